What follows belongs to an exercise in optimizing a design on an open flow for small area; a production flow would make more cautious choices. At most, simulation tests tie the RTL to the original design; equivalence was not proved. Order is by start time. A run may have started before the one above it ended, and the first run may already hold edits. Not every run is shown, and edits may drop behaviour that the tests do not exercise. For runs 3, 4 and 18, only the layout was checked, not whether the RTL still works. Power figures rest on the tool's default switching activity, not on a simulated workload. No driver is modelled on the clock port, so clocking that relies on it looks cheaper here than on a real chip.

--- flow/config.mk ---
export PLATFORM = sky130hd
export DESIGN_NAME = data_memory_responder
export DESIGN_NICKNAME = data_memory_responder
export VERILOG_FILES = /design/flow/design.v
export SDC_FILE = /design/flow/constraint.sdc
export NUM_CORES = 8
export LEC_CHECK = 0
export CAP_MARGIN = 20
export CORE_MARGIN = 2
export CORE_UTILIZATION = 25
export PLACE_DENSITY = 0.3
export SLEW_MARGIN = 20
--- flow/design.v ---
`timescale 1ns/1ps
module data_memory_responder #(
    parameter int BLOCK_ADDR_WIDTH = 6,
    parameter int LATENCY          = 5
) (
    input  logic         CLK,
    input  logic         RESET,
    input  logic         MEM_READ,
    input  logic         MEM_WRITE,
    input  logic [27:0]  MEM_ADDRESS,
    input  logic [127:0] MEM_WRITEDATA,
    output logic [127:0] MEM_READDATA,
    output logic         MEM_BUSYWAIT
);
    localparam int         DEPTH        = 2 ** BLOCK_ADDR_WIDTH;
    localparam logic [7:0] LATENCY_LOAD = 8'(LATENCY);
    typedef enum logic [1:0] {
        IDLE,
        BUSY,
        DONE
    } state_t;
    state_t                      state;
    state_t                      state_next;
    logic [7:0]                  count;
    logic                        op_write;
    logic [BLOCK_ADDR_WIDTH-1:0] addr_q;
    logic [127:0]                wdata_q;
    logic [127:0]                mem [DEPTH];
    logic                        request;
    logic                        last_cycle;
    assign request    = MEM_READ | MEM_WRITE;
    assign last_cycle = (state == BUSY) && (count == 8'd1);
    if (BLOCK_ADDR_WIDTH < 28) begin : g_addr_alias
        logic unused_addr_bits;
        assign unused_addr_bits = ^MEM_ADDRESS[27:BLOCK_ADDR_WIDTH];
    end
    always_ff @(posedge CLK or negedge RESET) begin
        if (!RESET) begin
            state <= IDLE;
        end else begin
            state <= state_next;
        end
    end
    always_comb begin
        state_next   = state;
        MEM_BUSYWAIT = 1'b0;
        case (state)
            IDLE: begin
                MEM_BUSYWAIT = request;
                if (request) begin
                    state_next = BUSY;
                end
            end
            BUSY: begin
                MEM_BUSYWAIT = 1'b1;
                if (count == 8'd1) begin
                    state_next = DONE;
                end
            end
            DONE:    state_next = IDLE;
            default: state_next = IDLE;
        endcase
        if (!RESET) begin
            MEM_BUSYWAIT = 1'b0;
        end
    end
    always_ff @(posedge CLK or negedge RESET) begin
        if (!RESET) begin
            count        <= '0;
            op_write     <= 1'b0;
            addr_q       <= '0;
            wdata_q      <= '0;
            MEM_READDATA <= '0;
        end else begin
            if (state == IDLE && request) begin
                op_write <= MEM_WRITE;
                addr_q   <= MEM_ADDRESS[BLOCK_ADDR_WIDTH-1:0];
                wdata_q  <= MEM_WRITEDATA;
                count    <= LATENCY_LOAD;
            end else if (state == BUSY && count != 8'd1) begin
                count <= count - 8'd1;
            end
            if (last_cycle && !op_write) begin
                MEM_READDATA <= mem[addr_q];
            end
        end
    end
    always_ff @(posedge CLK or negedge RESET) begin
        if (!RESET) begin
            for (int i = 0; i < DEPTH; i++) begin
                mem[i] <= '0;
            end
        end else if (last_cycle && op_write) begin
            mem[addr_q] <= wdata_q;
        end
    end
endmodule
--- flow/constraint.sdc ---
create_clock -name core_clock -period 10.0 [get_ports {CLK}]
set_input_delay 2.0000 -clock core_clock [delete_from_list [all_inputs] [get_ports {CLK}]]
set_output_delay 2.0000 -clock core_clock [all_outputs]
set_load 0.01 [all_outputs]
--- flow/run.sh ---
#!/bin/bash
# synth_recipe.tcl (not shown) runs the flow's synth.tcl, then flattens the netlist and writes it again
# the make line also repeats each setting of config.mk as NAME=value (left out here)
make -C /OpenROAD-flow-scripts/flow DESIGN_CONFIG=/design/flow/config.mk WORK_HOME=/design/flow/orfs CLKGATE_MAP_FILE= SYNTH_SCRIPT=/design/flow/synth_recipe.tcl finish
==> results.py, run 1 <==
metrics = {
    "run_status": {
        "outcome": "timing/DRC/antenna clean",
    },
    "global_route": {
        "grt_remaining_overflow": 0,
        "grt_pass1_wl_mm": 2844,
        "grt_start_max_net_pins": 159,
        "grt_pass1_vias": 258600,
        "antenna_found_initial": 381,
        "grtUsageTotal": 0.2926,
    },
    "timing": {
        "fin_skew_ns": 0.09743,
        "setup_violations": 0,
        "fin_crit_sh": 0.6439,
        "maxSlewViolCount": 0,
        "maxSlewHeadroom": 0.1171,
        "hold_violations": 0,
        "final.min_clock_period_ns": 6.439,
        "fmax_mhz": 155.3,
        "rsz0062_at_grt": "false",
        "fin_ws_ns": 3.561,
        "finalSetupTns_ns": 0,
        "worst_slew_pin_slew_ns": 1.324,
    },
    "clock_network": {
        "cts_buffers": 1166,
        "cts_tree": "built",
        "cts.repair.resized": 0,
        "clk_pin_slew_ns": 0.06,
        "max-clock-path-buffers": 6,
        "holdBufCountCts": 0,
        "cts_htree_levels": 7,
        "post_cts_buffers": 0,
        "cts.sinks": 8465,
        "root_buffer": "clkbuf_16",
        "clk_latency_ns": 1.31,
    },
    "setup_path": {
        "cp_slowest_cell": "dfrtp_4",
        "endpoint_kind": "flip-flop",
        "crit_path_max_fanout": 43,
        "arrival_ns": 7.60,
        "path_buf_inv": 4,
        "worst-endpoint-required_ns": 11.16,
        "critPathLaunchType": "flip-flop",
        "cp_cell_sequence": "buf_12, nand4b_4, buf_4, nor2_4, buf_4, buf_4, a22oi_1, nand4_1, nand4b_1, nor4_1, nor3_1",
        "cp_slowest_stage_delay_ns": 0.84,
        "critPathTopFamily": "buffers and inverters",
        "crit_type": "reg2reg",
        "path_common_cell": "buf_4",
    },
    "synth": {
        "synth-seq-area-share": 0.5800,
        "synth_cell_types": 76,
        "synth_area_um2": 365200,
        "ys_dominant_reg_cell": "dfrtp_1",
        "synthTopCellsByArea": "dfrtp_1 (58%), mux2_2 (25%), a22oi_1 (5.4%), buf_2 (1.8%), clkbuf_1 (1.3%)",
        "netlist.area_leader.share": 0.5800,
        "ys_seq_elements": 8465,
        "synthCells": 26460,
        "postSynthAreaPerCell_um2": 13.80,
        "synth_nets": 26620,
        "synth_top_area_cell": "dfrtp_1",
        "synth_warnings": 2,
        "synth_edf_count": 0,
        "synthArstFlopShare": 1.000,
    },
    "placement": {
        "gp_congestion": 0.7476,
        "dp_hpwl_mm": 1241,
        "io_buffer_count": 266,
        "dpl.cell_count": 44510,
        "place_ws_ns": 3.707,
    },
    "power": {
        "p_leak_uw": 0.2007,
        "power_density_nw_per_um2": 229.7,
        "combPwrFrac": 0.201,
        "switchingPower_uw": 34650,
        "p_int_uw": 63950,
        "clockPowerShare": 0.411,
        "ir_drop_mv": 0.2042,
        "switching_share": 0.3514,
        "p_seq_frac": 0.387,
    },
    "route": {
        "via_count": 256600,
        "drt_pass1_iterations": 6,
        "vias_per_cell": 5.516,
        "wl_per_cell_um": 47.48,
        "drcViolationCount": 0,
        "totalWireLength_mm": 2209,
        "drt_iter0_drc": 26430,
        "ant_nets": 0,
    },
    "die": {
        "ios": 289,
        "fp.dieW_mm": 1.213,
        "dieArea_um2": 1471000,
        "rows": 444,
        "initial_utilization": 0.2504,
        "die_y_mm": 1.213,
        "core_area_um2": 1459000,
    },
    "final_layout": {
        "syn2layout_area_growth_pct": 17.52,
        "drive_gt1_frac": 0.4214,
        "final_nets": 26440,
        "instances_no_fill": 46520,
        "nFillCells": 146600,
    },
    "flow_run": {
        "drv_cap": 0,
    },
    "min_path": {
        "hp-class": "reg2reg",
    },
}
-- kinds of logic (layout without fill, tap and decap cells) --
group | Yosys count | in the layout | synth area share
buffers and inverters | 2850 | 3415 | 0.03489
other | 0 | 92 | 0
and+or+nand+nor | 2490 | 2490 | 0.03667
xor gates and xnor gates | 4 | 4 | 0.00009594
DFF | 8465 | 8465 | 0.5800
adders and majority gates | 2 | 2 | 0.00006851
muxes | 8445 | 8445 | 0.2597
AOI/OAI and AO/OA | 4202 | 4202 | 0.08853
-- area by class of cell --
type | count | area, um2 | area share
Tap cell | 19400 | 24270 | 0.05655
Clock inverter | 122 | 1085 | 0.002527
Inverter | 3 | 11.26 | 0.00002623
Antenna cell | 92 | 230.2 | 0.0005364
Clock buffer | 1793 | 34610 | 0.08063
Timing Repair Buffer | 1497 | 15060 | 0.03508
Sequential cell | 8465 | 212000 | 0.4939
Multi-Input combinational cell | 15140 | 142000 | 0.3307
-- layout by cell type, fill, tap and decap left out, drive strengths merged, types with 7 or more instances in the layout --
master            n
bufinv           16
nand2b            9
o2bb2ai         103
clkbuf         1793
nor4bb            7
o211ai           11
a22o            472
buf            1232
nand4           504
o21ai           101
and3            241
a221oi          425
inv              11
a222oi           36
a22oi          2610
dfrtp          8465
nor2            247
nor3            265
or4              80
mux2           8261
a21oi           179
and4             49
a2bb2oi          24
mux2i           184
nand2           629
clkinv           97
a211oi           23
diode            92
nor4            131
or3              79
clkdlybuf4s50   265
nand4b           29
o22ai           107
a2111oi          76
o22a              9
nand3           181
a221o            11
-- sequential cells by signal, indices dropped and copies added (netlist names) --
name	flops
addr_q	6
mem	8192
wdata_q	128
MEM_READDATA	128
state	2
count	8
op_write	1
-- tightest hold or removal path, delay by kind of cell (launching register included) --
family / cells / cell delay, ns
flops: 1 / 0.34
simple gates: 2 / 0.10
-- power by group through the flow --
stage,combinational [uW],sequential [uW],clock [uW]
after global placement,19600,38700,0
after floorplan,7790,37700,0
after global routing,20200,38400,43000
after detailed placement,19700,38700,0
final,19900,38200,40600
after CTS,19700,38100,41500
-- synth_stat cells (128+ instances only) --
master	instances
and3_1	240
a22oi_1	2610
buf_2	1341
nor3_1	255
a21oi_1	179
a221oi_1	425
nand2_1	626
nor4_1	130
buf_1	128
dfrtp_1	8465
nand3_1	180
mux2_2	8261
a22o_1	472
clkbuf_1	1298
nor2_1	232
nand4_1	503
mux2i_1	184
-- per-layer routing --
layer  global-route usage  share of wire
met1               0.4147           0.46
met5                    0        0.00010
met3              0.03955          0.051
met2               0.4730           0.46
met4              0.06885          0.026
-- final timing paths --
check / endpoint / depth (start not counted) / startpoint / slack, ns
worst max-delay path: MEM_READDATA[57] / 11 / addr_q[1] / 3.56
worst max register to register: MEM_READDATA[57] / 11 / addr_q[1] / 3.56
max in group asynchronous: wdata_q[58] / 5 / RESET / 5.81
worst min register to register: wdata_q[70] / 2 / wdata_q[70] / 0.47
worst min-delay path: wdata_q[70] / 2 / wdata_q[70] / 0.47
min in group asynchronous: mem[46][95] / 2 / RESET / 0.88
-- per-stage QoR --
stage               hold WS [ns]  power [uW]    util  instance area (um2)
floorplan                 0.4720       45480       -               365200
global placement          0.4692       58250  0.2693               392900
detailed placement        0.4644       58450  0.2696               393200
CTS                       0.4781       99410  0.2940               428900
global route              0.4999      101600  0.2941               429000
finish                    0.4692       98590  0.2942               429200
==> inputs of run 2 (changes only) <==
==> flow/design.v (replaced) <==
`timescale 1ns/1ps
module data_memory_responder #(
    parameter int BLOCK_ADDR_WIDTH = 6,
    parameter int LATENCY          = 5
) (
    input  logic         CLK,
    input  logic         RESET,
    input  logic         MEM_READ,
    input  logic         MEM_WRITE,
    input  logic [27:0]  MEM_ADDRESS,
    input  logic [127:0] MEM_WRITEDATA,
    output logic [127:0] MEM_READDATA,
    output logic         MEM_BUSYWAIT
);
    localparam int NRING = 11;
    logic [2:0]   st;
    logic         op_wr;
    logic [5:0]   addr_q;
    logic [2:0]   ph6;    
    logic [1:0]   ph4;    
    logic [127:0] buf_q;  
    logic [127:0] buf_d;
    logic         idle;
    logic         request;
    assign idle    = (st == 3'd0);
    assign request = MEM_READ | MEM_WRITE;
    logic unused_addr_bits;
    assign unused_addr_bits = ^MEM_ADDRESS[27:6];
    assign MEM_BUSYWAIT = idle ? (request & RESET) : (st != 3'd6);
    always_ff @(posedge CLK or negedge RESET) begin
        if (!RESET) begin
            st  <= 3'd0;
            ph6 <= 3'd0;
            ph4 <= 2'd0;
        end else begin
            if (idle) st <= request ? 3'd1 : 3'd0;
            else      st <= (st == 3'd6) ? 3'd0 : st + 3'd1;
            ph6 <= (ph6 == 3'd5) ? 3'd0 : ph6 + 3'd1;
            ph4 <= ph4 + 2'd1;
        end
    end
    always_ff @(posedge CLK) begin
        if (idle) begin
            op_wr  <= MEM_WRITE;
            addr_q <= MEM_ADDRESS[5:0];
        end
    end
    function automatic logic [3:0] ring_of(input logic [5:0] a);
        logic [5:0] q;
        q = a / 6'd6;
        if (a >= 6'd60) ring_of = 4'd10;
        else            ring_of = q[3:0];
    endfunction
    function automatic logic [2:0] slot_of(input logic [5:0] a);
        logic [5:0] m;
        m = (a >= 6'd60) ? a - 6'd60 : a % 6'd6;
        slot_of = m[2:0];
    endfunction
    logic [5:0]       rd_addr;
    logic             rd_now;
    logic             wr_now;
    logic [3:0]       rd_ring, wr_ring;
    logic [2:0]       rd_slot, wr_slot;
    logic [NRING-1:0] rd_sel;    
    logic [NRING-1:0] wr_sel;    
    logic [NRING-1:0] tap_v;
    logic [127:0]     tap_d [NRING];
    assign rd_addr = idle ? MEM_ADDRESS[5:0] : addr_q;
    assign rd_now  = idle ? (MEM_READ & ~MEM_WRITE) : (~op_wr & (st != 3'd6));
    assign wr_now  = ~idle & op_wr;
    assign rd_ring = ring_of(rd_addr);
    assign rd_slot = slot_of(rd_addr);
    assign wr_ring = ring_of(addr_q);
    assign wr_slot = slot_of(addr_q);
    logic ph6_rd_hit, ph4_rd_hit, ph6_wr_hit, ph4_wr_hit;
    assign ph6_rd_hit = (ph6 == ((rd_slot == 3'd0) ? 3'd0 : 3'd6 - rd_slot));
    assign ph4_rd_hit = (ph4 == 2'(3'd4 - rd_slot));
    assign ph6_wr_hit = (ph6 == 3'd5 - wr_slot);
    assign ph4_wr_hit = (ph4 == 2'(3'd3 - wr_slot));
    for (genvar r = 0; r < NRING; r++) begin : g_rsel
        if (r < 10) begin : g6
            assign rd_sel[r] = rd_now & (rd_ring == 4'(r)) & ph6_rd_hit;
            assign wr_sel[r] = wr_now & (wr_ring == 4'(r)) & ph6_wr_hit;
        end else begin : g4
            assign rd_sel[r] = rd_now & (rd_ring == 4'(r)) & ph4_rd_hit;
            assign wr_sel[r] = wr_now & (wr_ring == 4'(r)) & ph4_wr_hit;
        end
    end
    for (genvar r = 0; r < NRING; r++) begin : g_ring
        localparam int R = (r < 10) ? 6 : 4;
        logic [127:0] line_q [R];
        logic [R-1:0] valid_q;
        always_ff @(posedge CLK) begin
            line_q[0] <= wr_sel[r] ? buf_q : line_q[R-1];
            for (int p = 1; p < R; p++) line_q[p] <= line_q[p-1];
        end
        always_ff @(posedge CLK or negedge RESET) begin
            if (!RESET) valid_q <= '0;
            else        valid_q <= {valid_q[R-2:0], wr_sel[r] | valid_q[R-1]};
        end
        assign tap_d[r] = line_q[0];
        assign tap_v[r] = valid_q[0];
    end
    always_comb begin
        buf_d = buf_q;
        if (idle & MEM_WRITE) buf_d = MEM_WRITEDATA;
        if (|rd_sel) begin
            buf_d = '0;
            for (int r = 0; r < NRING; r++)
                if (rd_sel[r] & tap_v[r]) buf_d = buf_d | tap_d[r];
        end
    end
    always_ff @(posedge CLK) buf_q <= buf_d;
    always_ff @(posedge CLK or negedge RESET) begin
        if (!RESET)                     MEM_READDATA <= '0;
        else if (st == 3'd5 && !op_wr)  MEM_READDATA <= buf_d;
    end
endmodule
==> results.py, run 2 <==
metrics = {
    "global_route": {
        "grt_pass1_vias": 102300,
        "antenna_found_initial": 71,
        "grt_pass1_wl_mm": 844.9,
        "grt_start_max_net_pins": 66,
        "grt_remaining_overflow": 0,
        "grtUsageTotal": 0.1446,
    },
    "timing": {
        "hold_slack_ns": 0.2697,
        "hold_violations": 0,
        "maxSlewViolCount": 0,
        "fin_crit_sh": 0.7077,
        "setup_violations": 0,
        "fmax_mhz": 141.3,
        "fin_ws_ns": 2.923,
        "final.min_clock_period_ns": 7.077,
        "rsz0062_at_grt": "false",
        "fin_skew_ns": 0.06706,
        "finalSetupTns_ns": 0,
        "worst_slew_pin_slew_ns": 1.071,
        "maxSlewHeadroom": 0.2860,
    },
    "power": {
        "switching_share": 0.2668,
        "switchingPower_uw": 23700,
        "p_leak_uw": 0.09939,
        "p_int_uw": 65150,
        "power_density_nw_per_um2": 355.5,
        "ir_drop_mv": 0.5308,
        "p_total_uw": 88850,
        "p_seq_frac": 0.515,
        "clockPowerShare": 0.373,
        "combPwrFrac": 0.112,
    },
    "setup_path": {
        "arrival_ns": 8.14,
        "critPathTopFamily": "compound AO/OA/AOI/OAI gates",
        "crit_type": "in2reg",
        "path_buf_inv": 4,
        "path_common_cell": "nand2_1",
        "critPathLaunchType": "input port",
        "cp_slowest_cell": "o22a_4",
        "cp_slowest_stage_delay_ns": 0.82,
        "crit_path_max_fanout": 36,
        "endpoint_kind": "flip-flop",
        "worst-endpoint-required_ns": 11.06,
        "cp_cell_sequence": "clkdlybuf4s50_1, nand2b_1, o2111ai_1, nand2_1, a21oi_1, nand2_1, nand2_1, inv_1, ha_1, nor2_1, o2111ai_1, a21oi_1, o22a_4, buf_4, and3_4, buf_12, a222oi_1, a22oi_1, mux2_2",
    },
    "final_layout": {
        "final_cell_mix": "dfxtp_1 (8326), mux2_2 (1485), clkbuf_16 (888)",
        "largest_register": "g_ring.line_q",
        "layout_commonest_cell": "dfxtp_1",
        "reg.largest.list": "g_ring.line_q (8192), MEM_READDATA (128), buf_q (128)",
        "syn2layout_area_growth_pct": 22.59,
        "final_nets": 13470,
        "utilization": 0.3076,
        "nFillCells": 79250,
        "drive_gt1_frac": 0.2266,
        "largest_reg_flops": 8192,
    },
    "route": {
        "drt_pass1_iterations": 5,
        "drcViolationCount": 0,
        "vias_per_cell": 3.817,
        "wl_per_cell_um": 24.42,
        "drt_iter0_drc": 4951,
        "totalWireLength_mm": 608.1,
        "via_count": 95070,
        "ant_nets": 0,
    },
    "flow_run": {
        "drv_cap": 0,
    },
    "die": {
        "fp.dieW_um": 907.1,
        "initial_utilization": 0.2509,
        "core_area_um2": 812600,
        "die_y_um": 907.1,
        "rows": 331,
        "dieArea_um2": 822800,
        "ios": 289,
    },
    "synth": {
        "ys_dominant_reg_cell": "dfxtp_1",
        "synth_warnings": 13,
        "synth_common_cells": "dfxtp_1 (8326), mux2_2 (1485), clkbuf_1 (425)",
        "synth_most_common_cell": "dfxtp_1",
        "netlist.area_leader.share": 0.8175,
        "ys_seq_elements": 8527,
        "synthArstFlopShare": 0.02345,
        "synth_area_um2": 203900,
        "synth_edf_count": 1,
        "synthCells": 12550,
        "postSynthAreaPerCell_um2": 16.25,
        "synth_top_area_cell": "dfxtp_1",
        "synth_nets": 12710,
        "synthTopCellsByArea": "dfxtp_1 (82%), mux2_2 (8.2%), dfrtp_1 (2.5%), a22oi_1 (1.2%), clkbuf_1 (0.78%)",
        "synth-seq-area-share": 0.8422,
        "synth_cell_types": 86,
    },
    "clock_network": {
        "max-clock-path-buffers": 4,
        "root_buffer": "clkbuf_16",
        "cts.sinks": 8527,
        "cts_tree": "built",
        "holdBufCountCts": 0,
        "cts_buffers": 875,
        "cts_htree_levels": 6,
        "clk_latency_ns": 1.13,
        "post_cts_buffers": 0,
        "clk_pin_slew_ns": 0.06,
        "cts.repair.resized": 0,
    },
    "min_path": {
        "hp-class": "reg2reg",
    },
    "placement": {
        "place_ws_ns": 1.749,
        "io_buffer_count": 266,
        "dp_hpwl_mm": 338.6,
        "gp_congestion": 0.7051,
    },
    "run_status": {
        "outcome": "timing/DRC/antenna clean",
    },
}
## run 2: layer usage
layer	vias to the layer above	routed length, um	track usage
met1	48280	283400	0.1946
met2	1789	291600	0.2480
met3	897	20520	0.01917
met4	0	12620	0.03147
met5	-	0	0
li1	44100	-	-
## run 2: path summary, 6_finish.rpt
| path | cells past startpoint | from | endpoint | slack (ns) |
|---|---|---|---|---|
| worst min register to register | 0 | g_ring[10].line_q[2][120] | g_ring[10].line_q[3][120] | 0.27 |
| worst max-delay path | 19 | MEM_ADDRESS[5] | MEM_READDATA[26] | 2.92 |
| worst max register to register | 17 | st[1] | MEM_READDATA[26] | 3.09 |
| worst min-delay path | 0 | g_ring[10].line_q[2][120] | g_ring[10].line_q[3][120] | 0.27 |
| max in group asynchronous | 3 | RESET | g_ring[7].valid_q[4] | 6.98 |
| min in group asynchronous | 1 | RESET | MEM_READDATA[26] | 0.77 |
## run 2: kinds of logic (layout without fill, tap and decap cells)
| logic type | after synthesis | after routing | synth area share |
|---|---|---|---|
| multiplexers | 1560 | 1560 | 0.08571 |
| AO/OA/AOI/OAI | 1131 | 1131 | 0.04310 |
| flip-flops | 8527 | 8527 | 0.8422 |
| AND/OR/NAND/NOR | 717 | 717 | 0.01592 |
| XOR/XNOR | 15 | 15 | 0.0006444 |
| adder cells (fa/ha/maj) | 2 | 2 | 0.0001227 |
| buffers and inverters | 597 | 2109 | 0.01232 |
| other | 0 | 23 | 0 |
## run 2: stage by stage
| stage | cells | cell area [um2] |
|---|---|---|
| finish | 24910 | 250000 |
| global route | 24890 | 249900 |
| CTS | 24880 | 249900 |
| detailed placement | 23260 | 220000 |
| global placement | 23260 | 220000 |
| floorplan | 12550 | 203900 |
## run 2: area by class of cell
cell class / count / area (um2) / area share
flip-flops and latches: 8527 / 171700 / 0.6870
well taps: 10820 / 13540 / 0.05417
diodes: 23 / 57.56 / 0.0002303
clock inverters: 300 / 3692 / 0.01477
inverters: 18 / 72.57 / 0.0002903
multi-input cells: 3425 / 30000 / 0.1200
clock buffers: 1326 / 26180 / 0.1047
repair buffers: 465 / 4707 / 0.01883
## run 2: worst register-to-register path: cells and delay by family, from the launching register on
| kind | cells | cell delay, ns |
|---|---|---|
| AO/OA/AOI/OAI | 4 | 1.92 |
| multiplexers | 2 | 0.68 |
| buffers and inverters | 5 | 1.68 |
| flip-flops | 1 | 0.61 |
| adder cells (fa/ha/maj) | 1 | 0.26 |
| AND/OR/NAND/NOR | 5 | 1.72 |
## run 2: power by group through the flow
stage / Sequential [uW] / Combinational, uW / Clock [uW]
after floorplan: 44200 / 5530 / 0
after global placement: 46400 / 10400 / 0
after detailed placement: 46500 / 10500 / 0
after CTS: 46000 / 10500 / 34200
after global routing: 46700 / 10700 / 35600
final: 45800 / 9980 / 33100
==> inputs of run 3 (changes only) <==
--- a/flow/design.v
+++ b/flow/design.v
@@ -37,4 +37,4 @@
             else      st <= (st == 3'd6) ? 3'd0 : st + 3'd1;
-            ph6 <= (ph6 == 3'd5) ? 3'd0 : ph6 + 3'd1;
-            ph4 <= ph4 + 2'd1;
+            ph6 <= ph6_n;
+            ph4 <= ph4_n;
         end
@@ -60,5 +60,4 @@
     logic             rd_now;
-    logic             wr_now;
-    logic [3:0]       rd_ring, wr_ring;
-    logic [2:0]       rd_slot, wr_slot;
+    logic [3:0]       rd_ring;
+    logic [2:0]       rd_slot;
     logic [NRING-1:0] rd_sel;    
@@ -69,12 +68,7 @@
     assign rd_now  = idle ? (MEM_READ & ~MEM_WRITE) : (~op_wr & (st != 3'd6));
-    assign wr_now  = ~idle & op_wr;
     assign rd_ring = ring_of(rd_addr);
     assign rd_slot = slot_of(rd_addr);
-    assign wr_ring = ring_of(addr_q);
-    assign wr_slot = slot_of(addr_q);
-    logic ph6_rd_hit, ph4_rd_hit, ph6_wr_hit, ph4_wr_hit;
+    logic ph6_rd_hit, ph4_rd_hit;
     assign ph6_rd_hit = (ph6 == ((rd_slot == 3'd0) ? 3'd0 : 3'd6 - rd_slot));
     assign ph4_rd_hit = (ph4 == 2'(3'd4 - rd_slot));
-    assign ph6_wr_hit = (ph6 == 3'd5 - wr_slot);
-    assign ph4_wr_hit = (ph4 == 2'(3'd3 - wr_slot));
     for (genvar r = 0; r < NRING; r++) begin : g_rsel
@@ -82,8 +76,36 @@
             assign rd_sel[r] = rd_now & (rd_ring == 4'(r)) & ph6_rd_hit;
-            assign wr_sel[r] = wr_now & (wr_ring == 4'(r)) & ph6_wr_hit;
         end else begin : g4
             assign rd_sel[r] = rd_now & (rd_ring == 4'(r)) & ph4_rd_hit;
-            assign wr_sel[r] = wr_now & (wr_ring == 4'(r)) & ph4_wr_hit;
         end
     end
+    logic             st_busy_n;
+    logic             op_wr_n;
+    logic [5:0]       addr_n;
+    logic [2:0]       ph6_n;
+    logic [1:0]       ph4_n;
+    logic [3:0]       wr_ring_n;
+    logic [2:0]       wr_slot_n;
+    logic [NRING-1:0] wr_sel_n;
+    logic [NRING-1:0] wr_sel_nq;   
+    assign st_busy_n = idle ? request : (st != 3'd6);
+    assign op_wr_n   = idle ? MEM_WRITE : op_wr;
+    assign addr_n    = idle ? MEM_ADDRESS[5:0] : addr_q;
+    assign ph6_n     = (ph6 == 3'd5) ? 3'd0 : ph6 + 3'd1;
+    assign ph4_n     = ph4 + 2'd1;
+    assign wr_ring_n = ring_of(addr_n);
+    assign wr_slot_n = slot_of(addr_n);
+    for (genvar r = 0; r < NRING; r++) begin : g_wsel
+        if (r < 10) begin : g6
+            assign wr_sel_n[r] = st_busy_n & op_wr_n & (wr_ring_n == 4'(r))
+                               & (ph6_n == 3'd5 - wr_slot_n);
+        end else begin : g4
+            assign wr_sel_n[r] = st_busy_n & op_wr_n & (wr_ring_n == 4'(r))
+                               & (ph4_n == 2'(3'd3 - wr_slot_n));
+        end
+    end
+    always_ff @(posedge CLK or negedge RESET) begin
+        if (!RESET) wr_sel <= '0;
+        else        wr_sel <= wr_sel_n;
+    end
+    always_ff @(posedge CLK) wr_sel_nq <= ~wr_sel_n;
     for (genvar r = 0; r < NRING; r++) begin : g_ring
@@ -93,3 +115,3 @@
         always_ff @(posedge CLK) begin
-            line_q[0] <= wr_sel[r] ? buf_q : line_q[R-1];
+            line_q[0] <= (buf_q & {128{wr_sel[r]}}) | (line_q[R-1] & {128{wr_sel_nq[r]}});
             for (int p = 1; p < R; p++) line_q[p] <= line_q[p-1];
@@ -113,5 +135,13 @@
     always_ff @(posedge CLK) buf_q <= buf_d;
+    logic rd_done, rd_done_nq, rd_done_n;
+    assign rd_done_n = ~idle & ~op_wr & (st == 3'd4);
     always_ff @(posedge CLK or negedge RESET) begin
-        if (!RESET)                     MEM_READDATA <= '0;
-        else if (st == 3'd5 && !op_wr)  MEM_READDATA <= buf_d;
+        if (!RESET) rd_done <= 1'b0;
+        else        rd_done <= rd_done_n;
+    end
+    always_ff @(posedge CLK) rd_done_nq <= ~rd_done_n;
+    always_ff @(posedge CLK or negedge RESET) begin
+        if (!RESET) MEM_READDATA <= '0;
+        else        MEM_READDATA <= (buf_d & {128{rd_done}})
+                                  | (MEM_READDATA & {128{rd_done_nq}});
     end
--- a/flow/config.mk
+++ b/flow/config.mk
@@ -9,4 +9,6 @@
 export CORE_MARGIN = 2
-export CORE_UTILIZATION = 25
-export PLACE_DENSITY = 0.3
+export CORE_UTILIZATION = 50
+export CTS_CLUSTER_DIAMETER = 40
+export CTS_CLUSTER_SIZE = 34
+export PLACE_DENSITY = 0.6
 export SLEW_MARGIN = 20
==> results.py, run 3 <==
metrics = {
    "synth": {
        "synth_warnings": 13,
        "synth_cell_types": 77,
        "synth_most_common_cell": "dfxtp_1",
        "synth_edf_count": 0,
        "synthCells": 12630,
        "ys_dominant_reg_cell": "dfxtp_1",
        "synth_top_area_cell": "dfxtp_1",
        "synthArstFlopShare": 0.02479,
        "netlist.area_leader.share": 0.8329,
        "synth_area_um2": 200400,
        "synthTopCellsByArea": "dfxtp_1 (83%), a22o_1 (7.2%), dfrtp_1 (2.6%), clkbuf_1 (1.2%), a22oi_1 (0.94%)",
        "synth_nets": 12800,
        "synth_common_cells": "dfxtp_1 (8339), a22o_1 (1638), clkbuf_1 (620)",
        "synth-seq-area-share": 0.8594,
        "ys_seq_elements": 8551,
        "postSynthAreaPerCell_um2": 15.86,
    },
    "setup_path": {
        "critPathLaunchType": "input port",
        "endpoint_kind": "flip-flop",
        "r2r_start": "st[0]",
        "worst-endpoint-required_ns": 10.96,
        "reg2reg_to": "MEM_READDATA[69]",
        "r2r_slack_ns": 2.27,
        "reg2reg_depth": 20,
        "crit_path_max_fanout": 12,
        "arrival_ns": 9.41,
        "crit_type": "in2reg",
    },
    "final_layout": {
        "multi_input_area_um2": 25490,
        "syn2layout_area_growth_pct": 15.87,
        "largest_register": "g_ring.line_q",
        "ff_latch_area_um2": 172300,
        "nFillCells": 29830,
        "utilization": 0.5819,
        "instances_no_fill": 18830,
        "reg.largest.list": "g_ring.line_q (8192), MEM_READDATA (128), buf_q (128)",
        "drive_gt1_frac": 0.1055,
        "layout_commonest_cell": "dfxtp_1",
        "largest_reg_flops": 8192,
        "stdcell_area_um2": 232200,
        "final_nets": 13160,
        "final_cell_mix": "dfxtp_1 (8327), a22o_1 (1638), clkbuf_16 (658)",
    },
    "clock_network": {
        "cts_tree": "built",
        "post_cts_buffers": 0,
        "root_buffer": "clkbuf_16",
        "cts.repair.resized": 0,
        "cts.sinks": 8551,
        "holdBufCountCts": 0,
        "cts_buffers": 641,
        "max-clock-path-buffers": 4,
        "clk_latency_ns": 1.10,
        "clk_pin_slew_ns": 0.07,
        "cts_htree_levels": 6,
    },
    "route": {
        "totalWireLength_mm": 543.2,
        "vias_per_cell": 5.401,
        "drt_iter0_drc": 9456,
        "drcViolationCount": 0,
        "via_count": 101700,
        "wl_per_cell_um": 28.85,
        "drt_pass1_iterations": 6,
        "ant_nets": 0,
    },
    "min_path": {
        "min_to": "g_ring[1].line_q[4][83]",
        "hp-class": "reg2reg",
        "whs_path_depth": 0,
        "hp-start": "g_ring[1].line_q[3][83]",
    },
    "flow_run": {
        "drv_cap": 0,
    },
    "global_route": {
        "grt_start_max_net_pins": 96,
        "grt_remaining_overflow": 0,
        "antenna_found_initial": 41,
        "grt_pass1_vias": 102700,
        "grt_pass1_wl_mm": 770.3,
        "grtUsageTotal": 0.2620,
    },
    "placement": {
        "postPlaceCellArea_um2": 209000,
        "dp_hpwl_mm": 273.3,
        "dpl.cell_count": 17620,
        "gp_congestion": 0.8084,
        "io_buffer_count": 266,
    },
    "power": {
        "ir_drop_mv": 0.2862,
        "p_leak_uw": 0.09166,
        "power_density_nw_per_um2": 349.1,
    },
    "die": {
        "fp.dieW_um": 637.1,
        "core_area_um2": 399100,
        "die_y_um": 637.1,
        "initial_utilization": 0.5022,
        "dieArea_um2": 405900,
        "rows": 232,
        "ios": 289,
    },
    "timing": {
        "rsz0062_at_grt": "false",
        "fin_crit_sh": 0.8449,
        "maxSlewViolCount": 0,
        "finalSetupTns_ns": 0,
        "fin_skew_ns": 0.04925,
        "fmax_mhz": 118.4,
        "final.min_clock_period_ns": 8.449,
        "hold_violations": 0,
        "maxSlewHeadroom": 0.1468,
        "worst_slew_pin_slew_ns": 1.280,
        "setup_violations": 0,
    },
    "run_status": {
        "outcome": "timing/DRC/antenna clean",
    },
}
[run 3: through the flow]
step | setup slack, ns | hold WS, ns | total power (uW)
3_3_place_gp | 0.9227 | 0.3096 | 53530
5_1_grt | 1.411 | 0.2978 | 83630
3_5_place_dp | 0.6660 | 0.3121 | 53840
6_report | 1.551 | 0.2968 | 81080
2_1_floorplan | 3.132 | 0.3096 | 48550
4_1_cts | 1.806 | 0.3013 | 81210
[run 3: cell families after synthesis]
kind of cell,after synthesis,synth area share
AND/OR/NAND/NOR,777,0.01792
multiplexers,45,0.002322
XOR/XNOR,9,0.0003933
flip-flops,8551,0.8594
buffers and inverters,750,0.01464
adder cells (fa/ha/maj),3,0.0001873
AO/OA/AOI/OAI,2499,0.1052
[run 3: power by group]
group	internal [uW]	switching (uW)	leakage, uW
logic	2970	5070	0.0103
registers	41600	3860	0.0701
clock network	14200	13400	0.0112
total	58800	22300	0.0917
[run 3: how the worst max path moves through the flow]
stage | from | endpoint | slack, ns | depth (start not counted)
global route | MEM_ADDRESS[5] | MEM_READDATA[31] | 1.41 | 23
global placement | MEM_ADDRESS[5] | MEM_READDATA[69] | 0.92 | 21
CTS | MEM_ADDRESS[5] | MEM_READDATA[69] | 1.81 | 21
detailed placement | MEM_ADDRESS[5] | MEM_READDATA[69] | 0.67 | 21
floorplan | MEM_ADDRESS[4] | MEM_READDATA[24] | 3.13 | 23
finish | MEM_ADDRESS[5] | MEM_READDATA[69] | 1.55 | 21
[run 3: cell type report]
class	count	area share
inverter	27	0.0004364
clock buffer	732	0.07360
tap	5265	0.02836
antenna	12	0.0001293
sequential	8551	0.7420
clock inverter	468	0.02648
timing repair buffer	439	0.01918
multi-input combinational	3333	0.1098
[run 3: layer usage]
layer  vias up  track usage  wire length [um]
li1      44560            -                 -
met1     52080       0.3772            244200
met2      4069       0.4094            244300
met3       978      0.03911             37100
met4         2      0.08128             17500
met5         -            0                13
[run 3: worst max-delay path: stages]
cell and delay (ns):
clkdlybuf4s50_1 0.61, nand2b_1 0.30, mux2i_1 0.33, ha_1 0.38
o21a_1 0.21, a211o_1 0.30, a22oi_1 0.32, a22o_1 0.37
a221oi_1 0.20, a21oi_1 0.40, inv_1 0.09, ha_1 0.23
or2_2 0.32, o41ai_1 0.42, and3_1 0.58, a21o_1 0.44
or2_2 0.66, buf_4 0.47, o211ai_1 0.19, o31a_1 0.33
a22o_1 0.18
==> inputs of run 4 (changes only) <==
--- a/flow/config.mk
+++ b/flow/config.mk
@@ -10,4 +10,4 @@
 export CORE_UTILIZATION = 50
-export CTS_CLUSTER_DIAMETER = 40
-export CTS_CLUSTER_SIZE = 34
+export CTS_CLUSTER_DIAMETER = 60
+export CTS_CLUSTER_SIZE = 30
 export PLACE_DENSITY = 0.6
==> results.py, run 4 <==
metrics = {
    "power": {
        "ir_drop_mv": 0.2839,
        "p_leak_uw": 0.08813,
        "power_density_nw_per_um2": 332.9,
    },
    "timing": {
        "fin_crit_sh": 0.8537,
        "rsz0062_at_grt": "false",
        "hold_slack_ns": 0.2915,
        "fin_ws_ns": 1.463,
        "fmax_mhz": 117.1,
        "finalSetupTns_ns": 0,
        "maxSlewViolCount": 0,
        "worst_slew_pin_slew_ns": 1.203,
        "hold_violations": 0,
        "fin_skew_ns": 0.05627,
        "setup_violations": 0,
        "final.min_clock_period_ns": 8.537,
        "maxSlewHeadroom": 0.1980,
    },
    "min_path": {
        "hp-class": "reg2reg",
        "min_to": "g_ring[2].line_q[3][15]",
        "hp-start": "g_ring[2].line_q[2][15]",
        "whs_path_depth": 0,
    },
    "synth": {
        "synth_fa_ha_area_frac": 0.0001873,
        "yosys.area_share.xor_xnor": 0.0003933,
        "synth_comb_area_leader": "compound AO/OA/AOI/OAI gates",
        "synth_mux_area_frac": 0.002322,
        "synth_compound_area_frac": 0.1052,
        "synth-simple-area-share": 0.01792,
        "synth-seq-area-share": 0.8594,
        "synthArstFlopShare": 0.02479,
        "synthTopCellsByArea": "dfxtp_1 (83%), a22o_1 (7.2%), dfrtp_1 (2.6%), clkbuf_1 (1.2%), a22oi_1 (0.94%)",
        "synth_common_cells": "dfxtp_1 (8339), a22o_1 (1638), clkbuf_1 (620)",
        "synth_area_um2": 200400,
        "synth_cell_types": 77,
        "synth_edf_count": 0,
        "postSynthAreaPerCell_um2": 15.86,
        "ys_seq_elements": 8551,
        "synth_most_common_cell": "dfxtp_1",
        "netlist.area_leader.share": 0.8329,
        "synth_nets": 12800,
        "ys_dominant_reg_cell": "dfxtp_1",
        "synth_warnings": 13,
        "synthCells": 12630,
        "synth_top_area_cell": "dfxtp_1",
    },
    "flow_run": {
        "drv_cap": 0,
    },
    "global_route": {
        "use_met2": 0.4050,
        "grtUsageMet3": 0.03821,
        "met1_usage": 0.3759,
        "grt_start_max_net_pins": 96,
        "grt_pass1_vias": 100200,
        "grt_remaining_overflow": 0,
        "antenna_found_initial": 38,
        "grt_pass1_wl_mm": 759.1,
        "busiest_layer": "met2",
        "grtUsageTotal": 0.2588,
    },
    "clock_network": {
        "clk_latency_ns": 1.04,
        "post_cts_buffers": 0,
        "max-clock-path-buffers": 4,
        "cts_htree_levels": 5,
        "cts.repair.resized": 0,
        "cts_buffers": 442,
        "cts.sinks": 8551,
        "clk_pin_slew_ns": 0.10,
        "holdBufCountCts": 0,
        "root_buffer": "clkbuf_16",
        "cts_tree": "built",
    },
    "setup_path": {
        "cp_cell_sequence": "clkdlybuf4s50_1, nand2b_1, mux2i_1, ha_1, o21a_1, a211o_1, a22oi_1, a22o_1, a221oi_1, a21oi_1, inv_1, ha_1, or2_2, o41ai_1, and3_1, a21o_1, or2_2, buf_4, o211ai_1, o31a_1, a22o_1",
        "critPathTopFamily": "compound AO/OA/AOI/OAI gates",
        "crit_path_max_fanout": 12,
        "reg2reg_to": "MEM_READDATA[69]",
        "cp_slowest_stage_delay_ns": 0.66,
        "critPathLaunchType": "input port",
        "r2r_slack_ns": 2.24,
        "cp_slowest_cell": "or2_2",
        "crit_type": "in2reg",
        "reg2reg_depth": 20,
        "endpoint_kind": "flip-flop",
        "worst-endpoint-required_ns": 10.92,
        "arrival_ns": 9.46,
        "r2r_start": "st[0]",
        "path_buf_inv": 3,
    },
    "route": {
        "wl_per_cell_um": 29.10,
        "ant_nets": 0,
        "drt_pass1_iterations": 8,
        "via_count": 99910,
        "totalWireLength_mm": 537.2,
        "vias_per_cell": 5.412,
        "drt_iter0_drc": 9571,
        "drcViolationCount": 0,
    },
    "placement": {
        "dp_hpwl_mm": 273.3,
        "dpl.cell_count": 17620,
        "place_ws_ns": 0.6660,
        "gp_congestion": 0.8084,
        "io_buffer_count": 266,
    },
    "run_status": {
        "outcome": "timing/DRC/antenna clean",
    },
    "die": {
        "rows": 232,
        "ios": 289,
        "initial_utilization": 0.5022,
        "die_y_um": 637.1,
        "core_area_um2": 399100,
        "dieArea_um2": 405900,
        "fp.dieW_um": 637.1,
    },
    "final_layout": {
        "syn2layout_area_growth_pct": 12.25,
        "layout_commonest_cell": "dfxtp_1",
        "final_nets": 12960,
        "largest_register": "g_ring.line_q",
        "final_cell_mix": "dfxtp_1 (8327), a22o_1 (1638), clkbuf_16 (446)",
        "drive_gt1_frac": 0.08238,
        "reg.largest.list": "g_ring.line_q (8192), MEM_READDATA (128), buf_q (128)",
        "instances_no_fill": 18460,
        "largest_reg_flops": 8192,
        "utilization": 0.5637,
    },
}
## run 4: cell type report
cell class | instances | area [um2]
fillers | 30500 | 174200
flip-flops and latches | 8551 | 172300
multi-input cells | 3333 | 25490
clock buffers | 474 | 11400
well taps | 5265 | 6588
clock inverters | 359 | 4586
repair buffers | 439 | 4454
inverters | 27 | 101.3
diodes | 13 | 32.53
## run 4: worst max-delay path by stage
stage	startpoint	to	slack, ns	depth (start not counted)
floorplan	MEM_ADDRESS[4]	MEM_READDATA[24]	3.13	23
global placement	MEM_ADDRESS[5]	MEM_READDATA[69]	0.92	21
detailed placement	MEM_ADDRESS[5]	MEM_READDATA[69]	0.67	21
CTS	MEM_ADDRESS[5]	MEM_READDATA[69]	1.76	21
global route	MEM_ADDRESS[5]	MEM_READDATA[31]	1.35	23
finish	MEM_ADDRESS[5]	MEM_READDATA[69]	1.46	21
## run 4: stage by stage
| stage | total power [uW] | cell area [um2] |
|---|---|---|
| 3_5_place_dp | 53840 | 209000 |
| 3_3_place_gp | 53530 | 209000 |
| 6_report | 74890 | 225000 |
| 5_1_grt | 77370 | 225000 |
| 4_1_cts | 75020 | 224900 |
| 2_1_floorplan | 48550 | 200400 |
## run 4: power breakdown
group	total, uW	internal (uW)	leakage, uW	switching, uW
sequential	45400	41600	0.0701	3860
clock	21500	9290	0.00769	12200
combinational	8020	2970	0.0103	5050
## run 4: routing by layer
metal,wire length [um],vias up
li1,-,43930
met1,243500,51350
met2,241000,3784
met3,36670,841
met4,15930,6
met5,39,-
## run 4: cell families (layout without fill, tap and decap cells)
kind of cell	count (synthesis)	in the layout
adders and majority gates	3	3
muxes	45	45
AOI/OAI and AO/OA	2499	2499
buffers and inverters	750	1299
and+or+nand+nor	777	777
xor gates and xnor gates	9	9
other	0	13
DFF	8551	8551
==> inputs of run 5 (changes only) <==
==> flow/design.v (replaced) <==
`timescale 1ns/1ps
module data_memory_responder #(
    parameter int BLOCK_ADDR_WIDTH = 6,
    parameter int LATENCY          = 5
) (
    input  logic         CLK,
    input  logic         RESET,
    input  logic         MEM_READ,
    input  logic         MEM_WRITE,
    input  logic [27:0]  MEM_ADDRESS,
    input  logic [127:0] MEM_WRITEDATA,
    output logic [127:0] MEM_READDATA,
    output logic         MEM_BUSYWAIT
);
    localparam int NR12 = 5;              
    localparam int NTAP = 2 * NR12 + 1;   
    logic [2:0]   st;
    logic         op_wr;
    logic [5:0]   addr_q;
    logic [3:0]   ph;       
    logic [127:0] buf_q;    
    logic [127:0] buf_d;
    logic [127:0] buf_n;    
    logic         idle;
    logic         request;
    logic [2:0]   st_n;
    logic [3:0]   ph_n;
    assign idle    = (st == 3'd0);
    assign request = MEM_READ | MEM_WRITE;
    assign buf_n   = ~buf_q;
    logic unused_addr_bits;
    assign unused_addr_bits = ^MEM_ADDRESS[27:6];
    assign MEM_BUSYWAIT = idle ? (request & RESET) : (st != 3'd6);
    always_comb begin
        if (idle)              st_n = request ? 3'd1 : 3'd0;
        else if (st == 3'd6)   st_n = 3'd0;
        else                   st_n = st + 3'd1;
        ph_n = (ph == 4'd11) ? 4'd0 : ph + 4'd1;
    end
    always_ff @(posedge CLK or negedge RESET) begin
        if (!RESET) begin
            st <= 3'd0;
            ph <= 4'd0;
        end else begin
            st <= st_n;
            ph <= ph_n;
        end
    end
    always_ff @(posedge CLK) begin
        if (idle) begin
            op_wr  <= MEM_WRITE;
            addr_q <= MEM_ADDRESS[5:0];
        end
    end
    function automatic logic [2:0] ring_of(input logic [5:0] a);
        logic [5:0] q;
        q = a / 6'd12;
        ring_of = q[2:0];
    endfunction
    function automatic logic [3:0] line_of(input logic [5:0] a);
        logic [5:0] m;
        m = a % 6'd12;
        line_of = m[3:0];
    endfunction
    function automatic logic [3:0] slot12(input logic [3:0] j, input logic [3:0] p);
        logic [4:0] s;
        s = {1'b0, j} + {1'b0, p};
        slot12 = (s >= 5'd12) ? 4'(s - 5'd12) : s[3:0];
    endfunction
    logic [5:0]      rd_addr;
    logic            rd_now;
    logic [2:0]      rd_ring;
    logic [3:0]      rd_line;
    logic [3:0]      rd_slot;
    logic [NTAP-1:0] rd_sel;
    logic [NTAP-1:0] tap_v;
    logic [127:0]    tap_d [NTAP];
    assign rd_addr = idle ? MEM_ADDRESS[5:0] : addr_q;
    assign rd_now  = idle ? (MEM_READ & ~MEM_WRITE) : (~op_wr & (st != 3'd6));
    assign rd_ring = ring_of(rd_addr);
    assign rd_line = line_of(rd_addr);
    assign rd_slot = slot12(rd_line, ph);
    for (genvar r = 0; r < NR12; r++) begin : g_rsel
        assign rd_sel[2*r]   = rd_now & (rd_ring == 3'(r)) & (rd_slot == 4'd5);
        assign rd_sel[2*r+1] = rd_now & (rd_ring == 3'(r)) & (rd_slot == 4'd11);
    end
    assign rd_sel[NTAP-1] = rd_now & (rd_ring == 3'd5) & (rd_line[1:0] + ph[1:0] == 2'd0);
    localparam int NINS = 2 * NR12 + 1;
    logic [5:0]      addr_n;
    logic            wr_n;
    logic [2:0]      wr_ring_n;
    logic [3:0]      wr_line_n;
    logic [3:0]      wr_slot_n;
    logic [NINS-1:0] ins_n;
    logic [NINS-1:0] ins;
    logic [NINS-1:0] ins_c;
    assign addr_n    = idle ? MEM_ADDRESS[5:0] : addr_q;
    assign wr_n      = (idle ? MEM_WRITE : op_wr) & (st_n != 3'd0);
    assign wr_ring_n = ring_of(addr_n);
    assign wr_line_n = line_of(addr_n);
    assign wr_slot_n = slot12(wr_line_n, ph_n);
    for (genvar r = 0; r < NR12; r++) begin : g_wsel
        assign ins_n[2*r]   = wr_n & (wr_ring_n == 3'(r)) & (wr_slot_n == 4'd11);
        assign ins_n[2*r+1] = wr_n & (wr_ring_n == 3'(r)) & (wr_slot_n == 4'd5);
    end
    assign ins_n[NINS-1] = wr_n & (wr_ring_n == 3'd5) & (wr_line_n[1:0] + ph_n[1:0] == 2'd3);
    always_ff @(posedge CLK or negedge RESET) begin
        if (!RESET) ins <= '0;
        else        ins <= ins_n;
    end
    always_ff @(posedge CLK) ins_c <= ~ins_n;
    for (genvar r = 0; r < NR12; r++) begin : g_ring
        logic [127:0] line_q [12];
        logic [11:0]  valid_q;
        logic [127:0] ins_a;    
        logic [127:0] ins_b;    
        assign ins_a = ~((line_q[11] | {128{ins[2*r]}})   & (buf_q | {128{ins_c[2*r]}}));
        assign ins_b = ~((line_q[5]  | {128{ins[2*r+1]}}) & (buf_n | {128{ins_c[2*r+1]}}));
        always_ff @(posedge CLK) begin
            line_q[0] <= ins_a;
            line_q[6] <= ins_b;
            for (int p = 1; p < 12; p++)
                if (p != 6) line_q[p] <= line_q[p-1];
        end
        always_ff @(posedge CLK or negedge RESET) begin
            if (!RESET) valid_q <= '0;
            else        valid_q <= {valid_q[10:6], ins[2*r+1] | valid_q[5],
                                    valid_q[4:0],  ins[2*r]   | valid_q[11]};
        end
        assign tap_d[2*r]   = ins_b;
        assign tap_v[2*r]   = valid_q[5];
        assign tap_d[2*r+1] = line_q[11];
        assign tap_v[2*r+1] = valid_q[11];
    end
    begin : g_ring4
        logic [127:0] line_q [4];
        logic [3:0]   valid_q;
        always_ff @(posedge CLK) begin
            line_q[0] <= (buf_q & {128{ins[NINS-1]}}) | (line_q[3] & {128{ins_c[NINS-1]}});
            for (int p = 1; p < 4; p++) line_q[p] <= line_q[p-1];
        end
        always_ff @(posedge CLK or negedge RESET) begin
            if (!RESET) valid_q <= '0;
            else        valid_q <= {valid_q[2:0], ins[NINS-1] | valid_q[3]};
        end
        assign tap_d[NTAP-1] = line_q[0];
        assign tap_v[NTAP-1] = valid_q[0];
    end
    always_comb begin
        buf_d = buf_q;
        if (idle & MEM_WRITE) buf_d = MEM_WRITEDATA;
        if (|rd_sel) begin
            buf_d = '0;
            for (int t = 0; t < NTAP; t++)
                if (rd_sel[t] & tap_v[t]) buf_d = buf_d | tap_d[t];
        end
    end
    always_ff @(posedge CLK) buf_q <= buf_d;
    logic rd_done, rd_done_c, rd_done_n;
    assign rd_done_n = ~op_wr & (st == 3'd4);
    always_ff @(posedge CLK or negedge RESET) begin
        if (!RESET) rd_done <= 1'b0;
        else        rd_done <= rd_done_n;
    end
    always_ff @(posedge CLK) rd_done_c <= ~rd_done_n;
    always_ff @(posedge CLK or negedge RESET) begin
        if (!RESET) MEM_READDATA <= '0;
        else        MEM_READDATA <= (buf_d & {128{rd_done}})
                                  | (MEM_READDATA & {128{rd_done_c}});
    end
endmodule
==> flow/flow/run.sh (new file) <==
#!/bin/bash
# Layout flow: the standard ORFS flow, with the clock tree built from
# larger sink clusters and without dummy loads, and the ports buffered with
# the smallest buffer.
set -euo pipefail
export CTS_ARGS="-sink_clustering_enable -repair_clock_nets -dont_use_dummy_load -sink_clustering_size 25 -sink_clustering_max_diameter 60"
export BUFFER_PORTS_ARGS="-buffer_cell sky130_fd_sc_hd__buf_1"
bash standard.sh > standard_flow.log 2>&1
==> flow/standard.sh (new file) <==
#!/bin/bash
# synth_recipe.tcl (not shown) runs the flow's synth.tcl, then flattens the netlist and writes it again
# the make line also repeats each setting of config.mk as NAME=value (left out here)
make -C /OpenROAD-flow-scripts/flow DESIGN_CONFIG=/design/flow/config.mk WORK_HOME=/design/flow/orfs CLKGATE_MAP_FILE= SYNTH_SCRIPT=/design/flow/synth_recipe.tcl "${@:-finish}"
--- a/flow/config.mk
+++ b/flow/config.mk
@@ -9,6 +9,4 @@
 export CORE_MARGIN = 2
-export CORE_UTILIZATION = 50
-export CTS_CLUSTER_DIAMETER = 60
-export CTS_CLUSTER_SIZE = 30
-export PLACE_DENSITY = 0.6
+export CORE_UTILIZATION = 60
+export PLACE_DENSITY = 0.7
 export SLEW_MARGIN = 20
removed: flow/run.sh
==> results.py, run 5 <==
metrics = {
    "run_status": {
        "outcome": "timing/DRC/antenna clean",
    },
    "global_route": {
        "grt_pass1_wl_mm": 730.5,
        "grt_start_max_net_pins": 100,
        "grt_remaining_overflow": 0,
        "grtUsageTotal": 0.3045,
        "antenna_found_initial": 29,
        "grt_pass1_vias": 103200,
    },
    "final_layout": {
        "largest_register": "g_ring.line_q",
        "reg.largest.list": "g_ring.line_q (7680), g_ring4.line_q (512)",
        "syn2layout_area_growth_pct": 8.239,
        "final_nets": 13380,
        "layout_commonest_cell": "dfxtp_1",
        "final_cell_mix": "dfxtp_1 (8327), o22ai_1 (1283), clkbuf_16 (413)",
        "largest_reg_flops": 7680,
        "drive_gt1_frac": 0.05136,
    },
    "die": {
        "die_y_um": 579.3,
        "initial_utilization": 0.6021,
        "rows": 211,
        "fp.dieW_um": 579.3,
        "ios": 289,
        "core_area_um2": 329700,
        "dieArea_um2": 335500,
    },
    "min_path": {
        "hp-class": "reg2reg",
    },
    "synth": {
        "postSynthAreaPerCell_um2": 15.28,
        "synth_compound_area_frac": 0.08555,
        "yosys.area_share.xor_xnor": 0.0003529,
        "synth_top_area_cell": "dfxtp_1",
        "synth_most_common_cell": "dfxtp_1",
        "ys_dominant_reg_cell": "dfxtp_1",
        "netlist.area_leader.share": 0.8408,
        "synth_comb_area_leader": "compound AO/OA/AOI/OAI gates",
        "synthCells": 12990,
        "synth_warnings": 8,
        "synthTopCellsByArea": "dfxtp_1 (84%), o22ai_1 (4.0%), dfrtp_1 (2.7%), a22o_1 (1.3%), clkbuf_1 (0.86%)",
        "synth_nets": 13170,
        "synth_area_um2": 198500,
        "synth-simple-area-share": 0.02918,
        "synth_fa_ha_area_frac": 0.001021,
        "synth_edf_count": 0,
        "synth_cell_types": 79,
        "synth_common_cells": "dfxtp_1 (8339), o22ai_1 (1283), clkbuf_1 (455)",
        "synthArstFlopShare": 0.02468,
        "synth_mux_area_frac": 0.0004348,
        "ys_seq_elements": 8550,
        "synth-seq-area-share": 0.8674,
    },
    "route": {
        "vias_per_cell": 5.909,
        "via_count": 103900,
        "drt_pass1_iterations": 6,
        "ant_nets": 0,
        "drt_iter0_drc": 11330,
        "drcViolationCount": 0,
        "wl_per_cell_um": 29.55,
        "totalWireLength_mm": 519.4,
    },
    "power": {
        "combPwrFrac": 0.166,
        "ir_drop_mv": 0.4606,
        "switchingPower_uw": 23110,
        "clockPowerShare": 0.221,
        "p_total_uw": 77700,
        "p_int_uw": 54590,
        "p_leak_uw": 0.08437,
        "p_seq_frac": 0.613,
        "switching_share": 0.2975,
        "power_density_nw_per_um2": 361.5,
    },
    "timing": {
        "fmax_mhz": 115.7,
        "maxSlewHeadroom": 0.1176,
        "maxSlewViolCount": 0,
        "fin_crit_sh": 0.8644,
        "hold_violations": 0,
        "fin_skew_ns": 0.09914,
        "final.min_clock_period_ns": 8.644,
        "setup_violations": 0,
        "rsz0062_at_grt": "false",
        "worst_slew_pin_slew_ns": 1.324,
        "finalSetupTns_ns": 0,
    },
    "setup_path": {
        "cp_slowest_stage_delay_ns": 0.68,
        "critPathLaunchType": "input port",
        "crit_type": "in2reg",
        "path_common_cell": "ha_1",
        "worst-endpoint-required_ns": 10.86,
        "arrival_ns": 9.51,
        "cp_cell_sequence": "buf_1, nor2b_1, mux2_2, ha_1, a2111o_1, nand2_1, xnor2_1, ha_1, inv_1, o221a_2, o22a_1, ha_1, inv_1, a21oi_1, nor2_1, ha_1, a221oi_2, o21ai_0, a211oi_1, o21a_4, buf_4, o211ai_1, o31a_1, a22o_1",
        "endpoint_kind": "flip-flop",
        "crit_path_max_fanout": 19,
        "cp_slowest_cell": "a211oi_1",
    },
    "placement": {
        "gp_congestion": 0.8503,
        "io_buffer_count": 266,
        "dp_hpwl_mm": 268.3,
    },
    "clock_network": {
        "root_buffer": "clkbuf_16",
        "post_cts_buffers": 0,
        "max-clock-path-buffers": 4,
        "cts_buffers": 413,
        "cts.repair.resized": 0,
        "cts_htree_levels": 5,
        "clk_latency_ns": 1.03,
        "holdBufCountCts": 0,
        "clk_pin_slew_ns": 0.08,
        "cts.sinks": 8550,
        "cts_tree": "built",
    },
    "flow_run": {
        "drv_cap": 0,
    },
}
[run 5: cell types whose count changed after synthesis, moves of 126 or more]
cell,before,now
nand3_1,43,209
clkbuf_1,620,455
inv_1,27,153
a22o_1,1638,284
o22ai_1,40,1283
a22oi_1,252,68
[run 5: layout make-up]
type	instances	area (um2)
Sequential cell	8550	172300
Fill cell	22800	114800
Multi-Input combinational cell	3638	23400
Clock buffer	413	10330
Tap cell	4366	5463
Timing Repair Buffer	445	2795
Inverter	154	578.1
Antenna cell	10	25.02
[run 5: metrics by stage]
step           worst slack (ns)  instance area (um2)  hold slack [ns]  instances    util
2_1_floorplan             2.439               198500           0.3096      12990       -
3_3_place_gp             0.7038               204500           0.3096      17150  0.6202
3_5_place_dp             0.5644               204500           0.3121      17150  0.6202
4_1_cts                   1.551               214900           0.2370      17570  0.6516
5_1_grt                  0.9812               214900           0.2455      17570  0.6517
6_report                  1.356               214900           0.2375      17580  0.6517
[run 5: worst max-delay path: cells and delay by family]
family,cells,cell delay [ns]
AND/OR/NAND/NOR,3,0.50
AO/OA/AOI/OAI,11,4.26
multiplexers,1,0.33
XOR/XNOR,1,0.15
adder cells (fa/ha/maj),4,1.32
buffers and inverters,4,0.88
[run 5: power groups by stage]
stage	clock network [uW]	registers, uW	logic (uW)
2_1_floorplan	0	46400	6760
3_3_place_gp	0	47800	12100
3_5_place_dp	0	48200	12300
4_1_cts	17300	47600	12500
5_1_grt	18500	48400	13300
6_report	17200	47600	12900
[run 5: worst paths after layout]
path                                         start                       to  slack, ns  cells past startpoint
setup / recovery                    MEM_ADDRESS[4]         MEM_READDATA[74]       1.36                     24
max in group asynchronous                    RESET                   ins[5]       6.48                      4
hold reg to reg            g_ring[3].line_q[3][60]  g_ring[3].line_q[4][60]       0.24                      0
hold / removal             g_ring[3].line_q[3][60]  g_ring[3].line_q[4][60]       0.24                      0
setup reg to reg                             st[1]         MEM_READDATA[74]       1.37                     23
min in group asynchronous                    RESET         MEM_READDATA[22]       1.35                      2
[run 5: logic make-up after synthesis]
group | count (synthesis)
multiplexers | 8
buffers and inverters | 805
XOR/XNOR | 8
AO/OA/AOI/OAI | 2426
adder cells (fa/ha/maj) | 15
flip-flops | 8550
AND/OR/NAND/NOR | 1181
[run 5: layer usage]
layer  wire, um  global-route usage
met5        202                   0
met2     223800              0.4559
met3      52990             0.07216
met1     215200              0.4216
met4      27130              0.1420
==> inputs of run 6 (changes only) <==
--- a/flow/flow/run.sh
+++ b/flow/flow/run.sh
@@ -5,3 +5,3 @@
 set -euo pipefail
-export CTS_ARGS="-sink_clustering_enable -repair_clock_nets -dont_use_dummy_load -sink_clustering_size 25 -sink_clustering_max_diameter 60"
+export CTS_ARGS="-sink_clustering_enable -repair_clock_nets -dont_use_dummy_load -sink_clustering_size 30 -sink_clustering_max_diameter 80"
 export BUFFER_PORTS_ARGS="-buffer_cell sky130_fd_sc_hd__buf_1"
--- a/flow/config.mk
+++ b/flow/config.mk
@@ -9,4 +9,4 @@
 export CORE_MARGIN = 2
-export CORE_UTILIZATION = 60
-export PLACE_DENSITY = 0.7
+export CORE_UTILIZATION = 50
+export PLACE_DENSITY = 0.6
 export SLEW_MARGIN = 20
==> results.py, run 6 <==
metrics = {
    "run_status": {
        "outcome": "timing/DRC/antenna clean",
    },
    "timing": {
        "hold_slack_ns": 0.2645,
        "fin_skew_ns": 0.09293,
        "fmax_mhz": 116.9,
        "fin_crit_sh": 0.8556,
        "worst_slew_pin_slew_ns": 1.266,
        "maxSlewHeadroom": 0.1558,
        "rsz0062_at_grt": "false",
        "hold_violations": 0,
        "final.min_clock_period_ns": 8.556,
        "maxSlewViolCount": 0,
        "finalSetupTns_ns": 0,
        "setup_violations": 0,
        "fin_ws_ns": 1.444,
    },
    "global_route": {
        "grt_pass1_wl_mm": 747.8,
        "antenna_found_initial": 32,
        "grtUsageTotal": 0.2607,
        "grt_start_max_net_pins": 84,
        "grt_remaining_overflow": 0,
        "grt_pass1_vias": 99840,
    },
    "clock_network": {
        "post_cts_buffers": 0,
        "clk_latency_ns": 1.02,
        "cts_tree": "built",
        "max-clock-path-buffers": 4,
        "clk_pin_slew_ns": 0.11,
        "cts_htree_levels": 5,
        "root_buffer": "clkbuf_16",
        "cts.repair.resized": 0,
        "holdBufCountCts": 0,
        "cts_buffers": 326,
        "cts.sinks": 8550,
    },
    "synth": {
        "postSynthAreaPerCell_um2": 15.28,
        "synth_cell_types": 79,
        "ys_dominant_reg_cell": "dfxtp_1",
        "synth-simple-area-share": 0.02918,
        "synth_warnings": 8,
        "synthArstFlopShare": 0.02468,
        "netlist.area_leader.share": 0.8408,
        "synth_mux_area_frac": 0.0004348,
        "synth_common_cells": "dfxtp_1 (8339), o22ai_1 (1283), clkbuf_1 (455)",
        "synth_comb_area_leader": "compound AO/OA/AOI/OAI gates",
        "synthTopCellsByArea": "dfxtp_1 (84%), o22ai_1 (4.0%), dfrtp_1 (2.7%), a22o_1 (1.3%), clkbuf_1 (0.86%)",
        "synth_fa_ha_area_frac": 0.001021,
        "synthCells": 12990,
        "synth_top_area_cell": "dfxtp_1",
        "synth_nets": 13170,
        "synth_most_common_cell": "dfxtp_1",
        "synth_edf_count": 0,
        "synth_area_um2": 198500,
        "synth-seq-area-share": 0.8674,
        "yosys.area_share.xor_xnor": 0.0003529,
        "ys_seq_elements": 8550,
        "synth_compound_area_frac": 0.08555,
    },
    "route": {
        "drcViolationCount": 0,
        "ant_nets": 0,
        "totalWireLength_mm": 535.7,
        "drt_pass1_iterations": 6,
        "wl_per_cell_um": 29.15,
        "via_count": 102200,
        "vias_per_cell": 5.561,
        "drt_iter0_drc": 11420,
    },
    "setup_path": {
        "critPathCapture": "MEM_READDATA[29]",
        "path_buf_inv": 4,
        "critPathLaunchType": "flip-flop",
        "cp_cell_sequence": "or3_1, mux2_2, ha_1, a2111o_1, nand2_1, xnor2_1, ha_1, inv_1, o221a_2, o22a_1, ha_1, inv_1, a21oi_1, nor2_1, ha_1, a221oi_2, o21a_1, nor4_4, buf_12, buf_4, a222oi_1, nand3_1, or4_1, a32o_1",
        "cp_slowest_stage_delay_ns": 0.75,
        "r2r_start": "st[1]",
        "r2r_slack_ns": 1.44,
        "crit_start": "st[1]",
        "critPathTopFamily": "compound AO/OA/AOI/OAI gates",
        "reg2reg_to": "MEM_READDATA[29]",
        "crit_type": "reg2reg",
        "cp_slowest_cell": "o21a_1",
        "path_depth": 24,
        "crit_path_max_fanout": 23,
        "path_common_cell": "ha_1",
        "reg2reg_depth": 24,
        "endpoint_kind": "flip-flop",
        "worst-endpoint-required_ns": 10.85,
        "arrival_ns": 9.41,
    },
    "die": {
        "initial_utilization": 0.5018,
        "fp.dieW_um": 634.2,
        "dieArea_um2": 402200,
        "ios": 289,
        "rows": 231,
        "core_area_um2": 395700,
        "die_y_um": 634.2,
    },
    "placement": {
        "dp_hpwl_mm": 279.8,
        "postPlaceCellArea_um2": 205600,
        "io_buffer_count": 266,
        "place_ws_ns": 0.6924,
        "gp_congestion": 0.8121,
    },
    "final_layout": {
        "final_nets": 13290,
        "largest_register": "g_ring.line_q",
        "stdcell_area_um2": 213900,
        "syn2layout_area_growth_pct": 7.706,
        "nFillCells": 31640,
        "final_cell_mix": "dfxtp_1 (8327), o22ai_1 (1283), nand2_1 (338)",
        "drive_gt1_frac": 0.04529,
        "largest_reg_flops": 7680,
        "reg.largest.list": "g_ring.line_q (7680), g_ring4.line_q (512)",
        "layout_commonest_cell": "dfxtp_1",
        "utilization": 0.5405,
    },
    "power": {
        "power_density_nw_per_um2": 355.5,
        "switching_share": 0.3012,
        "p_seq_frac": 0.625,
        "p_int_uw": 53130,
        "ir_drop_mv": 0.5947,
        "combPwrFrac": 0.172,
        "clockPowerShare": 0.203,
        "p_leak_uw": 0.08330,
        "switchingPower_uw": 22890,
    },
    "min_path": {
        "hp-start": "g_ring[0].line_q[9][115]",
        "hp-class": "reg2reg",
    },
    "flow_run": {
        "drv_cap": 0,
    },
}
run 6: cell counts after synthesis:
Identical to the previous run, type by type.
run 6: layout make-up:
class	instances	area, um2	share of cell area
sequential	8550	172300	0.8058
inverter	154	578.1	0.002703
clock buffer	326	8158	0.03815
tap	5242	6559	0.03067
timing repair buffer	447	2801	0.01310
multi-input combinational	3638	23390	0.1094
antenna	19	47.55	0.0002223
run 6: cells by family (layout without fill, tap and decap cells):
logic type	count (synthesis)	count (layout)
and+or+nand+nor	1181	1181
other	0	19
muxes	8	8
buffers and inverters	805	927
DFF	8550	8550
adders and majority gates	15	15
xor gates and xnor gates	8	8
AOI/OAI and AO/OA	2426	2426
run 6: metal layers:
| layer | vias to the layer above | GRT usage | part of all wire |
|---|---|---|---|
| li1 | 44480 | - | - |
| met4 | 10 | 0.09810 | 0.043 |
| met1 | 51860 | 0.3627 | 0.43 |
| met3 | 1130 | 0.05065 | 0.083 |
| met2 | 4700 | 0.4043 | 0.44 |
| met5 | - | 0 | 0.00014 |
run 6: worst min-delay path by stage:
| stage | to | cells past startpoint | slack (ns) |
|---|---|---|---|
| after floorplan | g_ring4.line_q[2][0] | 0 | 0.31 |
| after global placement | g_ring[3].line_q[8][81] | 0 | 0.31 |
| after detailed placement | g_ring4.line_q[2][49] | 0 | 0.31 |
| after CTS | g_ring[1].line_q[1][117] | 0 | 0.27 |
| after global routing | g_ring[2].line_q[11][116] | 0 | 0.26 |
| final | g_ring[0].line_q[10][115] | 0 | 0.26 |
run 6: power groups by stage:
stage | combinational [uW] | clock, uW | sequential (uW)
global placement | 12500 | 0 | 47900
CTS | 12700 | 15600 | 47600
global route | 13500 | 16800 | 48400
floorplan | 6760 | 0 | 46400
detailed placement | 12700 | 0 | 48200
finish | 13000 | 15400 | 47500
run 6: metrics by stage:
stage,cells,total power (uW)
2_1_floorplan,12990,53110
3_3_place_gp,18030,60370
3_5_place_dp,18030,60820
4_1_cts,18360,75920
5_1_grt,18360,78710
6_report,18380,76020
==> inputs of run 7 (changes only) <==
--- a/flow/design.v
+++ b/flow/design.v
@@ -148,11 +148,28 @@
     end
-    always_comb begin
-        buf_d = buf_q;
-        if (idle & MEM_WRITE) buf_d = MEM_WRITEDATA;
-        if (|rd_sel) begin
-            buf_d = '0;
-            for (int t = 0; t < NTAP; t++)
-                if (rd_sel[t] & tap_v[t]) buf_d = buf_d | tap_d[t];
-        end
-    end
+    logic            buf_wr;     
+    logic            buf_hold;   
+    logic [NTAP-1:0] buf_tap;    
+    assign buf_wr   = idle & MEM_WRITE;
+    assign buf_hold = ~(buf_wr | (|rd_sel));
+    assign buf_tap  = rd_sel & tap_v;
+    logic [127:0] buf_g [4];
+    for (genvar g = 0; g < 3; g++) begin : g_buf_grp
+        dmr_aoi222 u_aoi (
+            .a0 (tap_d[3*g]),   .s0 (buf_tap[3*g]),
+            .a1 (tap_d[3*g+1]), .s1 (buf_tap[3*g+1]),
+            .a2 (tap_d[3*g+2]), .s2 (buf_tap[3*g+2]),
+            .y  (buf_g[g])
+        );
+    end
+    dmr_aoi222 u_aoi_last (
+        .a0 (tap_d[9]),      .s0 (buf_tap[9]),
+        .a1 (tap_d[10]),     .s1 (buf_tap[10]),
+        .a2 (MEM_WRITEDATA), .s2 (buf_wr),
+        .y  (buf_g[3])
+    );
+    dmr_nand4_ao21 u_buf_d (
+        .n0 (buf_g[0]), .n1 (buf_g[1]), .n2 (buf_g[2]), .n3 (buf_g[3]),
+        .q  (buf_q),    .s  (buf_hold),
+        .y  (buf_d)
+    );
     always_ff @(posedge CLK) buf_q <= buf_d;
@@ -165,7 +182,43 @@
     always_ff @(posedge CLK) rd_done_c <= ~rd_done_n;
+    logic [127:0] rd_next;
+    dmr_ao22 u_rd_next (
+        .a0 (buf_d),        .s0 (rd_done),
+        .a1 (MEM_READDATA), .s1 (rd_done_c),
+        .y  (rd_next)
+    );
     always_ff @(posedge CLK or negedge RESET) begin
         if (!RESET) MEM_READDATA <= '0;
-        else        MEM_READDATA <= (buf_d & {128{rd_done}})
-                                  | (MEM_READDATA & {128{rd_done_c}});
-    end
-endmodule
+        else        MEM_READDATA <= rd_next;
+    end
+endmodule
+module dmr_aoi222 (
+    input  logic [127:0] a0,
+    input  logic         s0,
+    input  logic [127:0] a1,
+    input  logic         s1,
+    input  logic [127:0] a2,
+    input  logic         s2,
+    output logic [127:0] y
+);
+    assign y = ~((a0 & {128{s0}}) | (a1 & {128{s1}}) | (a2 & {128{s2}}));
+endmodule
+module dmr_nand4_ao21 (
+    input  logic [127:0] n0,
+    input  logic [127:0] n1,
+    input  logic [127:0] n2,
+    input  logic [127:0] n3,
+    input  logic [127:0] q,
+    input  logic         s,
+    output logic [127:0] y
+);
+    assign y = ~(n0 & n1 & n2 & n3) | (q & {128{s}});
+endmodule
+module dmr_ao22 (
+    input  logic [127:0] a0,
+    input  logic         s0,
+    input  logic [127:0] a1,
+    input  logic         s1,
+    output logic [127:0] y
+);
+    assign y = (a0 & {128{s0}}) | (a1 & {128{s1}});
+endmodule
--- a/flow/flow/run.sh
+++ b/flow/flow/run.sh
@@ -5,3 +5,3 @@
 set -euo pipefail
-export CTS_ARGS="-sink_clustering_enable -repair_clock_nets -dont_use_dummy_load -sink_clustering_size 30 -sink_clustering_max_diameter 80"
+export CTS_ARGS="-sink_clustering_enable -repair_clock_nets -dont_use_dummy_load -sink_clustering_size 34 -sink_clustering_max_diameter 70"
 export BUFFER_PORTS_ARGS="-buffer_cell sky130_fd_sc_hd__buf_1"
--- a/flow/config.mk
+++ b/flow/config.mk
@@ -9,4 +9,6 @@
 export CORE_MARGIN = 2
-export CORE_UTILIZATION = 50
-export PLACE_DENSITY = 0.6
+export CORE_UTILIZATION = 65
+export PLACE_DENSITY = 0.75
 export SLEW_MARGIN = 20
+export SYNTH_HIERARCHICAL = 1
+export SYNTH_MINIMUM_KEEP_SIZE = 0
==> results.py, run 7 <==
metrics = {
    "clock_network": {
        "cts_buffers": 294,
        "cts_tree": "built",
        "cts.sinks": 8550,
        "root_buffer": "clkbuf_16",
        "holdBufCountCts": 0,
        "clk_pin_slew_ns": 0.12,
        "post_cts_buffers": 0,
        "cts.repair.resized": 0,
        "cts_htree_levels": 5,
        "clk_latency_ns": 0.94,
        "max-clock-path-buffers": 4,
    },
    "synth": {
        "yosys.area_share.xor_xnor": 0.0003155,
        "synth_area_um2": 194400,
        "synth_mux_area_frac": 0.0007532,
        "synth_top_area_cell": "dfxtp_1",
        "synthArstFlopShare": 0.02468,
        "synth_nets": 11870,
        "synth_fa_ha_area_frac": 0.0009399,
        "netlist.area_leader.share": 0.8590,
        "ys_seq_elements": 8550,
        "synth_cell_types": 62,
        "synth_compound_area_frac": 0.08549,
        "postSynthAreaPerCell_um2": 16.62,
        "synthTopCellsByArea": "dfxtp_1 (86%), o22ai_1 (4.1%), dfrtp_1 (2.7%), a222oi_1 (2.6%), a22o_1 (1.2%)",
        "ys_dominant_reg_cell": "dfxtp_1",
        "synth_most_common_cell": "dfxtp_1",
        "synth_common_cells": "dfxtp_1 (8339), o22ai_1 (1281), a222oi_1 (512)",
        "synth_warnings": 22,
        "synth-simple-area-share": 0.007024,
        "synth_edf_count": 0,
        "synth_comb_area_leader": "compound AO/OA/AOI/OAI gates",
        "synth-seq-area-share": 0.8861,
        "synthCells": 11690,
    },
    "final_layout": {
        "nFillCells": 18690,
        "largest_reg_flops": 7680,
        "reg.largest.list": "g_ring.line_q (7680), g_ring4.line_q (512)",
        "instances_no_fill": 15790,
        "layout_commonest_cell": "dfxtp_1",
        "syn2layout_area_growth_pct": 6.021,
        "final_nets": 12020,
        "stdcell_area_um2": 206100,
        "largest_register": "g_ring.line_q",
        "final_cell_mix": "dfxtp_1 (8327), o22ai_1 (1281), a222oi_1 (512)",
        "drive_gt1_frac": 0.04086,
    },
    "setup_path": {
        "crit_type": "reg2reg",
        "path_buf_inv": 2,
        "cp_slowest_cell": "nor3_4",
        "path_common_cell": "ha_1",
        "cp_slowest_stage_delay_ns": 0.70,
        "arrival_ns": 8.97,
        "crit_path_max_fanout": 24,
        "endpoint_kind": "flip-flop",
        "worst-endpoint-required_ns": 10.87,
        "critPathLaunchType": "flip-flop",
        "critPathTopFamily": "simple AND/OR/NAND/NOR gates",
    },
    "power": {
        "power_density_nw_per_um2": 327.9,
        "p_leak_uw": 0.08198,
        "ir_drop_mv": 0.2549,
    },
    "min_path": {
        "hp-class": "reg2reg",
    },
    "route": {
        "drcViolationCount": 0,
        "drt_iter0_drc": 13750,
        "vias_per_cell": 6.010,
        "ant_nets": 0,
        "drt_pass1_iterations": 9,
        "wl_per_cell_um": 28.97,
        "totalWireLength_mm": 457.4,
        "via_count": 94890,
    },
    "placement": {
        "dp_hpwl_mm": 233.8,
        "gp_congestion": 0.8364,
        "postPlaceCellArea_um2": 198600,
        "dpl.cell_count": 15490,
        "io_buffer_count": 266,
    },
    "die": {
        "core_area_um2": 297300,
        "rows": 200,
        "initial_utilization": 0.6537,
        "ios": 289,
        "dieArea_um2": 303400,
        "die_y_um": 550.8,
        "fp.dieW_um": 550.8,
    },
    "timing": {
        "fmax_mhz": 123.4,
        "maxSlewViolCount": 0,
        "setup_violations": 0,
        "maxSlewHeadroom": 0.1688,
        "fin_crit_sh": 0.8102,
        "final.min_clock_period_ns": 8.102,
        "fin_skew_ns": 0.09675,
        "hold_violations": 0,
        "worst_slew_pin_slew_ns": 1.247,
        "rsz0062_at_grt": "false",
        "finalSetupTns_ns": 0,
        "hold_slack_ns": 0.2330,
    },
    "global_route": {
        "antenna_found_initial": 7,
        "grt_remaining_overflow": 0,
        "grtUsageTotal": 0.2942,
        "grt_pass1_wl_mm": 646.0,
        "grt_pass1_vias": 93230,
        "grt_start_max_net_pins": 93,
    },
    "flow_run": {
        "drv_cap": 0,
    },
    "run_status": {
        "outcome": "timing/DRC/antenna clean",
    },
}
## run 7: path summary, 6_finish.rpt
check | from | endpoint | slack [ns] | cells after the start
worst max register to register | st[1] | MEM_READDATA[32] | 1.90 | 25
max in group asynchronous | RESET | MEM_READDATA[61] | 6.88 | 3
worst min register to register | g_ring[3].line_q[8][102] | g_ring[3].line_q[9][102] | 0.23 | 0
worst min-delay path | g_ring[3].line_q[8][102] | g_ring[3].line_q[9][102] | 0.23 | 0
worst max-delay path | st[1] | MEM_READDATA[32] | 1.90 | 25
min in group asynchronous | RESET | st[0] | 1.09 | 1
## run 7: per-stage QoR
stage,power (uW),setup slack [ns],utilization
after global placement,52760,1.667,0.6682
final,67570,1.898,0.6931
after detailed placement,53220,1.269,0.6682
after floorplan,49300,3.039,-
after global routing,69720,1.774,0.6931
after CTS,67450,2.168,0.6929
## run 7: power by group
group          internal (uW)  switching [uW]  leakage, uW  total [uW]
combinational           1980            4170      0.00670        6160
sequential             42900            3950       0.0717       46800
clock                   5360            9200      0.00362       14600
## run 7: cell type report
class	instances	area [um2]	area share
flip-flops and latches	8550	172300	0.8362
multi-input cells	2474	18440	0.08950
clock buffers	294	7357	0.03571
well taps	3939	4928	0.02392
repair buffers	384	2466	0.01197
inverters	144	540.5	0.002623
diodes	3	7.507	0.00003643
## run 7: worst register-to-register path, delay by kind of cell (launching register included)
kind                       cells  cell delay, ns
and+or+nand+nor                8            2.80
AOI/OAI and AO/OA              8            1.46
DFF                            1            0.53
adders and majority gates      3            0.94
buffers and inverters          2            0.85
muxes                          2            0.93
xor gates and xnor gates       2            0.54
## run 7: routing by layer
metal | routed length [um] | track usage | vias up
li1 | - | - | 40670
met4 | 27640 | 0.1497 | 8
met2 | 196900 | 0.4422 | 6231
met1 | 182500 | 0.4096 | 46300
met5 | 35 | 0 | -
met3 | 50270 | 0.05859 | 1681
## run 7: cells by family after synthesis
logic type / after synthesis
mux: 13
compound gates: 2211
simple gates: 229
buf+inv: 668
flops: 8550
xor+xnor: 7
fa+ha+maj: 14
## run 7: modules after synthesis, one instance, submodules excluded
module | flops+latches | cell area (um2) | cells inside
dmr_aoi222 | 0 | 1667 | 170
dmr_ao22 | 0 | 1440 | 156
dmr_nand4_ao21 | 0 | 1916 | 270
data_memory_responder | 8550 | 184300 | 10590
==> inputs of run 8 (changes only) <==
--- a/flow/flow/run.sh
+++ b/flow/flow/run.sh
@@ -5,3 +5,3 @@
 set -euo pipefail
-export CTS_ARGS="-sink_clustering_enable -repair_clock_nets -dont_use_dummy_load -sink_clustering_size 34 -sink_clustering_max_diameter 70"
+export CTS_ARGS="-sink_clustering_enable -repair_clock_nets -dont_use_dummy_load -sink_clustering_size 30 -sink_clustering_max_diameter 80"
 export BUFFER_PORTS_ARGS="-buffer_cell sky130_fd_sc_hd__buf_1"
--- a/flow/config.mk
+++ b/flow/config.mk
@@ -9,4 +9,4 @@
 export CORE_MARGIN = 2
-export CORE_UTILIZATION = 65
-export PLACE_DENSITY = 0.75
+export CORE_UTILIZATION = 50
+export PLACE_DENSITY = 0.6
 export SLEW_MARGIN = 20
==> results.py, run 8 <==
metrics = {
    "die": {
        "rows": 228,
        "core_area_um2": 386300,
        "die_y_um": 627.5,
        "ios": 289,
        "initial_utilization": 0.5032,
        "dieArea_um2": 393700,
        "fp.dieW_um": 627.5,
    },
    "synth": {
        "synthArstFlopShare": 0.02468,
        "synth_cell_types": 62,
        "postSynthAreaPerCell_um2": 16.62,
        "synth_warnings": 22,
        "synth_edf_count": 0,
        "synthTopCellsByArea": "dfxtp_1 (86%), o22ai_1 (4.1%), dfrtp_1 (2.7%), a222oi_1 (2.6%), a22o_1 (1.2%)",
        "ys_seq_elements": 8550,
        "synthCells": 11690,
        "netlist.area_leader.share": 0.8590,
        "synth_most_common_cell": "dfxtp_1",
        "synth_common_cells": "dfxtp_1 (8339), o22ai_1 (1281), a222oi_1 (512)",
        "synth_area_um2": 194400,
        "synth-seq-area-share": 0.8861,
        "synth_top_area_cell": "dfxtp_1",
        "synth_nets": 11870,
        "ys_dominant_reg_cell": "dfxtp_1",
    },
    "setup_path": {
        "cp_cell_sequence": "nor3_4, mux2i_1, nor2_1, nand2b_1, o21ai_0, ha_1, a211oi_1, xnor2_1, ha_1, a41oi_1, o211ai_2, xnor2_1, ha_1, nor3b_1, or3_1, a211oi_1, mux2_4, a22o_2, and3_4, buf_4, a222oi_1, nand4_1, a21o_1, a22o_1",
        "reg2reg_to": "MEM_READDATA[28]",
        "path_common_cell": "ha_1",
        "path_buf_inv": 1,
        "r2r_slack_ns": 1.96,
        "crit_start": "st[1]",
        "r2r_start": "st[1]",
        "cp_slowest_cell": "and3_4",
        "reg2reg_depth": 24,
        "worst-endpoint-required_ns": 10.88,
        "critPathTopFamily": "simple AND/OR/NAND/NOR gates",
        "arrival_ns": 8.92,
        "crit_path_max_fanout": 35,
        "critPathLaunchType": "flip-flop",
        "cp_slowest_stage_delay_ns": 1.04,
        "endpoint_kind": "flip-flop",
        "crit_type": "reg2reg",
    },
    "final_layout": {
        "drive_gt1_frac": 0.04401,
        "syn2layout_area_growth_pct": 7.218,
        "stdcell_area_um2": 208400,
        "largest_reg_flops": 7680,
        "final_nets": 12060,
        "layout_commonest_cell": "dfxtp_1",
        "largest_register": "g_ring.line_q",
        "reg.largest.list": "g_ring.line_q (7680), g_ring4.line_q (512)",
        "final_cell_mix": "dfxtp_1 (8327), o22ai_1 (1281), a222oi_1 (512)",
    },
    "timing": {
        "rsz0062_at_grt": "false",
        "fin_skew_ns": 0.08344,
        "fmax_mhz": 124.4,
        "hold_violations": 0,
        "maxSlewHeadroom": 0.1675,
        "final.min_clock_period_ns": 8.036,
        "maxSlewViolCount": 0,
        "fin_crit_sh": 0.8036,
        "setup_violations": 0,
        "finalSetupTns_ns": 0,
        "worst_slew_pin_slew_ns": 1.249,
    },
    "min_path": {
        "whs_path_depth": 0,
        "min_to": "g_ring[0].line_q[10][81]",
        "hp-start": "g_ring[0].line_q[9][81]",
        "hp-class": "reg2reg",
    },
    "route": {
        "drt_pass1_iterations": 10,
        "drt_iter0_drc": 12310,
        "vias_per_cell": 5.525,
        "wl_per_cell_um": 28.28,
        "ant_nets": 0,
        "drcViolationCount": 0,
        "via_count": 94270,
        "totalWireLength_mm": 482.6,
    },
    "clock_network": {
        "holdBufCountCts": 0,
        "cts_buffers": 325,
        "clk_latency_ns": 0.97,
        "max-clock-path-buffers": 4,
        "cts.repair.resized": 0,
        "cts_htree_levels": 5,
        "cts_tree": "built",
        "cts.sinks": 8550,
        "post_cts_buffers": 0,
        "root_buffer": "clkbuf_16",
        "clk_pin_slew_ns": 0.10,
    },
    "global_route": {
        "grtUsageTotal": 0.2390,
        "grt_remaining_overflow": 0,
        "grt_pass1_vias": 91230,
        "antenna_found_initial": 34,
        "grt_start_max_net_pins": 99,
        "grt_pass1_wl_mm": 675.3,
    },
    "power": {
        "power_density_nw_per_um2": 327.7,
        "p_leak_uw": 0.08237,
        "ir_drop_mv": 0.5430,
    },
    "placement": {
        "postPlaceCellArea_um2": 200200,
        "gp_congestion": 0.7983,
        "io_buffer_count": 266,
        "dp_hpwl_mm": 243.8,
    },
    "run_status": {
        "outcome": "timing/DRC/antenna clean",
    },
    "flow_run": {
        "drv_cap": 0,
    },
}
run 8: how the worst max path moves through the flow:
stage	endpoint	slack [ns]	cells past startpoint
2_1_floorplan	MEM_READDATA[10]	3.04	25
3_3_place_gp	MEM_READDATA[30]	1.56	24
3_5_place_dp	MEM_READDATA[28]	1.43	24
4_1_cts	MEM_READDATA[24]	2.26	24
5_1_grt	MEM_READDATA[45]	1.63	25
6_report	MEM_READDATA[28]	1.96	24
run 8: metrics by stage:
stage	util	setup WS (ns)	hold WS, ns	std cells	power [uW]
CTS	0.5394	2.259	0.2600	17060	68410
global placement	0.5183	1.565	0.3095	16730	53170
detailed placement	0.5183	1.427	0.3121	16730	53380
finish	0.5395	1.964	0.2599	17060	68290
floorplan	-	3.039	0.3096	11690	49300
global route	0.5395	1.635	0.2554	17060	70830
run 8: area by class of cell:
class	instances	area [um2]
Clock buffer	325	8133
Sequential cell	8550	172300
Timing Repair Buffer	392	2469
Inverter	144	540.5
Multi-Input combinational cell	2474	18440
Antenna cell	4	10.01
Fill cell	30590	177900
Tap cell	5175	6475
run 8: logic make-up (layout without fill, tap and decap cells):
logic type / count (synthesis) / count (layout) / synth area share
AND/OR/NAND/NOR: 229 / 229 / 0.007024
buffers and inverters: 668 / 861 / 0.01934
other: 0 / 4 / 0
adder cells (fa/ha/maj): 14 / 14 / 0.0009400
AO/OA/AOI/OAI: 2211 / 2211 / 0.08549
multiplexers: 13 / 13 / 0.0007532
flip-flops: 8550 / 8550 / 0.8861
XOR/XNOR: 7 / 7 / 0.0003155
run 8: where the power goes:
group,switching (uW),internal (uW)
clock,9440,5880
sequential,3790,42900
combinational,4290,2000
run 8: metal layers:
metal  GRT usage  vias up  share of wire
met3     0.04414     1330          0.092
met5    0.001111        -        0.00026
met4     0.09544       13          0.047
met1      0.3492    47130           0.44
li1            -    40760              -
met2      0.3513     5045           0.42
run 8: worst register-to-register path, delay by kind of cell (launching register included):
kind | cells | cell delay, ns
xor gates and xnor gates | 2 | 0.57
and+or+nand+nor | 7 | 2.69
muxes | 2 | 0.82
adders and majority gates | 3 | 0.94
AOI/OAI and AO/OA | 9 | 1.83
buffers and inverters | 1 | 0.58
DFF | 1 | 0.54
run 8: modules after synthesis (local to each module, per instance):
module                 cells inside  flops+latches  copies in the design  area [um2]
dmr_aoi222                      170              0                     4        1667
data_memory_responder         10590           8550                     1      184300
dmr_nand4_ao21                  270              0                     1        1916
dmr_ao22                        156              0                     1        1440
==> inputs of run 9 (changes only) <==
--- a/flow/flow/run.sh
+++ b/flow/flow/run.sh
@@ -5,3 +5,3 @@
 set -euo pipefail
-export CTS_ARGS="-sink_clustering_enable -repair_clock_nets -dont_use_dummy_load -sink_clustering_size 30 -sink_clustering_max_diameter 80"
+export CTS_ARGS="-sink_clustering_enable -repair_clock_nets -dont_use_dummy_load -sink_clustering_size 34 -sink_clustering_max_diameter 70"
 export BUFFER_PORTS_ARGS="-buffer_cell sky130_fd_sc_hd__buf_1"
--- a/flow/config.mk
+++ b/flow/config.mk
@@ -9,4 +9,5 @@
 export CORE_MARGIN = 2
-export CORE_UTILIZATION = 50
-export PLACE_DENSITY = 0.6
+export CORE_UTILIZATION = 65
+export GPL_TIMING_DRIVEN = 0
+export PLACE_DENSITY = 0.75
 export SLEW_MARGIN = 20
==> results.py, run 9 <==
metrics = {
    "final_layout": {
        "layout_commonest_cell": "dfxtp_1",
        "nFillCells": 18610,
        "multi_input_area_um2": 18370,
        "largest_reg_flops": 7680,
        "largest_register": "g_ring.line_q",
        "stdcell_area_um2": 208400,
        "final_nets": 12460,
        "ff_latch_area_um2": 172200,
        "syn2layout_area_growth_pct": 7.237,
        "final_cell_mix": "dfxtp_1 (8339), o22ai_1 (1281), a222oi_1 (512)",
        "drive_gt1_frac": 0.04846,
        "reg.largest.list": "g_ring.line_q (7680), g_ring4.line_q (512)",
    },
    "power": {
        "p_leak_uw": 0.08326,
        "ir_drop_mv": 0.2091,
        "power_density_nw_per_um2": 324.3,
    },
    "setup_path": {
        "cp_slowest_stage_delay_ns": 0.81,
        "critPathLaunchType": "input port",
        "endpoint_kind": "flip-flop",
        "worst-endpoint-required_ns": 10.89,
        "cp_slowest_cell": "nor4_2",
        "crit_type": "in2reg",
        "crit_path_max_fanout": 12,
        "path_common_cell": "ha_1",
        "arrival_ns": 9.37,
    },
    "global_route": {
        "grt_pass1_vias": 91980,
        "grt_remaining_overflow": 0,
        "grt_pass1_wl_mm": 608.8,
        "grtUsageTotal": 0.2725,
        "grt_start_max_net_pins": 35,
        "antenna_found_initial": 36,
    },
    "timing": {
        "fin_crit_sh": 0.8478,
        "setup_violations": 0,
        "finalSetupTns_ns": 0,
        "fin_skew_ns": 0.08206,
        "maxSlewViolCount": 0,
        "fmax_mhz": 118.0,
        "hold_violations": 0,
        "fin_ws_ns": 1.522,
        "maxSlewHeadroom": 0.1889,
        "final.min_clock_period_ns": 8.478,
        "worst_slew_pin_slew_ns": 1.217,
        "rsz0062_at_grt": "false",
    },
    "placement": {
        "gp_congestion": 0.8908,
        "place_ws_ns": 0.9229,
        "io_buffer_count": 266,
        "dp_hpwl_mm": 273.0,
        "postPlaceCellArea_um2": 201000,
    },
    "die": {
        "ios": 289,
        "rows": 200,
        "dieArea_um2": 303400,
        "initial_utilization": 0.6537,
        "die_y_um": 550.8,
        "fp.dieW_um": 550.8,
        "core_area_um2": 297300,
    },
    "clock_network": {
        "post_cts_buffers": 0,
        "cts.sinks": 8550,
        "cts_buffers": 293,
        "cts_tree": "built",
        "cts.repair.resized": 0,
        "clk_pin_slew_ns": 0.11,
        "holdBufCountCts": 0,
        "clk_latency_ns": 0.96,
        "cts_htree_levels": 5,
        "root_buffer": "clkbuf_16",
        "max-clock-path-buffers": 4,
    },
    "route": {
        "via_count": 93030,
        "drt_pass1_iterations": 13,
        "totalWireLength_mm": 423.4,
        "drt_iter0_drc": 11390,
        "wl_per_cell_um": 26.04,
        "drcViolationCount": 0,
        "vias_per_cell": 5.722,
        "ant_nets": 0,
    },
    "synth": {
        "postSynthAreaPerCell_um2": 16.62,
        "synth_cell_types": 62,
        "netlist.area_leader.share": 0.8590,
        "synthCells": 11690,
        "synth_edf_count": 0,
        "synth_nets": 11870,
        "ys_seq_elements": 8550,
        "synth_top_area_cell": "dfxtp_1",
        "synth_common_cells": "dfxtp_1 (8339), o22ai_1 (1281), a222oi_1 (512)",
        "synth_area_um2": 194400,
        "synthTopCellsByArea": "dfxtp_1 (86%), o22ai_1 (4.1%), dfrtp_1 (2.7%), a222oi_1 (2.6%), a22o_1 (1.2%)",
        "synth_warnings": 22,
        "ys_dominant_reg_cell": "dfxtp_1",
        "synthArstFlopShare": 0.02468,
        "synth-seq-area-share": 0.8861,
        "synth_most_common_cell": "dfxtp_1",
    },
    "flow_run": {
        "drv_cap": 0,
    },
    "min_path": {
        "hp-class": "reg2reg",
    },
    "run_status": {
        "outcome": "timing/DRC/antenna clean",
    },
}
==> run 9: cell counts after synthesis <==
Identical to the previous run, type by type.
==> run 9: per-module statistics from Yosys, one instance, submodules excluded <==
module	cell area, um2	cells	flip-flops and latches
dmr_nand4_ao21	1916	270	0
dmr_ao22	1440	156	0
data_memory_responder	184300	10590	8550
dmr_aoi222	1667	170	0
==> run 9: worst paths after layout <==
check                                           from                   endpoint  slack (ns)  depth (start not counted)
setup / recovery                      MEM_ADDRESS[4]           MEM_READDATA[71]        1.52                         27
hold / removal             g_ring[3].line_q[10][122]  g_ring[3].line_q[11][122]        0.28                          0
setup reg to reg                               st[2]           MEM_READDATA[71]        1.90                         30
hold reg to reg            g_ring[3].line_q[10][122]  g_ring[3].line_q[11][122]        0.28                          0
max in group asynchronous                      RESET                     ins[2]        8.04                          5
min in group asynchronous                      RESET           MEM_READDATA[12]        0.88                          1
==> run 9: where the power goes <==
group,switching [uW],internal [uW],total (uW)
Combinational,4360,2200,6570
Sequential,3600,42900,46500
Clock,9170,5350,14500
Total,17100,50500,67600
==> run 9: worst max-delay path: cells and delay by family <==
kind	cells	cell delay [ns]
xor+xnor	2	0.39
compound gates	8	1.47
fa+ha+maj	3	0.85
buf+inv	4	1.48
mux	2	0.81
simple gates	8	2.30
==> run 9: metrics by stage <==
stage,util,std cells,total power [uW],hold slack (ns)
3_3_place_gp,0.6737,15900,52740,0.3095
4_1_cts,0.7007,16220,67570,0.2782
3_5_place_dp,0.6761,15930,53360,0.3121
2_1_floorplan,-,11690,49300,0.3096
6_report,0.7011,16260,67590,0.2818
5_1_grt,0.7008,16230,69910,0.2813
==> run 9: logic make-up (layout without fill, tap and decap cells) <==
| logic type | count (synthesis) | in the layout | share of synthesized area |
|---|---|---|---|
| xor+xnor | 7 | 7 | 0.0003155 |
| compound gates | 2211 | 2211 | 0.08549 |
| other cells | 0 | 40 | 0 |
| fa+ha+maj | 14 | 14 | 0.0009400 |
| simple gates | 229 | 229 | 0.007024 |
| flops | 8550 | 8550 | 0.8861 |
| mux | 13 | 13 | 0.0007532 |
| buf+inv | 668 | 1255 | 0.01934 |
==> run 9: final cells by class <==
class | instances | share of cell area
Inverter | 144 | 0.002593
Tap cell | 3939 | 0.02365
Clock buffer | 293 | 0.03518
Buffer | 524 | 0.01570
Antenna cell | 40 | 0.0004803
Sequential cell | 8550 | 0.8263
Multi-Input combinational cell | 2474 | 0.08815
Timing Repair Buffer | 294 | 0.007918
==> run 9: layer usage <==
| layer | global-route usage | vias up | part of all wire |
|---|---|---|---|
| li1 | - | 41610 | - |
| met1 | 0.3839 | 46350 | 0.43 |
| met2 | 0.4182 | 4196 | 0.45 |
| met3 | 0.04910 | 867 | 0.078 |
| met4 | 0.1167 | 14 | 0.044 |
| met5 | 0.003909 | - | 0.00055 |
==> inputs of run 10 (changes only) <==
--- a/flow/design.v
+++ b/flow/design.v
@@ -39,9 +39,12 @@
     end
+    logic [2:0] swp;
     always_ff @(posedge CLK or negedge RESET) begin
         if (!RESET) begin
-            st <= 3'd0;
-            ph <= 4'd0;
+            st  <= 3'd0;
+            ph  <= 4'd0;
+            swp <= 3'd0;
         end else begin
-            st <= st_n;
-            ph <= ph_n;
+            st  <= st_n;
+            ph  <= ph_n;
+            swp <= (swp == 3'd7) ? 3'd7 : swp + 3'd1;
         end
@@ -75,3 +78,3 @@
     logic [NTAP-1:0] rd_sel;
-    logic [NTAP-1:0] tap_v;
+    logic [NTAP-1:0] tap_v;    
     logic [127:0]    tap_d [NTAP];
@@ -87,2 +90,3 @@
     assign rd_sel[NTAP-1] = rd_now & (rd_ring == 3'd5) & (rd_line[1:0] + ph[1:0] == 2'd0);
+    assign tap_v = {(swp != 3'd0), {(NTAP-1){swp >= 3'd6}}};
     localparam int NINS = 2 * NR12 + 1;
@@ -94,4 +98,6 @@
     logic [NINS-1:0] ins_n;
-    logic [NINS-1:0] ins;
-    logic [NINS-1:0] ins_c;
+    logic [NINS-1:0] ins;      
+    logic [NINS-1:0] ins_c;    
+    logic            sweep12;  
+    logic            sweep4;   
     assign addr_n    = idle ? MEM_ADDRESS[5:0] : addr_q;
@@ -106,13 +112,33 @@
     assign ins_n[NINS-1] = wr_n & (wr_ring_n == 3'd5) & (wr_line_n[1:0] + ph_n[1:0] == 2'd3);
-    always_ff @(posedge CLK or negedge RESET) begin
-        if (!RESET) ins <= '0;
-        else        ins <= ins_n;
-    end
-    always_ff @(posedge CLK) ins_c <= ~ins_n;
+    assign sweep12 = (swp <= 3'd4);
+    assign sweep4  = (swp <= 3'd2);
+    for (genvar r = 0; r < NR12; r++) begin : g_isel
+        always_ff @(posedge CLK or negedge RESET) begin
+            if (!RESET) begin
+                ins[2*r]     <= 1'b0;
+                ins_c[2*r]   <= 1'b0;
+                ins[2*r+1]   <= 1'b1;
+                ins_c[2*r+1] <= 1'b1;
+            end else begin
+                ins[2*r]     <= ins_n[2*r];
+                ins_c[2*r]   <= ~ins_n[2*r] & ~sweep12;
+                ins[2*r+1]   <= ins_n[2*r+1] | sweep12;
+                ins_c[2*r+1] <= ~ins_n[2*r+1];
+            end
+        end
+    end
+    always_ff @(posedge CLK or negedge RESET) begin
+        if (!RESET) begin
+            ins[NINS-1]   <= 1'b0;
+            ins_c[NINS-1] <= 1'b0;
+        end else begin
+            ins[NINS-1]   <= ins_n[NINS-1];
+            ins_c[NINS-1] <= ~ins_n[NINS-1] & ~sweep4;
+        end
+    end
     for (genvar r = 0; r < NR12; r++) begin : g_ring
         logic [127:0] line_q [12];
-        logic [11:0]  valid_q;
         logic [127:0] ins_a;    
         logic [127:0] ins_b;    
-        assign ins_a = ~((line_q[11] | {128{ins[2*r]}})   & (buf_q | {128{ins_c[2*r]}}));
+        assign ins_a = ~((line_q[11] & {128{ins_c[2*r]}}) | (buf_q & {128{ins[2*r]}}));
         assign ins_b = ~((line_q[5]  | {128{ins[2*r+1]}}) & (buf_n | {128{ins_c[2*r+1]}}));
@@ -124,11 +150,4 @@
         end
-        always_ff @(posedge CLK or negedge RESET) begin
-            if (!RESET) valid_q <= '0;
-            else        valid_q <= {valid_q[10:6], ins[2*r+1] | valid_q[5],
-                                    valid_q[4:0],  ins[2*r]   | valid_q[11]};
-        end
         assign tap_d[2*r]   = ins_b;
-        assign tap_v[2*r]   = valid_q[5];
         assign tap_d[2*r+1] = line_q[11];
-        assign tap_v[2*r+1] = valid_q[11];
     end
@@ -136,3 +155,2 @@
         logic [127:0] line_q [4];
-        logic [3:0]   valid_q;
         always_ff @(posedge CLK) begin
@@ -141,8 +159,3 @@
         end
-        always_ff @(posedge CLK or negedge RESET) begin
-            if (!RESET) valid_q <= '0;
-            else        valid_q <= {valid_q[2:0], ins[NINS-1] | valid_q[3]};
-        end
         assign tap_d[NTAP-1] = line_q[0];
-        assign tap_v[NTAP-1] = valid_q[0];
     end
--- a/flow/config.mk
+++ b/flow/config.mk
@@ -10,3 +10,2 @@
 export CORE_UTILIZATION = 65
-export GPL_TIMING_DRIVEN = 0
 export PLACE_DENSITY = 0.75
==> results.py, run 10 <==
metrics = {
    "route": {
        "drt_iter0_drc": 12680,
        "ant_nets": 0,
        "wl_per_cell_um": 28.94,
        "via_count": 94100,
        "totalWireLength_mm": 455.8,
        "drcViolationCount": 0,
        "vias_per_cell": 5.974,
        "drt_pass1_iterations": 10,
    },
    "setup_path": {
        "cp_slowest_cell": "nor2_4",
        "path_common_cell": "ha_1",
        "worst-endpoint-required_ns": 10.85,
        "path_buf_inv": 2,
        "crit_path_max_fanout": 22,
        "crit_type": "in2reg",
        "critPathTopFamily": "simple AND/OR/NAND/NOR gates",
        "endpoint_kind": "flip-flop",
        "critPathLaunchType": "input port",
        "arrival_ns": 9.30,
        "cp_slowest_stage_delay_ns": 0.90,
    },
    "final_layout": {
        "drive_gt1_frac": 0.03786,
        "largest_reg_flops": 7680,
        "largest_register": "g_ring.line_q",
        "final_nets": 11990,
        "final_cell_mix": "dfxtp_1 (8327), o22ai_1 (641), a22oi_1 (640)",
        "instances_no_fill": 15750,
        "layout_commonest_cell": "dfxtp_1",
        "reg.largest.list": "g_ring.line_q (7680), g_ring4.line_q (512)",
        "syn2layout_area_growth_pct": 6.032,
    },
    "clock_network": {
        "holdBufCountCts": 0,
        "max-clock-path-buffers": 4,
        "cts_htree_levels": 5,
        "clk_pin_slew_ns": 0.11,
        "post_cts_buffers": 0,
        "clk_latency_ns": 0.89,
        "cts_buffers": 298,
        "cts.sinks": 8489,
        "cts.repair.resized": 0,
        "cts_tree": "built",
        "root_buffer": "clkbuf_16",
    },
    "global_route": {
        "grtUsageMet3": 0.06193,
        "use_met2": 0.4500,
        "antenna_found_initial": 5,
        "busiest_layer": "met2",
        "grt_pass1_vias": 93810,
        "grt_pass1_wl_mm": 648.9,
        "grtUsageTotal": 0.2961,
        "grt_remaining_overflow": 0,
        "met1_usage": 0.3987,
        "grt_start_max_net_pins": 96,
    },
    "die": {
        "core_area_um2": 296800,
        "rows": 200,
        "initial_utilization": 0.6527,
        "ios": 289,
        "fp.dieW_um": 549.9,
        "die_y_um": 549.9,
        "dieArea_um2": 302400,
    },
    "placement": {
        "dpl.cell_count": 15450,
        "dp_hpwl_mm": 227.9,
        "gp_congestion": 0.8379,
        "io_buffer_count": 266,
        "place_ws_ns": 0.8217,
    },
    "timing": {
        "worst_slew_pin_slew_ns": 1.227,
        "hold_violations": 0,
        "maxSlewViolCount": 0,
        "fin_ws_ns": 1.549,
        "fin_skew_ns": 0.08055,
        "rsz0062_at_grt": "false",
        "final.min_clock_period_ns": 8.451,
        "finalSetupTns_ns": 0,
        "setup_violations": 0,
        "maxSlewHeadroom": 0.1822,
        "fmax_mhz": 118.3,
        "fin_crit_sh": 0.8451,
    },
    "power": {
        "switching_share": 0.2641,
        "p_leak_uw": 0.07980,
        "combPwrFrac": 0.103,
        "switchingPower_uw": 17290,
        "p_seq_frac": 0.674,
        "clockPowerShare": 0.223,
        "power_density_nw_per_um2": 318.7,
        "p_int_uw": 48170,
        "ir_drop_mv": 0.4226,
    },
    "synth": {
        "ys_seq_elements": 8489,
        "synthArstFlopShare": 0.01897,
        "synth_top_area_cell": "dfxtp_1",
        "synth_area_um2": 193700,
        "synth_most_common_cell": "dfxtp_1",
        "synth_cell_types": 52,
        "ys_dominant_reg_cell": "dfxtp_1",
        "synthCells": 11660,
        "postSynthAreaPerCell_um2": 16.61,
        "synth_warnings": 22,
        "synth_nets": 11840,
        "synth_common_cells": "dfxtp_1 (8328), o22ai_1 (641), a22oi_1 (640)",
        "synth-seq-area-share": 0.8815,
        "synthTopCellsByArea": "dfxtp_1 (86%), a222oi_1 (2.6%), a22oi_1 (2.5%), o22ai_1 (2.1%), dfrtp_1 (2.0%)",
        "netlist.area_leader.share": 0.8607,
        "synth_edf_count": 0,
    },
    "flow_run": {
        "drv_cap": 0,
    },
    "run_status": {
        "outcome": "timing/DRC/antenna clean",
    },
    "min_path": {
        "hp-class": "reg2reg",
    },
}
==> run 10: worst paths after layout <==
check	startpoint	depth (start not counted)	to	slack [ns]
worst min-delay path	g_ring[3].line_q[9][95]	0	g_ring[3].line_q[10][95]	0.27
max in group asynchronous	RESET	3	MEM_READDATA[96]	6.83
worst max-delay path	MEM_ADDRESS[5]	27	MEM_READDATA[40]	1.55
min in group asynchronous	RESET	2	MEM_READDATA[118]	1.51
worst max register to register	st[0]	26	MEM_READDATA[40]	1.84
worst min register to register	g_ring[3].line_q[9][95]	0	g_ring[3].line_q[10][95]	0.27
==> run 10: final cells by class <==
cell class / count / area [um2]
antenna: 4 / 10.01
clock buffer: 298 / 7457
fill: 18800 / 91390
inverter: 144 / 545.5
multi-input combinational: 2506 / 19300
sequential: 8489 / 170900
tap: 3939 / 4928
timing repair buffer: 370 / 2303
==> run 10: cell families (layout without fill, tap and decap cells) <==
| kind of cell | Yosys count | after routing | synth area share |
|---|---|---|---|
| compound gates | 2220 | 2220 | 0.09000 |
| xor+xnor | 8 | 8 | 0.0003617 |
| fa+ha+maj | 18 | 18 | 0.001240 |
| buf+inv | 667 | 812 | 0.01934 |
| flops | 8489 | 8489 | 0.8815 |
| mux | 5 | 5 | 0.0002713 |
| other cells | 0 | 4 | 0 |
| simple gates | 255 | 255 | 0.007254 |
==> run 10: per-stage QoR <==
step           area, um2  power [uW]  hold WS [ns]    util
6_report          205400       65450        0.2706  0.6921
5_1_grt           205400       67350        0.2741  0.6920
4_1_cts           205400       65300        0.2746  0.6919
3_5_place_dp      197900       51130        0.3121  0.6668
3_3_place_gp      197900       50640        0.3095  0.6668
2_1_floorplan     193700       47020        0.3096       -
==> run 10: modules after synthesis (local to each module, per instance) <==
module	times used	cell area, um2	flops+latches
dmr_nand4_ao21	1	1916	0
dmr_ao22	1	1440	0
dmr_aoi222	4	1667	0
data_memory_responder	1	183700	8489
==> run 10: worst reg2reg max path, stage by stage, from the launching register on <==
cell and delay, ns:
dfrtp_1 0.49, or3_1 0.59, nand2_1 0.17, nand2_1 0.07, ha_1 0.23, a2111o_1 0.44
and2_0 0.26, xor2_1 0.19, ha_1 0.28, a21oi_1 0.26, xnor2_1 0.23, ha_1 0.33
a21oi_1 0.26, nand2_1 0.15, xor2_1 0.17, ha_1 0.18, nor3b_1 0.17, nor2_1 0.15
or4b_2 0.60, a311oi_1 0.45, nand3_1 0.48, nor2_4 0.90, buf_12 0.38, a222oi_1 0.22
nand4_1 0.19, a21o_1 0.14, a22o_1 0.16
==> run 10: power groups by stage <==
stage | Combinational [uW] | Clock (uW) | Sequential [uW]
final | 6730 | 14600 | 44100
after global routing | 6840 | 15800 | 44700
after CTS | 6470 | 14700 | 44100
after detailed placement | 6410 | 0 | 44700
after global placement | 6240 | 0 | 44400
after floorplan | 3830 | 0 | 43200
==> run 10: routing by layer <==
metal	wire, um	up-vias	part of all wire
met5	0	-	0
met4	31190	0	0.068
met3	47560	1767	0.10
met2	197300	5959	0.43
met1	179800	45840	0.39
li1	-	40530	-
==> inputs of run 11 (changes only) <==
--- a/flow/flow/run.sh
+++ b/flow/flow/run.sh
@@ -5,3 +5,3 @@
 set -euo pipefail
-export CTS_ARGS="-sink_clustering_enable -repair_clock_nets -dont_use_dummy_load -sink_clustering_size 34 -sink_clustering_max_diameter 70"
+export CTS_ARGS="-sink_clustering_enable -repair_clock_nets -dont_use_dummy_load -sink_clustering_size 34 -sink_clustering_max_diameter 70 -buf_list {sky130_fd_sc_hd__clkbuf_16 sky130_fd_sc_hd__clkbuf_8 sky130_fd_sc_hd__clkbuf_4}"
 export BUFFER_PORTS_ARGS="-buffer_cell sky130_fd_sc_hd__buf_1"
==> results.py, run 11 <==
metrics = {
    "route": {
        "wl_per_cell_um": 28.94,
        "drt_pass1_iterations": 10,
        "drt_iter0_drc": 12680,
        "via_count": 94100,
        "drcViolationCount": 0,
        "ant_nets": 0,
        "totalWireLength_mm": 455.8,
        "vias_per_cell": 5.974,
    },
    "setup_path": {
        "critPathLaunchType": "input port",
        "arrival_ns": 9.30,
        "crit_type": "in2reg",
        "endpoint_kind": "flip-flop",
        "worst-endpoint-required_ns": 10.85,
        "crit_path_max_fanout": 22,
    },
    "clock_network": {
        "post_cts_buffers": 0,
        "cts.repair.resized": 0,
        "cts.sinks": 8489,
        "holdBufCountCts": 0,
        "cts_htree_levels": 5,
        "clk_latency_ns": 0.89,
        "clk_pin_slew_ns": 0.11,
        "cts_tree": "built",
        "cts_buffers": 298,
        "root_buffer": "clkbuf_16",
        "max-clock-path-buffers": 4,
    },
    "timing": {
        "rsz0062_at_grt": "false",
        "fin_crit_sh": 0.8451,
        "maxSlewViolCount": 0,
        "worst_slew_pin_slew_ns": 1.227,
        "fin_skew_ns": 0.08055,
        "setup_violations": 0,
        "final.min_clock_period_ns": 8.451,
        "maxSlewHeadroom": 0.1822,
        "fmax_mhz": 118.3,
        "finalSetupTns_ns": 0,
        "hold_violations": 0,
    },
    "final_layout": {
        "reg.largest.list": "g_ring.line_q (7680), g_ring4.line_q (512)",
        "layout_commonest_cell": "dfxtp_1",
        "largest_register": "g_ring.line_q",
        "nFillCells": 18800,
        "multi_input_area_um2": 19300,
        "stdcell_area_um2": 205400,
        "ff_latch_area_um2": 170900,
        "final_cell_mix": "dfxtp_1 (8327), o22ai_1 (641), a22oi_1 (640)",
        "syn2layout_area_growth_pct": 6.032,
        "final_nets": 11990,
        "drive_gt1_frac": 0.03786,
        "largest_reg_flops": 7680,
    },
    "synth": {
        "synth_nets": 11840,
        "postSynthAreaPerCell_um2": 16.61,
        "synth-seq-area-share": 0.8815,
        "netlist.area_leader.share": 0.8607,
        "synth_edf_count": 0,
        "synth_most_common_cell": "dfxtp_1",
        "synth_top_area_cell": "dfxtp_1",
        "synth_common_cells": "dfxtp_1 (8328), o22ai_1 (641), a22oi_1 (640)",
        "synthArstFlopShare": 0.01897,
        "ys_dominant_reg_cell": "dfxtp_1",
        "ys_seq_elements": 8489,
        "synthCells": 11660,
        "synth_area_um2": 193700,
        "synth_cell_types": 52,
        "synthTopCellsByArea": "dfxtp_1 (86%), a222oi_1 (2.6%), a22oi_1 (2.5%), o22ai_1 (2.1%), dfrtp_1 (2.0%)",
        "synth_warnings": 22,
    },
    "flow_run": {
        "drv_cap": 0,
    },
    "global_route": {
        "antenna_found_initial": 5,
        "grt_pass1_wl_mm": 648.9,
        "grt_remaining_overflow": 0,
        "grtUsageTotal": 0.2961,
        "grt_pass1_vias": 93810,
        "grt_start_max_net_pins": 96,
    },
    "power": {
        "ir_drop_mv": 0.4226,
        "power_density_nw_per_um2": 318.7,
        "p_leak_uw": 0.07980,
    },
    "die": {
        "rows": 200,
        "ios": 289,
        "fp.dieW_um": 549.9,
        "core_area_um2": 296800,
        "initial_utilization": 0.6527,
        "die_y_um": 549.9,
        "dieArea_um2": 302400,
    },
    "placement": {
        "io_buffer_count": 266,
        "postPlaceCellArea_um2": 197900,
        "gp_congestion": 0.8379,
        "dp_hpwl_mm": 227.9,
    },
    "min_path": {
        "hp-class": "reg2reg",
    },
    "run_status": {
        "outcome": "timing/DRC/antenna clean",
    },
}
[run 11: cell type report]
type	count	share of cell area
antenna	4	0.00004873
sequential	8489	0.8318
multi-input combinational	2506	0.09395
clock buffer	298	0.03631
tap	3939	0.02400
timing repair buffer	370	0.01121
inverter	144	0.002656
[run 11: logic make-up (layout without fill, tap and decap cells)]
| group | count (synthesis) | count (layout) | share of synthesized area |
|---|---|---|---|
| flops | 8489 | 8489 | 0.8815 |
| xor+xnor | 8 | 8 | 0.0003617 |
| fa+ha+maj | 18 | 18 | 0.001240 |
| buf+inv | 667 | 812 | 0.01934 |
| other cells | 0 | 4 | 0 |
| compound gates | 2220 | 2220 | 0.09000 |
| mux | 5 | 5 | 0.0002713 |
| simple gates | 255 | 255 | 0.007254 |
[run 11: worst max-delay path, stage by stage]
cell	delay, ns
buf_1	0.20
nor2b_1	0.12
nand2_1	0.09
nand2_1	0.06
ha_1	0.25
a2111o_1	0.44
and2_0	0.26
xor2_1	0.19
ha_1	0.28
a21oi_1	0.26
xnor2_1	0.23
ha_1	0.32
a21oi_1	0.26
nand2_1	0.15
xor2_1	0.16
ha_1	0.18
nor3b_1	0.17
nor2_1	0.15
or4b_2	0.60
a311oi_1	0.45
nand3_1	0.48
nor2_4	0.90
buf_12	0.35
a222oi_1	0.19
nand4_1	0.19
a21o_1	0.14
a22o_1	0.16
[run 11: path summary, 6_finish.rpt]
kind                                    startpoint  cells past startpoint  slack, ns                  endpoint
max in group asynchronous                    RESET                      3       6.83          MEM_READDATA[96]
min                        g_ring[3].line_q[9][95]                      0       0.27  g_ring[3].line_q[10][95]
max reg2reg                                  st[0]                     26       1.84          MEM_READDATA[40]
max                                 MEM_ADDRESS[5]                     27       1.55          MEM_READDATA[40]
min in group asynchronous                    RESET                      2       1.51         MEM_READDATA[118]
min reg2reg                g_ring[3].line_q[9][95]                      0       0.27  g_ring[3].line_q[10][95]
[run 11: per-stage QoR]
| stage | total power, uW | hold WS, ns | cells | worst slack (ns) | utilization |
|---|---|---|---|---|---|
| final | 65450 | 0.2706 | 15750 | 1.549 | 0.6921 |
| after global routing | 67350 | 0.2741 | 15750 | 1.217 | 0.6920 |
| after CTS | 65300 | 0.2746 | 15750 | 1.788 | 0.6919 |
| after detailed placement | 51130 | 0.3121 | 15450 | 0.8217 | 0.6668 |
| after global placement | 50640 | 0.3095 | 15450 | 1.096 | 0.6668 |
| after floorplan | 47020 | 0.3096 | 11660 | 2.923 | - |
[run 11: layer usage]
metal / wire [um] / GRT usage
met1: 179800 / 0.3987
met2: 197300 / 0.4500
met3: 47560 / 0.06193
met4: 31190 / 0.1672
met5: 0 / 0
[run 11: per-module statistics from Yosys (local to each module, per instance)]
module                 times used  cells  cell area, um2
dmr_aoi222                      4    170            1667
dmr_nand4_ao21                  1    270            1916
data_memory_responder           1  10560          183700
dmr_ao22                        1    156            1440
[run 11: where the power goes]
| group | internal, uW | total, uW | switching (uW) | leakage (uW) |
|---|---|---|---|---|
| logic | 1770 | 6730 | 4960 | 0.00671 |
| registers | 41000 | 44100 | 3160 | 0.0694 |
| clock network | 5440 | 14600 | 9160 | 0.00367 |
| total | 48200 | 65500 | 17300 | 0.0798 |
==> inputs of run 12 (changes only) <==
--- a/flow/design.v
+++ b/flow/design.v
@@ -39,3 +39,3 @@
     end
-    logic [2:0] swp;
+    logic [3:0] swp;
     always_ff @(posedge CLK or negedge RESET) begin
@@ -44,3 +44,3 @@
             ph  <= 4'd0;
-            swp <= 3'd0;
+            swp <= 4'd0;
         end else begin
@@ -48,3 +48,3 @@
             ph  <= ph_n;
-            swp <= (swp == 3'd7) ? 3'd7 : swp + 3'd1;
+            swp <= (swp == 4'd15) ? 4'd15 : swp + 4'd1;
         end
@@ -90,3 +90,7 @@
     assign rd_sel[NTAP-1] = rd_now & (rd_ring == 3'd5) & (rd_line[1:0] + ph[1:0] == 2'd0);
-    assign tap_v = {(swp != 3'd0), {(NTAP-1){swp >= 3'd6}}};
+    for (genvar r = 0; r < NR12; r++) begin : g_tapv
+        assign tap_v[2*r]   = (swp >= 4'd12) | ~ins[2*r+1];
+        assign tap_v[2*r+1] = (swp >= 4'd6);
+    end
+    assign tap_v[NTAP-1] = (swp != 4'd0);
     localparam int NINS = 2 * NR12 + 1;
@@ -102,2 +106,5 @@
     logic            sweep4;   
+    logic [2:0]      prot_cnt;   
+    logic [2:0]      prot_ring;  
+    logic [NR12-1:0] prot;       
     assign addr_n    = idle ? MEM_ADDRESS[5:0] : addr_q;
@@ -112,4 +119,24 @@
     assign ins_n[NINS-1] = wr_n & (wr_ring_n == 3'd5) & (wr_line_n[1:0] + ph_n[1:0] == 2'd3);
-    assign sweep12 = (swp <= 3'd4);
-    assign sweep4  = (swp <= 3'd2);
+    assign sweep12 = (swp <= 4'd10);
+    assign sweep4  = (swp <= 4'd2);
+    logic            prot_load;
+    logic [2:0]      prot_load_ring;
+    always_comb begin
+        prot_load      = 1'b0;
+        prot_load_ring = 3'd0;
+        for (int r = 0; r < NR12; r++)
+            if (ins_n[2*r]) begin
+                prot_load      = (swp <= 4'd4);
+                prot_load_ring = 3'(r);
+            end
+    end
+    always_ff @(posedge CLK or negedge RESET) begin
+        if (!RESET)         prot_cnt <= 3'd0;
+        else if (prot_load) prot_cnt <= 3'd6;
+        else if (prot_cnt != 3'd0) prot_cnt <= prot_cnt - 3'd1;
+    end
+    always_ff @(posedge CLK) if (prot_load) prot_ring <= prot_load_ring;
+    for (genvar r = 0; r < NR12; r++) begin : g_prot
+        assign prot[r] = (prot_cnt == 3'd1) & (prot_ring == 3'(r));
+    end
     for (genvar r = 0; r < NR12; r++) begin : g_isel
@@ -118,3 +145,3 @@
                 ins[2*r]     <= 1'b0;
-                ins_c[2*r]   <= 1'b0;
+                ins_c[2*r]   <= 1'b1;
                 ins[2*r+1]   <= 1'b1;
@@ -123,4 +150,4 @@
                 ins[2*r]     <= ins_n[2*r];
-                ins_c[2*r]   <= ~ins_n[2*r] & ~sweep12;
-                ins[2*r+1]   <= ins_n[2*r+1] | sweep12;
+                ins_c[2*r]   <= ~ins_n[2*r];
+                ins[2*r+1]   <= ins_n[2*r+1] | (sweep12 & ~prot[r]);
                 ins_c[2*r+1] <= ~ins_n[2*r+1];
@@ -142,3 +169,3 @@
         logic [127:0] ins_b;    
-        assign ins_a = ~((line_q[11] & {128{ins_c[2*r]}}) | (buf_q & {128{ins[2*r]}}));
+        assign ins_a = ~((line_q[11] | {128{ins[2*r]}}) & (buf_q | {128{ins_c[2*r]}}));
         assign ins_b = ~((line_q[5]  | {128{ins[2*r+1]}}) & (buf_n | {128{ins_c[2*r+1]}}));
==> flow/flow/run.sh (replaced) <==
#!/bin/bash
# Layout flow: the standard ORFS flow, with the clock tree built from
# larger sink clusters and without dummy loads, and the ports buffered with
# the smallest buffer.
set -euo pipefail
export CTS_ARGS="-sink_clustering_enable -repair_clock_nets -dont_use_dummy_load -sink_clustering_size 34 -sink_clustering_max_diameter 70"
export BUFFER_PORTS_ARGS="-buffer_cell sky130_fd_sc_hd__buf_1"
bash standard.sh > standard_flow.log 2>&1
==> results.py, run 12 <==
metrics = {
    "clock_network": {
        "clk_latency_ns": 0.98,
        "clk_pin_slew_ns": 0.12,
        "cts_htree_levels": 5,
        "max-clock-path-buffers": 4,
        "cts_buffers": 291,
        "cts_tree": "built",
        "cts.repair.resized": 0,
        "root_buffer": "clkbuf_16",
        "cts.sinks": 8496,
        "post_cts_buffers": 0,
        "holdBufCountCts": 0,
    },
    "die": {
        "dieArea_um2": 301900,
        "ios": 289,
        "die_y_um": 549.5,
        "core_area_um2": 296500,
        "initial_utilization": 0.6522,
        "rows": 200,
        "fp.dieW_um": 549.5,
    },
    "timing": {
        "final.min_clock_period_ns": 7.940,
        "maxSlewViolCount": 0,
        "fmax_mhz": 125.9,
        "rsz0062_at_grt": "false",
        "maxSlewHeadroom": 0.1645,
        "fin_skew_ns": 0.09275,
        "fin_ws_ns": 2.060,
        "finalSetupTns_ns": 0,
        "worst_slew_pin_slew_ns": 1.253,
        "fin_crit_sh": 0.7940,
        "setup_violations": 0,
        "hold_violations": 0,
    },
    "final_layout": {
        "layout_commonest_cell": "dfxtp_1",
        "final_cell_mix": "dfxtp_1 (8327), o22ai_1 (1281), a222oi_1 (512)",
        "largest_reg_flops": 7680,
        "syn2layout_area_growth_pct": 5.890,
        "stdcell_area_um2": 204800,
        "drive_gt1_frac": 0.03808,
        "final_nets": 12030,
        "utilization": 0.6907,
        "largest_register": "g_ring.line_q",
        "reg.largest.list": "g_ring.line_q (7680), g_ring4.line_q (512)",
    },
    "global_route": {
        "grt_pass1_vias": 93620,
        "antenna_found_initial": 17,
        "grt_pass1_wl_mm": 644.5,
        "grt_remaining_overflow": 0,
        "grtUsageMet3": 0.06986,
        "busiest_layer": "met2",
        "grt_start_max_net_pins": 105,
        "use_met2": 0.4341,
        "grtUsageTotal": 0.2946,
        "met1_usage": 0.4156,
    },
    "setup_path": {
        "crit_path_max_fanout": 44,
        "critPathLaunchType": "input port",
        "r2r_start": "st[0]",
        "endpoint_kind": "flip-flop",
        "arrival_ns": 8.75,
        "crit_type": "in2reg",
        "worst-endpoint-required_ns": 10.81,
        "crit_start": "MEM_ADDRESS[4]",
    },
    "min_path": {
        "hp-start": "g_ring[2].line_q[6][95]",
        "hp-class": "reg2reg",
    },
    "synth": {
        "synth_cell_types": 70,
        "synthArstFlopShare": 0.01942,
        "netlist.area_leader.share": 0.8620,
        "synthCells": 11700,
        "synth_top_area_cell": "dfxtp_1",
        "synthTopCellsByArea": "dfxtp_1 (86%), o22ai_1 (4.1%), a222oi_1 (2.6%), dfrtp_1 (1.9%), a22o_1 (1.2%)",
        "synth_warnings": 22,
        "ys_seq_elements": 8496,
        "synth_nets": 11880,
        "synth_area_um2": 193400,
        "postSynthAreaPerCell_um2": 16.53,
        "synth_edf_count": 3,
        "ys_dominant_reg_cell": "dfxtp_1",
        "synth_common_cells": "dfxtp_1 (8328), o22ai_1 (1281), a222oi_1 (512)",
        "synth_most_common_cell": "dfxtp_1",
        "synth-seq-area-share": 0.8839,
    },
    "route": {
        "drt_iter0_drc": 13700,
        "ant_nets": 0,
        "drt_pass1_iterations": 10,
        "via_count": 95030,
        "vias_per_cell": 6.018,
        "totalWireLength_mm": 455.4,
        "drcViolationCount": 0,
        "wl_per_cell_um": 28.84,
    },
    "flow_run": {
        "drv_cap": 0,
    },
    "power": {
        "p_total_uw": 69030,
        "p_leak_uw": 0.08051,
        "ir_drop_mv": 0.3230,
        "power_density_nw_per_um2": 337.1,
    },
    "placement": {
        "dp_hpwl_mm": 230.7,
        "gp_congestion": 0.8385,
        "postPlaceCellArea_um2": 197400,
        "place_ws_ns": 1.416,
        "io_buffer_count": 266,
    },
    "run_status": {
        "outcome": "timing/DRC/antenna clean",
    },
}
-- run 12: cell families (layout without fill, tap and decap cells) --
group / Yosys count / count (layout) / synth area share
flip-flops: 8496 / 8496 / 0.8839
AND/OR/NAND/NOR: 252 / 252 / 0.007524
other: 0 / 8 / 0
XOR/XNOR: 6 / 6 / 0.0002717
multiplexers: 7 / 7 / 0.0003688
adder cells (fa/ha/maj): 22 / 22 / 0.001501
buffers and inverters: 678 / 819 / 0.01960
AO/OA/AOI/OAI: 2241 / 2241 / 0.08682
-- run 12: worst max-delay path: stages --
cell,delay [ns]
buf_1,0.15
nor2b_1,0.27
mux2i_1,0.13
inv_1,0.12
ha_1,0.20
inv_1,0.10
o21ai_1,0.21
xor2_1,0.21
ha_1,0.37
a21oi_1,0.13
xnor2_1,0.36
ha_1,0.34
a21oi_1,0.25
nand3_1,0.18
nor2b_1,0.17
ha_1,0.20
a221oi_1,0.38
nor3_1,0.15
o21bai_1,0.70
a211oi_4,0.20
buf_4,0.51
a222oi_1,0.70
nand4_1,0.22
a21o_1,0.21
a22o_1,0.23
-- run 12: layout make-up --
class                           count  area, um2
Antenna cell                        8      20.02
Multi-Input combinational cell   2528      18770
Timing Repair Buffer              378       2187
Tap cell                         3939       4928
Inverter                          150      570.5
Fill cell                       18760      91730
Clock buffer                      291       7282
Sequential cell                  8496     171000
-- run 12: modules after synthesis, one instance, submodules excluded --
module | area [um2] | cells
data_memory_responder | 183400 | 10600
dmr_ao22 | 1440 | 156
dmr_aoi222 | 1667 | 170
dmr_nand4_ao21 | 1916 | 270
-- run 12: per-stage QoR --
| stage | hold slack (ns) | std cells |
|---|---|---|
| after floorplan | 0.3096 | 11700 |
| after global routing | 0.2624 | 15790 |
| after CTS | 0.2657 | 15780 |
| after detailed placement | 0.3121 | 15490 |
| final | 0.2657 | 15790 |
| after global placement | 0.3095 | 15490 |
-- run 12: per-layer routing --
metal / wire length [um] / share of wire
met5: 13 / 0.000029
met3: 53680 / 0.12
met4: 25800 / 0.057
met1: 183800 / 0.40
met2: 192100 / 0.42
-- run 12: path summary, 6_finish.rpt --
check	to	slack, ns	depth (start not counted)
setup / recovery	MEM_READDATA[86]	2.06	25
hold / removal	g_ring[2].line_q[7][95]	0.27	0
setup reg to reg	MEM_READDATA[86]	2.24	24
hold reg to reg	g_ring[2].line_q[7][95]	0.27	0
max in group asynchronous	MEM_READDATA[108]	6.90	3
min in group asynchronous	MEM_READDATA[41]	1.08	1
-- run 12: power breakdown --
group	switching [uW]	total (uW)	internal, uW
logic	5600	7780	2180
clock network	9160	14500	5310
registers	3860	46800	42900
==> inputs of run 13 (changes only) <==
--- a/flow/flow/run.sh
+++ b/flow/flow/run.sh
@@ -5,3 +5,3 @@
 set -euo pipefail
-export CTS_ARGS="-sink_clustering_enable -repair_clock_nets -dont_use_dummy_load -sink_clustering_size 34 -sink_clustering_max_diameter 70"
+export CTS_ARGS="-sink_clustering_enable -repair_clock_nets -dont_use_dummy_load -sink_clustering_size 36 -sink_clustering_max_diameter 50"
 export BUFFER_PORTS_ARGS="-buffer_cell sky130_fd_sc_hd__buf_1"
==> results.py, run 13 <==
metrics = {
    "global_route": {
        "grt_pass1_vias": 97010,
        "grt_pass1_wl_mm": 663.2,
        "grt_remaining_overflow": 0,
        "grtUsageTotal": 0.3027,
        "antenna_found_initial": 18,
        "grt_start_max_net_pins": 105,
    },
    "die": {
        "core_area_um2": 296500,
        "dieArea_um2": 301900,
        "rows": 200,
        "fp.dieW_um": 549.5,
        "ios": 289,
        "die_y_um": 549.5,
        "initial_utilization": 0.6522,
    },
    "setup_path": {
        "r2r_start": "st[0]",
        "cp_slowest_cell": "o21bai_1",
        "crit_path_max_fanout": 38,
        "cp_slowest_stage_delay_ns": 0.72,
        "worst-endpoint-required_ns": 10.77,
        "reg2reg_to": "MEM_READDATA[108]",
        "r2r_slack_ns": 2.25,
        "endpoint_kind": "flip-flop",
        "critPathTopFamily": "compound AO/OA/AOI/OAI gates",
        "path_buf_inv": 5,
        "critPathLaunchType": "input port",
        "path_common_cell": "ha_1",
        "crit_type": "in2reg",
        "reg2reg_depth": 25,
        "arrival_ns": 8.72,
    },
    "timing": {
        "hold_violations": 0,
        "rsz0062_at_grt": "false",
        "worst_slew_pin_slew_ns": 1.240,
        "fmax_mhz": 125.7,
        "setup_violations": 0,
        "maxSlewHeadroom": 0.1733,
        "finalSetupTns_ns": 0,
        "fin_ws_ns": 2.045,
        "maxSlewViolCount": 0,
        "fin_skew_ns": 0.1527,
        "final.min_clock_period_ns": 7.955,
        "fin_crit_sh": 0.7955,
    },
    "power": {
        "p_seq_frac": 0.645,
        "ir_drop_mv": 0.3175,
        "combPwrFrac": 0.107,
        "p_int_uw": 53330,
        "p_leak_uw": 0.08264,
        "clockPowerShare": 0.248,
        "switchingPower_uw": 19370,
        "power_density_nw_per_um2": 347.6,
        "switching_share": 0.2664,
    },
    "final_layout": {
        "largest_reg_flops": 7680,
        "ff_latch_area_um2": 171000,
        "nFillCells": 18020,
        "drive_gt1_frac": 0.05193,
        "multi_input_area_um2": 18770,
        "layout_commonest_cell": "dfxtp_1",
        "stdcell_area_um2": 209100,
        "syn2layout_area_growth_pct": 8.135,
        "utilization": 0.7053,
        "largest_register": "g_ring.line_q",
        "final_cell_mix": "dfxtp_1 (8327), o22ai_1 (1281), a222oi_1 (512)",
        "final_nets": 12200,
        "reg.largest.list": "g_ring.line_q (7680), g_ring4.line_q (512)",
    },
    "clock_network": {
        "cts_htree_levels": 5,
        "holdBufCountCts": 0,
        "post_cts_buffers": 0,
        "cts_buffers": 464,
        "max-clock-path-buffers": 4,
        "cts.sinks": 8496,
        "cts_tree": "built",
        "clk_latency_ns": 1.04,
        "clk_pin_slew_ns": 0.09,
        "root_buffer": "clkbuf_16",
        "cts.repair.resized": 0,
    },
    "synth": {
        "synth_top_area_cell": "dfxtp_1",
        "synth_area_um2": 193400,
        "synth_edf_count": 3,
        "ys_dominant_reg_cell": "dfxtp_1",
        "synth_common_cells": "dfxtp_1 (8328), o22ai_1 (1281), a222oi_1 (512)",
        "postSynthAreaPerCell_um2": 16.53,
        "synth_nets": 11880,
        "synth_most_common_cell": "dfxtp_1",
        "synth-seq-area-share": 0.8839,
        "synthCells": 11700,
        "netlist.area_leader.share": 0.8620,
        "synth_warnings": 22,
        "synthTopCellsByArea": "dfxtp_1 (86%), o22ai_1 (4.1%), a222oi_1 (2.6%), dfrtp_1 (1.9%), a22o_1 (1.2%)",
        "ys_seq_elements": 8496,
        "synthArstFlopShare": 0.01942,
        "synth_cell_types": 70,
    },
    "min_path": {
        "hp-class": "reg2reg",
        "whs_path_depth": 0,
        "hp-start": "g_ring4.line_q[2][24]",
        "min_to": "g_ring4.line_q[3][24]",
    },
    "route": {
        "wl_per_cell_um": 29.16,
        "drcViolationCount": 0,
        "totalWireLength_mm": 465.6,
        "drt_pass1_iterations": 10,
        "via_count": 96280,
        "vias_per_cell": 6.029,
        "ant_nets": 0,
        "drt_iter0_drc": 13890,
    },
    "flow_run": {
        "drv_cap": 0,
    },
    "placement": {
        "postPlaceCellArea_um2": 197400,
        "io_buffer_count": 266,
        "dp_hpwl_mm": 230.7,
        "gp_congestion": 0.8385,
        "place_ws_ns": 1.416,
    },
    "run_status": {
        "outcome": "timing/DRC/antenna clean",
    },
}
==> run 13: cell counts after synthesis <==
No cell type changed its count.
==> run 13: power by group through the flow <==
stage	Clock, uW	Sequential (uW)	Combinational [uW]
final	18000	46900	7800
after global routing	19300	47600	7950
after CTS	18100	46900	7440
after detailed placement	0	47400	7330
after global placement	0	47000	7120
after floorplan	0	45500	4500
==> run 13: area by class of cell <==
type | count | area share
flip-flops and latches | 8496 | 0.8179
multi-input cells | 2528 | 0.08973
repair buffers | 378 | 0.01046
inverters | 150 | 0.002728
well taps | 3939 | 0.02357
diodes | 13 | 0.0001555
clock buffers | 464 | 0.05552
==> run 13: worst max-delay path by stage <==
| stage | start | slack, ns | cells after the start | to |
|---|---|---|---|---|
| 5_1_grt | MEM_ADDRESS[4] | 1.81 | 26 | MEM_READDATA[102] |
| 2_1_floorplan | MEM_ADDRESS[4] | 3.36 | 26 | MEM_READDATA[10] |
| 4_1_cts | MEM_ADDRESS[4] | 2.35 | 26 | MEM_READDATA[108] |
| 6_report | MEM_ADDRESS[4] | 2.05 | 26 | MEM_READDATA[108] |
| 3_3_place_gp | MEM_ADDRESS[4] | 1.61 | 26 | MEM_READDATA[100] |
| 3_5_place_dp | MEM_ADDRESS[4] | 1.42 | 26 | MEM_READDATA[100] |
==> run 13: through the flow <==
| step | hold slack [ns] | power, uW | cells |
|---|---|---|---|
| final | 0.1993 | 72700 | 15970 |
| after global routing | 0.1948 | 74850 | 15960 |
| after CTS | 0.1917 | 72440 | 15950 |
| after detailed placement | 0.3121 | 54690 | 15490 |
| after global placement | 0.3095 | 54110 | 15490 |
| after floorplan | 0.3096 | 50010 | 11700 |
==> run 13: modules after synthesis (local to each module, per instance) <==
module / cells inside / area (um2) / times used
data_memory_responder: 10600 / 183400 / 1
dmr_ao22: 156 / 1440 / 1
dmr_aoi222: 170 / 1667 / 4
dmr_nand4_ao21: 270 / 1916 / 1
==> run 13: cell families after synthesis <==
logic type,after synthesis,synth area share
DFF,8496,0.8839
muxes,7,0.0003688
buffers and inverters,678,0.01960
adders and majority gates,22,0.001501
AOI/OAI and AO/OA,2241,0.08682
xor gates and xnor gates,6,0.0002717
and+or+nand+nor,252,0.007524
==> run 13: layer usage <==
metal  share of wire  GRT usage  up-vias
li1                -          -    41100
met1            0.40     0.4194    47050
met2            0.43     0.4504     6375
met3            0.12    0.07220     1757
met4           0.059     0.1484        2
met5        0.000028          0        -
==> inputs of run 14 (changes only) <==
--- a/flow/flow/run.sh
+++ b/flow/flow/run.sh
@@ -5,3 +5,3 @@
 set -euo pipefail
-export CTS_ARGS="-sink_clustering_enable -repair_clock_nets -dont_use_dummy_load -sink_clustering_size 36 -sink_clustering_max_diameter 50"
+export CTS_ARGS="-sink_clustering_enable -repair_clock_nets -dont_use_dummy_load -sink_clustering_size 34 -sink_clustering_max_diameter 70 -tree_buf sky130_fd_sc_hd__clkbuf_8 -sink_clustering_buffer sky130_fd_sc_hd__clkbuf_16"
 export BUFFER_PORTS_ARGS="-buffer_cell sky130_fd_sc_hd__buf_1"
==> results.py, run 14 <==
metrics = {
    "synth": {
        "synthTopCellsByArea": "dfxtp_1 (86%), o22ai_1 (4.1%), a222oi_1 (2.6%), dfrtp_1 (1.9%), a22o_1 (1.2%)",
        "synth_top_area_cell": "dfxtp_1",
        "synth_edf_count": 3,
        "postSynthAreaPerCell_um2": 16.53,
        "ys_dominant_reg_cell": "dfxtp_1",
        "synth_most_common_cell": "dfxtp_1",
        "synth_common_cells": "dfxtp_1 (8328), o22ai_1 (1281), a222oi_1 (512)",
        "synth-seq-area-share": 0.8839,
        "ys_seq_elements": 8496,
        "synth_area_um2": 193400,
        "synthCells": 11700,
        "synth_nets": 11880,
        "synth_warnings": 22,
        "netlist.area_leader.share": 0.8620,
        "synth_cell_types": 70,
        "synthArstFlopShare": 0.01942,
    },
    "die": {
        "core_area_um2": 296500,
        "rows": 200,
        "die_y_um": 549.5,
        "ios": 289,
        "fp.dieW_um": 549.5,
        "initial_utilization": 0.6522,
        "dieArea_um2": 301900,
    },
    "timing": {
        "hold_violations": 0,
        "maxSlewHeadroom": 0.1802,
        "fin_crit_sh": 0.7854,
        "worst_slew_pin_slew_ns": 1.230,
        "fin_skew_ns": 0.09220,
        "hold_slack_ns": 0.2663,
        "fmax_mhz": 127.3,
        "final.min_clock_period_ns": 7.854,
        "maxSlewViolCount": 0,
        "finalSetupTns_ns": 0,
        "setup_violations": 0,
        "rsz0062_at_grt": "false",
    },
    "setup_path": {
        "crit_type": "in2reg",
        "cp_slowest_stage_delay_ns": 0.72,
        "critPathLaunchType": "input port",
        "endpoint_kind": "flip-flop",
        "arrival_ns": 8.75,
        "path_common_cell": "ha_1",
        "critPathTopFamily": "compound AO/OA/AOI/OAI gates",
        "path_buf_inv": 4,
        "crit_path_max_fanout": 44,
        "cp_slowest_cell": "o21bai_1",
        "worst-endpoint-required_ns": 10.90,
    },
    "clock_network": {
        "cts.sinks": 8496,
        "post_cts_buffers": 0,
        "max-clock-path-buffers": 4,
        "cts_buffers": 291,
        "clk_pin_slew_ns": 0.11,
        "cts.repair.resized": 0,
        "cts_htree_levels": 5,
        "clk_latency_ns": 1.06,
        "root_buffer": "clkbuf_16",
        "holdBufCountCts": 0,
        "cts_tree": "built",
    },
    "final_layout": {
        "largest_register": "g_ring.line_q",
        "nFillCells": 18770,
        "largest_reg_flops": 7680,
        "final_nets": 12030,
        "final_cell_mix": "dfxtp_1 (8327), o22ai_1 (1281), a222oi_1 (512)",
        "layout_commonest_cell": "dfxtp_1",
        "syn2layout_area_growth_pct": 5.872,
        "drive_gt1_frac": 0.03808,
        "reg.largest.list": "g_ring.line_q (7680), g_ring4.line_q (512)",
    },
    "placement": {
        "gp_congestion": 0.8385,
        "io_buffer_count": 266,
        "dp_hpwl_mm": 230.7,
    },
    "power": {
        "ir_drop_mv": 0.3112,
        "p_leak_uw": 0.08049,
        "power_density_nw_per_um2": 336.7,
    },
    "route": {
        "totalWireLength_mm": 454.8,
        "drt_pass1_iterations": 8,
        "drt_iter0_drc": 13740,
        "ant_nets": 0,
        "via_count": 94760,
        "vias_per_cell": 6.000,
        "drcViolationCount": 0,
        "wl_per_cell_um": 28.80,
    },
    "global_route": {
        "grt_remaining_overflow": 0,
        "grt_pass1_wl_mm": 644.1,
        "grt_pass1_vias": 93530,
        "grt_start_max_net_pins": 105,
        "antenna_found_initial": 21,
        "grtUsageTotal": 0.2945,
    },
    "flow_run": {
        "drv_cap": 0,
    },
    "min_path": {
        "hp-class": "reg2reg",
    },
    "run_status": {
        "outcome": "timing/DRC/antenna clean",
    },
}
run 14: changes by cell type in the layout (fill, tap and decap cells not counted), sizes merged:
cell and change:
clkbuf -173, diode -1
run 14: metal layers:
layer,track usage,vias to the layer above,share of wire
li1,-,40730,-
met1,0.4146,46200,0.40
met2,0.4341,6182,0.42
met3,0.07101,1651,0.12
met4,0.1363,6,0.057
met5,0,-,0.00011
run 14: logic make-up (layout without fill, tap and decap cells):
family / Yosys count / count (layout) / share of synthesized area
xor gates and xnor gates: 6 / 6 / 0.0002717
buffers and inverters: 678 / 819 / 0.01960
muxes: 7 / 7 / 0.0003688
adders and majority gates: 22 / 22 / 0.001501
AOI/OAI and AO/OA: 2241 / 2241 / 0.08682
DFF: 8496 / 8496 / 0.8839
and+or+nand+nor: 252 / 252 / 0.007524
other: 0 / 12 / 0
run 14: power by group:
group,total [uW],internal (uW),switching (uW)
registers,46800,42900,3850
clock network,14400,5270,9140
logic,7770,2180,5590
total,68900,50400,18600
run 14: layout make-up:
type | instances | area (um2) | share of cell area
Clock buffer | 291 | 7237 | 0.03534
Sequential cell | 8496 | 171000 | 0.8353
Timing Repair Buffer | 378 | 2187 | 0.01068
Tap cell | 3939 | 4928 | 0.02407
Inverter | 150 | 570.5 | 0.002786
Antenna cell | 12 | 30.03 | 0.0001466
Multi-Input combinational cell | 2528 | 18770 | 0.09164
run 14: per-module statistics from Yosys, one instance, submodules excluded:
| module | cells | times used | flops+latches |
|---|---|---|---|
| dmr_ao22 | 156 | 1 | 0 |
| dmr_nand4_ao21 | 270 | 1 | 0 |
| data_memory_responder | 10600 | 1 | 8496 |
| dmr_aoi222 | 170 | 4 | 0 |
run 14: path summary, 6_finish.rpt:
kind	startpoint	to	slack, ns	depth (start not counted)
min	g_ring[3].line_q[1][29]	g_ring[3].line_q[2][29]	0.27	0
max	MEM_ADDRESS[4]	MEM_READDATA[86]	2.15	25
max reg2reg	st[0]	MEM_READDATA[86]	2.27	24
min in group asynchronous	RESET	MEM_READDATA[41]	1.00	1
min reg2reg	g_ring[3].line_q[1][29]	g_ring[3].line_q[2][29]	0.27	0
max in group asynchronous	RESET	MEM_READDATA[108]	6.99	3
run 14: metrics by stage:
stage | setup WS [ns] | area, um2 | std cells | utilization | power, uW
3_5_place_dp | 1.416 | 197400 | 15490 | 0.6658 | 54690
2_1_floorplan | 3.360 | 193400 | 11700 | - | 50010
4_1_cts | 2.442 | 204700 | 15780 | 0.6902 | 68680
6_report | 2.146 | 204800 | 15790 | 0.6905 | 68940
5_1_grt | 1.901 | 204800 | 15790 | 0.6905 | 71030
3_3_place_gp | 1.606 | 197400 | 15490 | 0.6658 | 54110
run 14: worst reg2reg max path, stage by stage, from the launching register on:
cell      delay [ns]
dfrtp_1         0.51
or3_1           0.64
mux2i_1         0.27
inv_1           0.10
ha_1            0.22
inv_1           0.12
o21ai_1         0.15
xor2_1          0.21
ha_1            0.37
a21oi_1         0.13
xnor2_1         0.36
ha_1            0.33
a21oi_1         0.25
nand3_1         0.18
nor2b_1         0.18
ha_1            0.20
a221oi_1        0.38
nor3_1          0.15
o21bai_1        0.72
a211oi_4        0.20
buf_4           0.53
a222oi_1        0.76
nand4_1         0.19
a21o_1          0.21
a22o_1          0.23
==> inputs of run 15 (changes only) <==
==> flow/flow/run.sh (replaced) <==
#!/bin/bash
# Layout flow: the standard ORFS flow, with the clock tree built from
# larger sink clusters and without dummy loads, and the ports buffered with
# the smallest buffer.
set -euo pipefail
export CTS_ARGS="-sink_clustering_enable -repair_clock_nets -dont_use_dummy_load -sink_clustering_size 34 -sink_clustering_max_diameter 70 -buf_list sky130_fd_sc_hd__clkbuf_8 -tree_buf sky130_fd_sc_hd__clkbuf_8 -root_buf sky130_fd_sc_hd__clkbuf_16 -sink_clustering_buffer sky130_fd_sc_hd__clkbuf_16"
export BUFFER_PORTS_ARGS="-buffer_cell sky130_fd_sc_hd__buf_1"
bash standard.sh > standard_flow.log 2>&1
==> results.py, run 15 <==
metrics = {
    "synth": {
        "synth_warnings": 22,
        "ys_dominant_reg_cell": "dfxtp_1",
        "synth_area_um2": 193400,
        "synth_most_common_cell": "dfxtp_1",
        "synth_compound_area_frac": 0.08682,
        "synth_common_cells": "dfxtp_1 (8328), o22ai_1 (1281), a222oi_1 (512)",
        "synthCells": 11700,
        "synth_cell_types": 70,
        "netlist.area_leader.share": 0.8620,
        "synth-simple-area-share": 0.007524,
        "synth_fa_ha_area_frac": 0.001501,
        "synth_mux_area_frac": 0.0003687,
        "synthTopCellsByArea": "dfxtp_1 (86%), o22ai_1 (4.1%), a222oi_1 (2.6%), dfrtp_1 (1.9%), a22o_1 (1.2%)",
        "synthArstFlopShare": 0.01942,
        "yosys.area_share.xor_xnor": 0.0002717,
        "postSynthAreaPerCell_um2": 16.53,
        "synth_comb_area_leader": "compound AO/OA/AOI/OAI gates",
        "synth_edf_count": 3,
        "synth_top_area_cell": "dfxtp_1",
        "synth-seq-area-share": 0.8839,
        "synth_nets": 11880,
        "ys_seq_elements": 8496,
    },
    "die": {
        "dieArea_um2": 301900,
        "rows": 200,
        "core_area_um2": 296500,
        "die_y_um": 549.5,
        "initial_utilization": 0.6522,
        "fp.dieW_um": 549.5,
        "ios": 289,
    },
    "final_layout": {
        "stdcell_area_um2": 204800,
        "final_nets": 12030,
        "ff_latch_area_um2": 171000,
        "nFillCells": 18770,
        "utilization": 0.6905,
        "drive_gt1_frac": 0.03808,
        "syn2layout_area_growth_pct": 5.872,
        "largest_register": "g_ring.line_q",
        "final_cell_mix": "dfxtp_1 (8327), o22ai_1 (1281), a222oi_1 (512)",
        "layout_commonest_cell": "dfxtp_1",
        "reg.largest.list": "g_ring.line_q (7680), g_ring4.line_q (512)",
        "multi_input_area_um2": 18770,
        "largest_reg_flops": 7680,
    },
    "clock_network": {
        "cts_htree_levels": 5,
        "max-clock-path-buffers": 4,
        "cts.repair.resized": 0,
        "clk_latency_ns": 1.06,
        "cts_tree": "built",
        "cts_buffers": 291,
        "clk_pin_slew_ns": 0.11,
        "holdBufCountCts": 0,
        "post_cts_buffers": 0,
        "cts.sinks": 8496,
        "root_buffer": "clkbuf_16",
    },
    "placement": {
        "place_ws_ns": 1.416,
        "postPlaceCellArea_um2": 197400,
        "gp_congestion": 0.8385,
        "io_buffer_count": 266,
        "dp_hpwl_mm": 230.7,
    },
    "setup_path": {
        "path_common_cell": "ha_1",
        "endpoint_kind": "flip-flop",
        "crit_path_max_fanout": 44,
        "path_buf_inv": 4,
        "worst-endpoint-required_ns": 10.90,
        "critPathTopFamily": "compound AO/OA/AOI/OAI gates",
        "cp_slowest_cell": "o21bai_1",
        "arrival_ns": 8.75,
        "crit_type": "in2reg",
        "critPathLaunchType": "input port",
        "cp_slowest_stage_delay_ns": 0.72,
    },
    "timing": {
        "fin_ws_ns": 2.146,
        "final.min_clock_period_ns": 7.854,
        "fmax_mhz": 127.3,
        "finalSetupTns_ns": 0,
        "maxSlewHeadroom": 0.1802,
        "hold_violations": 0,
        "worst_slew_pin_slew_ns": 1.230,
        "maxSlewViolCount": 0,
        "hold_slack_ns": 0.2663,
        "fin_crit_sh": 0.7854,
        "setup_violations": 0,
        "rsz0062_at_grt": "false",
        "fin_skew_ns": 0.09220,
    },
    "route": {
        "totalWireLength_mm": 454.8,
        "drt_iter0_drc": 13740,
        "ant_nets": 0,
        "via_count": 94760,
        "drcViolationCount": 0,
        "drt_pass1_iterations": 8,
        "vias_per_cell": 6.000,
        "wl_per_cell_um": 28.80,
    },
    "power": {
        "ir_drop_mv": 0.3112,
        "power_density_nw_per_um2": 336.7,
        "p_leak_uw": 0.08049,
    },
    "global_route": {
        "grt_pass1_vias": 93530,
        "grt_start_max_net_pins": 105,
        "grt_pass1_wl_mm": 644.1,
        "grtUsageTotal": 0.2945,
        "grt_remaining_overflow": 0,
        "antenna_found_initial": 21,
    },
    "min_path": {
        "hp-class": "reg2reg",
    },
    "flow_run": {
        "drv_cap": 0,
    },
    "run_status": {
        "outcome": "timing/DRC/antenna clean",
    },
}
## run 15: power breakdown
group	switching, uW	internal [uW]	leakage (uW)	total, uW
logic	5590	2180	0.00706	7770
clock network	9140	5270	0.00357	14400
registers	3850	42900	0.0699	46800
total	18600	50400	0.0805	68900
## run 15: cells by family after synthesis
kind of cell	after synthesis
AND/OR/NAND/NOR	252
adder cells (fa/ha/maj)	22
buffers and inverters	678
AO/OA/AOI/OAI	2241
flip-flops	8496
XOR/XNOR	6
multiplexers	7
## run 15: routing by layer
| metal | part of all wire | track usage | vias to the layer above |
|---|---|---|---|
| li1 | - | - | 40730 |
| met1 | 0.40 | 0.4146 | 46200 |
| met2 | 0.42 | 0.4341 | 6182 |
| met3 | 0.12 | 0.07101 | 1651 |
| met4 | 0.057 | 0.1363 | 6 |
| met5 | 0.00011 | 0 | - |
## run 15: layout make-up
class,count,area share
flip-flops and latches,8496,0.8353
multi-input cells,2528,0.09164
clock buffers,291,0.03534
well taps,3939,0.02407
repair buffers,378,0.01068
inverters,150,0.002786
diodes,12,0.0001466
## run 15: worst reg2reg max path: stages (launching register included)
cell and delay (ns):
dfrtp_1 0.51, or3_1 0.64, mux2i_1 0.27, inv_1 0.10, ha_1 0.22, inv_1 0.12
o21ai_1 0.15, xor2_1 0.21, ha_1 0.37, a21oi_1 0.13, xnor2_1 0.36, ha_1 0.33
a21oi_1 0.25, nand3_1 0.18, nor2b_1 0.18, ha_1 0.20, a221oi_1 0.38, nor3_1 0.15
o21bai_1 0.72, a211oi_4 0.20, buf_4 0.53, a222oi_1 0.76, nand4_1 0.19, a21o_1 0.21
a22o_1 0.23
## run 15: worst paths after layout
check	end	slack, ns	from	cells past startpoint
hold reg to reg	g_ring[3].line_q[2][29]	0.27	g_ring[3].line_q[1][29]	0
setup / recovery	MEM_READDATA[86]	2.15	MEM_ADDRESS[4]	25
hold / removal	g_ring[3].line_q[2][29]	0.27	g_ring[3].line_q[1][29]	0
min in group asynchronous	MEM_READDATA[41]	1.00	RESET	1
max in group asynchronous	MEM_READDATA[108]	6.99	RESET	3
setup reg to reg	MEM_READDATA[86]	2.27	st[0]	24
## run 15: stage by stage
step           total power [uW]  cells
2_1_floorplan             50010  11700
3_3_place_gp              54110  15490
3_5_place_dp              54690  15490
4_1_cts                   68680  15780
5_1_grt                   71030  15790
6_report                  68940  15790
## run 15: Yosys stat by module (local to each module, per instance)
module	area, um2	flip-flops and latches	copies in the design
dmr_aoi222	1667	0	4
data_memory_responder	183400	8496	1
dmr_ao22	1440	0	1
dmr_nand4_ao21	1916	0	1
==> inputs of run 16 (changes only) <==
==> flow/flow/run.sh (replaced) <==
#!/bin/bash
# Layout flow: the standard ORFS flow, with the clock tree built from
# larger sink clusters and without dummy loads, and the ports buffered with
# the smallest buffer.
set -euo pipefail
export CTS_ARGS="-sink_clustering_enable -repair_clock_nets -dont_use_dummy_load -sink_clustering_size 34 -sink_clustering_max_diameter 70 -tree_buf sky130_fd_sc_hd__clkbuf_8 -sink_clustering_buffer sky130_fd_sc_hd__clkbuf_16"
export BUFFER_PORTS_ARGS="-buffer_cell sky130_fd_sc_hd__buf_1"
bash standard.sh > standard_flow.log 2>&1
--- a/flow/config.mk
+++ b/flow/config.mk
@@ -9,4 +9,4 @@
 export CORE_MARGIN = 2
-export CORE_UTILIZATION = 65
-export PLACE_DENSITY = 0.75
+export CORE_UTILIZATION = 60
+export PLACE_DENSITY = 0.7
 export SLEW_MARGIN = 20
==> results.py, run 16 <==
metrics = {
    "timing": {
        "hold_violations": 0,
        "maxSlewHeadroom": 0.1871,
        "final.min_clock_period_ns": 7.947,
        "setup_violations": 0,
        "fmax_mhz": 125.8,
        "fin_skew_ns": 0.1049,
        "worst_slew_pin_slew_ns": 1.219,
        "finalSetupTns_ns": 0,
        "hold_slack_ns": 0.2213,
        "fin_crit_sh": 0.7947,
        "rsz0062_at_grt": "false",
        "maxSlewViolCount": 0,
    },
    "final_layout": {
        "drive_gt1_frac": 0.03897,
        "largest_register": "g_ring.line_q",
        "final_nets": 12040,
        "final_cell_mix": "dfxtp_1 (8327), o22ai_1 (1281), a222oi_1 (512)",
        "reg.largest.list": "g_ring.line_q (7680), g_ring4.line_q (512)",
        "syn2layout_area_growth_pct": 6.260,
        "largest_reg_flops": 7680,
        "layout_commonest_cell": "dfxtp_1",
    },
    "synth": {
        "synth_common_cells": "dfxtp_1 (8328), o22ai_1 (1281), a222oi_1 (512)",
        "synthTopCellsByArea": "dfxtp_1 (86%), o22ai_1 (4.1%), a222oi_1 (2.6%), dfrtp_1 (1.9%), a22o_1 (1.2%)",
        "synth_top_area_cell": "dfxtp_1",
        "postSynthAreaPerCell_um2": 16.53,
        "synth_nets": 11880,
        "synth_edf_count": 3,
        "synth_cell_types": 70,
        "synthCells": 11700,
        "synth-seq-area-share": 0.8839,
        "synthArstFlopShare": 0.01942,
        "synth_area_um2": 193400,
        "netlist.area_leader.share": 0.8620,
        "ys_dominant_reg_cell": "dfxtp_1",
        "synth_most_common_cell": "dfxtp_1",
        "ys_seq_elements": 8496,
        "synth_warnings": 22,
    },
    "power": {
        "power_density_nw_per_um2": 336.2,
        "combPwrFrac": 0.114,
        "ir_drop_mv": 0.3042,
        "switching_share": 0.2697,
        "p_leak_uw": 0.08064,
        "switchingPower_uw": 18640,
        "p_seq_frac": 0.675,
        "p_int_uw": 50460,
        "clockPowerShare": 0.210,
    },
    "clock_network": {
        "cts_htree_levels": 5,
        "clk_latency_ns": 1.06,
        "cts_buffers": 295,
        "holdBufCountCts": 0,
        "clk_pin_slew_ns": 0.12,
        "max-clock-path-buffers": 4,
        "root_buffer": "clkbuf_16",
        "post_cts_buffers": 0,
        "cts_tree": "built",
        "cts.repair.resized": 0,
        "cts.sinks": 8496,
    },
    "setup_path": {
        "arrival_ns": 8.85,
        "crit_type": "in2reg",
        "path_buf_inv": 5,
        "cp_slowest_stage_delay_ns": 0.73,
        "path_common_cell": "ha_1",
        "cp_slowest_cell": "o21bai_1",
        "critPathTopFamily": "compound AO/OA/AOI/OAI gates",
        "critPathLaunchType": "input port",
        "crit_path_max_fanout": 86,
        "endpoint_kind": "flip-flop",
        "worst-endpoint-required_ns": 10.91,
    },
    "route": {
        "drt_pass1_iterations": 10,
        "drt_iter0_drc": 12430,
        "via_count": 94180,
        "vias_per_cell": 5.825,
        "ant_nets": 0,
        "drcViolationCount": 0,
        "wl_per_cell_um": 28.51,
        "totalWireLength_mm": 461.0,
    },
    "die": {
        "ios": 289,
        "die_y_um": 571.8,
        "initial_utilization": 0.6027,
        "fp.dieW_um": 571.8,
        "dieArea_um2": 326900,
        "core_area_um2": 320900,
        "rows": 208,
    },
    "placement": {
        "gp_congestion": 0.8529,
        "dp_hpwl_mm": 232.2,
        "io_buffer_count": 266,
    },
    "global_route": {
        "antenna_found_initial": 9,
        "grt_remaining_overflow": 0,
        "grtUsageTotal": 0.2756,
        "grt_start_max_net_pins": 94,
        "grt_pass1_vias": 92010,
        "grt_pass1_wl_mm": 650.8,
    },
    "min_path": {
        "hp-class": "reg2reg",
    },
    "flow_run": {
        "drv_cap": 0,
    },
    "run_status": {
        "outcome": "timing/DRC/antenna clean",
    },
}
[run 16: cell type report]
cell class / instances / area (um2)
flip-flops and latches: 8496 / 171000
inverters: 150 / 568.0
multi-input cells: 2528 / 18790
repair buffers: 385 / 2365
fillers: 22380 / 115400
clock buffers: 295 / 7337
well taps: 4305 / 5386
diodes: 9 / 22.52
[run 16: logic make-up after synthesis]
family,count (synthesis),synth area share
AO/OA/AOI/OAI,2241,0.08682
XOR/XNOR,6,0.0002717
adder cells (fa/ha/maj),22,0.001501
buffers and inverters,678,0.01960
flip-flops,8496,0.8839
multiplexers,7,0.0003688
AND/OR/NAND/NOR,252,0.007524
[run 16: power groups by stage]
stage          Combinational (uW)  Clock [uW]  Sequential (uW)
5_1_grt                      8130       15800            47400
6_report                     7900       14500            46700
3_5_place_dp                 7570           0            47300
4_1_cts                      7630       14700            46700
3_3_place_gp                 7430           0            47000
2_1_floorplan                4500           0            45500
[run 16: routing by layer]
metal	up-vias	global-route usage	share of wire
met5	-	0	0.00012
met4	6	0.1250	0.053
met3	1326	0.05290	0.099
met2	5467	0.4151	0.43
met1	46630	0.3890	0.42
li1	40750	-	-
[run 16: path summary, 6_finish.rpt]
check,from,cells past startpoint,slack (ns),to
max,MEM_ADDRESS[4],26,2.05,MEM_READDATA[73]
min,g_ring[4].line_q[2][12],0,0.22,g_ring[4].line_q[3][12]
max reg2reg,st[0],25,2.29,MEM_READDATA[73]
min reg2reg,g_ring[4].line_q[2][12],0,0.22,g_ring[4].line_q[3][12]
max in group asynchronous,RESET,4,6.95,MEM_READDATA[63]
min in group asynchronous,RESET,2,1.40,MEM_READDATA[24]
[run 16: through the flow]
step,setup slack [ns],instances,power (uW),instance area [um2],util
2_1_floorplan,3.360,11700,50010,193400,-
3_3_place_gp,1.375,15860,54400,198100,0.6173
3_5_place_dp,1.283,15860,54850,198100,0.6174
4_1_cts,2.351,16160,68970,205500,0.6403
5_1_grt,1.723,16160,71360,205500,0.6404
6_report,2.053,16170,69100,205500,0.6405
[run 16: modules after synthesis (local to each module, per instance)]
| module | cells | flops+latches | times used | cell area [um2] |
|---|---|---|---|---|
| dmr_ao22 | 156 | 0 | 1 | 1440 |
| data_memory_responder | 10600 | 8496 | 1 | 183400 |
| dmr_nand4_ao21 | 270 | 0 | 1 | 1916 |
| dmr_aoi222 | 170 | 0 | 4 | 1667 |
==> inputs of run 17 (changes only) <==
--- a/flow/config.mk
+++ b/flow/config.mk
@@ -9,4 +9,4 @@
 export CORE_MARGIN = 2
-export CORE_UTILIZATION = 60
-export PLACE_DENSITY = 0.7
+export CORE_UTILIZATION = 68
+export PLACE_DENSITY = 0.78
 export SLEW_MARGIN = 20
==> results.py, run 17 <==
metrics = {
    "run_status": {
        "outcome": "timing/DRC/antenna clean",
    },
    "global_route": {
        "use_met2": 0.4697,
        "grtUsageMet3": 0.06744,
        "grt_pass1_wl_mm": 652.2,
        "busiest_layer": "met2",
        "grt_pass1_vias": 94760,
        "antenna_found_initial": 17,
        "grt_remaining_overflow": 0,
        "met1_usage": 0.4269,
        "grt_start_max_net_pins": 101,
        "grtUsageTotal": 0.3125,
    },
    "synth": {
        "postSynthAreaPerCell_um2": 16.53,
        "synthTopCellsByArea": "dfxtp_1 (86%), o22ai_1 (4.1%), a222oi_1 (2.6%), dfrtp_1 (1.9%), a22o_1 (1.2%)",
        "synthCells": 11700,
        "synth_cell_types": 70,
        "synth_nets": 11880,
        "netlist.area_leader.share": 0.8620,
        "ys_seq_elements": 8496,
        "synth_edf_count": 3,
        "synth_most_common_cell": "dfxtp_1",
        "synth_common_cells": "dfxtp_1 (8328), o22ai_1 (1281), a222oi_1 (512)",
        "ys_dominant_reg_cell": "dfxtp_1",
        "synth_warnings": 22,
        "synthArstFlopShare": 0.01942,
        "synth_top_area_cell": "dfxtp_1",
        "synth-seq-area-share": 0.8839,
        "synth_area_um2": 193400,
    },
    "clock_network": {
        "cts.sinks": 8496,
        "root_buffer": "clkbuf_16",
        "cts.repair.resized": 0,
        "cts_tree": "built",
        "post_cts_buffers": 0,
        "clk_pin_slew_ns": 0.11,
        "cts_htree_levels": 5,
        "clk_latency_ns": 1.02,
        "cts_buffers": 292,
        "max-clock-path-buffers": 4,
        "holdBufCountCts": 0,
    },
    "die": {
        "rows": 195,
        "ios": 289,
        "die_y_um": 537.3,
        "initial_utilization": 0.6846,
        "core_area_um2": 282500,
        "fp.dieW_um": 537.3,
        "dieArea_um2": 288700,
    },
    "route": {
        "drt_iter0_drc": 12810,
        "drt_pass1_iterations": 13,
        "drcViolationCount": 0,
        "vias_per_cell": 6.121,
        "totalWireLength_mm": 460.7,
        "wl_per_cell_um": 29.58,
        "via_count": 95340,
        "ant_nets": 0,
    },
    "timing": {
        "hold_violations": 0,
        "fmax_mhz": 133.2,
        "rsz0062_at_grt": "false",
        "maxSlewViolCount": 0,
        "fin_ws_ns": 2.490,
        "worst_slew_pin_slew_ns": 1.392,
        "final.min_clock_period_ns": 7.510,
        "fin_skew_ns": 0.08052,
        "setup_violations": 0,
        "finalSetupTns_ns": 0,
        "maxSlewHeadroom": 0.07177,
        "fin_crit_sh": 0.7510,
    },
    "setup_path": {
        "critPathCapture": "MEM_READDATA[17]",
        "reg2reg_to": "MEM_READDATA[17]",
        "path_depth": 25,
        "worst-endpoint-required_ns": 10.86,
        "critPathTopFamily": "compound AO/OA/AOI/OAI gates",
        "endpoint_kind": "flip-flop",
        "arrival_ns": 8.37,
        "path_buf_inv": 4,
        "r2r_start": "st[0]",
        "crit_type": "in2reg",
        "path_common_cell": "ha_1",
        "cp_slowest_cell": "o21bai_1",
        "reg2reg_depth": 24,
        "crit_path_max_fanout": 47,
        "cp_slowest_stage_delay_ns": 0.70,
        "r2r_slack_ns": 2.71,
        "crit_start": "MEM_ADDRESS[4]",
        "critPathLaunchType": "input port",
    },
    "power": {
        "ir_drop_mv": 0.3725,
        "p_leak_uw": 0.08042,
        "p_total_uw": 69080,
        "power_density_nw_per_um2": 338.0,
    },
    "final_layout": {
        "reg.largest.list": "g_ring.line_q (7680), g_ring4.line_q (512)",
        "largest_reg_flops": 7680,
        "syn2layout_area_growth_pct": 5.686,
        "final_cell_mix": "dfxtp_1 (8327), o22ai_1 (1281), a222oi_1 (512)",
        "largest_register": "g_ring.line_q",
        "nFillCells": 16610,
        "layout_commonest_cell": "dfxtp_1",
        "final_nets": 12010,
        "drive_gt1_frac": 0.03678,
    },
    "min_path": {
        "hp-class": "reg2reg",
    },
    "flow_run": {
        "drv_cap": 0,
    },
    "placement": {
        "gp_congestion": 0.8534,
        "dp_hpwl_mm": 223.0,
        "io_buffer_count": 266,
        "place_ws_ns": 1.579,
    },
}
==> run 17: cell counts after synthesis <==
No cell type changed its count.
==> run 17: power breakdown <==
group	switching (uW)	internal, uW
registers	3900	42900
logic	5630	2140
clock network	9200	5290
total	18700	50400
==> run 17: worst reg2reg max path: cells and delay by family (launching register included) <==
family          cells  cell delay [ns]
simple gates        5             1.25
buf+inv             3             0.77
mux                 1             0.29
fa+ha+maj           4             1.10
compound gates      9             2.69
xor+xnor            2             0.55
flops               1             0.50
==> run 17: through the flow <==
stage / std cells / utilization / area [um2] / hold WS, ns
final: 15570 / 0.7235 / 204400 / 0.2485
after global routing: 15570 / 0.7235 / 204400 / 0.2695
after CTS: 15570 / 0.7233 / 204400 / 0.2581
after detailed placement: 15280 / 0.6976 / 197100 / 0.3121
after global placement: 15280 / 0.6975 / 197100 / 0.3095
after floorplan: 11700 / - / 193400 / 0.3096
==> run 17: how the worst min path moves through the flow <==
stage	from	to	slack, ns	depth (start not counted)
finish	g_ring[0].line_q[9][75]	g_ring[0].line_q[10][75]	0.25	0
CTS	g_ring[0].line_q[9][75]	g_ring[0].line_q[10][75]	0.26	0
global route	g_ring[0].line_q[9][75]	g_ring[0].line_q[10][75]	0.27	0
global placement	g_ring[4].line_q[10][16]	g_ring[4].line_q[11][16]	0.31	0
detailed placement	g_ring4.line_q[2][36]	g_ring4.line_q[3][36]	0.31	0
floorplan	g_ring4.line_q[1][0]	g_ring4.line_q[2][0]	0.31	0
==> run 17: cell families (layout without fill, tap and decap cells) <==
kind of cell / count (synthesis) / count (layout) / synth area share
flip-flops: 8496 / 8496 / 0.8839
AO/OA/AOI/OAI: 2241 / 2241 / 0.08682
buffers and inverters: 678 / 803 / 0.01960
AND/OR/NAND/NOR: 252 / 252 / 0.007524
adder cells (fa/ha/maj): 22 / 22 / 0.001501
multiplexers: 7 / 7 / 0.0003688
XOR/XNOR: 6 / 6 / 0.0002717
other: 0 / 4 / 0
==> run 17: layout make-up <==
type	count	area (um2)	area share
antenna	4	10.01	0.00004897
inverter	150	570.5	0.002791
timing repair buffer	361	2068	0.01012
sequential	8496	171000	0.8368
clock buffer	292	7262	0.03553
multi-input combinational	2528	18770	0.09180
tap	3743	4683	0.02291
==> run 17: per-module statistics from Yosys, one instance, submodules excluded <==
module	flops+latches	area (um2)
data_memory_responder	8496	183400
dmr_aoi222	0	1667
dmr_ao22	0	1440
dmr_nand4_ao21	0	1916
==> run 17: metal layers <==
metal	up-vias	routed length, um
li1	40670	-
met1	46360	180800
met2	6360	197800
met3	1940	51290
met4	6	30800
met5	-	48
==> inputs of run 18 (changes only) <==
--- a/flow/design.v
+++ b/flow/design.v
@@ -18,3 +18,2 @@
     logic         op_wr;
-    logic [5:0]   addr_q;
     logic [3:0]   ph;       
@@ -51,8 +50,2 @@
     end
-    always_ff @(posedge CLK) begin
-        if (idle) begin
-            op_wr  <= MEM_WRITE;
-            addr_q <= MEM_ADDRESS[5:0];
-        end
-    end
     function automatic logic [2:0] ring_of(input logic [5:0] a);
@@ -67,12 +60,42 @@
     endfunction
-    function automatic logic [3:0] slot12(input logic [3:0] j, input logic [3:0] p);
-        logic [4:0] s;
-        s = {1'b0, j} + {1'b0, p};
-        slot12 = (s >= 5'd12) ? 4'(s - 5'd12) : s[3:0];
-    endfunction
-    logic [5:0]      rd_addr;
-    logic            rd_now;
-    logic [2:0]      rd_ring;
-    logic [3:0]      rd_line;
-    logic [3:0]      rd_slot;
+    logic [2:0] a_ring;
+    logic [3:0] a_line;
+    logic [4:0] a_sum;
+    logic [3:0] a_slot;
+    logic [2:0] a_dist;
+    logic       a_far;
+    assign a_ring = ring_of(MEM_ADDRESS[5:0]);
+    assign a_line = line_of(MEM_ADDRESS[5:0]);
+    assign a_sum  = {1'b0, a_line} + {1'b0, ph};
+    assign a_slot = (a_sum >= 5'd12) ? 4'(a_sum - 5'd12) : a_sum[3:0];
+    always_comb begin
+        if (a_ring == 3'd5) begin
+            a_dist = {1'b0, 2'd3 - a_sum[1:0]};
+            a_far  = 1'b0;
+        end else if (a_slot <= 4'd5) begin
+            a_dist = 3'(4'd5 - a_slot);
+            a_far  = 1'b0;
+        end else begin
+            a_dist = 3'(4'd11 - a_slot);
+            a_far  = 1'b1;
+        end
+    end
+    logic [2:0] ring_q;
+    logic [2:0] dist_q;
+    logic       far_q;
+    always_ff @(posedge CLK) begin
+        if (idle) begin
+            op_wr  <= MEM_WRITE;
+            ring_q <= a_ring;
+            dist_q <= a_dist;
+            far_q  <= a_far;
+        end
+    end
+    logic [2:0] cur_ring;
+    logic [2:0] cur_dist;
+    logic       cur_far;
+    assign cur_ring = idle ? a_ring : ring_q;
+    assign cur_dist = idle ? a_dist : dist_q;
+    assign cur_far  = idle ? a_far  : far_q;
+    logic            rd_hit;
     logic [NTAP-1:0] rd_sel;
@@ -80,12 +103,8 @@
     logic [127:0]    tap_d [NTAP];
-    assign rd_addr = idle ? MEM_ADDRESS[5:0] : addr_q;
-    assign rd_now  = idle ? (MEM_READ & ~MEM_WRITE) : (~op_wr & (st != 3'd6));
-    assign rd_ring = ring_of(rd_addr);
-    assign rd_line = line_of(rd_addr);
-    assign rd_slot = slot12(rd_line, ph);
+    assign rd_hit = (idle ? (MEM_READ & ~MEM_WRITE) : ~op_wr) & (st == cur_dist);
     for (genvar r = 0; r < NR12; r++) begin : g_rsel
-        assign rd_sel[2*r]   = rd_now & (rd_ring == 3'(r)) & (rd_slot == 4'd5);
-        assign rd_sel[2*r+1] = rd_now & (rd_ring == 3'(r)) & (rd_slot == 4'd11);
-    end
-    assign rd_sel[NTAP-1] = rd_now & (rd_ring == 3'd5) & (rd_line[1:0] + ph[1:0] == 2'd0);
+        assign rd_sel[2*r]   = rd_hit & (cur_ring == 3'(r)) & ~cur_far;
+        assign rd_sel[2*r+1] = rd_hit & (cur_ring == 3'(r)) & cur_far;
+    end
+    assign rd_sel[NTAP-1] = rd_hit & (cur_ring == 3'd5);
     for (genvar r = 0; r < NR12; r++) begin : g_tapv
@@ -94,9 +113,6 @@
     end
-    assign tap_v[NTAP-1] = (swp != 4'd0);
+    assign tap_v[NTAP-1] = (swp >= 4'd4);
     localparam int NINS = 2 * NR12 + 1;
-    logic [5:0]      addr_n;
-    logic            wr_n;
-    logic [2:0]      wr_ring_n;
-    logic [3:0]      wr_line_n;
-    logic [3:0]      wr_slot_n;
+    logic            wr_ins;     
+    logic            wr_far;     
     logic [NINS-1:0] ins_n;
@@ -109,12 +125,15 @@
     logic [NR12-1:0] prot;       
-    assign addr_n    = idle ? MEM_ADDRESS[5:0] : addr_q;
-    assign wr_n      = (idle ? MEM_WRITE : op_wr) & (st_n != 3'd0);
-    assign wr_ring_n = ring_of(addr_n);
-    assign wr_line_n = line_of(addr_n);
-    assign wr_slot_n = slot12(wr_line_n, ph_n);
+    always_comb begin
+        logic [2:0] k;
+        if (cur_dist != 3'd0)        k = cur_dist;
+        else if (cur_ring == 3'd5)   k = 3'd4;
+        else                         k = 3'd6;
+        wr_ins = (idle ? MEM_WRITE : op_wr) & (st != 3'd6) & (st + 3'd1 == k);
+        wr_far = (cur_dist != 3'd0) ? cur_far : ~cur_far;
+    end
     for (genvar r = 0; r < NR12; r++) begin : g_wsel
-        assign ins_n[2*r]   = wr_n & (wr_ring_n == 3'(r)) & (wr_slot_n == 4'd11);
-        assign ins_n[2*r+1] = wr_n & (wr_ring_n == 3'(r)) & (wr_slot_n == 4'd5);
-    end
-    assign ins_n[NINS-1] = wr_n & (wr_ring_n == 3'd5) & (wr_line_n[1:0] + ph_n[1:0] == 2'd3);
+        assign ins_n[2*r]   = wr_ins & (cur_ring == 3'(r)) & wr_far;
+        assign ins_n[2*r+1] = wr_ins & (cur_ring == 3'(r)) & ~wr_far;
+    end
+    assign ins_n[NINS-1] = wr_ins & (cur_ring == 3'd5);
     assign sweep12 = (swp <= 4'd10);
@@ -186,3 +205,3 @@
         end
-        assign tap_d[NTAP-1] = line_q[0];
+        assign tap_d[NTAP-1] = line_q[3];
     end
==> results.py, run 18 <==
metrics = {
    "clock_network": {
        "clk_pin_slew_ns": 0.12,
        "cts.sinks": 8497,
        "clk_latency_ns": 1.03,
        "cts_tree": "built",
        "cts_buffers": 293,
        "cts_htree_levels": 5,
        "post_cts_buffers": 0,
        "root_buffer": "clkbuf_16",
        "max-clock-path-buffers": 4,
        "cts.repair.resized": 0,
        "holdBufCountCts": 0,
    },
    "power": {
        "p_total_uw": 65730,
        "combPwrFrac": 0.073,
        "p_seq_frac": 0.706,
        "switching_share": 0.2451,
        "ir_drop_mv": 0.2887,
        "power_density_nw_per_um2": 321.5,
        "p_int_uw": 49620,
        "switchingPower_uw": 16110,
        "clockPowerShare": 0.221,
        "p_leak_uw": 0.08000,
    },
    "final_layout": {
        "drive_gt1_frac": 0.03749,
        "layout_commonest_cell": "dfxtp_1",
        "syn2layout_area_growth_pct": 5.735,
        "largest_reg_flops": 7680,
        "reg.largest.list": "g_ring.line_q (7680), g_ring4.line_q (512)",
        "final_nets": 12000,
        "largest_register": "g_ring.line_q",
        "final_cell_mix": "dfxtp_1 (8328), o22ai_1 (1283), a222oi_1 (512)",
    },
    "setup_path": {
        "endpoint_kind": "flip-flop",
        "worst-endpoint-required_ns": 10.94,
        "crit_path_max_fanout": 35,
        "critPathLaunchType": "input port",
        "arrival_ns": 8.14,
        "crit_type": "in2reg",
    },
    "run_status": {
        "outcome": "timing/DRC/antenna clean",
    },
    "timing": {
        "hold_violations": 0,
        "maxSlewHeadroom": 0.2138,
        "rsz0062_at_grt": "false",
        "fin_crit_sh": 0.7204,
        "fin_skew_ns": 0.1024,
        "fmax_mhz": 138.8,
        "finalSetupTns_ns": 0,
        "final.min_clock_period_ns": 7.204,
        "setup_violations": 0,
        "maxSlewViolCount": 0,
        "worst_slew_pin_slew_ns": 1.179,
    },
    "min_path": {
        "hp-class": "reg2reg",
    },
    "synth": {
        "synth_top_area_cell": "dfxtp_1",
        "synth_fa_ha_area_frac": 0.001061,
        "synth_common_cells": "dfxtp_1 (8329), o22ai_1 (1283), a222oi_1 (512)",
        "synth_most_common_cell": "dfxtp_1",
        "synth_warnings": 22,
        "synth_area_um2": 193400,
        "postSynthAreaPerCell_um2": 16.54,
        "netlist.area_leader.share": 0.8623,
        "ys_dominant_reg_cell": "dfxtp_1",
        "synth-seq-area-share": 0.8842,
        "synth_cell_types": 66,
        "ys_seq_elements": 8497,
        "synthTopCellsByArea": "dfxtp_1 (86%), o22ai_1 (4.2%), a222oi_1 (2.7%), dfrtp_1 (1.9%), a22o_1 (1.2%)",
        "synth_compound_area_frac": 0.08700,
        "synth_nets": 11870,
        "synth_mux_area_frac": 0.0001035,
        "synth_edf_count": 3,
        "synth_comb_area_leader": "compound AO/OA/AOI/OAI gates",
        "synth-simple-area-share": 0.007447,
        "synthArstFlopShare": 0.01942,
        "synthCells": 11690,
        "yosys.area_share.xor_xnor": 0.0007441,
    },
    "global_route": {
        "grt_pass1_vias": 94530,
        "grtUsageTotal": 0.3135,
        "grt_remaining_overflow": 0,
        "antenna_found_initial": 11,
        "grt_start_max_net_pins": 94,
        "grt_pass1_wl_mm": 654.3,
    },
    "route": {
        "totalWireLength_mm": 462.0,
        "via_count": 95400,
        "drt_pass1_iterations": 9,
        "drcViolationCount": 0,
        "wl_per_cell_um": 29.67,
        "drt_iter0_drc": 13050,
        "vias_per_cell": 6.126,
        "ant_nets": 0,
    },
    "placement": {
        "io_buffer_count": 266,
        "dp_hpwl_mm": 226.7,
        "gp_congestion": 0.8427,
    },
    "die": {
        "initial_utilization": 0.6844,
        "fp.dieW_um": 537.3,
        "rows": 195,
        "die_y_um": 537.3,
        "ios": 289,
        "dieArea_um2": 288700,
        "core_area_um2": 282500,
    },
    "flow_run": {
        "drv_cap": 0,
    },
}
run 18: cell count changes after synthesis, sizes merged, moves of 6 or more:
| cell | change |
|---|---|
| or3 | -6 |
| nor2b | -6 |
| inv | -7 |
| nor3 | -9 |
| ha | -6 |
| nor2 | +11 |
run 18: layout make-up:
class | instances | area [um2]
repair buffers | 361 | 2107
diodes | 11 | 27.53
multi-input cells | 2524 | 18750
inverters | 143 | 536.8
fillers | 16630 | 78070
flip-flops and latches | 8497 | 171100
clock buffers | 293 | 7287
well taps | 3743 | 4683
run 18: Yosys stat by module, one instance, submodules excluded:
module / cells / copies in the design / flip-flops and latches / cell area (um2)
dmr_nand4_ao21: 270 / 1 / 0 / 1916
dmr_aoi222: 170 / 4 / 0 / 1667
data_memory_responder: 10590 / 1 / 8497 / 183300
dmr_ao22: 156 / 1 / 0 / 1440
run 18: metrics by stage:
stage / util / area, um2 / cells / hold slack [ns] / setup slack, ns
global placement: 0.6977 / 197100 / 15270 / 0.3096 / 2.250
detailed placement: 0.6978 / 197100 / 15270 / 0.3121 / 1.987
CTS: 0.7236 / 204400 / 15560 / 0.2393 / 3.095
finish: 0.7237 / 204500 / 15570 / 0.2235 / 2.796
floorplan: - / 193400 / 11690 / 0.3096 / 4.286
global route: 0.7236 / 204500 / 15570 / 0.2382 / 2.743
run 18: path summary, 6_finish.rpt:
check                      slack [ns]                      end  cells after the start               startpoint
setup / recovery                 2.80         MEM_READDATA[25]                     18           MEM_ADDRESS[5]
hold / removal                   0.22  g_ring[2].line_q[4][72]                      0  g_ring[2].line_q[3][72]
setup reg to reg                 3.96         MEM_READDATA[25]                     15                    st[0]
hold reg to reg                  0.22  g_ring[2].line_q[4][72]                      0  g_ring[2].line_q[3][72]
max in group asynchronous        6.76         MEM_READDATA[45]                      3                    RESET
min in group asynchronous        0.94        MEM_READDATA[105]                      1                    RESET
run 18: cells by family (layout without fill, tap and decap cells):
logic type,after synthesis,count (layout)
other cells,0,11
simple gates,250,250
flops,8497,8497
mux,2,2
fa+ha+maj,16,16
xor+xnor,13,13
compound gates,2243,2243
buf+inv,671,797
run 18: power groups by stage:
stage	clock [uW]	combinational [uW]	sequential, uW
final	14500	4800	46400
after global routing	15600	4930	47100
after detailed placement	0	4540	46900
after CTS	14500	4630	46400
after floorplan	0	2770	45400
after global placement	0	4400	46500
run 18: critical path, stage by stage:
cell and delay [ns]:
buf_1 0.36, mux2i_1 0.24, nor2_1 0.06, a21oi_1 0.23
ha_1 0.36, a21o_1 0.27, nor3_4 0.31, o31ai_2 0.12
a311o_2 0.45, xor2_1 0.16, a211oi_2 0.46, nand3_1 0.55
nor2_4 0.85, buf_4 0.80, a222oi_1 0.34, nand4_1 0.19
a21o_1 0.12, a22o_1 0.13
run 18: per-layer routing:
| layer | share of wire | vias up | GRT usage |
|---|---|---|---|
| li1 | - | 40650 | - |
| met1 | 0.39 | 46630 | 0.4312 |
| met2 | 0.43 | 6326 | 0.4724 |
| met3 | 0.11 | 1788 | 0.06775 |
| met4 | 0.064 | 6 | 0.1636 |
| met5 | 0.000089 | - | 0 |

static timing again, ports no longer ideal:
No port has a modelled driver above. Below, the same layouts with a new extraction and two added sets of constraints.
Step 1 assumes that a clkbuf_16 drives the clock port and a buf_2 every other input.
Step 2 moves the port delays by t, midway between the first and last clock arrival at a register: inputs arrive t later, outputs are due t later. That takes back most of the time a late clock gives input paths.
Three values: ideal, step 1, step 2; two values: the first two.
run	t (ns)	slack for setup (ns)	latest minus earliest clock arrival (ns)	worst register clock-pin slew, ns
run 1	1.470	3.561 / 3.561 / 3.561	0.119 / 0.118	0.07 / 0.07
run 2	1.232	2.923 / 3.021 / 1.789	0.073 / 0.073	0.07 / 0.07
run 3	1.191	1.551 / 1.557 / 0.366	0.072 / 0.072	0.10 / 0.10
run 4	1.129	1.463 / 1.459 / 0.329	0.081 / 0.081	0.12 / 0.12
run 5	1.085	1.356 / 1.345 / 0.259	0.120 / 0.121	0.10 / 0.10
run 6	1.077	1.444 / 1.444 / 0.422	0.117 / 0.117	0.11 / 0.11
run 7	0.997	1.898 / 1.898 / 1.078	0.144 / 0.143	0.12 / 0.12
run 8	1.016	1.964 / 1.964 / 1.157	0.137 / 0.136	0.11 / 0.11
run 9	1.013	1.522 / 1.600 / 0.587	0.111 / 0.110	0.12 / 0.12
run 10	0.976	1.549 / 1.631 / 0.655	0.111 / 0.110	0.12 / 0.12
run 11	0.976	1.549 / 1.631 / 0.655	0.111 / 0.110	0.12 / 0.12
run 12	1.021	2.060 / 2.055 / 1.034	0.126 / 0.126	0.12 / 0.12
run 13	1.048	2.045 / 2.040 / 0.992	0.203 / 0.203	0.12 / 0.12
run 14	1.103	2.146 / 2.143 / 1.041	0.117 / 0.117	0.12 / 0.12
run 15	1.103	2.146 / 2.143 / 1.041	0.117 / 0.117	0.12 / 0.12
run 16	1.079	2.053 / 2.122 / 1.044	0.157 / 0.157	0.12 / 0.12
run 17	1.097	2.490 / 2.440 / 1.343	0.100 / 0.101	0.12 / 0.12
run 18	1.092	2.796 / 2.872 / 1.780	0.125 / 0.124	0.12 / 0.12
After both steps every run listed still meets setup and hold. The setup slack of run 3, which loses most, moves by +0.006 ns with the drivers and by -1.185 ns with both steps.
